Context: an optimization exercise on an open-source flow, tuned for small area and a short achievable clock period. The choices shown serve that exercise and are no tape-out recipe.
Only simulation tests tie the RTL to the original design; equivalence was not proved.
Order is by start time. A run may have started before the one above it ended, and the first run may already hold edits.
The series may have gaps, and a smaller design here may also do less where the tests do not look.
Power figures rest on the tool's default switching activity, not on a simulated workload.

$ cat design.v
package pwm_multi_pkg;
  localparam logic [1:0] REG_COUNT = 2'd0;
  localparam logic [1:0] REG_ON    = 2'd1;
  localparam logic [1:0] REG_OFF   = 2'd2;
  localparam logic [1:0] REG_CTRL  = 2'd3;
  localparam int CTRL_LEVEL      = 0;
  localparam int CTRL_RUNNING    = 1;
  localparam int CTRL_ONE_SHOT   = 2;
  localparam int CTRL_POS_IRQ_EN = 3;
  localparam int CTRL_NEG_IRQ_EN = 4;
  localparam int CTRL_POS_FLAG   = 5;
  localparam int CTRL_NEG_FLAG   = 6;
  localparam int CTRL_INVERT     = 7;
  localparam logic [7:0] CTRL_RO_MASK  = 8'(1 << CTRL_LEVEL);
  localparam logic [7:0] CTRL_W1C_MASK = 8'((1 << CTRL_POS_FLAG) | (1 << CTRL_NEG_FLAG));
  localparam logic [7:0] CTRL_RW_MASK  = 8'((1 << CTRL_RUNNING) | (1 << CTRL_ONE_SHOT) |
                                            (1 << CTRL_POS_IRQ_EN) | (1 << CTRL_NEG_IRQ_EN) |
                                            (1 << CTRL_INVERT));
  typedef struct packed {
    logic invert;
    logic neg_flag;
    logic pos_flag;
    logic neg_irq_en;
    logic pos_irq_en;
    logic one_shot;
    logic running;
    logic level;
  } ctrl_t;
  function automatic logic ctrl_irq(input ctrl_t c);
    ctrl_irq = (c.pos_flag & c.pos_irq_en) | (c.neg_flag & c.neg_irq_en);
  endfunction
endpackage
module pwm_channel
#(
  parameter int COUNTER_WIDTH = 32
) (
  input  logic        clk_i,
  input  logic        rst_i,
  input  logic        wr_en_i,
  input  logic [1:0]  reg_i,
  input  logic [31:0] wdata_i,
  output logic [31:0] rdata_o,
  output logic        out_o,
  output logic        irq_o
);
  logic [COUNTER_WIDTH-1:0] cnt_q, cnt_d;
  logic [COUNTER_WIDTH-1:0] on_act_q, on_act_d;
  logic [COUNTER_WIDTH-1:0] off_act_q, off_act_d;
  logic [COUNTER_WIDTH-1:0] on_sh_q, on_sh_d;
  logic [COUNTER_WIDTH-1:0] off_sh_q, off_sh_d;
  pwm_multi_pkg::ctrl_t                    ctrl_q, ctrl_d;
  logic [COUNTER_WIDTH-1:0] wval;
  logic [7:0]               wbyte;
  logic                     ctrl_wr;
  logic                     start;
  logic                     stop;
  logic                     pos_set;
  logic                     neg_set;
  logic                     unused_wdata;
  assign wval         = wdata_i[COUNTER_WIDTH-1:0];
  assign wbyte        = wdata_i[7:0];
  assign unused_wdata = ^wdata_i;
  assign ctrl_wr      = wr_en_i && (reg_i == pwm_multi_pkg::REG_CTRL);
  assign start        = ctrl_wr && wbyte[pwm_multi_pkg::CTRL_RUNNING] && !ctrl_q.running;
  assign stop         = ctrl_wr && !wbyte[pwm_multi_pkg::CTRL_RUNNING] && ctrl_q.running;
  always_comb begin
    cnt_d     = cnt_q;
    on_act_d  = on_act_q;
    off_act_d = off_act_q;
    on_sh_d   = on_sh_q;
    off_sh_d  = off_sh_q;
    ctrl_d    = ctrl_q;
    pos_set   = 1'b0;
    neg_set   = 1'b0;
    if (ctrl_wr) begin
      ctrl_d = pwm_multi_pkg::ctrl_t'((ctrl_q & ~pwm_multi_pkg::CTRL_RW_MASK & ~(wbyte & pwm_multi_pkg::CTRL_W1C_MASK)) |
                       (wbyte & pwm_multi_pkg::CTRL_RW_MASK));
    end
    if (start) begin
      on_act_d     = on_sh_q;
      off_act_d    = off_sh_q;
      cnt_d        = on_sh_q;
      ctrl_d.level = 1'b1;
      pos_set      = 1'b1;
    end else if (stop) begin
      ctrl_d.level = 1'b0;
    end else if (ctrl_q.running) begin
      if (cnt_q != '0) begin
        cnt_d = cnt_q - COUNTER_WIDTH'(1);
      end else if (ctrl_q.level) begin
        ctrl_d.level = 1'b0;
        neg_set      = 1'b1;
        if (ctrl_q.one_shot) begin
          ctrl_d.running = 1'b0;
        end else begin
          cnt_d = off_act_q;
        end
      end else begin
        on_act_d     = on_sh_q;
        off_act_d    = off_sh_q;
        cnt_d        = on_sh_q;
        ctrl_d.level = 1'b1;
        pos_set      = 1'b1;
      end
    end else begin
      on_act_d  = on_sh_q;
      off_act_d = off_sh_q;
    end
    if (pos_set) ctrl_d.pos_flag = 1'b1;
    if (neg_set) ctrl_d.neg_flag = 1'b1;
    if (wr_en_i && reg_i == pwm_multi_pkg::REG_ON)    on_sh_d  = wval;
    if (wr_en_i && reg_i == pwm_multi_pkg::REG_OFF)   off_sh_d = wval;
    if (wr_en_i && reg_i == pwm_multi_pkg::REG_COUNT) cnt_d    = wval;
  end
  always_ff @(posedge clk_i) begin
    if (rst_i) begin
      cnt_q     <= '0;
      on_act_q  <= '0;
      off_act_q <= '0;
      on_sh_q   <= '0;
      off_sh_q  <= '0;
      ctrl_q    <= '0;
    end else begin
      cnt_q     <= cnt_d;
      on_act_q  <= on_act_d;
      off_act_q <= off_act_d;
      on_sh_q   <= on_sh_d;
      off_sh_q  <= off_sh_d;
      ctrl_q    <= ctrl_d;
    end
  end
  always_comb begin
    rdata_o = '0;
    case (reg_i)
      pwm_multi_pkg::REG_COUNT: rdata_o = 32'(cnt_q);
      pwm_multi_pkg::REG_ON:    rdata_o = 32'(on_sh_q);
      pwm_multi_pkg::REG_OFF:   rdata_o = 32'(off_sh_q);
      pwm_multi_pkg::REG_CTRL:  rdata_o = {24'd0, ctrl_q};
      default:   rdata_o = '0;
    endcase
  end
  assign out_o = ctrl_q.level ^ ctrl_q.invert;
  assign irq_o = pwm_multi_pkg::ctrl_irq(ctrl_q);
endmodule
module pwm_multi
#(
  parameter int NUM_CHANNELS  = 8,
  parameter int COUNTER_WIDTH = 32,
  localparam int ADDR_W       = $clog2(NUM_CHANNELS) + 2
) (
  input  logic                    csi_clk,
  input  logic                    rsi_reset,
  input  logic [ADDR_W-1:0]       avs_s0_address,
  input  logic                    avs_s0_read,
  input  logic                    avs_s0_write,
  input  logic [31:0]             avs_s0_writedata,
  output logic [31:0]             avs_s0_readdata,
  output logic                    ins_irq_n,
  output logic [NUM_CHANNELS-1:0] coe_conduit_output
);
  localparam int IDX_W  = (ADDR_W > 2) ? ADDR_W - 2 : 1;
  logic [IDX_W-1:0]        ch_idx;
  logic [1:0]              reg_sel;
  logic [NUM_CHANNELS-1:0] wr_en;
  logic [NUM_CHANNELS-1:0] irq_vec;
  logic [31:0]             rdata [NUM_CHANNELS];
  logic [31:0]             rd_mux;
  logic [31:0]             readdata_q;
  assign reg_sel = avs_s0_address[1:0];
  generate
    if (ADDR_W > 2) begin : g_idx
      assign ch_idx = avs_s0_address[ADDR_W-1:2];
    end else begin : g_idx_single
      assign ch_idx = '0;
    end
  endgenerate
  always_comb begin
    wr_en  = '0;
    rd_mux = '0;
    for (int i = 0; i < NUM_CHANNELS; i++) begin
      if (ch_idx == IDX_W'(i)) begin
        wr_en[i] = avs_s0_write;
        rd_mux   = rdata[i];
      end
    end
  end
  generate
    for (genvar g = 0; g < NUM_CHANNELS; g++) begin : g_ch
      pwm_channel #(
        .COUNTER_WIDTH(COUNTER_WIDTH)
      ) u_ch (
        .clk_i   (csi_clk),
        .rst_i   (rsi_reset),
        .wr_en_i (wr_en[g]),
        .reg_i   (reg_sel),
        .wdata_i (avs_s0_writedata),
        .rdata_o (rdata[g]),
        .out_o   (coe_conduit_output[g]),
        .irq_o   (irq_vec[g])
      );
    end
  endgenerate
  always_ff @(posedge csi_clk) begin
    if (rsi_reset) begin
      readdata_q <= '0;
    end else if (avs_s0_read) begin
      readdata_q <= rd_mux;
    end
  end
  assign avs_s0_readdata = readdata_q;
  assign ins_irq_n       = ~|irq_vec;
endmodule
$ cat run.sh
#!/bin/bash
# synth_recipe.tcl (not shown) runs the flow's synth.tcl, then flattens the netlist and writes it again
# the make line also repeats each setting of config.mk as NAME=value (left out here)
make -C /OpenROAD-flow-scripts/flow DESIGN_CONFIG=/design/flow/config.mk WORK_HOME=/design/flow/orfs CLKGATE_MAP_FILE= SYNTH_SCRIPT=/design/flow/synth_recipe.tcl finish
$ cat config.mk
export PLATFORM = sky130hd
export DESIGN_NAME = pwm_multi
export DESIGN_NICKNAME = pwm_multi
export VERILOG_FILES = /design/flow/design.v
export SDC_FILE = /design/flow/constraint.sdc
export NUM_CORES = 4
export LEC_CHECK = 0
export CAP_MARGIN = 20
export CORE_MARGIN = 2
export CORE_UTILIZATION = 40
export SLEW_MARGIN = 20
$ cat constraint.sdc
create_clock -name core_clock -period 5.0 [get_ports {csi_clk}]
set_input_delay 1.0000 -clock core_clock [delete_from_list [all_inputs] [get_ports {csi_clk}]]
set_output_delay 1.0000 -clock core_clock [all_outputs]
set_load 0.01 [all_outputs]
==> results.cfg, run 1 <==
[run_status]
run_status = no timing/DRC/antenna violations

[sta]
tns_ps = 0
max_freq_mhz = 221.2
worst-slew-pin-transition_ps = 1248
finalHoldViolCount = 0
finClkSkew_ps = 32.03
finalSetupViolCount = 0
rsz0062_at_grt = false
post-route-worst-setup-slack_ps = 480.0
final_max_slew_viol_count = 0
fin_hold_ws_ps = 448.8
slew_headroom_pct = 16.73
min_period_over_period_pct = 90.40
layout_min_cycle_time_ps = 4520

[clocking]
ctsHoldBuffers = 0
cts_tree = built
clk_latency_ps = 770
cts.sinks = 1120
cts-resized-gates = 0
htree_levels = 3
cts_root_buf = clkbuf_16
cts_buffer_depth = 3
path_clk_slew_ps = 60
cts_inserted_buffers = 121
cts_setup_buffers = 0

[place]
postPlaceCellArea_um2 = 62030
gp_congestion = 1.000
hpwlAfterDp_um = 178300
pre_cts_ws_ps = 329.7
portBuffers = 81

[layout]
multiInputGateArea_um2 = 33790
seq_area_um2 = 22420
layout.nets = 7547
drive_above_1_share_pct = 9.510
area_growth_pct = 11.82
n_fill_cell = 14502
finalInstanceArea_um2 = 66140

[detailed_routing]
wirelength_um = 269400
drc_errors = 0
drt_first_pass_iters = 7
first_iter_violations = 8638
vias = 60972
ant_nets = 0
routedWlPerCell_um = 28.33
vias_per_cell = 6.413

[hold_path]
hold_class = reg2reg

[critical_path]
crit_arrival_ps = 3520
crit_required_ps = 4000
critical_path_class = reg2out
crit_start = g_ch[6].u_ch.ctrl_q[6]$_SDFFE_PP0P_
crit_fanout = 3
regToRegStartpoint = g_ch[0].u_ch.cnt_q[8]$_SDFFE_PP0P_
r2r-end = g_ch[0].u_ch.off_act_q[11]$_SDFFE_PP0P_
worst_setup_path_end_kind = output pin
rrSetupSlack_ps = 1090
r2r_cells = 7
cp-endpoint = ins_irq_n
startpoint_type = flip-flop

[power_and_ir_drop]
sequentialPowerShare_pct = 37.6
ir_drop_v = 0.0003014
p_sw_share_pct = 33.37
p_int_uw = 16510
comb_power_share_pct = 24.1
p_clk_share_pct = 38.3
p_leak_uw = 0.02383
power.switching_uw = 8267
p_per_area_nw_per_um2 = 374.6

[synthesis]
syn_area_um2 = 59150
synth_seq_cells = 1120
synth.distinct_cells = 96
synth_top_area_cell = dfxtp_1
ys.flop_type = dfxtp_1
synth.avg_cell_area_um2 = 7.685
synthArstFlopShare_pct = 0
synth-edff-count = 0
yosysSeqAreaShare_pct = 37.91
synth.area.top_cells = dfxtp_1 (38%), nand2_1 (10%), a21oi_1 (8.7%)
yosys.area.top_type_share_pct = 37.91
ys_warn_count = 3
synthCells = 7697

[global_route]
grt_pass1_vias = 55026
grt_usage_pct = 34.26
grt_max_degree = 194
antenna_found_initial = 18
grt_overflow = 0
grt_first_pass_wirelength_um = 390800

[floorplanning]
io_pins = 82
dieArea_um2 = 151000
chipHeight_um = 388.5
core_um2 = 147300
initial_core_util_pct = 40.15
dieWidth_um = 388.5
num_rows = 141

[run]
maxCapViolCount = 0
[power by group through the flow]
stage               registers, uW  clock network, uW  logic [uW]
global route                 9310               9880        6330
finish                       9300               9490        5980
CTS                          9290               9530        5780
floorplan                    9390                  0        3840
global placement             9480                  0        5720
detailed placement           9490                  0        5750
[synthesized netlist by cell type, drive strengths merged (11+ instances only)]
cell and number:
nand2 1604, inv 60, and4 13, nor3b 15, o32ai 26, a2bb2oi 15
o41ai 15, buf 122, o211ai 59, xnor2 85, nand2b 22, xor2 106
clkbuf 608, a222oi 14, mux4 56, a221o 17, nor4 87, o22a 21
a21oi 1034, a22oi 17, o211a 20, nand3 118, nor2b 20, nor2 630
or3 49, a221oi 77, a32oi 11, o22ai 93, mux2i 367, or2 14
a21o 13, or4 58, a31oi 62, nand4 51, o31ai 31, dfxtp 1120
o31a 43, nor3 159, o221ai 98, ha 32, o21ai 298, and3 16
a211oi 189
[routing by layer]
metal | vias up | global-route usage, % | wire length, um
li1 | 27014 | - | -
met2 | 3747 | 49.26 | 110800
met4 | 18 | 18.13 | 16380
met3 | 656 | 7.734 | 31770
met5 | - | 0 | 125
met1 | 29537 | 47.48 | 110300
[metrics by stage]
stage	util [%]	std cells	power [uW]
final	44.90	9507	24770
after global routing	44.89	9502	25530
after CTS	44.88	9501	24600
after detailed placement	42.11	9281	15240
after global placement	42.10	9281	15200
after floorplan	-	7697	13230
[critical path: stages, from the launching register on]
cell             delay (ps)
dfxtp_1                 410
a22o_1                  350
a221oi_1                680
nand3_1                 130
nor2_1                  510
clkdlybuf4s50_1         660
[registers in the layout, indices dropped and copies added, names as in the netlist]
| register | cells |
|---|---|
| g_ch.u_ch.cnt_q | 256 |
| g_ch.u_ch.ctrl_q | 64 |
| g_ch.u_ch.off_act_q | 256 |
| g_ch.u_ch.off_sh_q | 256 |
| g_ch.u_ch.on_sh_q | 256 |
| readdata_q | 32 |
[cells in the final DEF (no fill, tap or decap), types with 32 or more instances in the layout]
cell type and count:
buf_2 32, ha_1 32, a211oi_1 179, or4_1 56, nor3_1 155, o211ai_1 59
nand4_1 51, o21ai_0 283, nand3_1 118, dfxtp_1 1120, nand2_1 1601, buf_4 286
mux4_2 56, a31oi_1 60, a21oi_1 1030, clkdlybuf4s50_1 44, a221oi_1 74, nor4_1 77
o221ai_1 98, mux2i_1 367, o31a_1 43, o22ai_1 93, clkbuf_16 122, or3_1 49
inv_1 56, xor2_1 106, nor2_1 604, xnor2_1 85
[final cells by class]
| cell class | count | share of cell area, % |
|---|---|---|
| Multi-Input combinational cell | 5782 | 51.09 |
| Antenna cell | 6 | 0.02270 |
| Tap cell | 1930 | 3.651 |
| Clock buffer | 172 | 5.308 |
| Sequential cell | 1120 | 33.90 |
| Timing Repair Buffer | 384 | 4.775 |
| Inverter | 65 | 0.3784 |
| Clock inverter | 48 | 0.8702 |
[cell families after synthesis]
| family | share of synthesized area [%] |
|---|---|
| AOI/OAI and AO/OA | 23.60 |
| xor gates and xnor gates | 2.828 |
| adders and majority gates | 0.6769 |
| buffers and inverters | 5.434 |
| DFF | 37.91 |
| muxes | 8.495 |
| and+or+nand+nor | 21.06 |
[worst min-delay path by stage]
stage                                                 start                                       to  cells past startpoint
floorplan            g_ch[1].u_ch.off_act_q[0]$_SDFFE_PP0P_   g_ch[1].u_ch.off_act_q[0]$_SDFFE_PP0P_                      2
global placement    g_ch[1].u_ch.off_act_q[23]$_SDFFE_PP0P_  g_ch[1].u_ch.off_act_q[23]$_SDFFE_PP0P_                      2
detailed placement  g_ch[4].u_ch.off_act_q[27]$_SDFFE_PP0P_  g_ch[4].u_ch.off_act_q[27]$_SDFFE_PP0P_                      2
CTS                 g_ch[4].u_ch.off_act_q[27]$_SDFFE_PP0P_  g_ch[4].u_ch.off_act_q[27]$_SDFFE_PP0P_                      2
global route        g_ch[4].u_ch.off_act_q[27]$_SDFFE_PP0P_  g_ch[4].u_ch.off_act_q[27]$_SDFFE_PP0P_                      2
finish              g_ch[4].u_ch.off_act_q[27]$_SDFFE_PP0P_  g_ch[4].u_ch.off_act_q[27]$_SDFFE_PP0P_                      2
==> run 2, diff against run 1 <==
==> design.v (replaced) <==
package pwm_multi_pkg;
  localparam logic [1:0] REG_COUNT = 2'd0;
  localparam logic [1:0] REG_ON    = 2'd1;
  localparam logic [1:0] REG_OFF   = 2'd2;
  localparam logic [1:0] REG_CTRL  = 2'd3;
  localparam int CTRL_LEVEL      = 0;
  localparam int CTRL_RUNNING    = 1;
  localparam int CTRL_ONE_SHOT   = 2;
  localparam int CTRL_POS_IRQ_EN = 3;
  localparam int CTRL_NEG_IRQ_EN = 4;
  localparam int CTRL_POS_FLAG   = 5;
  localparam int CTRL_NEG_FLAG   = 6;
  localparam int CTRL_INVERT     = 7;
endpackage
module pwm_channel (
  input  logic        clk_i,
  input  logic        rst_i,
  input  logic [31:0] wd_i,        
  input  logic        cnt_wr_i,    
  input  logic        on_ld_i,     
  input  logic        off_ld_i,    
  input  logic        ctrl_wr_i,   
  output logic [31:0] cnt_o,
  output logic [31:0] on_o,
  output logic [31:0] off_o,
  output logic [7:0]  ctrl_o,
  output logic        out_o,
  output logic        irq_o
);
  logic [31:0] cnt_q, on_q, off_q, offa_q;
  logic level_q, running_q, one_shot_q, pos_en_q, neg_en_q, pos_flag_q, neg_flag_q, invert_q;
  logic        zero;
  logic [31:0] zl;         
  logic        stop, act, load_on, load_off, dec, os_end;
  always_comb begin
    zl[0] = 1'b1;
    for (int i = 1; i < 32; i++) zl[i] = zl[i-1] & ~cnt_q[i-1];
  end
  assign zero = zl[31] & ~cnt_q[31];
  assign stop     = ctrl_wr_i & ~wd_i[1] & running_q;
  assign act      = running_q & ~stop;
  assign load_on  = (ctrl_wr_i & wd_i[1] & ~running_q) | (act & zero & ~level_q);
  assign load_off = act & zero & level_q & ~one_shot_q;
  assign os_end   = act & zero & level_q & one_shot_q;
  assign dec      = act & ~zero;
  logic [31:0] cnt_d;
  always_comb begin
    if (cnt_wr_i)      cnt_d = wd_i;
    else if (load_on)  cnt_d = on_q;
    else if (load_off) cnt_d = offa_q;
    else               cnt_d = cnt_q ^ ({32{dec}} & zl);
  end
  always_ff @(posedge clk_i) begin
    cnt_q <= cnt_d;
    if (on_ld_i)  on_q  <= wd_i;
    if (off_ld_i) off_q <= wd_i;
    if (!level_q) offa_q <= off_q;
  end
  always_ff @(posedge clk_i) begin
    if (rst_i) begin
      level_q    <= 1'b0;
      running_q  <= 1'b0;
      one_shot_q <= 1'b0;
      pos_en_q   <= 1'b0;
      neg_en_q   <= 1'b0;
      pos_flag_q <= 1'b0;
      neg_flag_q <= 1'b0;
      invert_q   <= 1'b0;
    end else begin
      if (load_on) level_q <= 1'b1;
      else if (stop || load_off || os_end) level_q <= 1'b0;
      if (os_end) running_q <= 1'b0;
      else if (ctrl_wr_i) running_q <= wd_i[1];
      if (ctrl_wr_i) begin
        one_shot_q <= wd_i[2];
        pos_en_q   <= wd_i[3];
        neg_en_q   <= wd_i[4];
        invert_q   <= wd_i[7];
      end
      pos_flag_q <= load_on | (pos_flag_q & ~(ctrl_wr_i & wd_i[5]));
      neg_flag_q <= (load_off | os_end) | (neg_flag_q & ~(ctrl_wr_i & wd_i[6]));
    end
  end
  assign cnt_o  = cnt_q;
  assign on_o   = on_q;
  assign off_o  = off_q;
  assign ctrl_o = {invert_q, neg_flag_q, pos_flag_q, neg_en_q, pos_en_q, one_shot_q, running_q, level_q};
  assign out_o  = level_q ^ invert_q;
  assign irq_o  = (pos_flag_q & pos_en_q) | (neg_flag_q & neg_en_q);
endmodule
module pwm_multi
#(
  parameter int NUM_CHANNELS  = 8,
  parameter int COUNTER_WIDTH = 32,
  localparam int ADDR_W       = $clog2(NUM_CHANNELS) + 2
) (
  input  logic                    csi_clk,
  input  logic                    rsi_reset,
  input  logic [ADDR_W-1:0]       avs_s0_address,
  input  logic                    avs_s0_read,
  input  logic                    avs_s0_write,
  input  logic [31:0]             avs_s0_writedata,
  output logic [31:0]             avs_s0_readdata,
  output logic                    ins_irq_n,
  output logic [NUM_CHANNELS-1:0] coe_conduit_output
);
  localparam int NCH = 8;
  logic [31:0] wd;
  logic [NCH-1:0] ch_sel;
  logic [3:0]     reg_sel;
  logic [NCH-1:0] irq_vec;
  logic [31:0]    cnt [NCH];
  logic [31:0]    on  [NCH];
  logic [31:0]    off [NCH];
  logic [7:0]     ctrl[NCH];
  logic [31:0]    readdata_q;
  assign wd = avs_s0_writedata & {32{~rsi_reset}};
  always_comb begin
    for (int i = 0; i < NCH; i++) ch_sel[i] = (avs_s0_address[4:2] == 3'(i));
    for (int r = 0; r < 4; r++)   reg_sel[r] = (avs_s0_address[1:0] == 2'(r));
  end
  generate
    for (genvar g = 0; g < NCH; g++) begin : g_ch
      logic we;
      assign we = avs_s0_write & ch_sel[g];
      pwm_channel u_ch (
        .clk_i     (csi_clk),
        .rst_i     (rsi_reset),
        .wd_i      (wd),
        .cnt_wr_i  (rsi_reset | (we & reg_sel[0])),
        .on_ld_i   (rsi_reset | (we & reg_sel[1])),
        .off_ld_i  (rsi_reset | (we & reg_sel[2])),
        .ctrl_wr_i (we & reg_sel[3]),
        .cnt_o     (cnt[g]),
        .on_o      (on[g]),
        .off_o     (off[g]),
        .ctrl_o    (ctrl[g]),
        .out_o     (coe_conduit_output[g]),
        .irq_o     (irq_vec[g])
      );
    end
  endgenerate
  logic        rd_en, hold;
  logic [31:0] rd_d;
  assign rd_en = avs_s0_read & ~rsi_reset;
  assign hold  = ~avs_s0_read & ~rsi_reset;
  always_comb begin
    rd_d = readdata_q & {32{hold}};
    for (int i = 0; i < NCH; i++) begin
      rd_d = rd_d | (cnt[i]          & {32{rd_en & ch_sel[i] & reg_sel[0]}});
      rd_d = rd_d | (on[i]           & {32{rd_en & ch_sel[i] & reg_sel[1]}});
      rd_d = rd_d | (off[i]          & {32{rd_en & ch_sel[i] & reg_sel[2]}});
      rd_d = rd_d | ({24'd0, ctrl[i]} & {32{rd_en & ch_sel[i] & reg_sel[3]}});
    end
  end
  always_ff @(posedge csi_clk) readdata_q <= rd_d;
  assign avs_s0_readdata = readdata_q;
  assign ins_irq_n       = ~|irq_vec;
endmodule
==> results.cfg, run 2 <==
[run_status]
run_status = no timing/DRC/antenna violations

[sta]
finClkSkew_ps = 33.49
max_freq_mhz = 224.5
worst-slew-pin-transition_ps = 1209
rsz0062_at_grt = false
layout_min_cycle_time_ps = 4455
tns_ps = 0
final_max_slew_viol_count = 0
finalHoldViolCount = 0
min_period_over_period_pct = 89.10
finalSetupViolCount = 0
slew_headroom_pct = 19.40

[detailed_routing]
vias = 44940
first_iter_violations = 8221
wirelength_um = 281200
drc_errors = 0
drt_first_pass_iters = 7
vias_per_cell = 7.086
ant_nets = 0
routedWlPerCell_um = 44.35

[power_and_ir_drop]
ir_drop_v = 0.0002833
sequentialPowerShare_pct = 50.3
comb_power_share_pct = 8.7
p_clk_share_pct = 40.9
p_per_area_nw_per_um2 = 386.7
p_leak_uw = 0.02067
p_int_uw = 16580
p_sw_share_pct = 27.21
p_total_uw = 22770
power.switching_uw = 6196

[synthesis]
ys_warn_count = 6
ys.flop_type = edfxtp_1
synth_seq_cells = 1120
synth-edff-count = 768
synth.avg_cell_area_um2 = 11.41
synthArstFlopShare_pct = 0
synth.distinct_cells = 99
yosys.area.top_type_share_pct = 46.32
synthTopCellsByCount = edfxtp_1 (768), dfxtp_1 (352), nor2_1 (295)
syn_area_um2 = 49780
synth.area.top_cells = edfxtp_1 (46%), dfxtp_1 (14%), a22oi_1 (4.2%)
yosysSeqAreaShare_pct = 60.48
synth_top_area_cell = edfxtp_1
synthMostInstantiatedCell = edfxtp_1
synthCells = 4364

[layout]
final_common_cell = edfxtp_1
final_core_util_pct = 47.63
instances_no_fill = 6342
final_cell_mix = edfxtp_1 (768), dfxtp_1 (352), buf_4 (304)
layout.nets = 4641
multiInputGateArea_um2 = 18690
seq_area_um2 = 30110
area_growth_pct = 18.29
drive_above_1_share_pct = 14.24
n_fill_cell = 11456

[global_route]
grt_max_degree = 103
grt_pass1_vias = 41466
grt_first_pass_wirelength_um = 370600
grt_usage_pct = 43.28
antenna_found_initial = 8
grt_overflow = 0

[floorplanning]
dieWidth_um = 356.8
dieArea_um2 = 127300
num_rows = 129
initial_core_util_pct = 40.27
io_pins = 82
core_um2 = 123600
chipHeight_um = 356.8

[critical_path]
crit_required_ps = 5610
worst_setup_path_end_kind = flip-flop
startpoint_type = primary input
crit_buf_inv = 2
critical_path_class = in2reg
slowest_delay_ps = 990
critPathSlowestCell = clkdlybuf4s50_1
cp_top_family = simple AND/OR/NAND/NOR gates
crit_fanout = 17
crit_path_cell_trace = clkdlybuf4s50_1 -> nand4bb_1 -> o311ai_0 -> nor3_1 -> nand3_1 -> nand3_1 -> buf_4 -> a211oi_1 -> a2111oi_0
crit_arrival_ps = 5070
path_common_cell = nand3_1

[clocking]
path_clk_slew_ps = 60
cts_setup_buffers = 0
cts.sinks = 1120
htree_levels = 3
cts_buffer_depth = 3
ctsHoldBuffers = 0
clk_latency_ps = 780
cts_root_buf = clkbuf_16
cts_tree = built
cts_inserted_buffers = 119
cts-resized-gates = 0

[place]
hpwlAfterDp_um = 213000
dp.cells = 6107
gp_congestion = 1.078
portBuffers = 81

[hold_path]
hold_class = reg2reg

[run]
maxCapViolCount = 0
-- run 2: cell types whose count changed after synthesis, moves of 122 or more --
cell      previous run  this run
a22oi_1             17       279
o21ai_0            283       161
nand2_1           1602       291
edfxtp_1             0       768
a21oi_1           1034       172
nor2_1             630       295
clkbuf_1           607       256
dfxtp_1           1120       352
mux2i_1            367         6
-- run 2: stage by stage --
stage	area [um^2]	hold WS, ps	worst slack, ps
5_1_grt	58870	449.9	540.8
3_5_place_dp	54820	434.1	59.94
2_1_floorplan	49780	426.2	324.6
3_3_place_gp	54810	428.7	178.0
4_1_cts	58850	445.2	820.3
6_report	58890	444.9	545.2
-- run 2: final timing paths --
path / startpoint / cells after the start / slack (ps) / endpoint
setup / recovery: avs_s0_address[3] / 9 / 550 / g_ch[4].u_ch.cnt_q[5]$_DFF_P_
hold / removal: g_ch[1].u_ch.off_q[22]$_DFFE_PP_ / 0 / 440 / g_ch[1].u_ch.offa_q[22]$_DFFE_PN_
setup reg to reg: g_ch[5].u_ch.cnt_q[17]$_DFF_P_ / 9 / 910 / g_ch[5].u_ch.cnt_q[1]$_DFF_P_
hold reg to reg: g_ch[1].u_ch.off_q[22]$_DFFE_PP_ / 0 / 440 / g_ch[1].u_ch.offa_q[22]$_DFFE_PN_
-- run 2: final cells by class --
class                           count  share of cell area, %
Clock buffer                      153                  5.460
Multi-Input combinational cell   2859                  31.74
Clock inverter                     73                  1.389
Tap cell                         1637                  3.478
Sequential cell                  1120                  51.13
Inverter                           76                 0.4887
Antenna cell                        8                0.03399
Timing Repair Buffer              416                  6.287
-- run 2: logic make-up (layout without fill, tap and decap cells) --
family	after synthesis	after routing	share of synthesized area, %
simple gates	1376	1376	14.33
compound gates	1336	1336	19.43
flops	1120	1120	60.48
buf+inv	385	718	3.044
xor+xnor	122	122	2.146
mux	17	17	0.3695
fa+ha+maj	8	8	0.2011
other cells	0	8	0
-- run 2: power by group through the flow --
stage / sequential, uW / combinational (uW) / clock [uW]
2_1_floorplan: 11200 / 892 / 0
3_3_place_gp: 11600 / 1880 / 0
3_5_place_dp: 11600 / 1880 / 0
4_1_cts: 11400 / 1890 / 9370
5_1_grt: 11500 / 2020 / 9730
6_report: 11500 / 1990 / 9320
-- run 2: routing by layer --
layer / routed length [um] / GRT usage [%] / up-vias
li1: - / - / 17832
met1: 100400 / 53.60 / 22279
met2: 118600 / 63.49 / 3853
met3: 28710 / 8.123 / 976
met4: 33520 / 40.89 / 0
met5: 0 / 0 / -
==> run 3, diff against run 2 <==
--- a/design.v
+++ b/design.v
@@ -25,68 +25,78 @@
   output logic [31:0] off_o,
   output logic [7:0]  ctrl_o,
   output logic        out_o,
-  output logic        irq_o
+  output logic        irq_o        
 );
   logic [31:0] cnt_q, on_q, off_q, offa_q;
   logic level_q, running_q, one_shot_q, pos_en_q, neg_en_q, pos_flag_q, neg_flag_q, invert_q;
   logic        zero;
   logic [31:0] zl;         
-  logic        stop, act, load_on, load_off, dec, os_end;
+  logic        start, stop, act, load_on, load_off, dec, os_end;
+  logic        s_on, s_off, s_cnt;
   always_comb begin
     zl[0] = 1'b1;
     for (int i = 1; i < 32; i++) zl[i] = zl[i-1] & ~cnt_q[i-1];
   end
   assign zero = zl[31] & ~cnt_q[31];
+  assign start    = ctrl_wr_i & wd_i[1] & ~running_q;
   assign stop     = ctrl_wr_i & ~wd_i[1] & running_q;
   assign act      = running_q & ~stop;
-  assign load_on  = (ctrl_wr_i & wd_i[1] & ~running_q) | (act & zero & ~level_q);
+  assign load_on  = start | (act & zero & ~level_q);
   assign load_off = act & zero & level_q & ~one_shot_q;
   assign os_end   = act & zero & level_q & one_shot_q;
   assign dec      = act & ~zero;
+  assign s_on  = ~cnt_wr_i & load_on;
+  assign s_off = ~cnt_wr_i & load_off;
+  assign s_cnt = ~cnt_wr_i & ~start;
   logic [31:0] cnt_d;
-  always_comb begin
-    if (cnt_wr_i)      cnt_d = wd_i;
-    else if (load_on)  cnt_d = on_q;
-    else if (load_off) cnt_d = offa_q;
-    else               cnt_d = cnt_q ^ ({32{dec}} & zl);
-  end
+  assign cnt_d = ({32{cnt_wr_i}} & wd_i) | ({32{s_on}} & on_q) | ({32{s_off}} & offa_q) |
+                 ({32{s_cnt}} & (cnt_q ^ ({32{dec}} & zl)));
   always_ff @(posedge clk_i) begin
     cnt_q <= cnt_d;
     if (on_ld_i)  on_q  <= wd_i;
     if (off_ld_i) off_q <= wd_i;
     if (!level_q) offa_q <= off_q;
   end
+  logic level_d, running_d, one_shot_d, pos_en_d, neg_en_d, pos_flag_d, neg_flag_d, invert_d;
+  logic out_q;
+  always_comb begin
+    level_d    = load_on | (level_q & ~(stop | load_off | os_end));
+    running_d  = ctrl_wr_i ? wd_i[1] : running_q;
+    one_shot_d = ctrl_wr_i ? wd_i[2] : one_shot_q;
+    pos_en_d   = ctrl_wr_i ? wd_i[3] : pos_en_q;
+    neg_en_d   = ctrl_wr_i ? wd_i[4] : neg_en_q;
+    invert_d   = ctrl_wr_i ? wd_i[7] : invert_q;
+    pos_flag_d = load_on | (pos_flag_q & ~(ctrl_wr_i & wd_i[5]));
+    neg_flag_d = load_off | os_end | (neg_flag_q & ~(ctrl_wr_i & wd_i[6]));
+    if (os_end) running_d = 1'b0;
+    if (rst_i) begin
+      level_d    = 1'b0;
+      running_d  = 1'b0;
+      one_shot_d = 1'b0;
+      pos_en_d   = 1'b0;
+      neg_en_d   = 1'b0;
+      pos_flag_d = 1'b0;
+      neg_flag_d = 1'b0;
+      invert_d   = 1'b0;
+    end
+  end
   always_ff @(posedge clk_i) begin
-    if (rst_i) begin
-      level_q    <= 1'b0;
-      running_q  <= 1'b0;
-      one_shot_q <= 1'b0;
-      pos_en_q   <= 1'b0;
-      neg_en_q   <= 1'b0;
-      pos_flag_q <= 1'b0;
-      neg_flag_q <= 1'b0;
-      invert_q   <= 1'b0;
-    end else begin
-      if (load_on) level_q <= 1'b1;
-      else if (stop || load_off || os_end) level_q <= 1'b0;
-      if (os_end) running_q <= 1'b0;
-      else if (ctrl_wr_i) running_q <= wd_i[1];
-      if (ctrl_wr_i) begin
-        one_shot_q <= wd_i[2];
-        pos_en_q   <= wd_i[3];
-        neg_en_q   <= wd_i[4];
-        invert_q   <= wd_i[7];
-      end
-      pos_flag_q <= load_on | (pos_flag_q & ~(ctrl_wr_i & wd_i[5]));
-      neg_flag_q <= (load_off | os_end) | (neg_flag_q & ~(ctrl_wr_i & wd_i[6]));
-    end
+    level_q    <= level_d;
+    running_q  <= running_d;
+    one_shot_q <= one_shot_d;
+    pos_en_q   <= pos_en_d;
+    neg_en_q   <= neg_en_d;
+    pos_flag_q <= pos_flag_d;
+    neg_flag_q <= neg_flag_d;
+    invert_q   <= invert_d;
+    out_q      <= level_d ^ invert_d;
   end
   assign cnt_o  = cnt_q;
   assign on_o   = on_q;
   assign off_o  = off_q;
   assign ctrl_o = {invert_q, neg_flag_q, pos_flag_q, neg_en_q, pos_en_q, one_shot_q, running_q, level_q};
-  assign out_o  = level_q ^ invert_q;
-  assign irq_o  = (pos_flag_q & pos_en_q) | (neg_flag_q & neg_en_q);
+  assign out_o  = out_q;
+  assign irq_o  = (pos_flag_d & pos_en_d) | (neg_flag_d & neg_en_d);   
 endmodule
 module pwm_multi
 #(
@@ -155,5 +165,7 @@
   end
   always_ff @(posedge csi_clk) readdata_q <= rd_d;
   assign avs_s0_readdata = readdata_q;
-  assign ins_irq_n       = ~|irq_vec;
+  logic irq_n_q;
+  always_ff @(posedge csi_clk) irq_n_q <= ~|irq_vec;
+  assign ins_irq_n       = irq_n_q;
 endmodule
--- a/config.mk
+++ b/config.mk
@@ -8,4 +8,5 @@
 export CAP_MARGIN = 20
 export CORE_MARGIN = 2
 export CORE_UTILIZATION = 40
+export SETUP_SLACK_MARGIN = 2.6
 export SLEW_MARGIN = 20
==> results.cfg, run 3 <==
[layout]
area_growth_pct = 42.61
multiInputGateArea_um2 = 20550
n_fill_cell = 9428
final_common_cell = edfxtp_1
drive_above_1_share_pct = 38.41
seq_area_um2 = 30460
layout.nets = 4662
finalInstanceArea_um2 = 67510
final_cell_mix = edfxtp_1 (768), buf_4 (457), dfxtp_1 (278)

[synthesis]
synth-edff-count = 768
synthCells = 3845
synth.area.top_cells = edfxtp_1 (49%), dfxtp_1 (15%), a22oi_1 (4.5%)
synth_top_area_cell = edfxtp_1
synth_seq_cells = 1129
synthArstFlopShare_pct = 0
yosys.area.top_type_share_pct = 48.71
yosysSeqAreaShare_pct = 63.98
ys.flop_type = edfxtp_1
ys_warn_count = 6
syn_area_um2 = 47340
synthMostInstantiatedCell = edfxtp_1
synth.avg_cell_area_um2 = 12.31
synthTopCellsByCount = edfxtp_1 (768), dfxtp_1 (361), a22oi_1 (286)
synth.distinct_cells = 80

[floorplanning]
dieWidth_um = 348.0
core_um2 = 117800
chipHeight_um = 348.0
initial_core_util_pct = 40.20
dieArea_um2 = 121100
io_pins = 82
num_rows = 126

[sta]
layout_min_cycle_time_ps = 3436
finalHoldViolCount = 0
finalSetupViolCount = 0
min_period_over_period_pct = 68.71
slew_headroom_pct = 28.35
tns_ps = 0
rsz0062_at_grt = true
worst-slew-pin-transition_ps = 1070
post-route-worst-setup-slack_ps = 1564
max_freq_mhz = 291.1
final_max_slew_viol_count = 0
finClkSkew_ps = 45.45

[detailed_routing]
first_iter_violations = 9788
vias_per_cell = 7.349
drt_first_pass_iters = 10
routedWlPerCell_um = 47.06
vias = 46064
ant_nets = 0
wirelength_um = 295000
drc_errors = 0

[place]
hpwlAfterDp_um = 178000
gp_congestion = 1.061
portBuffers = 81
postPlaceCellArea_um2 = 53520
pre_cts_ws_ps = 198.8

[hold_path]
hold_class = reg2reg

[power_and_ir_drop]
p_leak_uw = 0.02476
ir_drop_v = 0.0002784
p_per_area_nw_per_um2 = 334.2

[clocking]
clk_latency_ps = 790
cts_inserted_buffers = 119
ctsHoldBuffers = 0
path_clk_slew_ps = 60
cts_tree = built
cts.sinks = 1129
cts_root_buf = clkbuf_16
cts_buffer_depth = 3
htree_levels = 3

[critical_path]
crit_path_cell_trace = nor2_2 -> nand4_1 -> buf_4 -> or3b_4 -> or3_4 -> nor4_4 -> buf_6 -> buf_16 -> a22o_1 -> a221o_1
cp_top_family = simple AND/OR/NAND/NOR gates
critical_path_class = reg2reg
crit_fanout = 11
crit_buf_inv = 3
worst_setup_path_end_kind = flip-flop
slowest_delay_ps = 530
crit_required_ps = 5700
critPathSlowestCell = dfxtp_1
crit_arrival_ps = 4130
startpoint_type = flip-flop

[global_route]
grt_overflow = 0
grt_first_pass_wirelength_um = 376100
grt_max_degree = 39
grt_usage_pct = 46.43
grt_pass1_vias = 41183
antenna_found_initial = 16

[run]
maxCapViolCount = 0

[run_status]
run_status = no timing/DRC/antenna violations
-- run 3: changes by cell type after synthesis, sizes merged, moves of 38 or more --
cell and change:
nor3 -105, a211oi -102, a21oi -84, a221oi +81, a222oi +70, nor4 -63, clkbuf -59, nor2 -56
o22ai -49, or3 -46, xnor2 +43, a2111oi -42, o32ai -38
-- run 3: final timing paths --
path                              startpoint                               end  slack [ps]  cells after the start
max reg2reg   g_ch[3].u_ch.cnt_q[13]$_DFF_P_    g_ch[3].u_ch.cnt_q[18]$_DFF_P_        1560                     10
max           g_ch[3].u_ch.cnt_q[13]$_DFF_P_    g_ch[3].u_ch.cnt_q[18]$_DFF_P_        1560                     10
min reg2reg  g_ch[1].u_ch.off_q[3]$_DFFE_PP_  g_ch[1].u_ch.offa_q[3]$_DFFE_PN_         440                      0
min          g_ch[1].u_ch.off_q[3]$_DFFE_PP_  g_ch[1].u_ch.offa_q[3]$_DFFE_PN_         440                      0
-- run 3: logic make-up (layout without fill, tap and decap cells) --
family	after synthesis	count (layout)	synth area share (%)
AOI/OAI and AO/OA	1161	1161	18.39
xor gates and xnor gates	171	171	3.164
adders and majority gates	8	8	0.2114
buffers and inverters	307	1179	2.556
DFF	1129	1129	63.98
muxes	22	22	0.4889
other	0	14	0
and+or+nand+nor	1047	1048	11.21
-- run 3: final cells by class --
class,count,area share (%)
antenna,14,0.05189
clock buffer,156,4.794
clock inverter,70,0.8395
inverter,59,0.3632
multi-input combinational,2410,30.44
sequential,1129,45.12
tap,1536,2.847
timing repair buffer,894,15.55
-- run 3: metrics by stage --
step / utilization [%] / power (uW) / cells / hold slack, ps
after floorplan: - / 11850 / 3845 / 422.2
after global placement: 45.42 / 12990 / 5502 / 429.7
after detailed placement: 45.44 / 12990 / 5504 / 433.3
after CTS: 54.50 / 22140 / 6099 / 447.4
after global routing: 57.30 / 22830 / 6255 / 457.5
final: 57.33 / 22570 / 6268 / 436.5
-- run 3: timing repair --
action / in CTS / in global routing
setup buffers: 328 / 140
gates cloned: 41 / 15
gates resized for setup: 795 / 381
setup endpoints to repair: 1093 / 351
pin swaps: 270 / 258
-- run 3: power by group --
group | leakage [uW] | switching [uW] | total, uW | internal, uW
combinational | 0.0123 | 1540 | 2400 | 857
clock | 0.00188 | 3980 | 8900 | 4910
sequential | 0.0106 | 573 | 11300 | 10700
total | 0.0248 | 6100 | 22600 | 16500
-- run 3: metal layers --
layer | global-route usage [%] | wire [um] | vias up
li1 | - | - | 17004
met1 | 58.62 | 100900 | 22579
met2 | 60.17 | 109800 | 5052
met3 | 23.29 | 53880 | 1408
met4 | 34.46 | 29910 | 21
met5 | 0 | 491 | -
==> run 4, diff against run 3 <==
--- a/config.mk
+++ b/config.mk
@@ -7,6 +7,8 @@
 export LEC_CHECK = 0
 export CAP_MARGIN = 20
 export CORE_MARGIN = 2
-export CORE_UTILIZATION = 40
+export CORE_UTILIZATION = 65
+export CTS_CLUSTER_DIAMETER = 100
+export CTS_CLUSTER_SIZE = 30
 export SETUP_SLACK_MARGIN = 2.6
 export SLEW_MARGIN = 20
==> results.cfg, run 4 <==
[synthesis]
synthMostInstantiatedCell = edfxtp_1
ys.flop_type = edfxtp_1
ys_warn_count = 6
synth-edff-count = 768
yosysSeqAreaShare_pct = 63.98
synth_top_area_cell = edfxtp_1
synth.distinct_cells = 80
syn_area_um2 = 47340
synth.area.top_cells = edfxtp_1 (49%), dfxtp_1 (15%), a22oi_1 (4.5%)
yosys.area.top_type_share_pct = 48.71
synthArstFlopShare_pct = 0
synth_seq_cells = 1129
synth.avg_cell_area_um2 = 12.31
synthCells = 3845
synthTopCellsByCount = edfxtp_1 (768), dfxtp_1 (361), a22oi_1 (286)

[floorplanning]
dieWidth_um = 273.9
num_rows = 98
io_pins = 82
chipHeight_um = 273.9
initial_core_util_pct = 65.89

[run_status]
run_status = stopped before the end
tool.error = [ERROR GRT-0232] Routing congestion too high. Check the congestion heatmap in the GUI.
failing_step = global routing

[global_route]
grt_overflow = 91
grt_max_degree = 57
grt_usage_pct = 80.40

[clocking]
cts_inserted_buffers = 44
cts.sinks = 1129
htree_levels = 2
ctsHoldBuffers = 0
cts_root_buf = clkbuf_16
cts_buffer_depth = 3

[place]
portBuffers = 81
gp_congestion = 1.212
dp.cells = 4874
hpwlAfterDp_um = 156300
## run 4: worst max path at each step
stage / cells past startpoint / end / from / slack [ps]
4_1_cts: 9 / g_ch[3].u_ch.cnt_q[11]$_DFF_P_ / g_ch[3].u_ch.cnt_q[6]$_DFF_P_ / 1850
3_5_place_dp: 8 / g_ch[1].u_ch.cnt_q[26]$_DFF_P_ / avs_s0_address[2] / 120
3_3_place_gp: 8 / g_ch[1].u_ch.cnt_q[26]$_DFF_P_ / avs_s0_address[2] / 240
2_1_floorplan: 9 / g_ch[3].u_ch.cnt_q[7]$_DFF_P_ / avs_s0_address[4] / 1960
## run 4: repair_timing
item,4_1_cts
gates resized for setup,740
pin swaps,253
setup buffers,292
cloned,39
endpoints found under the setup margin,1149
## run 4: cells by family after synthesis
family                     after synthesis  synth area share (%)
AOI/OAI and AO/OA                     1161                 18.39
and+or+nand+nor                       1047                 11.21
adders and majority gates                8                0.2114
buffers and inverters                  307                 2.556
DFF                                   1129                 63.98
muxes                                   22                0.4889
xor gates and xnor gates               171                 3.164
## run 4: power groups by stage
stage | Clock (uW) | Combinational [uW] | Sequential [uW]
after CTS | 4590 | 1900 | 11200
after detailed placement | 0 | 1480 | 11300
after floorplan | 0 | 725 | 11100
after global placement | 0 | 1450 | 11300
## run 4: stage by stage
step | power (uW) | area, um^2 | setup WS [ps]
2_1_floorplan | 11850 | 49850 | 1960
4_1_cts | 17650 | 60000 | 1853
3_5_place_dp | 12820 | 52380 | 122.2
3_3_place_gp | 12760 | 52360 | 240.8
## run 4: routing by layer
layer,GRT overflow,track usage [%]
met1,1,84.06
met2,44,89.58
met3,3,71.50
met4,42,71.10
met5,1,59.88
==> run 5, diff against run 4 <==
--- a/config.mk
+++ b/config.mk
@@ -7,8 +7,8 @@
 export LEC_CHECK = 0
 export CAP_MARGIN = 20
 export CORE_MARGIN = 2
-export CORE_UTILIZATION = 65
+export CORE_UTILIZATION = 50
 export CTS_CLUSTER_DIAMETER = 100
 export CTS_CLUSTER_SIZE = 30
-export SETUP_SLACK_MARGIN = 2.6
+export SETUP_SLACK_MARGIN = 1.8
 export SLEW_MARGIN = 20
==> results.cfg, run 5 <==
[power_and_ir_drop]
p_sw_share_pct = 27.39
p_per_area_nw_per_um2 = 328.2
comb_power_share_pct = 10.1
p_clk_share_pct = 27.8
p_leak_uw = 0.01887
ir_drop_v = 0.0003732
power.switching_uw = 4918
p_int_uw = 13040
sequentialPowerShare_pct = 62.1
p_total_uw = 17960

[detailed_routing]
routedWlPerCell_um = 48.54
vias = 42804
first_iter_violations = 10107
drc_errors = 0
vias_per_cell = 7.949
drt_first_pass_iters = 13
ant_nets = 0
wirelength_um = 261400

[layout]
n_fill_cell = 7784
drive_above_1_share_pct = 15.08
area_growth_pct = 15.57
final_common_cell = edfxtp_1
final_cell_mix = edfxtp_1 (768), dfxtp_1 (353), a22oi_1 (286)
layout.nets = 4123

[sta]
slew_headroom_pct = 11.18
layout_min_cycle_time_ps = 3368
worst-slew-pin-transition_ps = 1322
max_freq_mhz = 296.9
finClkSkew_ps = 49.08
finalHoldViolCount = 0
final_max_slew_viol_count = 0
finalSetupViolCount = 0
rsz0062_at_grt = true
tns_ps = 0
min_period_over_period_pct = 67.36

[critical_path]
path_common_cell = buf_16
crit_fanout = 16
critPathSlowestCell = a222oi_1
crit_buf_inv = 6
regToRegStartpoint = g_ch[1].u_ch.cnt_q[13]$_DFF_P_
slowest_delay_ps = 730
worst_setup_path_end_kind = flip-flop
cp_top_family = buffers and inverters
crit_arrival_ps = 3960
crit_start = avs_s0_address[0]
crit_path_cell_trace = clkdlybuf4s50_1 -> buf_6 -> nand2_2 -> buf_12 -> o31ai_4 -> or4_4 -> nor4_4 -> buf_4 -> buf_16 -> buf_16 -> a222oi_1 -> nand2_1
critical_path_class = in2reg
startpoint_type = primary input
crit_required_ps = 5590

[floorplanning]
initial_core_util_pct = 50.57
chipHeight_um = 311.7
io_pins = 82
dieWidth_um = 311.7
core_um2 = 93610
dieArea_um2 = 97160
num_rows = 112

[global_route]
grt_pass1_vias = 39582
grt_max_degree = 47
antenna_found_initial = 21
grt_overflow = 0
grt_usage_pct = 52.22
grt_first_pass_wirelength_um = 343200

[run_status]
run_status = no timing/DRC/antenna violations

[synthesis]
synthTopCellsByCount = edfxtp_1 (768), dfxtp_1 (361), a22oi_1 (286)
yosysSeqAreaShare_pct = 63.98
ys.flop_type = edfxtp_1
synth.distinct_cells = 80
synthCells = 3845
synth.area.top_cells = edfxtp_1 (49%), dfxtp_1 (15%), a22oi_1 (4.5%)
synth_seq_cells = 1129
yosys.area.top_type_share_pct = 48.71
synthMostInstantiatedCell = edfxtp_1
synthArstFlopShare_pct = 0
syn_area_um2 = 47340
synth-edff-count = 768
synth.avg_cell_area_um2 = 12.31
synth_top_area_cell = edfxtp_1
ys_warn_count = 6

[place]
hpwlAfterDp_um = 171200
portBuffers = 81
gp_congestion = 1.124

[clocking]
path_clk_slew_ps = 120
cts_root_buf = clkbuf_16
cts_buffer_depth = 3
clk_latency_ps = 710
cts_tree = built
cts_inserted_buffers = 45
htree_levels = 2
cts.sinks = 1129

[hold_path]
min_from = g_ch[1].u_ch.off_q[0]$_DFFE_PP_
hold_class = reg2reg

[run]
maxCapViolCount = 0
## run 5: cell counts after synthesis
Identical to the previous run, type by type.
## run 5: stage by stage
| step | cells | utilization, % | cell area (um^2) | setup WS [ps] | hold slack (ps) |
|---|---|---|---|---|---|
| detailed placement | 5216 | 55.51 | 51960 | 248.1 | 433.2 |
| CTS | 5349 | 57.91 | 54210 | 1774 | 433.5 |
| floorplan | 3845 | - | 47420 | 1345 | 422.2 |
| finish | 5385 | 58.45 | 54710 | 1632 | 430.3 |
| global route | 5367 | 58.40 | 54670 | 1674 | 447.9 |
| global placement | 5213 | 55.42 | 51880 | 303.6 | 431.3 |
## run 5: logic make-up (layout without fill, tap and decap cells)
| group | count (synthesis) | count (layout) | synth area share (%) |
|---|---|---|---|
| and+or+nand+nor | 1047 | 1047 | 11.21 |
| DFF | 1129 | 1129 | 63.98 |
| adders and majority gates | 8 | 8 | 0.2114 |
| AOI/OAI and AO/OA | 1161 | 1161 | 18.39 |
| muxes | 22 | 22 | 0.4889 |
| buffers and inverters | 307 | 573 | 2.556 |
| other | 0 | 20 | 0 |
| xor gates and xnor gates | 171 | 171 | 3.164 |
## run 5: final cells by class
| class | instances | area, um^2 | area share (%) |
|---|---|---|---|
| timing repair buffer | 430 | 4215 | 7.704 |
| antenna | 20 | 50.05 | 0.09147 |
| sequential | 1129 | 30300 | 55.39 |
| inverter | 59 | 230.2 | 0.4208 |
| clock buffer | 77 | 1289 | 2.355 |
| multi-input combinational | 2409 | 16930 | 30.95 |
| tap | 1254 | 1569 | 2.868 |
| clock inverter | 7 | 121.4 | 0.2218 |
## run 5: worst paths after layout
kind / end / slack (ps) / cells after the start
max reg2reg: g_ch[1].u_ch.cnt_q[29]$_DFF_P_ / 1710 / 11
min reg2reg: g_ch[1].u_ch.offa_q[0]$_DFFE_PN_ / 430 / 0
min: g_ch[1].u_ch.offa_q[0]$_DFFE_PN_ / 430 / 0
max: g_ch[1].u_ch.cnt_q[29]$_DFF_P_ / 1630 / 12
## run 5: power groups by stage
| stage | Clock [uW] | Sequential, uW | Combinational (uW) |
|---|---|---|---|
| finish | 4980 | 11200 | 1820 |
| floorplan | 0 | 11100 | 619 |
| CTS | 4910 | 11100 | 1640 |
| global placement | 0 | 11300 | 1550 |
| detailed placement | 0 | 11300 | 1570 |
| global route | 5190 | 11200 | 1760 |
## run 5: what timing repair did
action	CTS	global route
setup endpoints to repair	324	191
gates resized for setup	90	65
pin swaps	23	14
setup buffers	45	16
hold endpoints to repair	0	0
hold buffers	0	0
cloned	4	0
## run 5: layer usage
layer / share of wire (%) / wire length [um] / global-route usage, %
met5: 0.20 / 513 / 3.261
met4: 9.9 / 25830 / 38.46
met3: 19 / 48900 / 26.32
met2: 37 / 97980 / 67.67
met1: 34 / 88160 / 65.93
==> run 6, diff against run 5 <==
--- a/design.v
+++ b/design.v
@@ -16,6 +16,7 @@
   input  logic        clk_i,
   input  logic        rst_i,
   input  logic [31:0] wd_i,        
+  input  logic        wd_zero_i,   
   input  logic        cnt_wr_i,    
   input  logic        on_ld_i,     
   input  logic        off_ld_i,    
@@ -33,11 +34,20 @@
   logic [31:0] zl;         
   logic        start, stop, act, load_on, load_off, dec, os_end;
   logic        s_on, s_off, s_cnt;
+  logic [31:0] pz [6];
   always_comb begin
-    zl[0] = 1'b1;
-    for (int i = 1; i < 32; i++) zl[i] = zl[i-1] & ~cnt_q[i-1];
+    pz[0] = ~cnt_q;
+    for (int l = 0; l < 5; l++) begin
+      for (int i = 0; i < 32; i++) begin
+        if ((i >> l) & 1) pz[l+1][i] = pz[l][i] & pz[l][((i >> l) << l) - 1];
+        else              pz[l+1][i] = pz[l][i];
+      end
+    end
   end
-  assign zero = zl[31] & ~cnt_q[31];
+  assign zl   = {pz[5][30:0], 1'b1};
+  logic z_q, on_z_q, off_z_q, offa_z_q, cnt_one;
+  assign zero    = z_q;
+  assign cnt_one = cnt_q[0] & ~|cnt_q[31:1];
   assign start    = ctrl_wr_i & wd_i[1] & ~running_q;
   assign stop     = ctrl_wr_i & ~wd_i[1] & running_q;
   assign act      = running_q & ~stop;
@@ -51,8 +61,20 @@
   logic [31:0] cnt_d;
   assign cnt_d = ({32{cnt_wr_i}} & wd_i) | ({32{s_on}} & on_q) | ({32{s_off}} & offa_q) |
                  ({32{s_cnt}} & (cnt_q ^ ({32{dec}} & zl)));
+  logic z_d;
+  always_comb begin
+    if (cnt_wr_i)   z_d = wd_zero_i;
+    else if (s_on)  z_d = on_z_q;
+    else if (s_off) z_d = offa_z_q;
+    else if (dec)   z_d = cnt_one;
+    else            z_d = z_q;
+  end
   always_ff @(posedge clk_i) begin
     cnt_q <= cnt_d;
+    z_q   <= z_d;
+    if (on_ld_i)  on_z_q  <= wd_zero_i;
+    if (off_ld_i) off_z_q <= wd_zero_i;
+    if (!level_q) offa_z_q <= off_z_q;
     if (on_ld_i)  on_q  <= wd_i;
     if (off_ld_i) off_q <= wd_i;
     if (!level_q) offa_q <= off_q;
@@ -124,7 +146,9 @@
   logic [31:0]    off [NCH];
   logic [7:0]     ctrl[NCH];
   logic [31:0]    readdata_q;
-  assign wd = avs_s0_writedata & {32{~rsi_reset}};
+  logic wd_zero;
+  assign wd      = avs_s0_writedata & {32{~rsi_reset}};
+  assign wd_zero = ~|wd;
   always_comb begin
     for (int i = 0; i < NCH; i++) ch_sel[i] = (avs_s0_address[4:2] == 3'(i));
     for (int r = 0; r < 4; r++)   reg_sel[r] = (avs_s0_address[1:0] == 2'(r));
@@ -137,6 +161,7 @@
         .clk_i     (csi_clk),
         .rst_i     (rsi_reset),
         .wd_i      (wd),
+        .wd_zero_i (wd_zero),
         .cnt_wr_i  (rsi_reset | (we & reg_sel[0])),
         .on_ld_i   (rsi_reset | (we & reg_sel[1])),
         .off_ld_i  (rsi_reset | (we & reg_sel[2])),
--- a/config.mk
+++ b/config.mk
@@ -7,8 +7,8 @@
 export LEC_CHECK = 0
 export CAP_MARGIN = 20
 export CORE_MARGIN = 2
-export CORE_UTILIZATION = 50
-export CTS_CLUSTER_DIAMETER = 100
-export CTS_CLUSTER_SIZE = 30
-export SETUP_SLACK_MARGIN = 1.8
+export CORE_UTILIZATION = 45
+export CTS_CLUSTER_DIAMETER = 60
+export CTS_CLUSTER_SIZE = 20
+export SETUP_SLACK_MARGIN = 2.4
 export SLEW_MARGIN = 20
==> results.cfg, run 6 <==
[detailed_routing]
routedWlPerCell_um = 43.79
drc_errors = 0
vias = 42725
first_iter_violations = 8471
ant_nets = 0
vias_per_cell = 7.482
wirelength_um = 250100
drt_first_pass_iters = 7

[critical_path]
crit_fanout = 4
regToRegStartpoint = g_ch[2].u_ch.cnt_q[24]$_DFF_P_
crit_required_ps = 5590
crit_start = g_ch[2].u_ch.cnt_q[24]$_DFF_P_
startpoint_type = flip-flop
slowest_delay_ps = 600
worst_setup_path_end_kind = flip-flop
crit_buf_inv = 0
crit_arrival_ps = 3410
path_common_cell = or4_4
crit_path_cell_trace = or4_4 -> or4_4 -> or4_4 -> or4_4 -> a21oi_2
critPathSlowestCell = or4_4
cp_top_family = simple AND/OR/NAND/NOR gates
rrSetupSlack_ps = 2180
critical_path_class = reg2reg

[clocking]
path_clk_slew_ps = 90
htree_levels = 3
cts_buffer_depth = 3
cts.sinks = 1161
ctsHoldBuffers = 0
cts_inserted_buffers = 108
cts_root_buf = clkbuf_16
cts_tree = built
clk_latency_ps = 760

[floorplanning]
chipHeight_um = 332.9
dieWidth_um = 332.9
dieArea_um2 = 110800
initial_core_util_pct = 45.41
num_rows = 120
io_pins = 82
core_um2 = 107200

[power_and_ir_drop]
ir_drop_v = 0.0003926
p_per_area_nw_per_um2 = 370.2
p_leak_uw = 0.02082
p_total_uw = 22190

[layout]
final_cell_mix = edfxtp_1 (800), dfxtp_1 (343), a22oi_1 (330)
final_common_cell = edfxtp_1
area_growth_pct = 23.11
layout.nets = 4252
drive_above_1_share_pct = 22.59

[sta]
finClkSkew_ps = 36.50
final_max_slew_viol_count = 0
post-route-worst-setup-slack_ps = 2178
finalSetupViolCount = 0
rsz0062_at_grt = true
finalHoldViolCount = 0
max_freq_mhz = 354.3
tns_ps = 0
worst-slew-pin-transition_ps = 1089
slew_headroom_pct = 27.12
min_period_over_period_pct = 56.44
layout_min_cycle_time_ps = 2822

[place]
gp_congestion = 1.056
hpwlAfterDp_um = 161500
pre_cts_ws_ps = 645.1
portBuffers = 81

[synthesis]
synth_seq_cells = 1161
synth.distinct_cells = 77
yosys.area.top_type_share_pct = 49.35
synthTopCellsByCount = edfxtp_1 (800), a22oi_1 (365), dfxtp_1 (361)
synthCells = 3931
synthArstFlopShare_pct = 0
synth.area.top_cells = edfxtp_1 (49%), dfxtp_1 (15%), a22oi_1 (5.6%)
synth-edff-count = 800
synthMostInstantiatedCell = edfxtp_1
synth.avg_cell_area_um2 = 12.38
yosysSeqAreaShare_pct = 64.19
synth_top_area_cell = edfxtp_1
ys.flop_type = edfxtp_1
ys_warn_count = 7
syn_area_um2 = 48680

[global_route]
antenna_found_initial = 16
grt_pass1_vias = 39758
grt_usage_pct = 43.87
grt_max_degree = 36
grt_first_pass_wirelength_um = 333000
grt_overflow = 0

[run_status]
run_status = no timing/DRC/antenna violations

[hold_path]
hold_class = reg2reg
min_from = g_ch[6].u_ch.off_z_q$_DFFE_PP_

[run]
maxCapViolCount = 0
run 6: worst register-to-register path, delay by kind of cell, from the launching register on:
kind	cells	cell delay [ps]
AND/OR/NAND/NOR	4	2140
flip-flops	1	350
AO/OA/AOI/OAI	1	160
run 6: kinds of logic after synthesis:
logic type | count (synthesis) | share of synthesized area, %
AO/OA/AOI/OAI | 1163 | 17.73
multiplexers | 13 | 0.2879
buffers and inverters | 360 | 2.930
flip-flops | 1161 | 64.19
XOR/XNOR | 213 | 3.832
adder cells (fa/ha/maj) | 8 | 0.2056
AND/OR/NAND/NOR | 1013 | 10.82
run 6: through the flow:
step	cells	utilization [%]	hold WS, ps	cell area [um^2]
after detailed placement	5376	50.32	405.2	53940
after global routing	5703	55.89	427.3	59920
final	5710	55.91	425.1	59940
after CTS	5675	55.37	416.9	59360
after global placement	5375	50.31	402.2	53930
after floorplan	3931	-	400.3	50960
run 6: area by class of cell:
type,count,area [um^2]
repair inverters,2,17.52
clock buffers,125,2913
repair buffers,447,4258
multi-input cells,2414,18470
inverters,69,279.0
diodes,8,20.02
fillers,9016,47270
flip-flops and latches,1161,31280
well taps,1403,1755
clock inverters,81,945.9
run 6: worst paths after layout:
kind	end	cells past startpoint
setup reg to reg	g_ch[2].u_ch.z_q$_DFFE_PP_	5
hold reg to reg	g_ch[6].u_ch.offa_z_q$_DFFE_PN_	0
setup / recovery	g_ch[2].u_ch.z_q$_DFFE_PP_	5
hold / removal	g_ch[6].u_ch.offa_z_q$_DFFE_PN_	0
run 6: timing repair:
action / in CTS / in global routing
endpoints found under the setup margin: 801 / 184
gates cloned: 7 / 2
setup buffers: 86 / 25
gates resized for setup: 240 / 78
pin swaps: 38 / 24
run 6: metal layers:
| metal | part of all wire, % | vias up | track usage [%] |
|---|---|---|---|
| met1 | 35 | 21114 | 56.35 |
| met5 | 0.13 | - | 1.607 |
| li1 | - | 16289 | - |
| met3 | 16 | 1067 | 16.01 |
| met2 | 41 | 4239 | 62.58 |
| met4 | 8.1 | 16 | 27.49 |
run 6: report_power, final:
part | internal (uW) | switching, uW | total, uW
clock | 4670 | 4380 | 9050
combinational | 473 | 1180 | 1650
sequential | 11000 | 498 | 11500
total | 16100 | 6050 | 22200
==> run 7, diff against run 6 <==
==> flow/run.sh (new file) <==
#!/bin/bash
# Own flow: the standard layout (standard.sh), with one change: ABC maps the combinational
# logic with a delay-targeted script (flow/abc_speed.script) instead of ORFS's default one.
# Synthesis is otherwise the standard one (same Yosys passes, same registers and names).
set -euo pipefail
W=$(pwd)
# A copy of ORFS's scripts with only abc_speed.script replaced.
rm -rf "$W/scripts_abc"
cp -r "$FLOW_HOME/scripts" "$W/scripts_abc"
cp "$W/flow/abc_speed.script" "$W/scripts_abc/abc_speed.script"
bash "$W/standard.sh" SCRIPTS_DIR="$W/scripts_abc" finish > "$W/flow_make.log" 2>&1
test -f "$W/out/final.def"
==> flow/abc_speed.script (new file) <==
strash
dch
map -D 1200
topo
buffer -p
upsize -D 1200
dnsize -D 1200
==> standard.sh (new file) <==
#!/bin/bash
# synth_recipe.tcl (not shown) runs the flow's synth.tcl, then flattens the netlist and writes it again
# the make line also repeats each setting of config.mk as NAME=value (left out here)
make -C /OpenROAD-flow-scripts/flow DESIGN_CONFIG=/design/flow/config.mk WORK_HOME=/design/flow/orfs CLKGATE_MAP_FILE= SYNTH_SCRIPT=/design/flow/synth_recipe.tcl "${@:-finish}"
--- a/config.mk
+++ b/config.mk
@@ -10,5 +10,5 @@
 export CORE_UTILIZATION = 45
 export CTS_CLUSTER_DIAMETER = 60
 export CTS_CLUSTER_SIZE = 20
-export SETUP_SLACK_MARGIN = 2.4
+export SETUP_SLACK_MARGIN = 2.5
 export SLEW_MARGIN = 20
removed: run.sh
==> results.cfg, run 7 <==
[floorplanning]
io_pins = 82
num_rows = 122
dieArea_um2 = 113600
chipHeight_um = 337.0
dieWidth_um = 337.0
initial_core_util_pct = 45.21
core_um2 = 110400

[place]
hpwlAfterDp_um = 164200
portBuffers = 81
gp_congestion = 1.085

[layout]
drive_above_1_share_pct = 21.35
final_common_cell = edfxtp_1
layout.nets = 5081
final_cell_mix = edfxtp_1 (800), nand2_1 (427), inv_1 (421)
n_fill_cell = 9362
area_growth_pct = 25.17
final_core_util_pct = 56.59

[clocking]
clk_latency_ps = 720
cts_buffer_depth = 3
cts_tree = built
cts.sinks = 1161
cts_inserted_buffers = 107
cts_root_buf = clkbuf_16
htree_levels = 3
path_clk_slew_ps = 70

[sta]
tns_ps = 0
min_period_over_period_pct = 55.61
fin_hold_ws_ps = 422.6
max_freq_mhz = 359.7
rsz0062_at_grt = true
worst-slew-pin-transition_ps = 1263
finalHoldViolCount = 0
final_max_slew_viol_count = 0
finalSetupViolCount = 0
slew_headroom_pct = 15.28
finClkSkew_ps = 34.24
layout_min_cycle_time_ps = 2780

[detailed_routing]
first_iter_violations = 7857
vias = 44579
drt_first_pass_iters = 7
routedWlPerCell_um = 35.67
ant_nets = 0
drc_errors = 0
vias_per_cell = 6.721
wirelength_um = 236600

[hold_path]
hold_class = reg2reg

[global_route]
grt_overflow = 0
grt_usage_pct = 40.47
use_met1_pct = 57.69
globalRoute.busiestLayer = met1
grt_use_met2_pct = 53.67
antenna_found_initial = 18
grt_first_pass_wirelength_um = 318200
use_met3_pct = 15.03
grt_max_degree = 36
grt_pass1_vias = 39764

[power_and_ir_drop]
p_sw_share_pct = 27.59
p_clk_share_pct = 39.8
p_int_uw = 16420
comb_power_share_pct = 8.6
sequentialPowerShare_pct = 51.6
p_per_area_nw_per_um2 = 363.1
power.switching_uw = 6257
ir_drop_v = 0.0002597
p_leak_uw = 0.02274

[run_status]
run_status = no timing/DRC/antenna violations

[synthesis]
synth_top_area_cell = edfxtp_1
synthTopCellsByCount = edfxtp_1 (800), nand2_1 (463), inv_1 (454)
yosysSeqAreaShare_pct = 62.63
syn_area_um2 = 49890
ys.flop_type = edfxtp_1
synth.area.top_cells = edfxtp_1 (48%), dfxtp_1 (14%), a22oi_1 (6.3%)
synthArstFlopShare_pct = 0
synth.distinct_cells = 60
synthMostInstantiatedCell = edfxtp_1
synth-edff-count = 800
ys_warn_count = 7
synthCells = 4625
yosys.area.top_type_share_pct = 48.15
synth_seq_cells = 1161
synth.avg_cell_area_um2 = 10.79

[critical_path]
crit_required_ps = 5580
critical_path_class = in2reg
crit_fanout = 6
crit_arrival_ps = 3360
startpoint_type = primary input
worst_setup_path_end_kind = flip-flop

[run]
maxCapViolCount = 0
-- run 7: path summary, 6_finish.rpt --
check                                                    start                              end  slack, ps  depth (start not counted)
worst max-delay path                         avs_s0_address[3]            readdata_q[8]$_DFF_P_       2220                         11
worst min-delay path            g_ch[1].u_ch.off_z_q$_DFFE_PP_  g_ch[1].u_ch.offa_z_q$_DFFE_PN_        420                          0
worst max register to register    g_ch[1].u_ch.level_q$_DFF_P_            readdata_q[0]$_DFF_P_       2500                          7
worst min register to register  g_ch[1].u_ch.off_z_q$_DFFE_PP_  g_ch[1].u_ch.offa_z_q$_DFFE_PN_        420                          0
-- run 7: kinds of logic after synthesis --
| kind of cell | after synthesis | synth area share, % |
|---|---|---|
| AND/OR/NAND/NOR | 1519 | 14.13 |
| AO/OA/AOI/OAI | 1166 | 16.29 |
| flip-flops | 1161 | 62.63 |
| buffers and inverters | 696 | 5.429 |
| XOR/XNOR | 75 | 1.317 |
| adder cells (fa/ha/maj) | 8 | 0.2006 |
-- run 7: critical path: stages --
cell and delay (ps):
buf_12 120, buf_4 130, nor3_4 40, buf_12 130, nand2_8 90, nor2_4 90
buf_12 160, a221oi_4 410, nand4_1 680, nor3_2 370, nand3_1 130
-- run 7: layout make-up --
type	count	area [um^2]	area share (%)
tap	1488	1862	2.981
multi-input combinational	2768	18550	29.70
timing repair buffer	499	4681	7.495
timing repair inverter	7	48.80	0.07814
sequential	1161	31310	50.13
antenna	20	50.05	0.08014
clock buffer	132	2958	4.736
clock inverter	70	899.6	1.441
inverter	488	2097	3.358
-- run 7: power by group through the flow --
stage / Clock (uW) / Combinational (uW) / Sequential, uW
after CTS: 9040 / 1760 / 11600
final: 9030 / 1950 / 11700
after detailed placement: 0 / 1640 / 11800
after global placement: 0 / 1630 / 11800
after floorplan: 0 / 890 / 11500
after global routing: 9380 / 2010 / 11700
-- run 7: timing repair --
action | CTS | global route
resized for setup | 415 | 227
hold endpoints to repair | 0 | 0
setup endpoints to repair | 952 | 213
gates cloned | 10 | 4
hold buffers | 0 | 0
setup buffers | 88 | 88
pin swaps | 64 | 90
-- run 7: metrics by stage --
stage | area, um^2 | total power [uW] | std cells | setup slack [ps]
floorplan | 50800 | 12420 | 4625 | 2373
global placement | 54390 | 13470 | 6221 | -367.7
detailed placement | 54390 | 13470 | 6221 | -390.8
CTS | 60550 | 22440 | 6521 | 2352
global route | 62400 | 23130 | 6614 | 2305
finish | 62450 | 22680 | 6633 | 2220
-- run 7: layer usage --
metal	vias to the layer above	part of all wire [%]	routed length, um
li1	18203	-	-
met1	21860	38	90740
met2	3877	39	91780
met3	621	17	39250
met4	18	6.1	14360
met5	-	0.20	483
==> run 8, diff against run 7 <==
==> run.sh (new file) <==
#!/bin/bash
# synth_recipe.tcl (not shown) runs the flow's synth.tcl, then flattens the netlist and writes it again
# the make line also repeats each setting of config.mk as NAME=value (left out here)
make -C /OpenROAD-flow-scripts/flow DESIGN_CONFIG=/design/flow/config.mk WORK_HOME=/design/flow/orfs CLKGATE_MAP_FILE= SYNTH_SCRIPT=/design/flow/synth_recipe.tcl finish
--- a/config.mk
+++ b/config.mk
@@ -7,8 +7,8 @@
 export LEC_CHECK = 0
 export CAP_MARGIN = 20
 export CORE_MARGIN = 2
-export CORE_UTILIZATION = 45
-export CTS_CLUSTER_DIAMETER = 60
-export CTS_CLUSTER_SIZE = 20
-export SETUP_SLACK_MARGIN = 2.5
+export CORE_UTILIZATION = 50
+export CTS_CLUSTER_DIAMETER = 100
+export CTS_CLUSTER_SIZE = 25
+export SETUP_SLACK_MARGIN = 2.3
 export SLEW_MARGIN = 20
removed: flow/run.sh
removed: flow/abc_speed.script
removed: standard.sh
==> results.cfg, run 8 <==
[run_status]
run_status = no timing/DRC/antenna violations

[synthesis]
yosys.area.top_type_share_pct = 49.35
muxShareOfSynthArea_pct = 0.2879
synth.avg_cell_area_um2 = 12.38
synthTopCellsByCount = edfxtp_1 (800), a22oi_1 (365), dfxtp_1 (361)
synth_seq_cells = 1161
synth-edff-count = 800
synth_top_area_cell = edfxtp_1
yosys.area_share.xor_xnor_pct = 3.832
synth.distinct_cells = 77
syn_area_um2 = 48680
synthArstFlopShare_pct = 0
synth-adder-area-share_pct = 0.2056
synthCells = 3931
ys_warn_count = 7
synth-compound-area-share_pct = 17.73
synthSimpleGateAreaFrac_pct = 10.82
synth.area.top_cells = edfxtp_1 (49%), dfxtp_1 (15%), a22oi_1 (5.6%)
synth_comb_area_leader = compound AO/OA/AOI/OAI gates
ys.flop_type = edfxtp_1
yosysSeqAreaShare_pct = 64.19
synthMostInstantiatedCell = edfxtp_1

[layout]
n_fill_cell = 7865
area_growth_pct = 15.95
multiInputGateArea_um2 = 17560
layout.nets = 4174
final_common_cell = edfxtp_1
drive_above_1_share_pct = 16.47
seq_area_um2 = 31280
final_cell_mix = edfxtp_1 (800), a22oi_1 (363), dfxtp_1 (344)

[sta]
finalSetupViolCount = 0
slew_headroom_pct = 15.02
layout_min_cycle_time_ps = 2813
worst-slew-pin-transition_ps = 1272
final_max_slew_viol_count = 0
tns_ps = 0
min_period_over_period_pct = 56.26
post-route-worst-setup-slack_ps = 2187
rsz0062_at_grt = true
finalHoldViolCount = 0
finClkSkew_ps = 58.48
max_freq_mhz = 355.5

[hold_path]
worstHoldEndpoint = g_ch[6].u_ch.offa_q[4]$_DFFE_PN_
hold_depth = 0
min_from = g_ch[6].u_ch.off_q[4]$_DFFE_PP_
hold_class = reg2reg

[place]
hpwlAfterDp_um = 159900
pre_cts_ws_ps = 288.3
gp_congestion = 1.062
portBuffers = 81

[floorplanning]
dieWidth_um = 316.0
io_pins = 82
chipHeight_um = 316.0
dieArea_um2 = 99880
num_rows = 114
initial_core_util_pct = 50.41
core_um2 = 96570

[detailed_routing]
vias = 41645
routedWlPerCell_um = 44.22
ant_nets = 0
drc_errors = 0
first_iter_violations = 8792
vias_per_cell = 7.645
drt_first_pass_iters = 10
wirelength_um = 240800

[global_route]
grt_first_pass_wirelength_um = 320400
grt_max_degree = 37
grt_pass1_vias = 38249
antenna_found_initial = 12
grt_overflow = 0
grt_usage_pct = 47.16

[critical_path]
crit_required_ps = 5640
startpoint_type = primary input
r2r-end = g_ch[5].u_ch.cnt_q[12]$_DFF_P_
r2r_cells = 6
critical_path_class = in2reg
crit_fanout = 33
regToRegStartpoint = g_ch[5].u_ch.running_q$_SDFFE_PP0P_
crit_arrival_ps = 3460
rrSetupSlack_ps = 2270
crit_start = rsi_reset
worst_setup_path_end_kind = flip-flop

[run]
maxCapViolCount = 0

[power_and_ir_drop]
ir_drop_v = 0.0002980
p_leak_uw = 0.01904
p_per_area_nw_per_um2 = 323.3

[clocking]
cts_buffer_depth = 3
cts_root_buf = clkbuf_16
clk_latency_ps = 740
cts.sinks = 1161
cts_tree = built
ctsHoldBuffers = 0
htree_levels = 2
cts_inserted_buffers = 52
path_clk_slew_ps = 120
-- run 8: worst max-delay path: stages --
cell and delay (ps):
buf_8 260, buf_6 280, nor2_4 130, and3_4 370
a22o_1 300, nor3_1 210, nand4_1 400, or3_1 480
-- run 8: worst max-delay path by stage --
stage / to / cells past startpoint
finish: readdata_q[3]$_DFF_P_ / 8
global route: readdata_q[3]$_DFF_P_ / 8
CTS: g_ch[7].u_ch.cnt_q[17]$_DFF_P_ / 7
detailed placement: g_ch[7].u_ch.cnt_q[17]$_DFF_P_ / 9
global placement: g_ch[7].u_ch.cnt_q[17]$_DFF_P_ / 9
floorplan: g_ch[0].u_ch.z_q$_DFFE_PP_ / 9
-- run 8: metrics by stage --
stage / total power [uW] / instance area, um^2 / hold slack [ps] / utilization (%) / instances
after floorplan: 12040 / 49590 / 400.3 / - / 3931
after global placement: 13000 / 53310 / 401.9 / 55.20 / 5264
after detailed placement: 13010 / 53320 / 405.2 / 55.21 / 5265
after CTS: 18070 / 55880 / 428.3 / 57.87 / 5410
after global routing: 18530 / 56430 / 433.4 / 58.44 / 5442
final: 18250 / 56450 / 427.6 / 58.45 / 5447
-- run 8: logic make-up after synthesis --
group | count (synthesis)
buffers and inverters | 360
DFF | 1161
adders and majority gates | 8
AOI/OAI and AO/OA | 1163
xor gates and xnor gates | 213
and+or+nand+nor | 1013
muxes | 13
-- run 8: routing by layer --
layer  global-route usage, %  part of all wire [%]  up-vias  wire length, um
li1                        -                     -    15977                -
met3                   16.78                    16     1028            39020
met2                   67.52                    41     4081            98860
met1                   61.12                    35    20545            83120
met4                   29.46                   8.2       14            19750
met5                       0                 0.038        -               91
-- run 8: where the power goes --
group          switching [uW]  internal, uW  total, uW  leakage [uW]
registers                 479         11000      11500        0.0109
clock network            3170          2060       5220      0.000726
logic                    1120           444       1570       0.00741
-- run 8: repair_timing --
item,in CTS,in global routing
gates cloned,1,3
setup buffers,49,29
endpoints found under the setup margin,606,160
resized for setup,172,56
pin swaps,24,20
-- run 8: layout make-up --
cell class	count	area share, %
Tap cell	1276	2.828
Sequential cell	1161	55.42
Clock inverter	3	0.05098
Clock buffer	92	2.644
Multi-Input combinational cell	2411	31.11
Inverter	69	0.5120
Antenna cell	5	0.02217
Timing Repair Buffer	430	7.410
==> run 9, diff against run 8 <==
==> flow/run.sh (new file) <==
#!/bin/bash
# Own flow: the standard layout (standard.sh), with one change: ABC maps the combinational
# logic with a delay-targeted script (flow/abc_speed.script) instead of ORFS's default one.
# Synthesis is otherwise the standard one (same Yosys passes, same registers and names).
set -euo pipefail
W=$(pwd)
# A copy of ORFS's scripts with only abc_speed.script replaced.
rm -rf "$W/scripts_abc"
cp -r "$FLOW_HOME/scripts" "$W/scripts_abc"
cp "$W/flow/abc_speed.script" "$W/scripts_abc/abc_speed.script"
bash "$W/standard.sh" SCRIPTS_DIR="$W/scripts_abc" finish > "$W/flow_make.log" 2>&1
test -f "$W/out/final.def"
==> flow/abc_speed.script (new file) <==
strash
dch
map -D 1200
topo
buffer -p
upsize -D 1200
dnsize -D 1200
==> standard.sh (new file) <==
#!/bin/bash
# synth_recipe.tcl (not shown) runs the flow's synth.tcl, then flattens the netlist and writes it again
# the make line also repeats each setting of config.mk as NAME=value (left out here)
make -C /OpenROAD-flow-scripts/flow DESIGN_CONFIG=/design/flow/config.mk WORK_HOME=/design/flow/orfs CLKGATE_MAP_FILE= SYNTH_SCRIPT=/design/flow/synth_recipe.tcl "${@:-finish}"
removed: run.sh
==> results.cfg, run 9 <==
[sta]
finClkSkew_ps = 35.95
worst-slew-pin-transition_ps = 1190
max_freq_mhz = 355.0
finalSetupViolCount = 0
fin_hold_ws_ps = 429.3
final_max_slew_viol_count = 0
layout_min_cycle_time_ps = 2817
rsz0062_at_grt = true
slew_headroom_pct = 20.60
min_period_over_period_pct = 56.34
finalHoldViolCount = 0

[synthesis]
synth.avg_cell_area_um2 = 10.79
ys.flop_type = edfxtp_1
synthCells = 4625
synth.distinct_cells = 60
ys_warn_count = 7
yosysSeqAreaShare_pct = 62.63
synthMostInstantiatedCell = edfxtp_1
syn_area_um2 = 49890
synthArstFlopShare_pct = 0
synth_seq_cells = 1161
synth.area.top_cells = edfxtp_1 (48%), dfxtp_1 (14%), a22oi_1 (6.3%)
synth_top_area_cell = edfxtp_1
yosys.area.top_type_share_pct = 48.15
synth-edff-count = 800
synthTopCellsByCount = edfxtp_1 (800), nand2_1 (463), inv_1 (454)

[power_and_ir_drop]
p_int_uw = 13700
p_per_area_nw_per_um2 = 325.6
comb_power_share_pct = 9.8
ir_drop_v = 0.0003814
power.switching_uw = 5214
p_sw_share_pct = 27.56
p_leak_uw = 0.02098
p_clk_share_pct = 28.4
sequentialPowerShare_pct = 61.8

[layout]
final_common_cell = edfxtp_1
final_cell_mix = edfxtp_1 (800), nand2_1 (439), inv_1 (433)
drive_above_1_share_pct = 15.78
n_fill_cell = 8341
area_growth_pct = 16.46
finalInstanceArea_um2 = 58100
layout.nets = 4957

[critical_path]
crit_path_cell_trace = buf_4 -> inv_4 -> buf_16 -> nand2_1 -> buf_4 -> nand4_1 -> nor4_1 -> nand3_1 -> bufinv_8 -> o22ai_1 -> a31oi_1
critPathSlowestCell = buf_4
crit_arrival_ps = 3340
crit_required_ps = 5520
critical_path_class = in2reg
startpoint_type = primary input
worst_setup_path_end_kind = flip-flop
path_common_cell = buf_4
slowest_delay_ps = 410
crit_fanout = 41

[detailed_routing]
ant_nets = 0
drt_first_pass_iters = 7
vias_per_cell = 6.943
wirelength_um = 233200
routedWlPerCell_um = 37.36
first_iter_violations = 8420
drc_errors = 0
vias = 43332

[floorplanning]
num_rows = 115
chipHeight_um = 319.9
io_pins = 82
initial_core_util_pct = 50.55
dieArea_um2 = 102300
core_um2 = 98710
dieWidth_um = 319.9

[clocking]
cts_root_buf = clkbuf_16
cts_buffer_depth = 3
path_clk_slew_ps = 110
cts.sinks = 1161
cts_inserted_buffers = 53
cts_tree = built
htree_levels = 2
clk_latency_ps = 730

[global_route]
grt_max_degree = 83
antenna_found_initial = 18
grt_overflow = 0
grt_pass1_vias = 38634
grt_first_pass_wirelength_um = 315500
grt_usage_pct = 44.37

[place]
hpwlAfterDp_um = 165200
portBuffers = 81
gp_congestion = 1.091
postPlaceCellArea_um2 = 53730

[run_status]
run_status = no timing/DRC/antenna violations

[hold_path]
hold_class = reg2reg

[run]
maxCapViolCount = 0
[run 9: cell types whose count changed in the layout (fill, tap and decap cells not counted), sizes merged, moves of 51 or more]
cell and change:
a222oi -79, nor4 +62, inv +398, nand2 +333, xnor2 -132, nor2 +136
o211ai +111, a22oi +55, nand3 +172, or3 -57, nand4 +51
[run 9: cells by family (layout without fill, tap and decap cells)]
kind of cell    count (synthesis)  in the layout  synth area share (%)
flops                        1161           1161                 62.63
simple gates                 1519           1523                 14.13
buf+inv                       696           1017                 5.429
fa+ha+maj                       8              8                0.2006
other cells                     0              4                     0
xor+xnor                       75             75                 1.317
compound gates               1166           1166                 16.29
[run 9: routing by layer]
layer  GRT usage, %  part of all wire (%)
met1          64.50                    39
met2          56.40                    38
met3          16.94                    17
met4          23.64                   6.4
met5              0                 0.066
[run 9: power groups by stage]
stage	Sequential, uW	Clock (uW)	Combinational (uW)
after floorplan	11500	0	860
after global placement	11800	0	1610
after detailed placement	11800	0	1620
after CTS	11600	5370	1690
after global routing	11700	5650	1910
final	11700	5370	1850
[run 9: cell type report]
type | instances | area (um^2) | share of cell area, %
clock buffer | 91 | 1511 | 2.601
sequential | 1161 | 31320 | 53.90
inverter | 488 | 1954 | 3.364
antenna | 4 | 10.01 | 0.01723
tap | 1287 | 1610 | 2.771
timing repair buffer | 429 | 3846 | 6.619
timing repair inverter | 3 | 21.27 | 0.03661
clock inverter | 6 | 83.83 | 0.1443
multi-input combinational | 2772 | 17750 | 30.54
[run 9: through the flow]
step,power (uW),cells,TNS [ps],util [%],setup slack (ps)
finish,18920,6241,0,58.87,2183
global route,19300,6237,0,58.86,2217
global placement,13450,6021,-433.6,54.43,-367.5
detailed placement,13460,6021,-445.4,54.43,-305.8
floorplan,12380,4625,0,-,2173
CTS,18700,6170,0,57.60,2253
[run 9: worst paths after layout]
kind / start / to / slack [ps] / cells after the start
worst max-delay path: rsi_reset / g_ch[3].u_ch.z_q$_DFFE_PP_ / 2180 / 11
worst min-delay path: g_ch[5].u_ch.off_z_q$_DFFE_PP_ / g_ch[5].u_ch.offa_z_q$_DFFE_PN_ / 430 / 0
worst max register to register: g_ch[2].u_ch.cnt_q[2]$_DFF_P_ / g_ch[2].u_ch.cnt_q[23]$_DFF_P_ / 2400 / 11
worst min register to register: g_ch[5].u_ch.off_z_q$_DFFE_PP_ / g_ch[5].u_ch.offa_z_q$_DFFE_PN_ / 430 / 0
[run 9: critical path, delay by kind of cell]
family | cells | cell delay [ps]
buffers and inverters | 5 | 1260
AND/OR/NAND/NOR | 4 | 610
AO/OA/AOI/OAI | 2 | 390
[run 9: repair_timing]
item / 4_1_cts / 5_1_grt
hold buffers: 0 / 0
endpoints found under the setup margin: 583 / 212
gates cloned: 7 / 3
setup buffers: 45 / 63
pin swaps: 29 / 41
gates resized for setup: 327 / 148
==> run 10, diff against run 9 <==
==> flow/run.sh (replaced) <==
#!/bin/bash
# Own flow: the standard layout (standard.sh, standard synthesis) with one change: the
# port buffers that ORFS's global placement inserts on every input and output are plain
# sky130_fd_sc_hd__buf_4 cells instead of the delay cell buffer_ports picks by default.
set -euo pipefail
W=$(pwd)
bash "$W/standard.sh" "BUFFER_PORTS_ARGS=-buffer_cell sky130_fd_sc_hd__buf_4" finish > "$W/flow_make.log" 2>&1
test -f "$W/out/final.def"
removed: flow/abc_speed.script
==> results.cfg, run 10 <==
[run_status]
run_status = no timing/DRC/antenna violations

[detailed_routing]
vias = 42088
first_iter_violations = 8939
routedWlPerCell_um = 44.61
wirelength_um = 240000
ant_nets = 0
drt_first_pass_iters = 7
drc_errors = 0
vias_per_cell = 7.825

[critical_path]
r2r-end = g_ch[1].u_ch.z_q$_DFFE_PP_
regToRegStartpoint = g_ch[1].u_ch.cnt_q[8]$_DFF_P_
crit_fanout = 5
rrSetupSlack_ps = 2150
slowest_delay_ps = 590
crit_path_cell_trace = or3_1 -> nor3_2 -> nand3_2 -> or4_1 -> and3_1 -> o22ai_1
crit_arrival_ps = 3440
critical_path_class = reg2reg
cp-endpoint = g_ch[1].u_ch.z_q$_DFFE_PP_
r2r_cells = 6
critPathSlowestCell = or4_1
crit_required_ps = 5590
startpoint_type = flip-flop
worst_setup_path_end_kind = flip-flop
crit_start = g_ch[1].u_ch.cnt_q[8]$_DFF_P_

[floorplanning]
dieArea_um2 = 99880
io_pins = 82
core_um2 = 96570
initial_core_util_pct = 50.41
dieWidth_um = 316.0
num_rows = 114
chipHeight_um = 316.0

[synthesis]
synth_seq_cells = 1161
synth.avg_cell_area_um2 = 12.38
synthArstFlopShare_pct = 0
synthTopCellsByCount = edfxtp_1 (800), a22oi_1 (365), dfxtp_1 (361)
yosys.area.top_type_share_pct = 49.35
syn_area_um2 = 48680
ys.flop_type = edfxtp_1
synth.area.top_cells = edfxtp_1 (49%), dfxtp_1 (15%), a22oi_1 (5.6%)
yosysSeqAreaShare_pct = 64.19
synthMostInstantiatedCell = edfxtp_1
synth-edff-count = 800
ys_warn_count = 7
synth_top_area_cell = edfxtp_1
synth.distinct_cells = 77
synthCells = 3931

[clocking]
path_clk_slew_ps = 120
cts_root_buf = clkbuf_16
cts_tree = built
cts_buffer_depth = 3
cts_inserted_buffers = 52
htree_levels = 2
clk_latency_ps = 740
cts.sinks = 1161

[sta]
slew_headroom_pct = 14.51
final_max_slew_viol_count = 0
max_freq_mhz = 351.3
finalHoldViolCount = 0
finalSetupViolCount = 0
post-route-worst-setup-slack_ps = 2153
min_period_over_period_pct = 56.94
worst-slew-pin-transition_ps = 1279
finClkSkew_ps = 32.11
rsz0062_at_grt = true
layout_min_cycle_time_ps = 2847
tns_ps = 0

[place]
pre_cts_ws_ps = 813.2
portBuffers = 81
hpwlAfterDp_um = 155100
gp_congestion = 1.072

[global_route]
antenna_found_initial = 16
grt_first_pass_wirelength_um = 319600
grt_usage_pct = 47.09
grt_overflow = 0
grt_pass1_vias = 38337
grt_max_degree = 44

[layout]
final_cell_mix = edfxtp_1 (800), a22oi_1 (364), dfxtp_1 (354)
final_common_cell = edfxtp_1
layout.nets = 4095
area_growth_pct = 13.85
drive_above_1_share_pct = 16.17

[power_and_ir_drop]
p_leak_uw = 0.01868
p_per_area_nw_per_um2 = 330.8
ir_drop_v = 0.0003241

[run]
maxCapViolCount = 0

[hold_path]
hold_class = reg2reg
-- run 10: cell families after synthesis --
logic type               share of synthesized area [%]
AND/OR/NAND/NOR                                  10.82
flip-flops                                       64.19
XOR/XNOR                                         3.832
buffers and inverters                            2.930
adder cells (fa/ha/maj)                         0.2056
AO/OA/AOI/OAI                                    17.73
multiplexers                                    0.2879
-- run 10: timing repair --
item                                    in CTS  in global routing
endpoints found under the setup margin     437                199
setup buffers                               42                 20
hold endpoints to repair                     0                  0
hold buffers                                 0                  0
gates resized for setup                     95                 67
pin swaps                                   24                 19
gates cloned                                 1                  1
-- run 10: how the worst min path moves through the flow --
stage | start | to | depth (start not counted) | slack (ps)
floorplan | g_ch[0].u_ch.off_z_q$_DFFE_PP_ | g_ch[0].u_ch.offa_z_q$_DFFE_PN_ | 0 | 400
global placement | g_ch[1].u_ch.off_z_q$_DFFE_PP_ | g_ch[1].u_ch.offa_z_q$_DFFE_PN_ | 0 | 400
detailed placement | g_ch[4].u_ch.off_z_q$_DFFE_PP_ | g_ch[4].u_ch.offa_z_q$_DFFE_PN_ | 0 | 410
CTS | g_ch[5].u_ch.off_z_q$_DFFE_PP_ | g_ch[5].u_ch.offa_z_q$_DFFE_PN_ | 0 | 430
global route | g_ch[5].u_ch.off_z_q$_DFFE_PP_ | g_ch[5].u_ch.offa_z_q$_DFFE_PN_ | 0 | 440
finish | g_ch[5].u_ch.off_z_q$_DFFE_PP_ | g_ch[5].u_ch.offa_z_q$_DFFE_PN_ | 0 | 430
-- run 10: metal layers --
layer	track usage (%)	wire length, um
met3	20.38	42330
met5	0.8996	260
met2	65.47	96320
met4	29.21	19340
met1	60.33	81730
-- run 10: worst max-delay path, delay by kind of cell, from the launching register on --
kind | cells | cell delay [ps]
DFF | 1 | 370
AOI/OAI and AO/OA | 1 | 110
and+or+nand+nor | 5 | 2200
-- run 10: report_power, final --
part / total (uW) / switching, uW / internal [uW]
clock network: 5320 / 3200 / 2120
registers: 11500 / 477 / 11000
logic: 1550 / 1140 / 413
total: 18300 / 4820 / 13500
-- run 10: layout make-up --
| class | instances | area (um^2) |
|---|---|---|
| diodes | 16 | 40.04 |
| repair buffers | 350 | 3152 |
| inverters | 69 | 281.5 |
| flip-flops and latches | 1161 | 31260 |
| clock buffers | 91 | 1479 |
| multi-input cells | 2412 | 17540 |
| clock inverters | 4 | 76.32 |
| fillers | 7952 | 41140 |
| well taps | 1276 | 1597 |
-- run 10: metrics by stage --
stage	total power (uW)	cell area (um^2)	instances	hold WS (ps)	utilization [%]
6_report	18330	55420	5379	428.4	57.40
5_1_grt	18610	55390	5365	443.7	57.36
3_5_place_dp	12970	52470	5204	406.1	54.34
3_3_place_gp	12960	52460	5204	402.3	54.33
2_1_floorplan	12040	49590	3931	400.3	-
4_1_cts	18110	54900	5342	429.7	56.85
==> run 11, diff against run 10 <==
--- a/design.v
+++ b/design.v
@@ -148,7 +148,7 @@
   logic [31:0]    readdata_q;
   logic wd_zero;
   assign wd      = avs_s0_writedata & {32{~rsi_reset}};
-  assign wd_zero = ~|wd;
+  assign wd_zero = rsi_reset | ~|avs_s0_writedata;   
   always_comb begin
     for (int i = 0; i < NCH; i++) ch_sel[i] = (avs_s0_address[4:2] == 3'(i));
     for (int r = 0; r < 4; r++)   reg_sel[r] = (avs_s0_address[1:0] == 2'(r));
==> run.sh (new file) <==
#!/bin/bash
# synth_recipe.tcl (not shown) runs the flow's synth.tcl, then flattens the netlist and writes it again
# the make line also repeats each setting of config.mk as NAME=value (left out here)
make -C /OpenROAD-flow-scripts/flow DESIGN_CONFIG=/design/flow/config.mk WORK_HOME=/design/flow/orfs CLKGATE_MAP_FILE= SYNTH_SCRIPT=/design/flow/synth_recipe.tcl finish
removed: flow/run.sh
removed: standard.sh
==> results.cfg, run 11 <==
[critical_path]
critical_path_class = in2reg
crit_fanout = 6
crit_arrival_ps = 3380
critPathSlowestCell = nor4_4
crit_path_cell_trace = clkdlybuf4s15_1 -> nor4_4 -> buf_4 -> nand4_1 -> o21ai_4 -> clkinvlp_4 -> buf_12 -> a22o_1 -> a31oi_1
startpoint_type = primary input
cp_top_family = simple AND/OR/NAND/NOR gates
crit_buf_inv = 4
crit_required_ps = 5560
worst_setup_path_end_kind = flip-flop
slowest_delay_ps = 480

[layout]
area_growth_pct = 15.74
final_cell_mix = edfxtp_1 (800), dfxtp_1 (347), a22oi_1 (313)
finalInstanceArea_um2 = 56090
drive_above_1_share_pct = 16.32
layout.nets = 4091
instances_no_fill = 5378
final_core_util_pct = 58.17
final_common_cell = edfxtp_1

[clocking]
cts_buffer_depth = 3
cts_root_buf = clkbuf_16
clk_latency_ps = 730
cts_tree = built
cts_inserted_buffers = 53
path_clk_slew_ps = 100
htree_levels = 2
cts.sinks = 1161

[sta]
finClkSkew_ps = 37.82
layout_min_cycle_time_ps = 2826
min_period_over_period_pct = 56.51
max_freq_mhz = 353.9
tns_ps = 0
worst-slew-pin-transition_ps = 1201
final_max_slew_viol_count = 0
finalSetupViolCount = 0
finalHoldViolCount = 0
rsz0062_at_grt = true
slew_headroom_pct = 19.64
post-route-worst-setup-slack_ps = 2174

[power_and_ir_drop]
ir_drop_v = 0.0002740
p_per_area_nw_per_um2 = 327.1
p_leak_uw = 0.01897

[synthesis]
synth_seq_cells = 1161
synth.area.top_cells = edfxtp_1 (50%), dfxtp_1 (15%), a22oi_1 (4.9%)
synthTopCellsByCount = edfxtp_1 (800), dfxtp_1 (361), a22oi_1 (314)
yosysSeqAreaShare_pct = 64.48
synth.distinct_cells = 80
synth_top_area_cell = edfxtp_1
ys.flop_type = edfxtp_1
synthCells = 3878
synthArstFlopShare_pct = 0
ys_warn_count = 7
syn_area_um2 = 48460
synth-edff-count = 800
synth.avg_cell_area_um2 = 12.50
yosys.area.top_type_share_pct = 49.57
synthMostInstantiatedCell = edfxtp_1

[place]
portBuffers = 81
dp.cells = 5160
gp_congestion = 1.056
postPlaceCellArea_um2 = 52460
hpwlAfterDp_um = 151300
pre_cts_ws_ps = 583.4

[run]
maxCapViolCount = 0

[detailed_routing]
routedWlPerCell_um = 43.36
drc_errors = 0
drt_first_pass_iters = 12
vias = 41081
vias_per_cell = 7.639
ant_nets = 0
wirelength_um = 233200
first_iter_violations = 8337

[run_status]
run_status = no timing/DRC/antenna violations

[global_route]
grt_overflow = 0
antenna_found_initial = 16
grt_max_degree = 48
grt_first_pass_wirelength_um = 312200
grt_pass1_vias = 37868
grt_usage_pct = 45.90

[hold_path]
hold_class = reg2reg

[floorplanning]
initial_core_util_pct = 50.26
io_pins = 82
chipHeight_um = 315.3
dieWidth_um = 315.3
num_rows = 114
dieArea_um2 = 99430
core_um2 = 96420
## run 11: cell types whose count changed in the layout (fill, tap and decap cells not counted), sizes merged, moves of 23 or more
cell           previous run  this run
a222oi                   79       179
nor2                    277       214
clkdlybuf4s50             0        60
o221ai                   72        14
a22oi                   365       314
nand2                   135       183
a221oi                  158       116
buf                     350       315
nand2b                   45        13
nor3                    141       111
o21ai                   242       266
and3                     16        39
## run 11: report_power, final
group	leakage, uW	total [uW]	internal [uW]	switching, uW
Clock	0.000764	5330	2120	3220
Sequential	0.0109	11500	11000	468
Combinational	0.00730	1550	447	1100
Total	0.0190	18300	13600	4790
## run 11: per-stage QoR
step                      hold WS, ps  total power, uW
after detailed placement        404.5            12950
after CTS                       429.1            18170
final                           428.8            18350
after floorplan                 400.3            12040
after global routing            436.6            18650
after global placement          400.8            12930
## run 11: final cells by class
cell class	count	area, um^2
fillers	8061	40330
flip-flops and latches	1161	31280
multi-input cells	2362	17440
repair buffers	392	3831
well taps	1276	1597
clock buffers	93	1519
inverters	71	291.5
clock inverters	6	86.33
diodes	16	40.04
repair inverters	1	8.758
## run 11: final timing paths
| kind | from | end | slack, ps | depth (start not counted) |
|---|---|---|---|---|
| max | avs_s0_writedata[2] | g_ch[7].u_ch.z_q$_DFFE_PP_ | 2170 | 9 |
| min | g_ch[0].u_ch.off_z_q$_DFFE_PP_ | g_ch[0].u_ch.offa_z_q$_DFFE_PN_ | 430 | 0 |
| max reg2reg | g_ch[6].u_ch.cnt_q[25]$_DFF_P_ | g_ch[6].u_ch.z_q$_DFFE_PP_ | 2190 | 6 |
| min reg2reg | g_ch[0].u_ch.off_z_q$_DFFE_PP_ | g_ch[0].u_ch.offa_z_q$_DFFE_PN_ | 430 | 0 |
## run 11: kinds of logic after synthesis
kind of cell	after synthesis	synth area share [%]
AND/OR/NAND/NOR	962	10.35
XOR/XNOR	218	3.940
AO/OA/AOI/OAI	1159	17.88
flip-flops	1161	64.48
multiplexers	11	0.2401
buffers and inverters	359	2.904
adder cells (fa/ha/maj)	8	0.2066
## run 11: repair_timing
action	in CTS	in global routing
gates cloned	5	1
endpoints found under the setup margin	744	200
hold buffers	0	0
gates resized for setup	224	69
setup buffers	70	26
pin swaps	46	24
## run 11: worst register-to-register path, stage by stage, from the launching register on
cell      delay [ps]
dfxtp_2          340
or3_4            420
or2_4            270
or4_4            500
or3_4            350
or3_4            360
a222oi_1         350
## run 11: metal layers
| metal | track usage [%] | vias up | share of wire, % | routed length [um] |
|---|---|---|---|---|
| met2 | 65.95 | 3934 | 42 | 96890 |
| met4 | 29.00 | 18 | 8.0 | 18630 |
| met5 | 0 | - | 0.060 | 141 |
| met3 | 15.89 | 1022 | 16 | 36420 |
| met1 | 59.47 | 20288 | 35 | 81120 |
| li1 | - | 15819 | - | - |
==> run 12, diff against run 11 <==
==> flow/run.sh (new file) <==
#!/bin/bash
# Own flow: the standard layout (standard.sh, standard synthesis) with one change: the
# port buffers that ORFS's global placement inserts on every input and output are plain
# sky130_fd_sc_hd__buf_4 cells instead of the delay cell buffer_ports picks by default.
set -euo pipefail
W=$(pwd)
bash "$W/standard.sh" "BUFFER_PORTS_ARGS=-buffer_cell sky130_fd_sc_hd__buf_4" finish > "$W/flow_make.log" 2>&1
test -f "$W/out/final.def"
==> standard.sh (new file) <==
#!/bin/bash
# synth_recipe.tcl (not shown) runs the flow's synth.tcl, then flattens the netlist and writes it again
# the make line also repeats each setting of config.mk as NAME=value (left out here)
make -C /OpenROAD-flow-scripts/flow DESIGN_CONFIG=/design/flow/config.mk WORK_HOME=/design/flow/orfs CLKGATE_MAP_FILE= SYNTH_SCRIPT=/design/flow/synth_recipe.tcl "${@:-finish}"
--- a/config.mk
+++ b/config.mk
@@ -10,5 +10,5 @@
 export CORE_UTILIZATION = 50
 export CTS_CLUSTER_DIAMETER = 100
 export CTS_CLUSTER_SIZE = 25
-export SETUP_SLACK_MARGIN = 2.3
+export SETUP_SLACK_MARGIN = 2.6
 export SLEW_MARGIN = 20
removed: run.sh
==> results.cfg, run 12 <==
[global_route]
grt_usage_pct = 49.05
grt_overflow = 0
grt_first_pass_wirelength_um = 332500
grt_pass1_vias = 39915
grt_max_degree = 46
antenna_found_initial = 12

[synthesis]
synthMostInstantiatedCell = edfxtp_1
synth.avg_cell_area_um2 = 12.50
muxShareOfSynthArea_pct = 0.2401
synth-adder-area-share_pct = 0.2065
yosysSeqAreaShare_pct = 64.48
syn_area_um2 = 48460
synthCells = 3878
synth_comb_area_leader = compound AO/OA/AOI/OAI gates
synthTopCellsByCount = edfxtp_1 (800), dfxtp_1 (361), a22oi_1 (314)
synth-compound-area-share_pct = 17.88
yosys.area_share.xor_xnor_pct = 3.940
ys.flop_type = edfxtp_1
yosys.area.top_type_share_pct = 49.57
synth.distinct_cells = 80
synth_top_area_cell = edfxtp_1
synth-edff-count = 800
synthSimpleGateAreaFrac_pct = 10.35
synth.area.top_cells = edfxtp_1 (50%), dfxtp_1 (15%), a22oi_1 (4.9%)
ys_warn_count = 7
synthArstFlopShare_pct = 0
synth_seq_cells = 1161

[critical_path]
crit_buf_inv = 6
startpoint_type = primary input
crit_fanout = 17
r2r-end = g_ch[6].u_ch.z_q$_DFFE_PP_
path_common_cell = buf_12
critPathSlowestCell = buf_6
crit_path_cell_trace = buf_12 -> buf_8 -> nand4b_1 -> buf_6 -> buf_12 -> o31ai_4 -> or2_4 -> nor3_4 -> buf_12 -> buf_6 -> nand2_1 -> a31oi_1
crit_arrival_ps = 3320
critical_path_class = in2reg
r2r_cells = 6
path_depth = 12
crit_required_ps = 5580
slowest_delay_ps = 370
regToRegStartpoint = g_ch[6].u_ch.cnt_q[14]$_DFF_P_
worst_setup_path_end_kind = flip-flop
cp_top_family = buffers and inverters
rrSetupSlack_ps = 2290

[sta]
finalSetupViolCount = 0
slew_headroom_pct = 14.06
final_max_slew_viol_count = 0
layout_min_cycle_time_ps = 2740
worst-slew-pin-transition_ps = 1284
max_freq_mhz = 365.0
rsz0062_at_grt = true
min_period_over_period_pct = 54.80
finalHoldViolCount = 0
finClkSkew_ps = 37.96
tns_ps = 0

[power_and_ir_drop]
p_per_area_nw_per_um2 = 307.9
p_int_uw = 13710
p_leak_uw = 0.02101
sequentialPowerShare_pct = 61.2
comb_power_share_pct = 10.2
power.switching_uw = 5107
p_sw_share_pct = 27.14
p_clk_share_pct = 28.6
ir_drop_v = 0.0003055
p_total_uw = 18820

[layout]
drive_above_1_share_pct = 27.75
final_common_cell = edfxtp_1
final_cell_mix = edfxtp_1 (800), buf_4 (398), dfxtp_1 (333)
n_fill_cell = 7367
area_growth_pct = 26.09
layout.nets = 4327

[detailed_routing]
vias_per_cell = 7.911
routedWlPerCell_um = 47.13
ant_nets = 0
vias = 44378
drc_errors = 0
wirelength_um = 264400
drt_first_pass_iters = 10
first_iter_violations = 9971

[clocking]
cts_tree = built
ctsHoldBuffers = 0
cts_root_buf = clkbuf_16
cts_inserted_buffers = 53
cts.sinks = 1161
cts_buffer_depth = 3
clk_latency_ps = 750
path_clk_slew_ps = 110
htree_levels = 2

[hold_path]
hold_depth = 0
hold_class = reg2reg
min_from = g_ch[7].u_ch.off_z_q$_DFFE_PP_
worstHoldEndpoint = g_ch[7].u_ch.offa_z_q$_DFFE_PN_

[run_status]
run_status = no timing/DRC/antenna violations

[place]
portBuffers = 81
gp_congestion = 1.008
hpwlAfterDp_um = 149900

[floorplanning]
num_rows = 114
dieWidth_um = 315.3
chipHeight_um = 315.3
initial_core_util_pct = 50.26
dieArea_um2 = 99430
io_pins = 82
core_um2 = 96420

[run]
maxCapViolCount = 0
-- run 12: cell counts after synthesis --
No cell type changed its count.
-- run 12: what timing repair did --
action	4_1_cts	5_1_grt
setup endpoints to repair	785	308
gates cloned	17	29
resized for setup	300	351
setup buffers	137	203
hold endpoints to repair	0	0
pin swaps	76	163
-- run 12: power by group through the flow --
stage | clock, uW | sequential (uW) | combinational [uW]
after floorplan | 0 | 11400 | 643
after global placement | 0 | 11700 | 1280
after detailed placement | 0 | 11700 | 1290
after CTS | 5290 | 11500 | 1580
after global routing | 5610 | 11500 | 1890
final | 5380 | 11500 | 1930
-- run 12: stage by stage --
step	utilization [%]	worst slack [ps]	std cells	area [um^2]	hold WS, ps
final	63.37	2260	5610	61110	430.9
after global routing	63.34	2211	5598	61080	450.1
after CTS	59.14	2274	5365	57020	431.3
after detailed placement	54.48	911.4	5113	52530	406.5
after global placement	54.45	1001	5112	52500	404.5
after floorplan	-	2114	3878	50650	400.3
-- run 12: cell families after synthesis --
| family | count (synthesis) |
|---|---|
| XOR/XNOR | 218 |
| AND/OR/NAND/NOR | 962 |
| adder cells (fa/ha/maj) | 8 |
| AO/OA/AOI/OAI | 1159 |
| multiplexers | 11 |
| buffers and inverters | 359 |
| flip-flops | 1161 |
-- run 12: how the worst max path moves through the flow --
| stage | end | start |
|---|---|---|
| 5_1_grt | g_ch[6].u_ch.z_q$_DFFE_PP_ | g_ch[6].u_ch.cnt_q[24]$_DFF_P_ |
| 4_1_cts | g_ch[6].u_ch.z_q$_DFFE_PP_ | g_ch[6].u_ch.cnt_q[14]$_DFF_P_ |
| 6_report | g_ch[1].u_ch.z_q$_DFFE_PP_ | avs_s0_address[1] |
| 3_5_place_dp | g_ch[4].u_ch.cnt_q[1]$_DFF_P_ | avs_s0_address[3] |
| 2_1_floorplan | g_ch[2].u_ch.z_q$_DFFE_PP_ | avs_s0_address[1] |
| 3_3_place_gp | g_ch[4].u_ch.cnt_q[1]$_DFF_P_ | avs_s0_address[3] |
-- run 12: worst reg2reg max path, cell delays in order (launching register included) --
cell      delay, ps
dfxtp_4         350
or3_4           430
nand4b_4        250
or4_4           500
or3_4           400
or3_1           310
a222oi_1        280
-- run 12: final cells by class --
type / instances / area, um^2 / area share, %
diodes: 13 / 32.53 / 0.05324
clock buffers: 93 / 1508 / 2.467
clock inverters: 5 / 78.83 / 0.1290
inverters: 71 / 314.1 / 0.5139
multi-input cells: 2370 / 19340 / 31.66
flip-flops and latches: 1161 / 31310 / 51.23
well taps: 1276 / 1597 / 2.613
repair buffers: 613 / 6878 / 11.26
repair inverters: 8 / 47.55 / 0.07781
-- run 12: routing by layer --
metal / global-route usage, % / wire [um]
met5: 0 / 588
met4: 32.45 / 25690
met3: 20.16 / 47250
met2: 69.43 / 105100
met1: 61.77 / 85770
==> run 13, diff against run 12 <==
==> run.sh (new file) <==
#!/bin/bash
# synth_recipe.tcl (not shown) runs the flow's synth.tcl, then flattens the netlist and writes it again
# the make line also repeats each setting of config.mk as NAME=value (left out here)
make -C /OpenROAD-flow-scripts/flow DESIGN_CONFIG=/design/flow/config.mk WORK_HOME=/design/flow/orfs CLKGATE_MAP_FILE= SYNTH_SCRIPT=/design/flow/synth_recipe.tcl finish
--- a/config.mk
+++ b/config.mk
@@ -10,5 +10,6 @@
 export CORE_UTILIZATION = 50
 export CTS_CLUSTER_DIAMETER = 100
 export CTS_CLUSTER_SIZE = 25
-export SETUP_SLACK_MARGIN = 2.6
+export PLACE_DENSITY = 0.7
+export SETUP_SLACK_MARGIN = 2.3
 export SLEW_MARGIN = 20
removed: flow/run.sh
removed: standard.sh
==> results.cfg, run 13 <==
[sta]
layout_min_cycle_time_ps = 2895
slew_headroom_pct = 16.41
max_freq_mhz = 345.4
worst-slew-pin-transition_ps = 1254
finalSetupViolCount = 0
finClkSkew_ps = 35.09
tns_ps = 0
finalHoldViolCount = 0
final_max_slew_viol_count = 0
min_period_over_period_pct = 57.90
rsz0062_at_grt = true
post-route-worst-setup-slack_ps = 2105

[power_and_ir_drop]
ir_drop_v = 0.0002785
p_leak_uw = 0.01868
p_per_area_nw_per_um2 = 328.2

[place]
postPlaceCellArea_um2 = 52300
hpwlAfterDp_um = 141400
pre_cts_ws_ps = 705.8
gp_congestion = 1.079
portBuffers = 81

[clocking]
cts_inserted_buffers = 53
path_clk_slew_ps = 110
cts_root_buf = clkbuf_16
clk_latency_ps = 710
cts.sinks = 1161
ctsHoldBuffers = 0
cts_tree = built
htree_levels = 2
cts_buffer_depth = 3

[layout]
final_cell_mix = edfxtp_1 (800), dfxtp_1 (344), a22oi_1 (314)
finalInstanceArea_um2 = 55510
final_common_cell = edfxtp_1
multiInputGateArea_um2 = 17230
drive_above_1_share_pct = 14.97
n_fill_cell = 7900
area_growth_pct = 14.54
layout.nets = 4060
seq_area_um2 = 31280

[synthesis]
synth_top_area_cell = edfxtp_1
synth_seq_cells = 1161
synth.distinct_cells = 80
synth-edff-count = 800
synth.area.top_cells = edfxtp_1 (50%), dfxtp_1 (15%), a22oi_1 (4.9%)
synthCells = 3878
ys.flop_type = edfxtp_1
ys_warn_count = 7
syn_area_um2 = 48460
yosys.area.top_type_share_pct = 49.57
synthArstFlopShare_pct = 0
yosysSeqAreaShare_pct = 64.48
synthMostInstantiatedCell = edfxtp_1
synth.avg_cell_area_um2 = 12.50
synthTopCellsByCount = edfxtp_1 (800), dfxtp_1 (361), a22oi_1 (314)

[global_route]
grt_usage_pct = 43.40
grt_pass1_vias = 38291
grt_first_pass_wirelength_um = 299800
grt_max_degree = 35
grt_overflow = 0
antenna_found_initial = 10

[detailed_routing]
vias_per_cell = 7.784
drc_errors = 0
wirelength_um = 222600
routedWlPerCell_um = 41.65
ant_nets = 0
first_iter_violations = 9283
drt_first_pass_iters = 14
vias = 41613

[floorplanning]
io_pins = 82
num_rows = 114
initial_core_util_pct = 50.26
dieWidth_um = 315.3
core_um2 = 96420
dieArea_um2 = 99430
chipHeight_um = 315.3

[critical_path]
startpoint_type = primary input
crit_path_cell_trace = buf_8 -> clkinv_4 -> buf_4 -> nand2_2 -> clkinvlp_4 -> buf_4 -> a222oi_1 -> o21ai_1
critPathSlowestCell = a222oi_1
critical_path_class = in2reg
crit_required_ps = 5530
crit_fanout = 21
slowest_delay_ps = 900
worst_setup_path_end_kind = flip-flop
crit_arrival_ps = 3430
path_common_cell = buf_4

[run_status]
run_status = no timing/DRC/antenna violations

[hold_path]
hold_class = reg2reg

[run]
maxCapViolCount = 0
[run 13: power breakdown]
part | leakage (uW) | internal (uW) | switching, uW | total [uW]
clock | 0.000752 | 2090 | 3180 | 5260
sequential | 0.0109 | 11000 | 463 | 11500
combinational | 0.00703 | 418 | 1080 | 1490
total | 0.0187 | 13500 | 4710 | 18200
[run 13: stage by stage]
step	hold slack, ps	instances	power, uW	utilization [%]
final	429.8	5346	18220	57.57
after global routing	442.9	5332	18470	57.53
after CTS	426.6	5309	17980	57.15
after detailed placement	404.5	5142	12890	54.24
after global placement	400.4	5142	12860	54.24
after floorplan	400.3	3878	12040	-
[run 13: kinds of logic after synthesis]
kind of cell             Yosys count  synth area share [%]
multiplexers                      11                0.2401
AND/OR/NAND/NOR                  962                 10.35
flip-flops                      1161                 64.48
buffers and inverters            359                 2.904
XOR/XNOR                         218                 3.940
AO/OA/AOI/OAI                   1159                 17.88
adder cells (fa/ha/maj)            8                0.2066
[run 13: layout make-up]
| type | instances | share of cell area (%) |
|---|---|---|
| tap | 1276 | 2.876 |
| antenna | 14 | 0.06311 |
| timing repair buffer | 362 | 6.232 |
| inverter | 71 | 0.5590 |
| sequential | 1161 | 56.35 |
| timing repair inverter | 2 | 0.02479 |
| multi-input combinational | 2360 | 31.04 |
| clock buffer | 94 | 2.705 |
| clock inverter | 6 | 0.1488 |
[run 13: metal layers]
metal | wire, um | track usage [%] | part of all wire [%]
met5 | 144 | 0.7576 | 0.065
met4 | 20490 | 29.72 | 9.2
met3 | 41040 | 19.30 | 18
met2 | 89300 | 60.60 | 40
met1 | 71660 | 53.94 | 32
[run 13: worst paths after layout]
| kind | start | end | slack (ps) | depth (start not counted) |
|---|---|---|---|---|
| min | g_ch[3].u_ch.off_z_q$_DFFE_PP_ | g_ch[3].u_ch.offa_z_q$_DFFE_PN_ | 430 | 0 |
| max | rsi_reset | g_ch[1].u_ch.cnt_q[5]$_DFF_P_ | 2100 | 8 |
| max reg2reg | g_ch[3].u_ch.running_q$_SDFFE_PP0P_ | g_ch[3].u_ch.cnt_q[27]$_DFF_P_ | 2230 | 8 |
| min reg2reg | g_ch[3].u_ch.off_z_q$_DFFE_PP_ | g_ch[3].u_ch.offa_z_q$_DFFE_PN_ | 430 | 0 |
[run 13: timing repair]
action                     in CTS  in global routing
gates cloned                    4                  2
gates resized for setup       182                 73
hold endpoints to repair        0                  0
setup buffers                  63                 21
setup endpoints to repair     848                232
pin swaps                      42                 31
[run 13: worst max-delay path, delay by kind of cell]
kind | cells | cell delay, ps
buffers and inverters | 5 | 1080
and+or+nand+nor | 1 | 260
AOI/OAI and AO/OA | 2 | 1050
==> run 14, diff against run 13 <==
--- a/design.v
+++ b/design.v
@@ -47,7 +47,7 @@
   assign zl   = {pz[5][30:0], 1'b1};
   logic z_q, on_z_q, off_z_q, offa_z_q, cnt_one;
   assign zero    = z_q;
-  assign cnt_one = cnt_q[0] & ~|cnt_q[31:1];
+  pwm_is_one u_one (.a_i(cnt_q), .y_o(cnt_one));
   assign start    = ctrl_wr_i & wd_i[1] & ~running_q;
   assign stop     = ctrl_wr_i & ~wd_i[1] & running_q;
   assign act      = running_q & ~stop;
@@ -120,6 +120,12 @@
   assign out_o  = out_q;
   assign irq_o  = (pos_flag_d & pos_en_d) | (neg_flag_d & neg_en_d);   
 endmodule
+module pwm_is_one (
+  input  logic [31:0] a_i,
+  output logic        y_o
+);
+  assign y_o = a_i[0] & ~|a_i[31:1];
+endmodule
 module pwm_multi
 #(
   parameter int NUM_CHANNELS  = 8,
@@ -138,8 +144,6 @@
 );
   localparam int NCH = 8;
   logic [31:0] wd;
-  logic [NCH-1:0] ch_sel;
-  logic [3:0]     reg_sel;
   logic [NCH-1:0] irq_vec;
   logic [31:0]    cnt [NCH];
   logic [31:0]    on  [NCH];
@@ -149,23 +153,32 @@
   logic wd_zero;
   assign wd      = avs_s0_writedata & {32{~rsi_reset}};
   assign wd_zero = rsi_reset | ~|avs_s0_writedata;   
-  always_comb begin
-    for (int i = 0; i < NCH; i++) ch_sel[i] = (avs_s0_address[4:2] == 3'(i));
-    for (int r = 0; r < 4; r++)   reg_sel[r] = (avs_s0_address[1:0] == 2'(r));
-  end
+  logic [NCH-1:0] cnt_wr, on_ld, off_ld, ctrl_wr;
+  logic [31:0]    rsel;      
+  logic           hold;
+  pwm_decode u_dec (
+    .rst_i   (rsi_reset),
+    .addr_i  (avs_s0_address),
+    .rd_i    (avs_s0_read),
+    .wr_i    (avs_s0_write),
+    .cnt_wr_o(cnt_wr),
+    .on_ld_o (on_ld),
+    .off_ld_o(off_ld),
+    .ctrl_wr_o(ctrl_wr),
+    .rsel_o  (rsel),
+    .hold_o  (hold)
+  );
   generate
     for (genvar g = 0; g < NCH; g++) begin : g_ch
-      logic we;
-      assign we = avs_s0_write & ch_sel[g];
       pwm_channel u_ch (
         .clk_i     (csi_clk),
         .rst_i     (rsi_reset),
         .wd_i      (wd),
         .wd_zero_i (wd_zero),
-        .cnt_wr_i  (rsi_reset | (we & reg_sel[0])),
-        .on_ld_i   (rsi_reset | (we & reg_sel[1])),
-        .off_ld_i  (rsi_reset | (we & reg_sel[2])),
-        .ctrl_wr_i (we & reg_sel[3]),
+        .cnt_wr_i  (cnt_wr[g]),
+        .on_ld_i   (on_ld[g]),
+        .off_ld_i  (off_ld[g]),
+        .ctrl_wr_i (ctrl_wr[g]),
         .cnt_o     (cnt[g]),
         .on_o      (on[g]),
         .off_o     (off[g]),
@@ -175,22 +188,54 @@
       );
     end
   endgenerate
-  logic        rd_en, hold;
   logic [31:0] rd_d;
-  assign rd_en = avs_s0_read & ~rsi_reset;
-  assign hold  = ~avs_s0_read & ~rsi_reset;
-  always_comb begin
-    rd_d = readdata_q & {32{hold}};
+  logic [32*33-1:0] rd_src;
+  always_comb begin
     for (int i = 0; i < NCH; i++) begin
-      rd_d = rd_d | (cnt[i]          & {32{rd_en & ch_sel[i] & reg_sel[0]}});
-      rd_d = rd_d | (on[i]           & {32{rd_en & ch_sel[i] & reg_sel[1]}});
-      rd_d = rd_d | (off[i]          & {32{rd_en & ch_sel[i] & reg_sel[2]}});
-      rd_d = rd_d | ({24'd0, ctrl[i]} & {32{rd_en & ch_sel[i] & reg_sel[3]}});
-    end
-  end
+      rd_src[32*(4*i+0) +: 32] = cnt[i];
+      rd_src[32*(4*i+1) +: 32] = on[i];
+      rd_src[32*(4*i+2) +: 32] = off[i];
+      rd_src[32*(4*i+3) +: 32] = {24'd0, ctrl[i]};
+    end
+    rd_src[32*32 +: 32] = readdata_q;
+  end
+  pwm_rdmux u_rdmux (.src_i(rd_src), .sel_i({hold, rsel}), .y_o(rd_d));
   always_ff @(posedge csi_clk) readdata_q <= rd_d;
   assign avs_s0_readdata = readdata_q;
   logic irq_n_q;
   always_ff @(posedge csi_clk) irq_n_q <= ~|irq_vec;
   assign ins_irq_n       = irq_n_q;
 endmodule
+module pwm_decode (
+  input  logic        rst_i,
+  input  logic [4:0]  addr_i,
+  input  logic        rd_i,
+  input  logic        wr_i,
+  output logic [7:0]  cnt_wr_o,    
+  output logic [7:0]  on_ld_o,     
+  output logic [7:0]  off_ld_o,    
+  output logic [7:0]  ctrl_wr_o,   
+  output logic [31:0] rsel_o,      
+  output logic        hold_o       
+);
+  always_comb begin
+    for (int i = 0; i < 8; i++) begin
+      cnt_wr_o[i]  = rst_i | (wr_i & (addr_i == 5'(4*i+0)));
+      on_ld_o[i]   = rst_i | (wr_i & (addr_i == 5'(4*i+1)));
+      off_ld_o[i]  = rst_i | (wr_i & (addr_i == 5'(4*i+2)));
+      ctrl_wr_o[i] = wr_i & (addr_i == 5'(4*i+3));
+    end
+    for (int k = 0; k < 32; k++) rsel_o[k] = rd_i & ~rst_i & (addr_i == 5'(k));
+    hold_o = ~rd_i & ~rst_i;
+  end
+endmodule
+module pwm_rdmux (
+  input  logic [32*33-1:0] src_i,
+  input  logic [32:0]      sel_i,
+  output logic [31:0]      y_o
+);
+  always_comb begin
+    y_o = '0;
+    for (int k = 0; k < 33; k++) y_o = y_o | (src_i[32*k +: 32] & {32{sel_i[k]}});
+  end
+endmodule
--- a/config.mk
+++ b/config.mk
@@ -10,6 +10,7 @@
 export CORE_UTILIZATION = 50
 export CTS_CLUSTER_DIAMETER = 100
 export CTS_CLUSTER_SIZE = 25
-export PLACE_DENSITY = 0.7
 export SETUP_SLACK_MARGIN = 2.3
 export SLEW_MARGIN = 20
+export SYNTH_HIERARCHICAL = 1
+export SYNTH_MINIMUM_KEEP_SIZE = 0
==> results.cfg, run 14 <==
[run_status]
run_status = no timing/DRC/antenna violations

[layout]
final_core_util_pct = 57.30
area_growth_pct = 14.08
finalInstanceArea_um2 = 60150
final_cell_mix = edfxtp_1 (800), a22oi_1 (671), dfxtp_1 (335)
final_common_cell = edfxtp_1
layout.nets = 4610
drive_above_1_share_pct = 18.23

[clocking]
cts_root_buf = clkbuf_16
cts_buffer_depth = 3
path_clk_slew_ps = 110
htree_levels = 2
cts_tree = built
cts_inserted_buffers = 53
clk_latency_ps = 730
ctsHoldBuffers = 0
cts.sinks = 1161

[critical_path]
rrSetupSlack_ps = 2300
crit_required_ps = 5510
regToRegStartpoint = g_ch[5].u_ch.cnt_q[0]$_DFF_P_
r2r_cells = 6
critical_path_class = in2reg
crit_fanout = 14
crit_arrival_ps = 3330
r2r-end = g_ch[5].u_ch.z_q$_DFFE_PP_
startpoint_type = primary input
worst_setup_path_end_kind = flip-flop

[synthesis]
synth-adder-area-share_pct = 0.1898
muxShareOfSynthArea_pct = 1.405
synthTopCellsByCount = edfxtp_1 (800), a22oi_1 (708), dfxtp_1 (361)
synth.avg_cell_area_um2 = 12.30
synth.area.top_cells = edfxtp_1 (46%), dfxtp_1 (14%), a22oi_1 (10%)
synthArstFlopShare_pct = 0
yosys.area_share.xor_xnor_pct = 3.189
synthMostInstantiatedCell = edfxtp_1
synth_top_area_cell = edfxtp_1
synthSimpleGateAreaFrac_pct = 14.35
ys.flop_type = edfxtp_1
synth_seq_cells = 1161
synth_comb_area_leader = compound AO/OA/AOI/OAI gates
synthCells = 4287
syn_area_um2 = 52720
synth.distinct_cells = 58
yosysSeqAreaShare_pct = 59.27
synth-edff-count = 800
synth-compound-area-share_pct = 17.84
yosys.area.top_type_share_pct = 45.56
ys_warn_count = 15

[detailed_routing]
routedWlPerCell_um = 39.34
top_layer_used = met5
vias_per_cell = 7.163
route.met3.wl_um = 37990
ant_nets = 0
drt_first_pass_iters = 8
vias = 42987
drc_errors = 0
first_iter_violations = 7731
wirelength_um = 236100
wl_met1_um = 91540
wl_met2_um = 96550

[sta]
worst-slew-pin-transition_ps = 1223
rsz0062_at_grt = true
tns_ps = 0
slew_headroom_pct = 18.44
min_period_over_period_pct = 56.41
finalSetupViolCount = 0
final_max_slew_viol_count = 0
max_freq_mhz = 354.5
finalHoldViolCount = 0
layout_min_cycle_time_ps = 2821
finClkSkew_ps = 27.29

[floorplanning]
initial_core_util_pct = 50.23
io_pins = 82
dieWidth_um = 328.7
core_um2 = 105000
chipHeight_um = 328.7
num_rows = 119
dieArea_um2 = 108100

[place]
postPlaceCellArea_um2 = 56360
portBuffers = 81
hpwlAfterDp_um = 169500
gp_congestion = 0.9982

[global_route]
grt_usage_pct = 42.48
grt_overflow = 0
grt_max_degree = 68
grt_first_pass_wirelength_um = 317200
grt_pass1_vias = 38671
antenna_found_initial = 17

[hold_path]
min_from = g_ch[7].u_ch.off_z_q$_DFFE_PP_
hold_depth = 0
hold_class = reg2reg
worstHoldEndpoint = g_ch[7].u_ch.offa_z_q$_DFFE_PN_

[power_and_ir_drop]
p_leak_uw = 0.01921
p_per_area_nw_per_um2 = 322.5
ir_drop_v = 0.0003180

[run]
maxCapViolCount = 0
==> run 14: cell count changes after synthesis, moves of 63 or more <==
cell / change
nor3_1: -74
o221ai_1: +218
a221oi_1: -108
nor4_1: +79
buf_2: +63
clkbuf_1: -65
nand2_1: +146
o21ai_0: -176
a22oi_1: +394
a222oi_1: -147
==> run 14: layer usage <==
layer,vias to the layer above,global-route usage (%)
met5,-,0
met4,12,13.97
met3,423,16.63
met2,3351,59.62
met1,21646,59.91
li1,17555,-
==> run 14: modules after synthesis (local to each module, per instance) <==
module,cell area [um^2],flip-flops and latches,copies in the design
pwm_is_one,93.84,0,8
pwm_channel,5573,141,8
pwm_decode,725.7,0,1
pwm_multi,967.2,33,1
pwm_rdmux,5698,0,1
==> run 14: how the worst max path moves through the flow <==
stage	startpoint	to	slack, ps	cells past startpoint
final	avs_s0_address[1]	readdata_q[0]$_DFF_P_	2180	8
after global placement	avs_s0_address[1]	irq_n_q$_DFF_P_	560	11
after floorplan	rsi_reset	g_ch[0].u_ch.cnt_q[26]$_DFF_P_	1840	8
after global routing	avs_s0_address[3]	irq_n_q$_DFF_P_	2280	11
after detailed placement	avs_s0_address[1]	irq_n_q$_DFF_P_	530	11
after CTS	avs_s0_writedata[4]	irq_n_q$_DFF_P_	2140	9
==> run 14: final cells by class <==
class | instances | area, um^2
Clock buffer | 91 | 1511
Timing Repair Buffer | 377 | 3586
Multi-Input combinational cell | 2936 | 21780
Clock inverter | 6 | 78.83
Sequential cell | 1161 | 31310
Antenna cell | 7 | 17.52
Inverter | 32 | 120.1
Tap cell | 1391 | 1740
Fill cell | 8818 | 44820
==> run 14: logic make-up (layout without fill, tap and decap cells) <==
family,after synthesis,after routing
other cells,1,199
fa+ha+maj,8,8
mux,72,72
compound gates,1209,1209
buf+inv,390,506
xor+xnor,192,192
simple gates,1254,1263
flops,1161,1161
==> run 14: through the flow <==
stage / total power (uW) / instances / setup WS (ps) / hold slack (ps)
detailed placement: 13940 / 5785 / 529.9 / 405.6
global placement: 13910 / 5785 / 564.6 / 400.4
finish: 19400 / 6001 / 2179 / 430.0
CTS: 19190 / 5960 / 2144 / 430.4
global route: 19780 / 5994 / 2283 / 437.9
floorplan: 12800 / 4478 / 1842 / 400.3
==> run 14: what timing repair did <==
item / 4_1_cts / 5_1_grt
pin swaps: 32 / 20
endpoints found under the setup margin: 761 / 214
gates cloned: 7 / 2
setup buffers: 71 / 30
gates resized for setup: 196 / 89
hold endpoints to repair: 0 / 0
==> run 14: where the power goes <==
part	leakage [uW]	internal (uW)	switching, uW
clock	0.000760	2150	3250
combinational	0.00747	657	1200
sequential	0.0110	11100	1010
==> run 14: worst max-delay path, cell delays in order <==
cell	delay [ps]
clkbuf_4	200
buf_6	180
or4b_4	260
nor2_4	50
buf_12	150
buf_4	200
a222oi_1	960
nand2_1	300
==> run 15, diff against run 14 <==
==> design.v: back to that of run 11 <==
==> flow/run.sh (new file) <==
#!/bin/bash
# Own flow: the standard layout (standard.sh, standard synthesis) with one change: the
# port buffers that ORFS's global placement inserts on every input and output are plain
# sky130_fd_sc_hd__buf_4 cells instead of the delay cell buffer_ports picks by default.
set -euo pipefail
W=$(pwd)
bash "$W/standard.sh" "BUFFER_PORTS_ARGS=-buffer_cell sky130_fd_sc_hd__buf_4" finish > "$W/flow_make.log" 2>&1
test -f "$W/out/final.def"
==> standard.sh (new file) <==
#!/bin/bash
# synth_recipe.tcl (not shown) runs the flow's synth.tcl, then flattens the netlist and writes it again
# the make line also repeats each setting of config.mk as NAME=value (left out here)
make -C /OpenROAD-flow-scripts/flow DESIGN_CONFIG=/design/flow/config.mk WORK_HOME=/design/flow/orfs CLKGATE_MAP_FILE= SYNTH_SCRIPT=/design/flow/synth_recipe.tcl "${@:-finish}"
--- a/config.mk
+++ b/config.mk
@@ -7,10 +7,9 @@
 export LEC_CHECK = 0
 export CAP_MARGIN = 20
 export CORE_MARGIN = 2
-export CORE_UTILIZATION = 50
+export CORE_UTILIZATION = 55
 export CTS_CLUSTER_DIAMETER = 100
 export CTS_CLUSTER_SIZE = 25
+export PLACE_DENSITY = 0.7
 export SETUP_SLACK_MARGIN = 2.3
 export SLEW_MARGIN = 20
-export SYNTH_HIERARCHICAL = 1
-export SYNTH_MINIMUM_KEEP_SIZE = 0
removed: run.sh
==> results.cfg, run 15 <==
[floorplanning]
dieWidth_um = 300.8
io_pins = 82
chipHeight_um = 300.8
num_rows = 108
core_um2 = 87020
dieArea_um2 = 90500
initial_core_util_pct = 55.69

[detailed_routing]
first_iter_violations = 9427
vias_per_cell = 7.962
routedWlPerCell_um = 42.09
vias = 41514
wirelength_um = 219500
drc_errors = 0
ant_nets = 0
drt_first_pass_iters = 12

[run]
maxCapViolCount = 0

[synthesis]
synth.avg_cell_area_um2 = 12.50
synthMostInstantiatedCell = edfxtp_1
yosysSeqAreaShare_pct = 64.48
synthArstFlopShare_pct = 0
synth_seq_cells = 1161
synth-edff-count = 800
synth.distinct_cells = 80
synth_top_area_cell = edfxtp_1
synthCells = 3878
syn_area_um2 = 48460
synth.area.top_cells = edfxtp_1 (50%), dfxtp_1 (15%), a22oi_1 (4.9%)
ys_warn_count = 7
yosys.area.top_type_share_pct = 49.57
ys.flop_type = edfxtp_1
synthTopCellsByCount = edfxtp_1 (800), dfxtp_1 (361), a22oi_1 (314)

[hold_path]
worstHoldEndpoint = g_ch[5].u_ch.offa_z_q$_DFFE_PN_
hold_depth = 0
min_from = g_ch[5].u_ch.off_z_q$_DFFE_PP_
hold_class = reg2reg

[place]
hpwlAfterDp_um = 138700
portBuffers = 81
gp_congestion = 1.035

[clocking]
cts.sinks = 1161
cts_buffer_depth = 3
ctsHoldBuffers = 0
cts_tree = built
cts_inserted_buffers = 52
htree_levels = 2
path_clk_slew_ps = 100
clk_latency_ps = 700
cts_root_buf = clkbuf_16

[global_route]
grt_max_degree = 36
grt_first_pass_wirelength_um = 292700
grt_usage_pct = 46.67
grt_pass1_vias = 37892
grt_overflow = 0
antenna_found_initial = 14

[critical_path]
crit_required_ps = 5530
crit_arrival_ps = 3460
r2r_cells = 6
rrSetupSlack_ps = 2120
critical_path_class = in2reg
worst_setup_path_end_kind = flip-flop
slowest_delay_ps = 840
path_common_cell = buf_4
crit_fanout = 11
critPathSlowestCell = a222oi_1
crit_path_cell_trace = buf_4 -> nand2_2 -> buf_6 -> or3_4 -> nand2_4 -> nor3_4 -> buf_12 -> buf_4 -> a222oi_1 -> o21ai_1
regToRegStartpoint = g_ch[6].u_ch.cnt_q[15]$_DFF_P_
startpoint_type = primary input
r2r-end = g_ch[6].u_ch.z_q$_DFFE_PP_
crit_start = avs_s0_write

[run_status]
run_status = no timing/DRC/antenna violations

[sta]
final_max_slew_viol_count = 0
finalHoldViolCount = 0
layout_min_cycle_time_ps = 2926
slew_headroom_pct = 19.94
tns_ps = 0
min_period_over_period_pct = 58.52
finClkSkew_ps = 27.62
rsz0062_at_grt = true
worst-slew-pin-transition_ps = 1201
finalSetupViolCount = 0
max_freq_mhz = 341.8

[layout]
n_fill_cell = 6671
area_growth_pct = 13.99
layout.nets = 4050
final_core_util_pct = 63.48
final_common_cell = edfxtp_1
final_cell_mix = edfxtp_1 (800), dfxtp_1 (350), a22oi_1 (313)
drive_above_1_share_pct = 16.50

[power_and_ir_drop]
p_per_area_nw_per_um2 = 328.3
ir_drop_v = 0.0003434
p_leak_uw = 0.01870
run 15: metal layers:
metal  routed length (um)  global-route usage [%]  share of wire [%]
met1                70980                   58.52                 32
met2                88380                   64.87                 40
met3                39100                   19.73                 18
met4                20520                   32.84                9.4
met5                  487                   1.852               0.22
run 15: what timing repair did:
action                                  CTS  global route
setup buffers                            42            57
cloned                                    4             5
pin swaps                                27            36
endpoints found under the setup margin  400           233
hold endpoints to repair                  0             0
resized for setup                       105           113
run 15: worst max path at each step:
stage / endpoint / slack (ps) / cells past startpoint
2_1_floorplan: g_ch[2].u_ch.z_q$_DFFE_PP_ / 2120 / 9
3_3_place_gp: g_ch[3].u_ch.cnt_q[17]$_DFF_P_ / 940 / 7
3_5_place_dp: g_ch[3].u_ch.cnt_q[17]$_DFF_P_ / 960 / 7
4_1_cts: g_ch[3].u_ch.cnt_q[17]$_DFF_P_ / 2000 / 10
5_1_grt: g_ch[3].u_ch.cnt_q[17]$_DFF_P_ / 2080 / 10
6_report: g_ch[3].u_ch.cnt_q[17]$_DFF_P_ / 2070 / 10
run 15: worst max-delay path: cells and delay by family:
family | cells | cell delay [ps]
AOI/OAI and AO/OA | 2 | 980
buffers and inverters | 4 | 710
and+or+nand+nor | 4 | 750
run 15: power breakdown:
group	total, uW	internal [uW]	switching [uW]
registers	11500	11000	458
logic	1500	422	1070
clock network	5190	2080	3110
run 15: cell families (layout without fill, tap and decap cells):
| group | after synthesis | count (layout) | synth area share [%] |
|---|---|---|---|
| adders and majority gates | 8 | 8 | 0.2066 |
| DFF | 1161 | 1161 | 64.48 |
| other | 0 | 17 | 0 |
| muxes | 11 | 11 | 0.2401 |
| xor gates and xnor gates | 218 | 218 | 3.940 |
| and+or+nand+nor | 962 | 965 | 10.35 |
| buffers and inverters | 359 | 519 | 2.904 |
| AOI/OAI and AO/OA | 1159 | 1160 | 17.88 |
run 15: area by class of cell:
class / instances / area (um^2) / share of cell area, %
diodes: 17 / 42.54 / 0.07701
clock buffers: 91 / 1469 / 2.659
clock inverters: 4 / 63.81 / 0.1155
inverters: 71 / 312.8 / 0.5663
multi-input cells: 2362 / 17340 / 31.39
flip-flops and latches: 1161 / 31270 / 56.61
well taps: 1155 / 1445 / 2.616
repair buffers: 350 / 3278 / 5.934
repair inverters: 3 / 18.77 / 0.03398
run 15: metrics by stage:
stage / total power, uW / instances / setup slack, ps / area [um^2] / hold slack (ps)
floorplan: 12040 / 3878 / 2117 / 49410 / 400.3
global placement: 12810 / 4989 / 938.4 / 51550 / 401.5
detailed placement: 12850 / 4994 / 961.9 / 51650 / 404.5
CTS: 17840 / 5135 / 2000 / 54100 / 429.0
global route: 18380 / 5198 / 2078 / 55200 / 439.5
finish: 18130 / 5214 / 2074 / 55240 / 429.1
==> run 16, diff against run 15 <==
==> run.sh (new file) <==
#!/bin/bash
# synth_recipe.tcl (not shown) runs the flow's synth.tcl, then flattens the netlist and writes it again
# the make line also repeats each setting of config.mk as NAME=value (left out here)
make -C /OpenROAD-flow-scripts/flow DESIGN_CONFIG=/design/flow/config.mk WORK_HOME=/design/flow/orfs CLKGATE_MAP_FILE= SYNTH_SCRIPT=/design/flow/synth_recipe.tcl finish
--- a/config.mk
+++ b/config.mk
@@ -7,9 +7,9 @@
 export LEC_CHECK = 0
 export CAP_MARGIN = 20
 export CORE_MARGIN = 2
-export CORE_UTILIZATION = 55
+export CORE_UTILIZATION = 50
 export CTS_CLUSTER_DIAMETER = 100
 export CTS_CLUSTER_SIZE = 25
-export PLACE_DENSITY = 0.7
 export SETUP_SLACK_MARGIN = 2.3
 export SLEW_MARGIN = 20
+export TNS_END_PERCENT = 30
removed: flow/run.sh
removed: standard.sh
==> results.cfg, run 16 <==
[run_status]
run_status = no timing/DRC/antenna violations

[place]
postPlaceCellArea_um2 = 52220
hpwlAfterDp_um = 145100
portBuffers = 81
gp_congestion = 1.043

[clocking]
cts_root_buf = clkbuf_16
ctsHoldBuffers = 0
cts_inserted_buffers = 52
cts.sinks = 1161
htree_levels = 2
clk_latency_ps = 730
path_clk_slew_ps = 100
cts_tree = built
cts_buffer_depth = 3

[sta]
finClkSkew_ps = 28.03
slew_headroom_pct = 22.57
tns_ps = 0
max_freq_mhz = 350.3
rsz0062_at_grt = true
min_period_over_period_pct = 57.09
worst-slew-pin-transition_ps = 1162
finalSetupViolCount = 0
final_max_slew_viol_count = 0
layout_min_cycle_time_ps = 2854
fin_hold_ws_ps = 430.0
finalHoldViolCount = 0

[critical_path]
startpoint_type = primary input
crit_buf_inv = 4
cp_top_family = compound AO/OA/AOI/OAI gates
critPathSlowestCell = a222oi_1
r2r-end = g_ch[6].u_ch.z_q$_DFFE_PP_
regToRegStartpoint = g_ch[6].u_ch.cnt_q[14]$_DFF_P_
slowest_delay_ps = 980
worst_setup_path_end_kind = flip-flop
crit_fanout = 35
critical_path_class = in2reg
crit_path_cell_trace = buf_2 -> nand4_1 -> buf_12 -> o31ai_2 -> buf_4 -> nor4_4 -> buf_12 -> a222oi_1 -> nand2_1
r2r_cells = 6
rrSetupSlack_ps = 2200
crit_arrival_ps = 3410
path_common_cell = buf_12
crit_required_ps = 5560

[global_route]
grt_first_pass_wirelength_um = 308900
grt_max_degree = 39
antenna_found_initial = 12
grt_usage_pct = 45.21
grt_overflow = 0
grt_pass1_vias = 38087

[floorplanning]
dieArea_um2 = 99430
chipHeight_um = 315.3
core_um2 = 96420
num_rows = 114
io_pins = 82
initial_core_util_pct = 50.26
dieWidth_um = 315.3

[synthesis]
synth_top_area_cell = edfxtp_1
synthArstFlopShare_pct = 0
synth-edff-count = 800
synthTopCellsByCount = edfxtp_1 (800), dfxtp_1 (361), a22oi_1 (314)
synthMostInstantiatedCell = edfxtp_1
yosysSeqAreaShare_pct = 64.48
syn_area_um2 = 48460
synth.area.top_cells = edfxtp_1 (50%), dfxtp_1 (15%), a22oi_1 (4.9%)
yosys.area.top_type_share_pct = 49.57
synth.avg_cell_area_um2 = 12.50
synthCells = 3878
synth.distinct_cells = 80
ys_warn_count = 7
synth_seq_cells = 1161
ys.flop_type = edfxtp_1

[hold_path]
worstHoldEndpoint = g_ch[2].u_ch.offa_z_q$_DFFE_PN_
min_from = g_ch[2].u_ch.off_z_q$_DFFE_PP_
hold_depth = 0
hold_class = reg2reg

[layout]
layout.nets = 4072
final_common_cell = edfxtp_1
final_cell_mix = edfxtp_1 (800), dfxtp_1 (352), a22oi_1 (314)
drive_above_1_share_pct = 14.69
area_growth_pct = 14.65
finalInstanceArea_um2 = 55560

[power_and_ir_drop]
p_sw_share_pct = 25.90
p_clk_share_pct = 28.9
p_int_uw = 13530
power.switching_uw = 4727
p_per_area_nw_per_um2 = 328.5
ir_drop_v = 0.0002652
comb_power_share_pct = 8.3
sequentialPowerShare_pct = 62.7
p_leak_uw = 0.01867

[detailed_routing]
drt_first_pass_iters = 7
vias = 41183
routedWlPerCell_um = 43.18
first_iter_violations = 8894
drc_errors = 0
wirelength_um = 231200
vias_per_cell = 7.692
ant_nets = 0

[run]
maxCapViolCount = 0
==> run 16: cell types whose count changed in the layout (fill, tap and decap cells not counted), moves of 6 or more <==
cell and delta:
buf_12 +8, buf_4 -60, o21ai_1 -22, o21ai_0 +24, nor3_1 +8, clkdlybuf4s50_1 +68, nor4_1 -6
==> run 16: worst max-delay path by stage <==
stage	from	to	slack, ps	cells after the start
6_report	avs_s0_address[1]	g_ch[7].u_ch.cnt_q[3]$_DFF_P_	2150	9
4_1_cts	g_ch[6].u_ch.cnt_q[14]$_DFF_P_	g_ch[6].u_ch.z_q$_DFFE_PP_	2190	6
3_3_place_gp	avs_s0_address[2]	g_ch[6].u_ch.cnt_q[18]$_DFF_P_	420	8
5_1_grt	g_ch[6].u_ch.cnt_q[14]$_DFF_P_	g_ch[6].u_ch.z_q$_DFFE_PP_	2110	6
2_1_floorplan	avs_s0_address[1]	g_ch[2].u_ch.z_q$_DFFE_PP_	2110	9
3_5_place_dp	avs_s0_address[2]	g_ch[6].u_ch.cnt_q[20]$_DFF_P_	310	8
==> run 16: cell families after synthesis <==
kind of cell,count (synthesis),share of synthesized area (%)
AOI/OAI and AO/OA,1159,17.88
xor gates and xnor gates,218,3.940
muxes,11,0.2401
buffers and inverters,359,2.904
adders and majority gates,8,0.2066
DFF,1161,64.48
and+or+nand+nor,962,10.35
==> run 16: stage by stage <==
step                      setup WS [ps]  instances  util [%]  total power [uW]
after floorplan                    2114       3878         -             12030
after global placement            424.0       5149     54.14             12910
after detailed placement          307.1       5150     54.16             12920
after CTS                          2186       5315     57.13             18060
after global routing               2110       5343     57.60             18550
final                              2146       5354     57.62             18250
==> run 16: power by group through the flow <==
stage	clock (uW)	sequential, uW	combinational (uW)
2_1_floorplan	0	11400	598
4_1_cts	5240	11400	1400
6_report	5280	11500	1520
5_1_grt	5540	11500	1520
3_5_place_dp	0	11600	1290
3_3_place_gp	0	11600	1280
==> run 16: per-layer routing <==
metal | part of all wire [%] | vias to the layer above | routed length (um) | global-route usage, %
met5 | 0.11 | - | 257 | 0
met4 | 7.7 | 10 | 17750 | 27.37
met3 | 16 | 975 | 36510 | 15.66
met2 | 42 | 4004 | 97130 | 65.87
met1 | 34 | 20401 | 79530 | 58.27
li1 | - | 15793 | - | -
==> run 16: final cells by class <==
class,instances,area [um^2]
repair buffers,376,3709
diodes,13,32.53
inverters,71,280.3
fillers,8066,40860
clock buffers,93,1529
repair inverters,1,7.507
clock inverters,3,27.53
well taps,1276,1597
flip-flops and latches,1161,31270
multi-input cells,2360,17120
==> run 16: repair_timing <==
action,4_1_cts,5_1_grt
setup buffers,65,23
resized for setup,185,65
cloned,4,3
setup endpoints to repair,742,202
pin swaps,30,21
==> run 16: worst register-to-register path: cells and delay by family (launching register included) <==
family / cells / cell delay [ps]
compound gates: 1 / 280
flops: 1 / 370
simple gates: 5 / 1980
==> run 17, diff against run 16 <==
--- a/config.mk
+++ b/config.mk
@@ -7,9 +7,8 @@
 export LEC_CHECK = 0
 export CAP_MARGIN = 20
 export CORE_MARGIN = 2
-export CORE_UTILIZATION = 50
+export CORE_UTILIZATION = 45
 export CTS_CLUSTER_DIAMETER = 100
 export CTS_CLUSTER_SIZE = 25
 export SETUP_SLACK_MARGIN = 2.3
 export SLEW_MARGIN = 20
-export TNS_END_PERCENT = 30
==> results.cfg, run 17 <==
[run_status]
run_status = no timing/DRC/antenna violations

[run]
maxCapViolCount = 0

[synthesis]
ys.flop_type = edfxtp_1
ys_warn_count = 7
synth-edff-count = 800
yosysSeqAreaShare_pct = 64.48
synthArstFlopShare_pct = 0
synth_top_area_cell = edfxtp_1
syn_area_um2 = 48460
synthTopCellsByCount = edfxtp_1 (800), dfxtp_1 (361), a22oi_1 (314)
synthMostInstantiatedCell = edfxtp_1
synth.distinct_cells = 80
synthCells = 3878
synth.area.top_cells = edfxtp_1 (50%), dfxtp_1 (15%), a22oi_1 (4.9%)
synth.avg_cell_area_um2 = 12.50
yosys.area.top_type_share_pct = 49.57
synth_seq_cells = 1161

[detailed_routing]
drt_first_pass_iters = 10
drc_errors = 0
vias = 41185
routedWlPerCell_um = 42.19
first_iter_violations = 8800
ant_nets = 0
vias_per_cell = 7.433
wirelength_um = 233800

[clocking]
clk_latency_ps = 730
path_clk_slew_ps = 110
cts_buffer_depth = 3
htree_levels = 2
cts.sinks = 1161
cts_root_buf = clkbuf_16
cts_tree = built
cts_inserted_buffers = 54

[critical_path]
critical_path_class = in2reg
crit_start = rsi_reset
crit_fanout = 23
startpoint_type = primary input
crit_required_ps = 5580
crit_arrival_ps = 3490
worst_setup_path_end_kind = flip-flop
regToRegStartpoint = g_ch[6].u_ch.cnt_q[14]$_DFF_P_

[hold_path]
min_from = g_ch[0].u_ch.off_z_q$_DFFE_PP_
hold_class = reg2reg

[sta]
min_period_over_period_pct = 58.16
final_max_slew_viol_count = 0
slew_headroom_pct = 25.29
max_freq_mhz = 343.9
tns_ps = 0
rsz0062_at_grt = true
finalSetupViolCount = 0
finClkSkew_ps = 19.53
finalHoldViolCount = 0
worst-slew-pin-transition_ps = 1121
layout_min_cycle_time_ps = 2908

[layout]
finalInstanceArea_um2 = 56680
seq_area_um2 = 31300
final_cell_mix = edfxtp_1 (800), dfxtp_1 (332), a22oi_1 (314)
instances_no_fill = 5541
multiInputGateArea_um2 = 17330
n_fill_cell = 9169
final_common_cell = edfxtp_1
layout.nets = 4132
area_growth_pct = 16.96
drive_above_1_share_pct = 16.94

[floorplanning]
initial_core_util_pct = 45.33
num_rows = 120
core_um2 = 106900
chipHeight_um = 332.2
dieWidth_um = 332.2
dieArea_um2 = 110300
io_pins = 82

[power_and_ir_drop]
p_leak_uw = 0.01916
p_per_area_nw_per_um2 = 325.0
ir_drop_v = 0.0002676

[global_route]
grt_first_pass_wirelength_um = 314600
grt_overflow = 0
grt_max_degree = 43
grt_pass1_vias = 38493
antenna_found_initial = 19
grt_usage_pct = 41.12

[place]
postPlaceCellArea_um2 = 52680
hpwlAfterDp_um = 150600
gp_congestion = 1.064
dp.cells = 5291
portBuffers = 81
[run 17: cell type report]
class                           instances  area share (%)
Timing Repair inverter                  1         0.01545
Sequential cell                      1161           55.22
Clock inverter                          7          0.1898
Antenna cell                           12         0.05298
Timing Repair Buffer                  432           7.651
Tap cell                             1403           3.097
Clock buffer                           92           2.691
Multi-Input combinational cell       2362           30.57
Inverter                               71          0.5143
[run 17: layer usage]
layer	part of all wire (%)	global-route usage, %
met1	35	52.27
met2	41	59.16
met3	15	13.95
met4	8.4	28.15
met5	0.046	0
[run 17: worst max-delay path, cell delays in order]
cell	delay [ps]
buf_8	220
nand2b_4	220
buf_12	130
inv_16	60
o31ai_4	310
or2_4	210
nor3_4	50
buf_4	210
a222oi_1	910
o21ai_1	140
[run 17: worst paths after layout]
| kind | endpoint | slack, ps | cells after the start |
|---|---|---|---|
| max | g_ch[1].u_ch.cnt_q[5]$_DFF_P_ | 2090 | 10 |
| max reg2reg | g_ch[6].u_ch.z_q$_DFFE_PP_ | 2200 | 6 |
| min | g_ch[0].u_ch.offa_z_q$_DFFE_PN_ | 430 | 0 |
| min reg2reg | g_ch[0].u_ch.offa_z_q$_DFFE_PN_ | 430 | 0 |
[run 17: stage by stage]
step	util, %	setup slack [ps]	hold WS (ps)	total power [uW]
after detailed placement	49.28	543.7	404.5	12940
after global placement	49.26	616.9	401.5	12930
final	53.02	2092	428.4	18420
after floorplan	-	2117	400.3	12040
after CTS	52.57	2177	425.1	18240
after global routing	52.99	2161	438.0	18730
[run 17: cell families (layout without fill, tap and decap cells)]
group | after synthesis | count (layout) | synth area share (%)
muxes | 11 | 11 | 0.2401
other | 0 | 12 | 0
xor gates and xnor gates | 218 | 218 | 3.940
buffers and inverters | 359 | 603 | 2.904
and+or+nand+nor | 962 | 966 | 10.35
DFF | 1161 | 1161 | 64.48
AOI/OAI and AO/OA | 1159 | 1159 | 17.88
adders and majority gates | 8 | 8 | 0.2066
[run 17: where the power goes]
part / internal, uW / total [uW] / leakage, uW / switching, uW
Sequential: 11000 / 11500 / 0.0109 / 467
Clock: 2180 / 5420 / 0.000780 / 3240
Combinational: 446 / 1540 / 0.00746 / 1090
[run 17: timing repair]
item,4_1_cts,5_1_grt
hold buffers,0,0
gates cloned,9,2
hold endpoints to repair,0,0
endpoints found under the setup margin,552,156
pin swaps,47,39
resized for setup,235,57
setup buffers,101,27
==> run 18, diff against run 17 <==
==> flow/run.sh (new file) <==
#!/bin/bash
# Own flow: the standard layout (standard.sh, standard synthesis) with one change: the
# port buffers that ORFS's global placement inserts on every input and output are plain
# sky130_fd_sc_hd__buf_4 cells instead of the delay cell buffer_ports picks by default.
set -euo pipefail
W=$(pwd)
bash "$W/standard.sh" "BUFFER_PORTS_ARGS=-buffer_cell sky130_fd_sc_hd__buf_4" finish > "$W/flow_make.log" 2>&1
test -f "$W/out/final.def"
==> standard.sh (new file) <==
#!/bin/bash
# synth_recipe.tcl (not shown) runs the flow's synth.tcl, then flattens the netlist and writes it again
# the make line also repeats each setting of config.mk as NAME=value (left out here)
make -C /OpenROAD-flow-scripts/flow DESIGN_CONFIG=/design/flow/config.mk WORK_HOME=/design/flow/orfs CLKGATE_MAP_FILE= SYNTH_SCRIPT=/design/flow/synth_recipe.tcl "${@:-finish}"
removed: run.sh
==> results.cfg, run 18 <==
[run_status]
run_status = no timing/DRC/antenna violations

[layout]
multiInputGateArea_um2 = 17200
final_cell_mix = edfxtp_1 (800), dfxtp_1 (352), a22oi_1 (314)
final_common_cell = edfxtp_1
drive_above_1_share_pct = 16.17
layout.nets = 4035
seq_area_um2 = 31270
n_fill_cell = 9299
area_growth_pct = 14.01

[critical_path]
crit_fanout = 18
critical_path_class = in2reg
cp_top_family = compound AO/OA/AOI/OAI gates
path_common_cell = buf_4
worst_setup_path_end_kind = flip-flop
startpoint_type = primary input
crit_arrival_ps = 3530
crit_buf_inv = 2
crit_required_ps = 5560
slowest_delay_ps = 990
crit_path_cell_trace = buf_4 -> nor2b_4 -> nand2_2 -> nor2_2 -> nor4bb_4 -> buf_4 -> a222oi_1 -> o21ai_1
critPathSlowestCell = a222oi_1

[detailed_routing]
ant_nets = 0
wirelength_um = 232400
routedWlPerCell_um = 42.68
vias_per_cell = 7.461
drt_first_pass_iters = 10
first_iter_violations = 8042
vias = 40619
drc_errors = 0

[power_and_ir_drop]
p_clk_share_pct = 29.6
power.switching_uw = 4841
p_leak_uw = 0.01857
p_sw_share_pct = 26.32
comb_power_share_pct = 8.2
p_int_uw = 13560
p_per_area_nw_per_um2 = 333.0
p_total_uw = 18400
sequentialPowerShare_pct = 62.2
ir_drop_v = 0.0002763

[clocking]
cts_buffer_depth = 3
htree_levels = 2
path_clk_slew_ps = 100
cts_root_buf = clkbuf_16
ctsHoldBuffers = 0
cts_inserted_buffers = 54
clk_latency_ps = 740
cts.sinks = 1161
cts_tree = built

[synthesis]
synth-edff-count = 800
synthMostInstantiatedCell = edfxtp_1
synthTopCellsByCount = edfxtp_1 (800), dfxtp_1 (361), a22oi_1 (314)
yosys.area.top_type_share_pct = 49.57
syn_area_um2 = 48460
synth.distinct_cells = 80
ys.flop_type = edfxtp_1
yosysSeqAreaShare_pct = 64.48
synth_top_area_cell = edfxtp_1
synthArstFlopShare_pct = 0
synth.avg_cell_area_um2 = 12.50
synth.area.top_cells = edfxtp_1 (50%), dfxtp_1 (15%), a22oi_1 (4.9%)
synth_seq_cells = 1161
synthCells = 3878
ys_warn_count = 7

[sta]
finalHoldViolCount = 0
finClkSkew_ps = 38.32
final_max_slew_viol_count = 0
max_freq_mhz = 336.7
worst-slew-pin-transition_ps = 1273
slew_headroom_pct = 15.12
layout_min_cycle_time_ps = 2970
rsz0062_at_grt = true
min_period_over_period_pct = 59.40
finalSetupViolCount = 0
tns_ps = 0

[global_route]
antenna_found_initial = 13
grt_pass1_vias = 37861
grt_usage_pct = 40.94
grt_overflow = 0
grt_max_degree = 59
grt_first_pass_wirelength_um = 313000

[place]
gp_congestion = 1.028
hpwlAfterDp_um = 150900
portBuffers = 81

[floorplanning]
initial_core_util_pct = 45.33
num_rows = 120
chipHeight_um = 332.2
dieArea_um2 = 110300
dieWidth_um = 332.2
core_um2 = 106900
io_pins = 82

[hold_path]
hold_class = reg2reg

[run]
maxCapViolCount = 0
[run 18: cell counts after synthesis]
Identical to the previous run, type by type.
[run 18: logic make-up after synthesis]
family,share of synthesized area [%]
buffers and inverters,2.904
DFF,64.48
and+or+nand+nor,10.35
xor gates and xnor gates,3.940
muxes,0.2401
adders and majority gates,0.2066
AOI/OAI and AO/OA,17.88
[run 18: power groups by stage]
stage | Clock (uW) | Combinational [uW] | Sequential [uW]
finish | 5450 | 1500 | 11400
global route | 5710 | 1500 | 11500
CTS | 5410 | 1380 | 11400
detailed placement | 0 | 1280 | 11600
global placement | 0 | 1260 | 11600
floorplan | 0 | 613 | 11400
[run 18: final cells by class]
| class | count | share of cell area (%) |
|---|---|---|
| multi-input combinational | 2358 | 31.13 |
| timing repair buffer | 337 | 5.498 |
| inverter | 71 | 0.5344 |
| clock buffer | 92 | 2.781 |
| tap | 1403 | 3.177 |
| antenna | 10 | 0.04529 |
| timing repair inverter | 3 | 0.02718 |
| clock inverter | 9 | 0.2083 |
| sequential | 1161 | 56.60 |
[run 18: final timing paths]
check	cells after the start	from	slack, ps	endpoint
worst max-delay path	8	avs_s0_address[4]	2030	g_ch[6].u_ch.cnt_q[4]$_DFF_P_
worst min-delay path	0	g_ch[1].u_ch.off_z_q$_DFFE_PP_	430	g_ch[1].u_ch.offa_z_q$_DFFE_PN_
worst max register to register	6	g_ch[6].u_ch.cnt_q[14]$_DFF_P_	2110	g_ch[6].u_ch.z_q$_DFFE_PP_
worst min register to register	0	g_ch[1].u_ch.off_z_q$_DFFE_PP_	430	g_ch[1].u_ch.offa_z_q$_DFFE_PN_
[run 18: routing by layer]
metal | track usage (%) | wire length (um) | vias up | share of wire (%)
met5 | 0.9553 | 170 | - | 0.073
met4 | 26.24 | 18180 | 6 | 7.8
met3 | 13.42 | 36060 | 903 | 16
met2 | 58.81 | 96960 | 3890 | 42
met1 | 53.07 | 81010 | 20108 | 35
li1 | - | - | 15712 | -
[run 18: worst reg2reg max path, stage by stage (launching register included)]
cell	delay [ps]
dfxtp_2	360
or3_4	440
nand4b_4	310
or4_4	520
or3_4	370
or3_4	390
a222oi_1	300
[run 18: metrics by stage]
step / area [um^2] / instances / utilization [%] / hold slack, ps / setup WS, ps
floorplan: 49410 / 3878 / - / 400.3 / 2117
global placement: 52080 / 5254 / 48.72 / 402.9 / 917.8
detailed placement: 52120 / 5257 / 48.76 / 406.5 / 893.7
CTS: 54670 / 5406 / 51.14 / 430.8 / 2113
global route: 55240 / 5440 / 51.67 / 444.7 / 2041
finish: 55250 / 5444 / 51.68 / 432.9 / 2030
[run 18: repair_timing]
action                     in CTS  in global routing
pin swaps                      28                 20
resized for setup             106                 73
gates cloned                    2                  1
setup buffers                  46                 27
setup endpoints to repair     399                155
==> run 19, diff against run 18 <==
==> run.sh (new file) <==
#!/bin/bash
# synth_recipe.tcl (not shown) runs the flow's synth.tcl, then flattens the netlist and writes it again
# the make line also repeats each setting of config.mk as NAME=value (left out here)
make -C /OpenROAD-flow-scripts/flow DESIGN_CONFIG=/design/flow/config.mk WORK_HOME=/design/flow/orfs CLKGATE_MAP_FILE= SYNTH_SCRIPT=/design/flow/synth_recipe.tcl finish
--- a/config.mk
+++ b/config.mk
@@ -7,8 +7,8 @@
 export LEC_CHECK = 0
 export CAP_MARGIN = 20
 export CORE_MARGIN = 2
-export CORE_UTILIZATION = 45
+export CORE_UTILIZATION = 50
 export CTS_CLUSTER_DIAMETER = 100
 export CTS_CLUSTER_SIZE = 25
-export SETUP_SLACK_MARGIN = 2.3
+export SETUP_SLACK_MARGIN = 2.4
 export SLEW_MARGIN = 20
removed: flow/run.sh
removed: standard.sh
==> results.cfg, run 19 <==
[detailed_routing]
first_iter_violations = 9599
wirelength_um = 249800
vias_per_cell = 7.883
vias = 42637
drt_first_pass_iters = 10
ant_nets = 0
drc_errors = 0
routedWlPerCell_um = 46.18

[critical_path]
crit_required_ps = 5540
startpoint_type = flip-flop
crit_path_cell_trace = or3_4 -> nand4b_4 -> or4_4 -> or3_4 -> or3_1 -> a222oi_1
crit_arrival_ps = 3370
slowest_delay_ps = 520
worst_setup_path_end_kind = flip-flop
crit_fanout = 5
critPathSlowestCell = or4_4
path_common_cell = or3_4
critical_path_class = reg2reg

[synthesis]
yosysSeqAreaShare_pct = 64.48
yosys.area_share.xor_xnor_pct = 3.940
synth.distinct_cells = 80
synth.area.top_cells = edfxtp_1 (50%), dfxtp_1 (15%), a22oi_1 (4.9%)
synth_top_area_cell = edfxtp_1
synthTopCellsByCount = edfxtp_1 (800), dfxtp_1 (361), a22oi_1 (314)
syn_area_um2 = 48460
synth-adder-area-share_pct = 0.2065
synthSimpleGateAreaFrac_pct = 10.35
synth.avg_cell_area_um2 = 12.50
synthCells = 3878
muxShareOfSynthArea_pct = 0.2401
synth-edff-count = 800
ys_warn_count = 7
ys.flop_type = edfxtp_1
synth_comb_area_leader = compound AO/OA/AOI/OAI gates
yosys.area.top_type_share_pct = 49.57
synth_seq_cells = 1161
synthArstFlopShare_pct = 0
synth-compound-area-share_pct = 17.88
synthMostInstantiatedCell = edfxtp_1

[sta]
final_max_slew_viol_count = 0
layout_min_cycle_time_ps = 2832
finClkSkew_ps = 34.92
rsz0062_at_grt = true
finalHoldViolCount = 0
min_period_over_period_pct = 56.64
post-route-worst-setup-slack_ps = 2168
tns_ps = 0
max_freq_mhz = 353.1
finalSetupViolCount = 0
worst-slew-pin-transition_ps = 1071
slew_headroom_pct = 28.35

[layout]
drive_above_1_share_pct = 19.00
final_core_util_pct = 59.26
area_growth_pct = 17.90
final_cell_mix = edfxtp_1 (800), dfxtp_1 (341), a22oi_1 (305)
n_fill_cell = 7761
layout.nets = 4124
final_common_cell = edfxtp_1

[floorplanning]
io_pins = 82
dieArea_um2 = 99430
num_rows = 114
dieWidth_um = 315.3
initial_core_util_pct = 50.26
chipHeight_um = 315.3
core_um2 = 96420

[clocking]
cts_tree = built
cts_buffer_depth = 3
ctsHoldBuffers = 0
path_clk_slew_ps = 120
cts.sinks = 1161
htree_levels = 2
cts_inserted_buffers = 53
cts_root_buf = clkbuf_16
clk_latency_ps = 760

[power_and_ir_drop]
ir_drop_v = 0.0003179
p_per_area_nw_per_um2 = 323.6
p_leak_uw = 0.01942

[run_status]
run_status = no timing/DRC/antenna violations

[global_route]
antenna_found_initial = 23
grt_pass1_vias = 39738
grt_first_pass_wirelength_um = 331400
grt_max_degree = 40
grt_usage_pct = 48.99
grt_overflow = 0

[place]
portBuffers = 81
pre_cts_ws_ps = 513.8
gp_congestion = 1.027
hpwlAfterDp_um = 154800

[hold_path]
hold_class = reg2reg

[run]
maxCapViolCount = 0
-- run 19: routing by layer --
metal  up-vias  share of wire, %  wire length [um]  track usage (%)
li1      15901                 -                 -                -
met1     20956                33             83210            61.69
met2      4516                40            100600            68.25
met3      1250                17             43170            19.92
met4        14               9.1             22770            34.90
met5         -             0.036                90           0.8996
-- run 19: kinds of logic (layout without fill, tap and decap cells) --
family                     after synthesis  count (layout)
DFF                                   1161            1161
AOI/OAI and AO/OA                     1159            1160
and+or+nand+nor                        962             969
buffers and inverters                  359             593
xor gates and xnor gates               218             218
muxes                                   11              11
adders and majority gates                8               8
other                                    0              13
-- run 19: cell type report --
type	instances	area, um^2	share of cell area [%]
flip-flops and latches	1161	31290	54.76
multi-input cells	2366	18080	31.64
repair buffers	420	4229	7.402
well taps	1276	1597	2.794
clock buffers	93	1518	2.656
inverters	71	295.3	0.5168
clock inverters	7	87.58	0.1533
diodes	13	32.53	0.05694
repair inverters	2	13.76	0.02409
-- run 19: what timing repair did --
| item | CTS | global route |
|---|---|---|
| cloned | 9 | 5 |
| setup endpoints to repair | 879 | 193 |
| resized for setup | 250 | 108 |
| pin swaps | 44 | 41 |
| setup buffers | 86 | 33 |
-- run 19: path summary, 6_finish.rpt --
path / start / to / slack (ps) / cells after the start
setup / recovery: g_ch[6].u_ch.cnt_q[14]$_DFF_P_ / g_ch[6].u_ch.z_q$_DFFE_PP_ / 2170 / 6
hold / removal: g_ch[4].u_ch.off_z_q$_DFFE_PP_ / g_ch[4].u_ch.offa_z_q$_DFFE_PN_ / 430 / 0
setup reg to reg: g_ch[6].u_ch.cnt_q[14]$_DFF_P_ / g_ch[6].u_ch.z_q$_DFFE_PP_ / 2170 / 6
hold reg to reg: g_ch[4].u_ch.off_z_q$_DFFE_PP_ / g_ch[4].u_ch.offa_z_q$_DFFE_PN_ / 430 / 0
-- run 19: metrics by stage --
stage	hold WS (ps)	instances	instance area, um^2	power, uW
2_1_floorplan	400.3	3878	50270	12080
3_3_place_gp	404.4	5162	53060	12990
3_5_place_dp	407.5	5163	53080	13010
4_1_cts	433.2	5358	56260	18220
5_1_grt	437.2	5398	57110	18730
6_report	426.6	5409	57140	18490
-- run 19: critical path, delay by kind of cell (launching register included) --
kind               cells  cell delay, ps
AOI/OAI and AO/OA      1             280
and+or+nand+nor        5            1980
DFF                    1             370
-- run 19: where the power goes --
group	total [uW]	internal [uW]	switching, uW
combinational	1630	459	1170
sequential	11500	11000	496
clock	5360	2110	3250
total	18500	13600	4920
==> run 20, diff against run 19 <==
--- a/config.mk
+++ b/config.mk
@@ -10,5 +10,5 @@
 export CORE_UTILIZATION = 50
 export CTS_CLUSTER_DIAMETER = 100
 export CTS_CLUSTER_SIZE = 25
-export SETUP_SLACK_MARGIN = 2.4
+export SETUP_SLACK_MARGIN = 2.2
 export SLEW_MARGIN = 20
==> results.cfg, run 20 <==
[synthesis]
ys_warn_count = 7
synth_top_area_cell = edfxtp_1
synthMostInstantiatedCell = edfxtp_1
syn_area_um2 = 48460
synth-edff-count = 800
synthTopCellsByCount = edfxtp_1 (800), dfxtp_1 (361), a22oi_1 (314)
yosysSeqAreaShare_pct = 64.48
synth.avg_cell_area_um2 = 12.50
ys.flop_type = edfxtp_1
synth_seq_cells = 1161
synthArstFlopShare_pct = 0
synth.area.top_cells = edfxtp_1 (50%), dfxtp_1 (15%), a22oi_1 (4.9%)
synthCells = 3878
yosys.area.top_type_share_pct = 49.57
synth.distinct_cells = 80

[clocking]
htree_levels = 2
ctsHoldBuffers = 0
cts_root_buf = clkbuf_16
cts_tree = built
cts.sinks = 1161
cts_inserted_buffers = 54
path_clk_slew_ps = 110
clk_latency_ps = 730
cts_buffer_depth = 3

[detailed_routing]
route.met3.wl_um = 36420
vias = 40927
drt_first_pass_iters = 11
first_iter_violations = 8820
wl_met2_um = 95090
drc_errors = 0
wl_met1_um = 80900
ant_nets = 0
vias_per_cell = 7.624
top_layer_used = met5
routedWlPerCell_um = 43.13
wirelength_um = 231500

[critical_path]
path_common_cell = buf_6
critPathSlowestCell = clkdlybuf4s50_1
slowest_delay_ps = 410
worst_setup_path_end_kind = flip-flop
crit_arrival_ps = 3470
cp_top_family = buffers and inverters
crit_path_cell_trace = clkdlybuf4s50_1 -> buf_6 -> nor4_4 -> buf_6 -> nand4_1 -> o21ai_2 -> clkinvlp_4 -> buf_4 -> o22ai_1
crit_fanout = 6
critical_path_class = in2reg
startpoint_type = primary input
crit_buf_inv = 5
crit_required_ps = 5550

[layout]
final_common_cell = edfxtp_1
final_cell_mix = edfxtp_1 (800), dfxtp_1 (352), a22oi_1 (314)
seq_area_um2 = 31270
n_fill_cell = 8026
final_core_util_pct = 57.54
finalInstanceArea_um2 = 55480
multiInputGateArea_um2 = 17040
layout.nets = 4085
drive_above_1_share_pct = 15.00
area_growth_pct = 14.48

[sta]
worst-slew-pin-transition_ps = 1076
finalHoldViolCount = 0
slew_headroom_pct = 28.30
tns_ps = 0
finClkSkew_ps = 33.56
rsz0062_at_grt = true
min_period_over_period_pct = 58.51
final_max_slew_viol_count = 0
finalSetupViolCount = 0
layout_min_cycle_time_ps = 2925
max_freq_mhz = 341.8
fin_hold_ws_ps = 431.3

[global_route]
grt_usage_pct = 45.51
grt_overflow = 0
antenna_found_initial = 16
grt_pass1_vias = 37796
grt_max_degree = 39
grt_first_pass_wirelength_um = 309900

[place]
gp_congestion = 1.077
portBuffers = 81
postPlaceCellArea_um2 = 52440
hpwlAfterDp_um = 150500

[power_and_ir_drop]
p_leak_uw = 0.01865
p_per_area_nw_per_um2 = 331.4
ir_drop_v = 0.0003046

[floorplanning]
dieWidth_um = 315.3
initial_core_util_pct = 50.26
chipHeight_um = 315.3
io_pins = 82
num_rows = 114
core_um2 = 96420
dieArea_um2 = 99430

[run_status]
run_status = no timing/DRC/antenna violations

[run]
maxCapViolCount = 0

[hold_path]
hold_class = reg2reg
-- run 20: cell counts after synthesis --
Identical to the previous run, type by type.
-- run 20: timing repair --
| action | CTS | global route |
|---|---|---|
| gates cloned | 2 | 3 |
| resized for setup | 137 | 70 |
| hold endpoints to repair | 0 | 0 |
| endpoints found under the setup margin | 631 | 169 |
| setup buffers | 55 | 20 |
| pin swaps | 27 | 12 |
-- run 20: final timing paths --
kind         slack [ps]                              end  cells after the start                            from
min reg2reg         430  g_ch[0].u_ch.offa_z_q$_DFFE_PN_                      0  g_ch[0].u_ch.off_z_q$_DFFE_PP_
min                 430  g_ch[0].u_ch.offa_z_q$_DFFE_PN_                      0  g_ch[0].u_ch.off_z_q$_DFFE_PP_
max reg2reg        2120       g_ch[6].u_ch.z_q$_DFFE_PP_                      6  g_ch[6].u_ch.cnt_q[14]$_DFF_P_
max                2070       g_ch[0].u_ch.z_q$_DFFE_PP_                      9             avs_s0_writedata[3]
-- run 20: metal layers --
metal	up-vias	global-route usage (%)
li1	15827	-
met1	20181	59.34
met2	3914	64.29
met3	991	15.64
met4	14	30.34
met5	-	0
-- run 20: cell type report --
cell class / count / share of cell area, %
antenna: 11 / 0.04961
clock buffer: 94 / 2.781
clock inverter: 7 / 0.1849
inverter: 71 / 0.5322
multi-input combinational: 2360 / 30.71
sequential: 1161 / 56.35
tap: 1276 / 2.878
timing repair buffer: 386 / 6.484
timing repair inverter: 2 / 0.02481
-- run 20: logic make-up after synthesis --
group | after synthesis | share of synthesized area, %
xor+xnor | 218 | 3.940
compound gates | 1159 | 17.88
mux | 11 | 0.2401
fa+ha+maj | 8 | 0.2066
buf+inv | 359 | 2.904
flops | 1161 | 64.48
simple gates | 962 | 10.35
-- run 20: through the flow --
step	worst slack, ps	instances	power [uW]
floorplan	2071	3878	12030
global placement	586.7	5174	12930
detailed placement	563.7	5175	12940
CTS	2080	5333	18210
global route	2013	5358	18690
finish	2075	5368	18390
-- run 20: power breakdown --
group	internal (uW)	switching [uW]	leakage, uW
Combinational	407	1080	0.00696
Sequential	11000	467	0.0109
Clock	2160	3280	0.000785
Total	13600	4820	0.0187
==> run 21, diff against run 20 <==
--- a/design.v
+++ b/design.v
@@ -148,7 +148,7 @@
   logic [31:0]    readdata_q;
   logic wd_zero;
   assign wd      = avs_s0_writedata & {32{~rsi_reset}};
-  assign wd_zero = rsi_reset | ~|avs_s0_writedata;   
+  assign wd_zero = ~|wd;
   always_comb begin
     for (int i = 0; i < NCH; i++) ch_sel[i] = (avs_s0_address[4:2] == 3'(i));
     for (int r = 0; r < 4; r++)   reg_sel[r] = (avs_s0_address[1:0] == 2'(r));
==> flow/run.sh (new file) <==
#!/bin/bash
# Own flow: the standard layout (standard.sh, standard synthesis) with one change: the
# port buffers that ORFS's global placement inserts on every input and output are plain
# sky130_fd_sc_hd__buf_4 cells instead of the delay cell buffer_ports picks by default.
set -euo pipefail
W=$(pwd)
bash "$W/standard.sh" "BUFFER_PORTS_ARGS=-buffer_cell sky130_fd_sc_hd__buf_4" finish > "$W/flow_make.log" 2>&1
test -f "$W/out/final.def"
==> standard.sh (new file) <==
#!/bin/bash
# synth_recipe.tcl (not shown) runs the flow's synth.tcl, then flattens the netlist and writes it again
# the make line also repeats each setting of config.mk as NAME=value (left out here)
make -C /OpenROAD-flow-scripts/flow DESIGN_CONFIG=/design/flow/config.mk WORK_HOME=/design/flow/orfs CLKGATE_MAP_FILE= SYNTH_SCRIPT=/design/flow/synth_recipe.tcl "${@:-finish}"
--- a/config.mk
+++ b/config.mk
@@ -10,5 +10,5 @@
 export CORE_UTILIZATION = 50
 export CTS_CLUSTER_DIAMETER = 100
 export CTS_CLUSTER_SIZE = 25
-export SETUP_SLACK_MARGIN = 2.2
+export SETUP_SLACK_MARGIN = 2.4
 export SLEW_MARGIN = 20
removed: run.sh
==> results.cfg, run 21 <==
[run_status]
run_status = no timing/DRC/antenna violations

[critical_path]
r2r-end = g_ch[2].u_ch.z_q$_DFFE_PP_
rrSetupSlack_ps = 2250
critical_path_class = reg2reg
regToRegStartpoint = g_ch[2].u_ch.cnt_q[25]$_DFF_P_
crit_start = g_ch[2].u_ch.cnt_q[25]$_DFF_P_
worst_setup_path_end_kind = flip-flop
crit_arrival_ps = 3380
crit_fanout = 3
r2r_cells = 5
critPathSlowestCell = or4_4
startpoint_type = flip-flop
crit_required_ps = 5630
slowest_delay_ps = 590
path_common_cell = or4_4
crit_path_cell_trace = or4_4 -> or4_4 -> or4_4 -> or4_4 -> a21oi_2

[synthesis]
synth.distinct_cells = 77
synth.area.top_cells = edfxtp_1 (49%), dfxtp_1 (15%), a22oi_1 (5.6%)
synth_seq_cells = 1161
synthMostInstantiatedCell = edfxtp_1
yosysSeqAreaShare_pct = 64.19
synthCells = 3931
syn_area_um2 = 48680
synth.avg_cell_area_um2 = 12.38
ys_warn_count = 7
synthArstFlopShare_pct = 0
synthTopCellsByCount = edfxtp_1 (800), a22oi_1 (365), dfxtp_1 (361)
yosys.area.top_type_share_pct = 49.35
synth-edff-count = 800
ys.flop_type = edfxtp_1
synth_top_area_cell = edfxtp_1

[floorplanning]
core_um2 = 96570
num_rows = 114
io_pins = 82
chipHeight_um = 316.0
dieArea_um2 = 99880
initial_core_util_pct = 50.41
dieWidth_um = 316.0

[sta]
finalSetupViolCount = 0
min_period_over_period_pct = 54.97
post-route-worst-setup-slack_ps = 2252
finalHoldViolCount = 0
rsz0062_at_grt = true
max_freq_mhz = 363.8
tns_ps = 0
finClkSkew_ps = 52.65
final_max_slew_viol_count = 0
worst-slew-pin-transition_ps = 1240
layout_min_cycle_time_ps = 2749
slew_headroom_pct = 17.15

[power_and_ir_drop]
power.switching_uw = 4948
p_sw_share_pct = 26.84
p_int_uw = 13490
p_per_area_nw_per_um2 = 321.3
comb_power_share_pct = 9.1
sequentialPowerShare_pct = 62.3
p_clk_share_pct = 28.6
p_leak_uw = 0.01956
ir_drop_v = 0.0002889

[global_route]
grt_pass1_vias = 39849
grt_overflow = 0
antenna_found_initial = 26
grt_first_pass_wirelength_um = 335600
grt_usage_pct = 49.56
grt_max_degree = 44

[clocking]
cts_tree = built
cts.sinks = 1161
clk_latency_ps = 770
ctsHoldBuffers = 0
cts_buffer_depth = 3
htree_levels = 2
cts_root_buf = clkbuf_16
path_clk_slew_ps = 120
cts_inserted_buffers = 52

[hold_path]
min_from = g_ch[4].u_ch.off_z_q$_DFFE_PP_
hold_depth = 0
worstHoldEndpoint = g_ch[4].u_ch.offa_z_q$_DFFE_PN_
hold_class = reg2reg

[layout]
area_growth_pct = 17.86
finalInstanceArea_um2 = 57380
final_common_cell = edfxtp_1
final_cell_mix = edfxtp_1 (800), buf_4 (383), dfxtp_1 (344)
final_core_util_pct = 59.42
layout.nets = 4206
drive_above_1_share_pct = 21.41

[detailed_routing]
ant_nets = 0
first_iter_violations = 9137
routedWlPerCell_um = 46.13
vias_per_cell = 7.876
wirelength_um = 253300
vias = 43254
drc_errors = 0
drt_first_pass_iters = 12

[run]
maxCapViolCount = 0

[place]
pre_cts_ws_ps = 856.0
gp_congestion = 1.041
hpwlAfterDp_um = 162200
postPlaceCellArea_um2 = 53090
portBuffers = 81
==> run 21: logic make-up (layout without fill, tap and decap cells) <==
| family | count (synthesis) | after routing | synth area share [%] |
|---|---|---|---|
| AO/OA/AOI/OAI | 1163 | 1163 | 17.73 |
| XOR/XNOR | 213 | 213 | 3.832 |
| adder cells (fa/ha/maj) | 8 | 8 | 0.2056 |
| buffers and inverters | 360 | 622 | 2.930 |
| flip-flops | 1161 | 1161 | 64.19 |
| multiplexers | 13 | 13 | 0.2879 |
| other | 0 | 18 | 0 |
| AND/OR/NAND/NOR | 1013 | 1018 | 10.82 |
==> run 21: worst max path at each step <==
stage | to | slack [ps]
after floorplan | readdata_q[5]$_DFF_P_ | 2210
after global placement | g_ch[0].u_ch.cnt_q[16]$_DFF_P_ | 660
after detailed placement | g_ch[4].u_ch.cnt_q[4]$_DFF_P_ | 860
after CTS | g_ch[1].u_ch.z_q$_DFFE_PP_ | 2190
after global routing | g_ch[2].u_ch.z_q$_DFFE_PP_ | 2270
final | g_ch[2].u_ch.z_q$_DFFE_PP_ | 2250
==> run 21: power by group through the flow <==
stage	logic, uW	registers (uW)	clock network, uW
6_report	1670	11500	5270
5_1_grt	1650	11500	5490
4_1_cts	1490	11500	5190
3_5_place_dp	1360	11700	0
3_3_place_gp	1350	11700	0
2_1_floorplan	665	11400	0
==> run 21: routing by layer <==
| layer | GRT usage (%) | routed length [um] | vias to the layer above |
|---|---|---|---|
| met4 | 34.16 | 22930 | 14 |
| met1 | 63.59 | 84830 | 21253 |
| met3 | 20.37 | 44030 | 1263 |
| met2 | 68.14 | 101300 | 4642 |
| li1 | - | - | 16082 |
| met5 | 0 | 282 | - |
==> run 21: critical path: cells and delay by family, from the launching register on <==
| kind | cells | cell delay (ps) |
|---|---|---|
| AO/OA/AOI/OAI | 1 | 160 |
| AND/OR/NAND/NOR | 4 | 2140 |
| flip-flops | 1 | 350 |
==> run 21: cell type report <==
cell class / count / area [um^2]
Fill cell: 7705 / 39190
Sequential cell: 1161 / 31290
Multi-Input combinational cell: 2415 / 18430
Timing Repair Buffer: 458 / 4213
Tap cell: 1276 / 1597
Clock buffer: 92 / 1473
Inverter: 69 / 296.5
Antenna cell: 18 / 45.04
Clock inverter: 3 / 37.54
==> run 21: what timing repair did <==
action / 4_1_cts / 5_1_grt
endpoints found under the setup margin: 612 / 166
gates resized for setup: 143 / 83
pin swaps: 55 / 30
gates cloned: 6 / 6
setup buffers: 113 / 54
==> run 21: through the flow <==
stage	cells	hold WS [ps]	power, uW
floorplan	3931	400.3	12100
global placement	5199	405.6	13010
detailed placement	5200	411.2	13030
CTS	5414	428.3	18130
global route	5474	426.1	18670
finish	5492	422.1	18430
==> run 22, diff against run 21 <==
==> run.sh (new file) <==
#!/bin/bash
# synth_recipe.tcl (not shown) runs the flow's synth.tcl, then flattens the netlist and writes it again
# the make line also repeats each setting of config.mk as NAME=value (left out here)
make -C /OpenROAD-flow-scripts/flow DESIGN_CONFIG=/design/flow/config.mk WORK_HOME=/design/flow/orfs CLKGATE_MAP_FILE= SYNTH_SCRIPT=/design/flow/synth_recipe.tcl finish
--- a/config.mk
+++ b/config.mk
@@ -10,5 +10,6 @@
 export CORE_UTILIZATION = 50
 export CTS_CLUSTER_DIAMETER = 100
 export CTS_CLUSTER_SIZE = 25
-export SETUP_SLACK_MARGIN = 2.4
+export GPL_ROUTABILITY_DRIVEN = 0
+export SETUP_SLACK_MARGIN = 2.3
 export SLEW_MARGIN = 20
removed: flow/run.sh
removed: standard.sh
==> results.cfg, run 22 <==
[sta]
slew_headroom_pct = 24.26
min_period_over_period_pct = 55.75
finClkSkew_ps = 33.53
finalSetupViolCount = 0
worst-slew-pin-transition_ps = 1133
layout_min_cycle_time_ps = 2788
final_max_slew_viol_count = 0
max_freq_mhz = 358.7
rsz0062_at_grt = true
finalHoldViolCount = 0
tns_ps = 0

[clocking]
clk_latency_ps = 710
htree_levels = 2
cts_tree = built
cts_buffer_depth = 3
path_clk_slew_ps = 110
cts.sinks = 1161
cts_inserted_buffers = 53
cts_root_buf = clkbuf_16

[detailed_routing]
first_iter_violations = 9382
drt_first_pass_iters = 13
vias_per_cell = 7.784
drc_errors = 0
wirelength_um = 242600
ant_nets = 0
vias = 42843
routedWlPerCell_um = 44.08

[synthesis]
synth.area.top_cells = edfxtp_1 (49%), dfxtp_1 (15%), a22oi_1 (5.6%)
ys.flop_type = edfxtp_1
synth_top_area_cell = edfxtp_1
synth.distinct_cells = 77
synth_seq_cells = 1161
yosys.area.top_type_share_pct = 49.35
synth.avg_cell_area_um2 = 12.38
synthTopCellsByCount = edfxtp_1 (800), a22oi_1 (365), dfxtp_1 (361)
synthCells = 3931
yosysSeqAreaShare_pct = 64.19
syn_area_um2 = 48680
ys_warn_count = 7
synthMostInstantiatedCell = edfxtp_1
synthArstFlopShare_pct = 0
synth-edff-count = 800

[run]
maxCapViolCount = 0

[floorplanning]
chipHeight_um = 316.0
initial_core_util_pct = 50.41
core_um2 = 96570
io_pins = 82
dieWidth_um = 316.0
dieArea_um2 = 99880
num_rows = 114

[layout]
layout.nets = 4213
final_common_cell = edfxtp_1
drive_above_1_share_pct = 18.16
area_growth_pct = 18.03
finalInstanceArea_um2 = 57460
final_cell_mix = edfxtp_1 (800), a22oi_1 (364), dfxtp_1 (343)

[run_status]
run_status = no timing/DRC/antenna violations

[critical_path]
crit_fanout = 9
path_common_cell = buf_4
critPathSlowestCell = nor4_4
slowest_delay_ps = 560
crit_path_cell_trace = buf_16 -> buf_4 -> nand2b_4 -> nand4_1 -> nor4_4 -> buf_4 -> nand2_1 -> buf_6 -> buf_4 -> o22ai_1
critical_path_class = in2reg
crit_arrival_ps = 3340
startpoint_type = primary input
crit_required_ps = 5550
cp_top_family = simple AND/OR/NAND/NOR gates
worst_setup_path_end_kind = flip-flop
crit_buf_inv = 5

[global_route]
grt_usage_pct = 47.55
grt_overflow = 0
grt_first_pass_wirelength_um = 323200
antenna_found_initial = 18
grt_max_degree = 36
grt_pass1_vias = 38959

[place]
portBuffers = 81
postPlaceCellArea_um2 = 53160
hpwlAfterDp_um = 155200

[power_and_ir_drop]
p_per_area_nw_per_um2 = 320.8
p_leak_uw = 0.01961
ir_drop_v = 0.0003137

[hold_path]
hold_class = reg2reg
[run 22: cell count changes in the layout (fill, tap and decap cells not counted), sizes merged, moves of 3 or more]
cell,change
buf,-70
clkdlybuf4s50,+63
bufbuf,+9
dlymetal6s2s,+5
dlygate4sd2,+4
and3,-3
[run 22: routing by layer]
metal / up-vias / track usage, % / routed length (um)
met5: - / 0.2841 / 181
met4: 14 / 31.47 / 20500
met3: 1229 / 21.21 / 43930
met2: 4634 / 65.75 / 97490
met1: 20873 / 60.10 / 80540
li1: 16093 / - / -
[run 22: timing repair]
| item | in CTS | in global routing |
|---|---|---|
| cloned | 11 | 2 |
| pin swaps | 39 | 22 |
| resized for setup | 222 | 90 |
| setup buffers | 80 | 47 |
| hold buffers | 0 | 0 |
| endpoints found under the setup margin | 722 | 222 |
[run 22: worst register-to-register path, cell delays in order, from the launching register on]
cell and delay [ps]:
dfxtp_1 410, or4_1 710, nor3_2 570, nand4_1 220
buf_4 230, nor4_1 240, xnor2_1 150, o21ai_0 80
[run 22: final timing paths]
check                           slack [ps]                               to  cells after the start                            from
worst max-delay path                  2210       g_ch[0].u_ch.z_q$_DFFE_PP_                     10                       rsi_reset
worst min-delay path                   430  g_ch[5].u_ch.offa_z_q$_DFFE_PN_                      0  g_ch[5].u_ch.off_z_q$_DFFE_PP_
worst max register to register        2260   g_ch[2].u_ch.cnt_q[27]$_DFF_P_                      7   g_ch[2].u_ch.cnt_q[4]$_DFF_P_
worst min register to register         430  g_ch[5].u_ch.offa_z_q$_DFFE_PN_                      0  g_ch[5].u_ch.off_z_q$_DFFE_PP_
[run 22: stage by stage]
step / setup WS (ps) / power [uW] / std cells / hold slack, ps / util, %
global route: 2189 / 18690 / 5484 / 435.4 / 59.45
detailed placement: 672.3 / 12980 / 5245 / 405.2 / 55.05
global placement: 619.1 / 12960 / 5243 / 401.4 / 55.02
finish: 2212 / 18430 / 5504 / 426.1 / 59.51
floorplan: 2144 / 12040 / 3931 / 400.3 / -
CTS: 2277 / 18180 / 5435 / 421.8 / 58.62
[run 22: cell type report]
class / instances / area, um^2
Fill cell: 7803 / 39100
Timing Repair Buffer: 466 / 4773
Clock inverter: 5 / 58.81
Sequential cell: 1161 / 31280
Inverter: 69 / 295.3
Antenna cell: 20 / 50.05
Timing Repair inverter: 2 / 22.52
Multi-Input combinational cell: 2411 / 17860
Clock buffer: 94 / 1523
Tap cell: 1276 / 1597
[run 22: cells by family (layout without fill, tap and decap cells)]
| group | after synthesis | after routing | synth area share [%] |
|---|---|---|---|
| compound gates | 1163 | 1163 | 17.73 |
| xor+xnor | 213 | 213 | 3.832 |
| fa+ha+maj | 8 | 8 | 0.2056 |
| buf+inv | 360 | 636 | 2.930 |
| flops | 1161 | 1161 | 64.19 |
| mux | 13 | 13 | 0.2879 |
| other cells | 0 | 20 | 0 |
| simple gates | 1013 | 1014 | 10.82 |
[run 22: report_power, final]
group	internal, uW	total [uW]	leakage [uW]	switching (uW)
clock network	2110	5330	0.000753	3220
registers	11000	11500	0.0109	484
logic	488	1640	0.00795	1150
total	13600	18400	0.0196	4850

## what the ideal ports hide
Ports are ideal in the flow. The routed layouts listed here were re-timed in OpenROAD. Step 1 assumes that a clkbuf_16 drives the clock port and a buf_2 every other input. Step 2 times the ports against the registers' clock, not the clock port: input delays grow and output delays shrink by t, the midpoint of the rising clock arrivals with the driver on. Three values: ideal ports, drivers, drivers and shift; two values: the first two.
| run | t, ns | setup WS [ns] | clock arrival spread, ns | worst data-port slew with drivers (ns) | cell pins on the clock port's net |
|---|---|---|---|---|---|
| run 1 | 0.835 | 0.480 / 0.397 / 0.075 | 0.034 / 0.033 | 0.12 | 1 |
| run 2 | 0.834 | 0.545 / 0.595 / -0.239 | 0.038 / 0.038 | 0.14 | 1 |
| run 3 | 0.851 | 1.564 / 1.564 / 1.076 | 0.050 / 0.049 | 0.18 | 1 |
| run 5 | 0.768 | 1.632 / 1.683 / 0.914 | 0.073 / 0.073 | 0.07 | 1 |
| run 6 | 0.810 | 2.178 / 2.115 / 1.304 | 0.037 / 0.037 | 0.36 | 1 |
| run 7 | 0.784 | 2.220 / 2.122 / 1.339 | 0.039 / 0.039 | 0.23 | 1 |
| run 8 | 0.789 | 2.187 / 2.200 / 1.417 | 0.058 / 0.058 | 0.05 | 1 |
| run 9 | 0.783 | 2.183 / 2.221 / 1.438 | 0.039 / 0.040 | 0.10 | 1 |
| run 10 | 0.800 | 2.153 / 2.153 / 1.439 | 0.033 / 0.033 | 0.09 | 1 |
| run 11 | 0.784 | 2.174 / 2.194 / 1.442 | 0.038 / 0.038 | 0.04 | 1 |
| run 12 | 0.810 | 2.260 / 2.280 / 1.470 | 0.043 / 0.043 | 0.13 | 1 |
| run 13 | 0.759 | 2.105 / 2.124 / 1.365 | 0.037 / 0.036 | 0.05 | 1 |
| run 14 | 0.788 | 2.179 / 2.081 / 1.293 | 0.033 / 0.033 | 0.17 | 1 |
| run 15 | 0.760 | 2.074 / 2.086 / 1.327 | 0.033 / 0.033 | 0.07 | 1 |
| run 16 | 0.787 | 2.146 / 2.187 / 1.400 | 0.032 / 0.032 | 0.05 | 1 |
| run 17 | 0.795 | 2.092 / 2.117 / 1.322 | 0.024 / 0.024 | 0.05 | 1 |
| run 18 | 0.795 | 2.030 / 2.029 / 1.234 | 0.041 / 0.040 | 0.08 | 1 |
| run 19 | 0.809 | 2.168 / 2.168 / 1.454 | 0.035 / 0.035 | 0.18 | 1 |
| run 20 | 0.796 | 2.075 / 2.123 / 1.336 | 0.043 / 0.043 | 0.06 | 1 |
| run 21 | 0.817 | 2.251 / 2.142 / 1.325 | 0.057 / 0.058 | 0.21 | 1 |
| run 22 | 0.768 | 2.212 / 2.072 / 1.304 | 0.040 / 0.039 | 0.22 | 1 |
Met with ideal ports but missed after step 2: setup timing in run 2. For run 21, which loses most, drivers alone change the setup slack by -0.109 ns; drivers and shift together by -0.926 ns.
